Background: an optimization exercise with open tools, aiming at small area and few clock cycles. Do not read the settings as production practice. Only simulation tests tie the RTL to the original design; equivalence was not proved. Order is by start time. A run may have started before the one above it ended, and the first run may already hold edits. The series may have gaps, and a smaller design here may also do less where the tests do not look. Power and IR drop assume default switching activity.

--- design.v ---
`default_nettype none
package dcache_pkg;
	localparam int word_width      = 32;
	localparam int num_ways        = 2;
	localparam int num_sets        = 8;
	localparam int index_width     = 3;
	localparam int tag_width       = 26;
	localparam int words_per_block = 2;
	localparam int num_frames      = 16;  
	typedef logic [word_width-1:0]  word_t;
	typedef logic [tag_width-1:0]   tag_t;
	typedef logic [index_width-1:0] index_t;
	typedef struct packed {
		tag_t       tag;
		index_t     index;
		logic       word_sel;  
		logic [1:0] byte_off;
	} addr_fields_t;
	typedef union packed {
		word_t        word;
		addr_fields_t fields;
	} dcache_addr_t;
	typedef struct packed {
		logic                              valid;
		logic                              dirty;
		tag_t                              tag;
		word_t [words_per_block-1:0]       data;
	} frame_t;
	typedef struct packed {
		logic [num_ways-1:0] valid;
		logic [num_ways-1:0] dirty;
		logic                hit;
		logic                hit_way;
	} set_status_t;
	typedef struct packed {
		logic   en;
		logic   way;
		index_t index;
		logic   word_we;  
		logic   word_sel;
		word_t  data;
		tag_t   tag;
		logic   valid;
		logic   dirty;
	} frame_wr_t;
	typedef struct packed {
		logic         ren;
		logic         wen;
		dcache_addr_t addr;
		word_t        store;
	} dp_req_t;
	typedef struct packed {
		logic  hit;
		word_t load;
	} dp_rsp_t;
	typedef struct packed {
		logic  ren;
		logic  wen;
		word_t addr;
		word_t store;
	} mem_req_t;
	typedef struct packed {
		logic  dwait;
		word_t load;
	} mem_rsp_t;
	typedef enum logic [2:0] {
		idle,
		wback1,
		wback2,
		alloc1,
		alloc2,
		flush1,
		flush2,
		flushed
	} ctrl_state_t;
endpackage
`default_nettype wire
`timescale 1ns/1ps
`default_nettype none
module dcache_frames (
	input  logic                     CLK,
	input  logic                     nRST,
	input  dcache_pkg::dcache_addr_t lookup_addr,
	output dcache_pkg::set_status_t  status,
	output dcache_pkg::word_t        hit_word,
	input  logic                     victim_way,
	output dcache_pkg::frame_t       victim_frame,
	input  logic [3:0]               flush_frame_num,
	output dcache_pkg::frame_t       flush_frame,
	input  dcache_pkg::frame_wr_t    frame_wr
);
	logic [dcache_pkg::num_ways-1:0][dcache_pkg::num_sets-1:0] valid_q;
	logic [dcache_pkg::num_ways-1:0][dcache_pkg::num_sets-1:0] dirty_q;
	dcache_pkg::tag_t  tag_q [dcache_pkg::num_ways][dcache_pkg::num_sets];
	dcache_pkg::word_t data_q [dcache_pkg::num_ways][dcache_pkg::num_sets]
		[dcache_pkg::words_per_block];
	dcache_pkg::index_t                idx;
	logic [dcache_pkg::num_ways-1:0]   match;
	function automatic dcache_pkg::frame_t read_frame(input logic way,
			input dcache_pkg::index_t set);
		dcache_pkg::frame_t f;
		f.valid = valid_q[way][set];
		f.dirty = dirty_q[way][set];
		f.tag   = tag_q[way][set];
		for (int w = 0; w < dcache_pkg::words_per_block; w++) begin
			f.data[w] = data_q[way][set][w];
		end
		read_frame = f;
	endfunction
	assign idx = lookup_addr.fields.index;
	always_comb begin
		for (int w = 0; w < dcache_pkg::num_ways; w++) begin
			match[w]        = valid_q[w][idx] && (tag_q[w][idx] == lookup_addr.fields.tag);
			status.valid[w] = valid_q[w][idx];
			status.dirty[w] = dirty_q[w][idx];
		end
		status.hit     = |match;
		status.hit_way = match[1];  
		hit_word       = data_q[status.hit_way][idx][lookup_addr.fields.word_sel];
		victim_frame = read_frame(victim_way, idx);
		flush_frame  = read_frame(flush_frame_num[0], flush_frame_num[3:1]);
	end
	always_ff @(posedge CLK, negedge nRST) begin
		if (!nRST) begin
			valid_q <= '0;
			dirty_q <= '0;
		end else if (frame_wr.en) begin
			valid_q[frame_wr.way][frame_wr.index] <= frame_wr.valid;
			dirty_q[frame_wr.way][frame_wr.index] <= frame_wr.dirty;
		end
	end
	always_ff @(posedge CLK) begin
		if (frame_wr.en) begin
			tag_q[frame_wr.way][frame_wr.index] <= frame_wr.tag;
			if (frame_wr.word_we) begin
				data_q[frame_wr.way][frame_wr.index][frame_wr.word_sel] <= frame_wr.data;
			end
		end
	end
endmodule
`default_nettype wire
`timescale 1ns/1ps
`default_nettype none
module dcache_lru (
	input  logic                    CLK,
	input  logic                    nRST,
	input  dcache_pkg::index_t      index,
	input  dcache_pkg::set_status_t status,
	input  logic                    touch,
	input  logic                    touch_way,
	output logic                    victim_way
);
	logic [dcache_pkg::num_sets-1:0] lru_q;
	always_ff @(posedge CLK, negedge nRST) begin
		if (!nRST) begin
			lru_q <= '0;
		end else if (touch) begin
			lru_q[index] <= ~touch_way;  
		end
	end
	always_comb begin
		if (!status.valid[0]) begin
			victim_way = 1'b0;
		end else if (!status.valid[1]) begin
			victim_way = 1'b1;
		end else begin
			victim_way = lru_q[index];
		end
	end
endmodule
`default_nettype wire
`timescale 1ns/1ps
`default_nettype none
module dcache_ctrl (
	input  logic                    CLK,
	input  logic                    nRST,
	input  dcache_pkg::dp_req_t     dp_req,
	input  logic                    halt,
	input  dcache_pkg::set_status_t status,
	input  dcache_pkg::word_t       hit_word,
	input  logic                    victim_way,
	input  dcache_pkg::frame_t      victim_frame,
	input  dcache_pkg::frame_t      flush_frame,
	output logic [3:0]              flush_frame_num,
	output dcache_pkg::frame_wr_t   frame_wr,
	output logic                    touch,
	output logic                    touch_way,
	output dcache_pkg::dp_rsp_t     dp_rsp,
	output logic                    flushed,
	output dcache_pkg::mem_req_t    mem_req,
	input  dcache_pkg::mem_rsp_t    mem_rsp
);
	dcache_pkg::ctrl_state_t state;
	dcache_pkg::ctrl_state_t next_state;
	logic [4:0]              flush_cnt;
	logic [4:0]              next_flush_cnt;
	logic                    victim_q;
	logic                    next_victim;
	logic                    req;
	function automatic dcache_pkg::word_t word_addr(input dcache_pkg::tag_t tag,
			input dcache_pkg::index_t set, input logic word_sel);
		dcache_pkg::dcache_addr_t a;
		a.fields.tag      = tag;
		a.fields.index    = set;
		a.fields.word_sel = word_sel;
		a.fields.byte_off = 2'b00;
		word_addr = a.word;
	endfunction
	assign req             = dp_req.ren | dp_req.wen;
	assign flush_frame_num = flush_cnt[3:0];
	assign flushed         = (state == dcache_pkg::flushed);
	always_ff @(posedge CLK, negedge nRST) begin
		if (!nRST) begin
			state     <= dcache_pkg::idle;
			flush_cnt <= '0;
			victim_q  <= 1'b0;
		end else begin
			state     <= next_state;
			flush_cnt <= next_flush_cnt;
			victim_q  <= next_victim;
		end
	end
	always_comb begin
		next_state     = state;
		next_flush_cnt = flush_cnt;
		next_victim    = victim_q;
		dp_rsp.hit     = 1'b0;
		dp_rsp.load    = hit_word;
		touch          = 1'b0;
		touch_way      = status.hit_way;
		frame_wr       = '0;
		frame_wr.way   = victim_q;  
		frame_wr.index = dp_req.addr.fields.index;
		frame_wr.tag   = dp_req.addr.fields.tag;
		frame_wr.data  = mem_rsp.load;
		mem_req        = '0;
		mem_req.addr   = dp_req.addr.word;
		case (state)
			dcache_pkg::idle: begin
				if (req && status.hit) begin
					dp_rsp.hit = 1'b1;
					touch      = 1'b1;
					if (dp_req.wen) begin
						frame_wr.en       = 1'b1;
						frame_wr.way      = status.hit_way;
						frame_wr.word_we  = 1'b1;
						frame_wr.word_sel = dp_req.addr.fields.word_sel;
						frame_wr.data     = dp_req.store;
						frame_wr.valid    = 1'b1;
						frame_wr.dirty    = 1'b1;
					end
				end else if (req) begin
					next_victim = victim_way;
					if (status.dirty[victim_way]) begin
						next_state = dcache_pkg::wback1;
					end else begin
						next_state = dcache_pkg::alloc1;
					end
				end else if (halt) begin
					next_flush_cnt = '0;
					next_state     = dcache_pkg::flush1;
				end
			end
			dcache_pkg::wback1: begin
				mem_req.wen   = 1'b1;
				mem_req.addr  = word_addr(victim_frame.tag, dp_req.addr.fields.index, 1'b0);
				mem_req.store = victim_frame.data[0];
				if (!mem_rsp.dwait) begin
					next_state = dcache_pkg::wback2;
				end
			end
			dcache_pkg::wback2: begin
				mem_req.wen   = 1'b1;
				mem_req.addr  = word_addr(victim_frame.tag, dp_req.addr.fields.index, 1'b1);
				mem_req.store = victim_frame.data[1];
				if (!mem_rsp.dwait) begin
					frame_wr.en    = 1'b1;  
					frame_wr.tag   = victim_frame.tag;
					frame_wr.valid = 1'b1;
					next_state     = dcache_pkg::alloc1;
				end
			end
			dcache_pkg::alloc1: begin
				mem_req.ren  = 1'b1;
				mem_req.addr = word_addr(dp_req.addr.fields.tag, dp_req.addr.fields.index, 1'b0);
				if (!mem_rsp.dwait) begin
					frame_wr.en      = 1'b1;
					frame_wr.word_we = 1'b1;  
					next_state       = dcache_pkg::alloc2;
				end
			end
			dcache_pkg::alloc2: begin
				mem_req.ren  = 1'b1;
				mem_req.addr = word_addr(dp_req.addr.fields.tag, dp_req.addr.fields.index, 1'b1);
				if (!mem_rsp.dwait) begin
					frame_wr.en       = 1'b1;
					frame_wr.word_we  = 1'b1;
					frame_wr.word_sel = 1'b1;
					frame_wr.valid    = 1'b1;
					next_state        = dcache_pkg::idle;  
				end
			end
			dcache_pkg::flush1: begin
				if (flush_cnt == 5'(dcache_pkg::num_frames)) begin
					next_state = dcache_pkg::flushed;
				end else if (flush_frame.dirty) begin
					mem_req.wen   = 1'b1;
					mem_req.addr  = word_addr(flush_frame.tag, flush_cnt[3:1], 1'b1);
					mem_req.store = flush_frame.data[1];
					if (!mem_rsp.dwait) begin
						next_state = dcache_pkg::flush2;
					end
				end else begin
					next_flush_cnt = flush_cnt + 5'd1;  
				end
			end
			dcache_pkg::flush2: begin
				mem_req.wen   = 1'b1;
				mem_req.addr  = word_addr(flush_frame.tag, flush_cnt[3:1], 1'b0);
				mem_req.store = flush_frame.data[0];
				if (!mem_rsp.dwait) begin
					frame_wr.en    = 1'b1;
					frame_wr.way   = flush_cnt[0];
					frame_wr.index = flush_cnt[3:1];
					frame_wr.tag   = flush_frame.tag;
					next_flush_cnt = flush_cnt + 5'd1;
					next_state     = dcache_pkg::flush1;
				end
			end
			dcache_pkg::flushed: begin
				next_state = dcache_pkg::flushed;  
			end
			default: begin
				next_state = dcache_pkg::idle;
			end
		endcase
	end
endmodule
`default_nettype wire
`timescale 1ns/1ps
`default_nettype none
module dcache (
	input  logic                 CLK,
	input  logic                 nRST,
	input  dcache_pkg::dp_req_t  dp_req,
	input  logic                 halt,
	output dcache_pkg::dp_rsp_t  dp_rsp,
	output logic                 flushed,
	output dcache_pkg::mem_req_t mem_req,
	input  dcache_pkg::mem_rsp_t mem_rsp
);
	dcache_pkg::set_status_t status;
	dcache_pkg::word_t       hit_word;
	logic                    victim_way;
	dcache_pkg::frame_t      victim_frame;
	logic [3:0]              flush_frame_num;
	dcache_pkg::frame_t      flush_frame;
	dcache_pkg::frame_wr_t   frame_wr;
	logic                    touch;
	logic                    touch_way;
	dcache_frames i_frames (
		.CLK             (CLK),
		.nRST            (nRST),
		.lookup_addr     (dp_req.addr),
		.status          (status),
		.hit_word        (hit_word),
		.victim_way      (victim_way),
		.victim_frame    (victim_frame),
		.flush_frame_num (flush_frame_num),
		.flush_frame     (flush_frame),
		.frame_wr        (frame_wr)
	);
	dcache_lru i_lru (
		.CLK        (CLK),
		.nRST       (nRST),
		.index      (dp_req.addr.fields.index),
		.status     (status),
		.touch      (touch),
		.touch_way  (touch_way),
		.victim_way (victim_way)
	);
	dcache_ctrl i_ctrl (
		.CLK             (CLK),
		.nRST            (nRST),
		.dp_req          (dp_req),
		.halt            (halt),
		.status          (status),
		.hit_word        (hit_word),
		.victim_way      (victim_way),
		.victim_frame    (victim_frame),
		.flush_frame     (flush_frame),
		.flush_frame_num (flush_frame_num),
		.frame_wr        (frame_wr),
		.touch           (touch),
		.touch_way       (touch_way),
		.dp_rsp          (dp_rsp),
		.flushed         (flushed),
		.mem_req         (mem_req),
		.mem_rsp         (mem_rsp)
	);
endmodule
`default_nettype wire
`timescale 1ns/1ps
`default_nettype none
module dcache_top (
	input  wire        clk,
	input  wire        rst_n,
	input  wire        dp_ren,
	input  wire        dp_wen,
	input  wire [31:0] dp_addr,
	input  wire [31:0] dp_store,
	input  wire        halt,
	output wire        dp_hit,
	output wire [31:0] dp_load,
	output wire        flushed,
	output wire        mem_ren,
	output wire        mem_wen,
	output wire [31:0] mem_addr,
	output wire [31:0] mem_store,
	input  wire        mem_dwait,
	input  wire [31:0] mem_load
);
	dcache_pkg::dp_req_t  dp_req;
	dcache_pkg::dp_rsp_t  dp_rsp;
	dcache_pkg::mem_req_t mem_req;
	dcache_pkg::mem_rsp_t mem_rsp;
	assign dp_req.ren   = dp_ren;
	assign dp_req.wen   = dp_wen;
	assign dp_req.addr  = dp_addr;
	assign dp_req.store = dp_store;
	assign dp_hit       = dp_rsp.hit;
	assign dp_load      = dp_rsp.load;
	assign mem_ren      = mem_req.ren;
	assign mem_wen      = mem_req.wen;
	assign mem_addr     = mem_req.addr;
	assign mem_store    = mem_req.store;
	assign mem_rsp.dwait = mem_dwait;
	assign mem_rsp.load  = mem_load;
	dcache i_dcache (
		.CLK     (clk),
		.nRST    (rst_n),
		.dp_req  (dp_req),
		.halt    (halt),
		.dp_rsp  (dp_rsp),
		.flushed (flushed),
		.mem_req (mem_req),
		.mem_rsp (mem_rsp)
	);
endmodule
`default_nettype wire
--- run.sh ---
#!/bin/bash
# synth_recipe.tcl (not shown) runs the flow's synth.tcl, then flattens the netlist and writes it again
# the make line also repeats each setting of config.mk as NAME=value (left out here)
make -C /OpenROAD-flow-scripts/flow DESIGN_CONFIG=/design/flow/config.mk WORK_HOME=/design/flow/orfs CLKGATE_MAP_FILE= SYNTH_SCRIPT=/design/flow/synth_recipe.tcl finish
--- config.mk ---
export PLATFORM = sky130hd
export DESIGN_NAME = dcache_top
export DESIGN_NICKNAME = dcache_top
export VERILOG_FILES = /design/flow/design.v
export SDC_FILE = /design/flow/constraint.sdc
export NUM_CORES = 4
export LEC_CHECK = 0
export CAP_MARGIN = 20
export CORE_MARGIN = 2
export CORE_UTILIZATION = 40
export SLEW_MARGIN = 20
--- constraint.sdc ---
create_clock -name core_clock -period 11.0 [get_ports {clk}]
set_input_delay 2.2000 -clock core_clock [delete_from_list [all_inputs] [get_ports {clk}]]
set_output_delay 2.2000 -clock core_clock [all_outputs]
set_load 0.01 [all_outputs]
==> summary.txt, run 1 <==
Routing:
- Dividing the detail-routed wire length by the instance count gives between 30 and 40 um.
- The DRC violations left is 0.
- For this block, the routed nets add up to 236000 um of wire.
- The number of search-and-repair iterations in the first detailed-routing pass is 8.
- The remaining antenna violation count after routing is 0.
- Dividing the detail-routed via count by the number of cells gives about 6.5.
- The initial DRC count is a little under 6k.
- Summing over every cut layer, the via total after detailed routing is ~44k.

Timing:
- The highest attainable clock frequency is between 100 and 150 MHz.
- Across the routed clock network, the largest skew measured is 0.0556 ns.
- The number of endpoints failing setup at the final stage is 0.
- Setup repair after global routing left no endpoint under its margin.
- The ratio of final minimum period to clock period is 85.5%.
- The summed negative setup slack over all endpoints is 0 ns.
- In this run the tightest slew margin relative to its limit is between 20% and 30%.
- The number of endpoints with negative hold slack in the final report is 0.
- The max-slew violation count came to 0.
- The clock period minus worst slack is between 9 and 10 ns.
- At the pin with the least slew margin, the transition time is approximately 1.2 ns.

Synth:
- In this run, distinct cell masters in the synthesized netlist total 73.
- After synthesis, the share of flip-flops with an asynchronous set or reset is 3.29%.
- The cell type with the largest total area after synthesis is edfxtp_1.
- The area share of the leading cell type in the synthesized netlist is a little under 60%.
- Sorting the synthesized cells by area gives the leading types as edfxtp_1 58%, mux4_2 28%, nand2_1 1.7%.
- The area of the mapped netlist is between 0.07 and 0.08 sq mm.
- The cell count after synthesis came out at around 4.0k.
- In the synthesized netlist the dominant register cell turns out to be edfxtp_1.
- Of the synthesized area, sequential elements account for roughly three fifths.
- During synthesis, Yosys emitted a total of 3 warnings.
- After synthesis, the mean cell area works out to 18.8 sq um.
- The number of synthesized register bits is around 1.5k.
- The number of enable-type register cells in the synthesized netlist is 1440.

Run status:
- The flow ran to the end and the layout has no timing, DRC or antenna violations.

Critical path:
- The biggest cell delay along the critical path is 0.96 ns.
- The arrival time reported for the critical path endpoint is ~7.2 ns.
- The slowest stage of the critical path belongs to the cell nor2b_1.
- The reg-to-reg setup timing slack is 4.72 ns.
- For the worst setup path, the data required time is about 8.8 ns.
- Walking the worst path, the cells encountered are buf_8 > nor2b_1 > a22oi_1 > nand2_1 > xnor2_1 > nor3_1 > nor4b_1 > nand4_1 > nor2_4 > buf_4 > nand2_1 > nand2_1 > clkdlybuf4s50_1.
- The worst setup path is of the input port to output pin kind.
- The kind of capture point of the worst setup path is an output pin.
- By instance count, the cell type seen most on the critical path is nand2_1.
- Of all nets on the critical path, the largest fanout is 66.
- STA classifies the critical path startpoint as an input port.

Global routing:
- The first-pass GRT wire length is around 330000 um.
- Global routing used about a quarter of the available tracks across all layers.
- The number of antenna violations at the first check in global routing is 10.
- The number of global-route vias before repair came to 43.7k.
- The aggregate global routing overflow is 0.
- Entering global routing, the biggest net connects between 100 and 150 pins.

Floorplan:
- Row generation in the floorplan step produced 158 rows.
- The number of top-level design ports is 202.
- The die outline height is approximately 440 um.
- The starting density of the core is 40.2%.
- The floorplan step set the die width to about 440 um.
- The region available for standard cell placement spans roughly 0.19 sq mm.
- The overall die area is 0.190 sq mm.

Place:
- Routability-driven placement finished with a final weighted congestion of approximately 0.83.
- The total half-perimeter wirelength after legalization and detailed placement is approximately 140000 um.
- During placement, the flow inserted port buffers numbering between 200 and 250.

Clock network:
- The clock tree synthesis step divided the H-tree into 4 levels.
- For the worst-skew pair, the clock arrives at the later sink with an insertion delay of around 0.8 ns.
- The clock root buffer master is clkbuf_16.
- The buffer count from post-CTS setup fixing is 0.
- In this run, post-CTS hold repair placed 0 buffers.
- The post-cts resize count is 0.
- The tree built by TritonCTS fans out to around 1.5k sinks.
- The maximum number of buffers from clock root to sink is 3.
- The number of clock buffers added by TritonCTS is 160.
- After clock tree synthesis, the clock-pin slew on the worst setup and hold paths is roughly 0.060 ns.
- The TritonCTS clock tree is done.

Power and ir drop:
- VDD sags by at most roughly 0.00015 V.
- The total power density per cell area is ~200 mW/mm^2.
- The completed layout was analyzed and its total power is between 15 and 20 mW.
- Summed over all cells, the static leakage comes to 26.6 nW.

Finish:
- The final-layout fill cell count is 15.6k.
- The share of layout cells above drive strength 1 is a little over a third.
- Compared with the post-synthesis result, the final layout area differs by 14.5%.
- The number of nets in the final layout is between 4k and 5k.

Worst hold path:
- The worst hold-check path type is flip-flop to flip-flop.

Flow run:
- The reported max-cap violation count is 0.
==> final cells by class <==
class	count	area, sq um	share of cell area [%]
timing repair buffer	350	3300	3.87
antenna	4	10.0	0.0117
clock buffer	196	4300	5.04
sequential	1489	44500	52.2
inverter	33	125	0.147
tap	2480	3100	3.64
multi-input combinational	2122	29000	34.0
clock inverter	90	950	1.11
==> synth_stat cells (29+ instances only) <==
| library cell | n |
|---|---|
| a22oi_1 | 42 |
| buf_1 | 79 |
| buf_2 | 33 |
| clkbuf_1 | 191 |
| dfrtp_1 | 49 |
| edfxtp_1 | 1440 |
| inv_1 | 29 |
| mux2_2 | 99 |
| mux2i_1 | 113 |
| mux4_2 | 925 |
| nand2_1 | 328 |
| nand3_1 | 31 |
| nand4_1 | 30 |
| nor2_1 | 92 |
| nor3_1 | 35 |
| o21ai_0 | 87 |
==> through the flow <==
step / util (%) / cells / setup slack (ns) / hold WS, ns / area, sq um
global placement: 43.2 / 6473 / 1.37 / 0.485 / 80000
CTS: 46.0 / 6760 / 1.56 / 0.494 / 85300
detailed placement: 43.2 / 6474 / 1.64 / 0.481 / 80000
finish: 46.0 / 6764 / 1.60 / 0.488 / 85300
floorplan: - / 3959 / 2.54 / 0.459 / 74500
global route: 46.0 / 6761 / 1.42 / 0.505 / 85300
==> critical path, delay by kind of cell <==
kind	cells	cell delay [ns]
AND/OR/NAND/NOR	8	3.03
buffers and inverters	3	1.43
XOR/XNOR	1	0.18
AO/OA/AOI/OAI	1	0.15
==> power breakdown <==
group	internal, mW	switching, mW
clock	3.16	2.30
sequential	6.57	0.194
combinational	2.08	2.71
total	11.8	5.21
==> final timing paths <==
| check | startpoint | endpoint | depth (start not counted) |
|---|---|---|---|
| worst max-delay path | dp_addr[3] | dp_load[11] | 13 |
| min in group asynchronous | rst_n | i_dcache.i_ctrl.flush_cnt[1]$_DFFE_PN0P_ | 2 |
| worst min register to register | i_dcache.i_frames.valid_q[15]$_DFFE_PN0P_ | i_dcache.i_frames.valid_q[15]$_DFFE_PN0P_ | 1 |
| worst max register to register | i_dcache.i_frames.tag_q[12][18]$_DFFE_PP_ | i_dcache.i_frames.tag_q[4][18]$_DFFE_PP_ | 13 |
| worst min-delay path | i_dcache.i_frames.valid_q[15]$_DFFE_PN0P_ | i_dcache.i_frames.valid_q[15]$_DFFE_PN0P_ | 1 |
| max in group asynchronous | rst_n | i_dcache.i_lru.lru_q[1]$_DFFE_PN0P_ | 2 |
==> routing by layer <==
metal  vias up  GRT usage, %  share of wire, %
met3       382          3.69               7.9
met1     23700          33.9                39
met4         4          8.57               3.5
met2      2270          40.5                49
met5         -             0             0.011
li1      17300             -                 -
==> sequential cells by signal, indices dropped and copies added (netlist names) <==
signal                     count
i_dcache.i_frames.valid_q     16
i_dcache.i_ctrl.victim_q       1
i_dcache.i_frames.dirty_q     16
i_dcache.i_ctrl.state          3
i_dcache.i_frames.data_q    1024
i_dcache.i_ctrl.flush_cnt      5
i_dcache.i_frames.tag_q      416
i_dcache.i_lru.lru_q           8
==> layout by cell type (no fill, tap or decap), types with 15 or more instances in the layout <==
cell,netlist,layout
mux2_2,99,99
mux2i_1,113,113
clkdlybuf4s50_1,0,196
inv_1,29,28
nor2_1,92,51
bufinv_16,0,16
a222oi_1,15,15
mux4_2,925,925
nand2_1,328,326
buf_4,5,135
nand3_1,31,30
clkinv_1,3,28
a221oi_1,21,21
a22oi_1,42,42
nor3_1,35,23
a21oi_1,26,25
nand4_1,30,30
xnor2_1,28,28
or3_1,15,15
nor2_4,0,40
clkinv_2,0,29
clkbuf_16,0,166
o21ai_0,87,87
edfxtp_1,1440,1440
dfrtp_1,49,43
o22ai_1,25,25
clkbuf_1,191,27
o211ai_1,19,19
nor2b_1,28,28
==> cell families after synthesis <==
family	synth area share, %
buf+inv	1.93
mux	31.2
simple gates	3.87
xor+xnor	0.482
compound gates	2.66
flops	59.7
fa+ha+maj	0.168
Testbench counts, summed over its fixed seeds: cycles 73,464.
==> run 2: changes to the inputs <==
==> design.v (replaced) <==
`default_nettype none
package dcache_pkg;
	localparam int word_width      = 32;
	localparam int num_ways        = 2;
	localparam int num_sets        = 8;
	localparam int index_width     = 3;
	localparam int tag_width       = 26;
	localparam int words_per_block = 2;
	localparam int num_frames      = 16;
endpackage
`default_nettype wire
`timescale 1ns/1ps
`default_nettype none
module dcache (
	input  logic        clk,
	input  logic        rst_n,
	input  logic        dp_ren,
	input  logic        dp_wen,
	input  logic [31:0] dp_addr,
	input  logic [31:0] dp_store,
	input  logic        halt,
	output logic        dp_hit,
	output logic [31:0] dp_load,
	output logic        flushed,
	output logic        mem_ren,
	output logic        mem_wen,
	output logic [31:0] mem_addr,
	output logic [31:0] mem_store,
	input  logic        mem_dwait,
	input  logic [31:0] mem_load
);
	logic [25:0] tag_q  [16];   
	logic [31:0] data_q [32];   
	logic [15:0] valid_q;       
	logic [31:0] dirty_q;       
	logic [7:0]  lru_q;         
	logic        fill_q;        
	logic        fkill_q;       
	logic [25:0] ftag_q;
	logic [2:0]  fset_q;
	logic        fway_q;
	logic        fword_q;
	logic        req;
	logic [25:0] dtag;
	logic [2:0]  didx;
	logic        dw;
	assign req  = dp_ren | dp_wen;
	assign dtag = dp_addr[31:6];
	assign didx = dp_addr[5:3];
	assign dw   = dp_addr[2];
	logic [4:0]  fl_sel;
	logic        any_dirty;
	always_comb begin
		fl_sel = 5'd0;
		for (int i = 31; i >= 0; i--) begin
			if (dirty_q[i]) fl_sel = 5'(i);
		end
	end
	assign any_dirty = |dirty_q;
	logic [2:0]  set_r;
	logic [25:0] tag0, tag1;
	logic        v0, v1, m0, m1, hit, hw;
	logic        victim;
	logic        dv_c, dv_o, wb_need;
	logic        wword;
	assign set_r = halt ? fl_sel[4:2] : didx;
	assign tag0  = tag_q[{set_r, 1'b0}];
	assign tag1  = tag_q[{set_r, 1'b1}];
	assign v0    = valid_q[{didx, 1'b0}];
	assign v1    = valid_q[{didx, 1'b1}];
	assign m0    = v0 && (tag0 == dtag);
	assign m1    = v1 && (tag1 == dtag);
	assign hit   = m0 | m1;
	assign hw    = m1;
	assign victim  = !v0 ? 1'b0 : (!v1 ? 1'b1 : lru_q[didx]);
	assign dv_c    = dirty_q[{didx, victim, dw}];
	assign dv_o    = dirty_q[{didx, victim, ~dw}];
	assign wb_need = dv_c | dv_o;
	assign wword   = dv_c ? dw : ~dw;
	logic        way_r, word_r;
	logic [31:0] rd0, rd1, rdata;
	assign way_r  = halt ? fl_sel[1] : (hit ? hw : victim);
	assign word_r = halt ? fl_sel[0] : (hit ? dw : wword);
	assign rd0    = data_q[{set_r, 1'b0, word_r}];
	assign rd1    = data_q[{set_r, 1'b1, word_r}];
	assign rdata  = way_r ? rd1 : rd0;
	logic pend, fill_done;
	assign pend      = fill_q && !fkill_q && (fset_q == didx) && (fway_q == hw) && (fword_q == dw);
	assign fill_done = fill_q && !mem_dwait;
	logic        wr_en;      
	logic [4:0]  wr_sel;
	logic        wr_store;   
	logic        alloc;      
	logic        clr_en;     
	logic [4:0]  clr_sel;
	logic        touch;
	logic        touch_way;
	logic        kill;
	always_comb begin
		dp_hit    = 1'b0;
		dp_load   = rdata;
		mem_ren   = 1'b0;
		mem_wen   = 1'b0;
		mem_addr  = {dtag, didx, dw, 2'b00};
		mem_store = rdata;
		wr_en     = 1'b0;
		wr_sel    = {didx, hw, dw};
		wr_store  = 1'b1;
		alloc     = 1'b0;
		clr_en    = 1'b0;
		clr_sel   = {didx, victim, wword};
		touch     = 1'b0;
		touch_way = hw;
		kill      = 1'b0;
		if (fill_q) begin
			mem_ren  = 1'b1;
			mem_addr = {ftag_q, fset_q, fword_q, 2'b00};
			if (!mem_dwait && !fkill_q) begin
				wr_en    = 1'b1;
				wr_sel   = {fset_q, fway_q, fword_q};
				wr_store = 1'b0;
			end
		end else if (halt) begin
			if (any_dirty) begin
				mem_wen  = 1'b1;
				mem_addr = {(fl_sel[1] ? tag1 : tag0), fl_sel[4:2], fl_sel[0], 2'b00};
				clr_en   = !mem_dwait;
				clr_sel  = fl_sel;
			end
		end
		if (req && hit) begin
			if (pend) begin
				if (dp_wen) begin
					dp_hit = 1'b1;
					kill   = 1'b1;
				end else if (fill_done) begin
					dp_hit  = 1'b1;
					dp_load = mem_load;
				end
			end else if (!(dp_wen && fill_done && !fkill_q)) begin
				dp_hit = 1'b1;
			end
			if (dp_hit) begin
				touch = 1'b1;
				if (dp_wen) begin
					wr_en    = 1'b1;
					wr_sel   = {didx, hw, dw};
					wr_store = 1'b1;
				end
			end
		end else if (req && !fill_q) begin
			touch_way = victim;
			if (wb_need) begin
				mem_wen  = 1'b1;
				mem_addr = {(victim ? tag1 : tag0), didx, wword, 2'b00};
				clr_en   = !mem_dwait;
			end else if (dp_ren) begin
				mem_ren = 1'b1;
				if (!mem_dwait) begin
					dp_hit  = 1'b1;
					dp_load = mem_load;
				end
			end else begin
				dp_hit = 1'b1;
			end
			if (dp_hit) begin
				touch    = 1'b1;
				alloc    = 1'b1;
				wr_en    = 1'b1;
				wr_sel   = {didx, victim, dw};
				wr_store = dp_wen;
			end
		end
	end
	assign flushed = halt && !any_dirty && !fill_q;
	logic [31:0] wdata;
	assign wdata = wr_store ? dp_store : mem_load;
	always_ff @(posedge clk) begin
		if (wr_en) begin
			data_q[wr_sel] <= wdata;
		end
		if (alloc) begin
			tag_q[{didx, victim}] <= dtag;
			ftag_q                <= dtag;
			fset_q                <= didx;
			fway_q                <= victim;
			fword_q               <= ~dw;
		end
	end
	always_ff @(posedge clk, negedge rst_n) begin
		if (!rst_n) begin
			valid_q <= '0;
			dirty_q <= '0;
			lru_q   <= '0;
			fill_q  <= 1'b0;
			fkill_q <= 1'b0;
		end else begin
			if (alloc) begin
				valid_q[{didx, victim}] <= 1'b1;
			end
			if (clr_en) begin
				dirty_q[clr_sel] <= 1'b0;
			end
			if (wr_en && wr_store) begin
				dirty_q[wr_sel] <= 1'b1;
			end
			if (touch) begin
				lru_q[didx] <= ~touch_way;
			end
			if (alloc) begin
				fill_q  <= 1'b1;
				fkill_q <= 1'b0;
			end else if (fill_done) begin
				fill_q  <= 1'b0;
			end
			if (kill) begin
				fkill_q <= 1'b1;
			end
		end
	end
endmodule
`default_nettype wire
`timescale 1ns/1ps
`default_nettype none
module dcache_top (
	input  wire        clk,
	input  wire        rst_n,
	input  wire        dp_ren,
	input  wire        dp_wen,
	input  wire [31:0] dp_addr,
	input  wire [31:0] dp_store,
	input  wire        halt,
	output wire        dp_hit,
	output wire [31:0] dp_load,
	output wire        flushed,
	output wire        mem_ren,
	output wire        mem_wen,
	output wire [31:0] mem_addr,
	output wire [31:0] mem_store,
	input  wire        mem_dwait,
	input  wire [31:0] mem_load
);
	dcache i_dcache (
		.clk       (clk),
		.rst_n     (rst_n),
		.dp_ren    (dp_ren),
		.dp_wen    (dp_wen),
		.dp_addr   (dp_addr),
		.dp_store  (dp_store),
		.halt      (halt),
		.dp_hit    (dp_hit),
		.dp_load   (dp_load),
		.flushed   (flushed),
		.mem_ren   (mem_ren),
		.mem_wen   (mem_wen),
		.mem_addr  (mem_addr),
		.mem_store (mem_store),
		.mem_dwait (mem_dwait),
		.mem_load  (mem_load)
	);
endmodule
`default_nettype wire
==> summary.txt, run 2 <==
Synth:
- The area share of the leading cell type in the synthesized netlist is between 50% and 60%.
- The number of warnings printed during yosys synthesis is 1.
- The leading register cell type out of synthesis is edfxtp_1.
- In the synthesized netlist, the number of instances is 6912.
- The fraction of the yosys area taken by sequential cells is between 50% and 60%.
- Sorting the synthesized cells by how often they occur yields 1471 x edfxtp_1, 639 x mux2i_1, 601 x o21ai_0, 555 x nand2_1, 550 x a21oi_1.
- The number of synthesized register bits is about 1.5k.
- Counting distinct cell types in the post-synthesis netlist gives just under 100.
- The dominant combinational cell family by area after synthesis is compound AO/OA/AOI/OAI gates.
- The synthesized netlist devotes under 10% of its cell area to simple gates.
- The average size of a mapped cell is around 11 sq um.
- The synthesized netlist occupies a cell area of about 0.079 sq mm.
- The compound-gate portion of the synthesized area is 19.5%.
- Among all cell types in the netlist, the one instantiated most often is edfxtp_1.
- Of the total synthesized cell area, the portion taken by full adders, half adders and majority gates is less than 1%.
- Summing the areas of all xor and xnor instances in the mapped netlist gives less than 1% of the synthesized area.
- Ranked by total cell area, the synthesized netlist is headed by edfxtp_1 56%, mux2i_1 8.1%, o21ai_0 3.8%.
- The number of enable-type register cells in the synthesized netlist is between 1k and 1.5k.
- Multiplexer cells account for 9.26% of the synthesized area.
- After synthesis, the share of flip-flops with an asynchronous set or reset is ~3.8%.
- The cell type with the largest total area after synthesis is edfxtp_1.

Worst hold path:
- The tightest min-delay check is of the flip-flop to flip-flop type.
- Counting instances, the worst hold path has a depth of 1.

Power and ir drop:
- In this run the static leakage power is approximately 33 nW.
- Dividing total power by cell area gives a power density of between 200 and 300 mW/mm^2.
- The worst vdd rail ir drop is roughly 0.00046 V.

Global routing:
- The number of global-route vias before repair is about 62k.
- The first-pass GRT wire length is approximately 400000 um.
- The aggregate global routing overflow is 0.
- Entering global routing, the biggest net connects around 190 pins.
- The number of antenna violations at the first check in global routing is 11.
- The total global-route track usage is a little over a quarter.

Routing:
- The DRC violations left is 0.
- The via-per-instance ratio is about 6.3.
- In this run the remaining antenna-violating nets after routing total 0.
- After detailed routing, the average wire length per cell comes to between 20 and 30 um.
- The wire length reported by the detailed router is about 280000 um.
- The number of search-and-repair iterations in the first detailed-routing pass is 6.
- The initial DRC count is between 7k and 8k.
- Detailed routing inserted a total of around 64k vias.

Finish:
- The finished layout holds just over 10k standard cells, fillers aside.
- The largest registers in the layout are i_dcache.data_q: 1024 flops, i_dcache.tag_q: 416 flops, i_dcache.dirty_q: 32 flops.
- More flip-flops sit in one register than any other, and that register is i_dcache.data_q.
- The number of nets in the final layout is 7540.
- In the final layout, the share of cells above drive strength 1 is 15.7%.
- The top cell types in the final layout, fill and taps aside, are 1471 x edfxtp_1, 636 x mux2i_1, 600 x o21ai_0.
- The flip-flop count of the largest register, all copies and words added is 1024.
- The most common library cell in the layout ignoring fill and taps is edfxtp_1.
- The area growth from synthesis to final layout is 19.3%.

Critical path:
- The arrival time reported for the critical path endpoint is approximately 8.6 ns.
- The highest net fanout along the worst path is 35.
- The kind of capture point of the worst setup path is an output pin.
- At the worst endpoint, the required time is a little under 9 ns.
- The count of cells along the worst register-to-register path is 21.
- The worst setup path is of the input port to output pin kind.
- The worst setup path is launched from an input port.

Floorplan:
- The starting density of the core is about two fifths.
- From left edge to right edge, the die measures roughly 450 um.
- The number of top-level design ports is 202.
- The die outline height is about 450 um.
- The overall die area is roughly 0.20 sq mm.
- The total area inside the core boundary comes to 0.197 sq mm.
- The floorplan row count is 163.

Timing:
- The routed design could run at a clock period as short as 10.83 ns.
- The number of endpoints with negative hold slack in the final report was 0.
- The post-layout worst setup margin is approximately 0.17 ns.
- The final-layout worst hold slack is around 0.46 ns.
- Measured against its own limit, the worst slew margin works out to a little over a quarter.
- The worst path uses just under 100% of the clock period.
- The number of endpoints failing setup at the final stage is 0.
- The max-slew violation count came to 0.
- The summed negative setup slack over all endpoints is 0 ns.
- The transition at the pin with the smallest max-transition slack is roughly 1.1 ns.
- For the final database, setup skew stands at approximately 0.040 ns.
- The highest attainable clock frequency is 92.3 MHz.
- Setup repair after global routing left no endpoint under its margin.

Clock network:
- The clock slew at the register clock pins of the worst setup and hold paths is roughly 0.060 ns.
- At the later pin of the worst-skew pair, clock insertion delay measures about 0.84 ns.
- The H-tree was split into 4 levels.
- The clock net in this run drives a total of 1529 sinks.
- The TritonCTS clock tree is done.
- Clock tree synthesis inserted a total of about 170 buffers.
- Counting along the longest clock path gives a buffer depth of 3.
- The quantity of hold-fixing buffers added after cts is 0.
- The clock root buffer master is clkbuf_16.

Place:
- Summed over all nets, the half-perimeter wirelength after detailed placement is 169000 um.
- Including well taps, the total number of placed cells is a little under 10k.
- The global placer's final weighted congestion is ~0.91.
- The count of input and output buffers is between 150 and 200.
- The worst slack at placement is -0.572 ns.

Flow run:
- The tool flagged a number of max-cap violations equal to 0.

Run status:
- The run finished with no timing, DRC or antenna violations.
==> run 2: cell families after synthesis <==
| group | Yosys count |
|---|---|
| AO/OA/AOI/OAI | 2396 |
| XOR/XNOR | 81 |
| multiplexers | 714 |
| flip-flops | 1529 |
| other | 1 |
| AND/OR/NAND/NOR | 1371 |
| adder cells (fa/ha/maj) | 16 |
| buffers and inverters | 804 |
==> run 2: stage by stage <==
| stage | power [mW] | area [sq um] | util (%) |
|---|---|---|---|
| finish | 26.5 | 94400 | 47.9 |
| global placement | 20.4 | 88700 | 45.0 |
| global route | 27.5 | 94400 | 47.9 |
| floorplan | 14.9 | 79100 | - |
| CTS | 26.2 | 94200 | 47.8 |
| detailed placement | 20.6 | 88700 | 45.0 |
==> run 2: critical path: stages <==
cell and delay [ns]:
clkdlybuf4s50_1 0.60, nor2_1 0.11, a21o_1 0.26, nor2_8 0.19, buf_12 0.22, mux2i_1 0.40
xor2_1 0.16, a221oi_2 0.35, and3_1 0.21, nand4_1 0.25, or4_4 0.61, a31o_4 0.34
buf_6 0.23, buf_4 0.24, a31oi_1 0.19, o32ai_1 0.11, nor4_1 0.44, buf_4 0.20
o21ai_1 0.07, buf_4 0.19, o31ai_1 0.35, clkdlybuf4s50_1 0.63
==> run 2: layout make-up <==
| class | instances | area, sq um |
|---|---|---|
| Fill cell | 17400 | 103000 |
| Sequential cell | 1529 | 45600 |
| Multi-Input combinational cell | 4580 | 31000 |
| Timing Repair Buffer | 886 | 8200 |
| Clock buffer | 208 | 4380 |
| Tap cell | 2640 | 3300 |
| Inverter | 259 | 980 |
| Clock inverter | 99 | 953 |
| Antenna cell | 8 | 20.0 |
==> run 2: where the power goes <==
part           internal [mW]  leakage [nW]  switching (mW)
Combinational           5.51          16.4            8.33
Sequential              6.88          14.0           0.203
Clock                   3.13          2.60            2.43
==> run 2: metal layers <==
metal,track usage (%),wire [um],part of all wire (%),up-vias
li1,-,-,-,28100
met5,0,13,0.0047,-
met1,36.0,112000,40,31800
met4,11.2,11700,4.2,2
met2,41.3,125000,45,3707
met3,5.47,29300,11,631
==> run 2: timing repair <==
item	CTS	global route
pin swaps	2	4
resized for setup	28	43
setup buffers	4	2
endpoints found under the setup margin	64	64
==> run 2: worst paths after layout <==
kind / from / to / slack, ns
worst max-delay path: dp_addr[3] / dp_load[11] / 0.17
worst min-delay path: i_dcache.valid_q[9]$_DFFE_PN0P_ / i_dcache.valid_q[9]$_DFFE_PN0P_ / 0.46
worst max register to register: i_dcache.dirty_q[11]$_DFF_PN0_ / i_dcache.data_q[3][12]$_DFFE_PP_ / 2.99
worst min register to register: i_dcache.valid_q[9]$_DFFE_PN0P_ / i_dcache.valid_q[9]$_DFFE_PN0P_ / 0.46
max in group asynchronous: rst_n / i_dcache.dirty_q[13]$_DFF_PN0_ / 8.94
min in group asynchronous: rst_n / i_dcache.valid_q[3]$_DFFE_PN0P_ / 1.51
Testbench counts for the RTL of run 2, summed over its fixed seeds: cycles 45,139.
==> run 3: changes to the inputs <==
==> design.v (replaced) <==
`default_nettype none
package dcache_pkg;
	localparam int word_width      = 32;
	localparam int num_ways        = 2;
	localparam int num_sets        = 8;
	localparam int index_width     = 3;
	localparam int tag_width       = 26;
	localparam int words_per_block = 2;
	localparam int num_frames      = 16;
endpackage
`default_nettype wire
`timescale 1ns/1ps
`default_nettype none
module dcache (
	input  logic        clk,
	input  logic        rst_n,
	input  logic        dp_ren,
	input  logic        dp_wen,
	input  logic [31:0] dp_addr,
	input  logic [31:0] dp_store,
	input  logic        halt,
	output logic        dp_hit,
	output logic [31:0] dp_load,
	output logic        flushed,
	output logic        mem_ren,
	output logic        mem_wen,
	output logic [31:0] mem_addr,
	output logic [31:0] mem_store,
	input  logic        mem_dwait,
	input  logic [31:0] mem_load
);
	logic [25:0] tag_q  [16];   
	logic [31:0] data_q [32];   
	logic [15:0] valid_q;       
	logic [31:0] dirty_q;       
	logic [7:0]  lru_q;         
	logic        fill_q;        
	logic        fkill_q;       
	logic [25:0] ftag_q;
	logic [2:0]  fset_q;
	logic        fway_q;
	logic        fword_q;
	logic [7:0]  flset_q;
	logic        req;
	logic [25:0] dtag;
	logic [2:0]  didx;
	logic        dw;
	assign req  = dp_ren | dp_wen;
	assign dtag = dp_addr[31:6];
	assign didx = dp_addr[5:3];
	assign dw   = dp_addr[2];
	logic [7:0]  set_oh;
	always_comb begin
		for (int i = 0; i < 8; i++) begin
			set_oh[i] = halt ? flset_q[i] : (didx == 3'(i));
		end
	end
	logic [25:0] tag_r [2];         
	logic [31:0] data_r [2][2];     
	logic [1:0]  valid_r;
	logic [3:0]  dirty_r;           
	always_comb begin
		for (int w = 0; w < 2; w++) begin
			tag_r[w] = '0;
			for (int s = 0; s < 8; s++) begin
				tag_r[w] = tag_r[w] | ({26{set_oh[s]}} & tag_q[2 * s + w]);
			end
			for (int b = 0; b < 2; b++) begin
				data_r[w][b] = '0;
				for (int s = 0; s < 8; s++) begin
					data_r[w][b] = data_r[w][b] | ({32{set_oh[s]}} & data_q[4 * s + 2 * w + b]);
				end
			end
		end
		valid_r = '0;
		dirty_r = '0;
		for (int s = 0; s < 8; s++) begin
			valid_r = valid_r | ({2{set_oh[s]}} & valid_q[2 * s +: 2]);
			dirty_r = dirty_r | ({4{set_oh[s]}} & dirty_q[4 * s +: 4]);
		end
	end
	logic        m0, m1, hit, hw;
	assign m0  = valid_r[0] && (tag_r[0] == dtag);
	assign m1  = valid_r[1] && (tag_r[1] == dtag);
	assign hit = m0 | m1;
	assign hw  = m1;
	logic        victim;
	logic        dv_c, dv_o, wb_need;
	logic        wword;
	assign victim  = !valid_r[0] ? 1'b0 : (!valid_r[1] ? 1'b1 : lru_q[didx]);
	assign dv_c    = dirty_r[{victim, dw}];
	assign dv_o    = dirty_r[{victim, ~dw}];
	assign wb_need = dv_c | dv_o;
	assign wword   = dv_c ? dw : ~dw;
	logic        fl_any;
	logic        fl_way, fl_word;
	logic        any_dirty;
	assign fl_any    = |dirty_r;
	assign fl_way    = !(dirty_r[0] | dirty_r[1]);
	assign fl_word   = fl_way ? !dirty_r[2] : !dirty_r[0];
	assign any_dirty = |dirty_q;
	logic        wb_way, wb_word;
	assign wb_way  = halt ? fl_way  : victim;
	assign wb_word = halt ? fl_word : wword;
	logic pend, fill_done;
	assign pend      = fill_q && !fkill_q && (fset_q == didx) && (fway_q == hw) && (fword_q == dw);
	assign fill_done = fill_q && !mem_dwait;
	logic        fill_wr;    
	logic        hit_ok;     
	logic        miss_ok;    
	logic        clr_en;     
	logic        kill;
	always_comb begin
		hit_ok  = 1'b0;
		miss_ok = 1'b0;
		kill    = 1'b0;
		if (req && hit) begin
			if (pend) begin
				hit_ok = dp_wen || fill_done;
				kill   = dp_wen;
			end else begin
				hit_ok = !(dp_wen && fill_done && !fkill_q);
			end
		end else if (req && !fill_q && !wb_need) begin
			miss_ok = dp_wen || !mem_dwait;
		end
	end
	assign fill_wr = fill_done && !fkill_q && !kill;
	assign clr_en  = !fill_q && !mem_dwait && mem_wen;
	assign dp_hit  = hit_ok || miss_ok;
	assign flushed = halt && !any_dirty && !fill_q;
	always_comb begin
		if (hit && !pend) begin
			dp_load = hw ? data_r[1][dw] : data_r[0][dw];
		end else begin
			dp_load = mem_load;
		end
	end
	always_comb begin
		mem_ren   = 1'b0;
		mem_wen   = 1'b0;
		mem_store = data_r[wb_way][wb_word];
		if (fill_q) begin
			mem_ren  = 1'b1;
			mem_addr = {ftag_q, fset_q, fword_q, 2'b00};
		end else if (halt) begin
			mem_wen  = fl_any;
			mem_addr = {tag_r[fl_way], flset_idx(flset_q), fl_word, 2'b00};
		end else if (wb_need) begin
			mem_wen  = req && !hit;
			mem_addr = {tag_r[victim], didx, wword, 2'b00};
		end else begin
			mem_ren  = dp_ren && !hit;
			mem_addr = {dtag, didx, dw, 2'b00};
		end
	end
	function automatic logic [2:0] flset_idx(input logic [7:0] oh);
		flset_idx = 3'd0;
		for (int i = 0; i < 8; i++) begin
			if (oh[i]) flset_idx = flset_idx | 3'(i);
		end
	endfunction
	logic        wr_way;
	logic [31:0] wdata;
	logic [31:0] wr_en;
	assign wr_way = m1 | (!m0 & victim);
	assign wdata  = (dp_wen && !fill_wr) ? dp_store : mem_load;
	always_comb begin
		for (int i = 0; i < 32; i++) begin
			wr_en[i] = (fill_wr && (i == {fset_q, fway_q, fword_q})) ||
			           ((hit_ok && dp_wen || miss_ok) && (i == {didx, wr_way, dw}));
		end
	end
	always_ff @(posedge clk) begin
		for (int i = 0; i < 32; i++) begin
			if (wr_en[i]) data_q[i] <= wdata;
		end
		if (miss_ok) begin
			tag_q[{didx, victim}] <= dtag;
			ftag_q                <= dtag;
			fset_q                <= didx;
			fway_q                <= victim;
			fword_q               <= ~dw;
		end
	end
	always_ff @(posedge clk, negedge rst_n) begin
		if (!rst_n) begin
			valid_q <= '0;
			dirty_q <= '0;
			lru_q   <= '0;
			fill_q  <= 1'b0;
			fkill_q <= 1'b0;
			flset_q <= 8'd1;
		end else begin
			if (miss_ok) begin
				valid_q[{didx, victim}] <= 1'b1;
			end
			if (clr_en) begin
				dirty_q[{(halt ? flset_idx(flset_q) : didx), wb_way, wb_word}] <= 1'b0;
			end
			if (dp_hit && dp_wen) begin
				dirty_q[{didx, wr_way, dw}] <= 1'b1;
			end
			if (dp_hit) begin
				lru_q[didx] <= ~wr_way;
			end
			if (miss_ok) begin
				fill_q  <= 1'b1;
				fkill_q <= 1'b0;
			end else if (fill_done) begin
				fill_q  <= 1'b0;
			end
			if (kill) begin
				fkill_q <= 1'b1;
			end
			if (halt && !fill_q && !fl_any) begin
				flset_q <= {flset_q[6:0], flset_q[7]};
			end
		end
	end
endmodule
`default_nettype wire
`timescale 1ns/1ps
`default_nettype none
module dcache_top (
	input  wire        clk,
	input  wire        rst_n,
	input  wire        dp_ren,
	input  wire        dp_wen,
	input  wire [31:0] dp_addr,
	input  wire [31:0] dp_store,
	input  wire        halt,
	output wire        dp_hit,
	output wire [31:0] dp_load,
	output wire        flushed,
	output wire        mem_ren,
	output wire        mem_wen,
	output wire [31:0] mem_addr,
	output wire [31:0] mem_store,
	input  wire        mem_dwait,
	input  wire [31:0] mem_load
);
	dcache i_dcache (
		.clk       (clk),
		.rst_n     (rst_n),
		.dp_ren    (dp_ren),
		.dp_wen    (dp_wen),
		.dp_addr   (dp_addr),
		.dp_store  (dp_store),
		.halt      (halt),
		.dp_hit    (dp_hit),
		.dp_load   (dp_load),
		.flushed   (flushed),
		.mem_ren   (mem_ren),
		.mem_wen   (mem_wen),
		.mem_addr  (mem_addr),
		.mem_store (mem_store),
		.mem_dwait (mem_dwait),
		.mem_load  (mem_load)
	);
endmodule
`default_nettype wire
==> summary.txt, run 3 <==
Finish:
- The most common library cell in the layout ignoring fill and taps is edfxtp_1.
- The share of layout cells above drive strength 1 is 15.0%.
- Excluding fillers, the count of instances in the completed layout stands at around 6.4k.
- The largest registers in the layout are i_dcache.data_q: 1024 flops, i_dcache.tag_q: 416 flops, i_dcache.dirty_q: 32 flops.
- After filler insertion, the fill cell instance count of the layout stands at 13.3k.
- The area growth from synthesis to final layout is 17.3%.
- Counting flops per register, the top entry is i_dcache.data_q.
- The number of nets in the final layout is ~4.3k.
- The library cells used most frequently in the layout, excluding fill and tap cells, are 1471 x edfxtp_1, 313 x a222oi_1, 282 x a22oi_1.
- Summing all flip-flop and latch instances after layout gives between 0.04 and 0.05 sq mm.
- The area used by multi-input combinational logic is between 0.015 and 0.02 sq mm.
- The register with the most flip-flops in the layout has 1024 of them.

Critical path:
- STA classifies the critical path endpoint as an output pin.
- The kind of launch point of the worst setup path is an input port.
- The critical path's slowest cell is nor3b_1.
- Walking the worst path, the cells encountered are clkdlybuf4s50_1 > inv_1 > buf_4 > ha_1 > ha_1 > mux2_8 > buf_4 > a222oi_1 > nor3b_1 > xnor2_1 > or4_1 > nor4_4 > buf_12 > or2_2 > a21boi_4 > buf_12 > nor2_1 > a21oi_1 > clkdlybuf4s50_1.
- The critical path's top delay family is buffers and inverters.
- The biggest cell delay along the critical path is a little over 0.8 ns.
- The reg-to-reg setup timing slack is between 3 and 4 ns.
- STA puts the critical path data arrival time at around 8.5 ns.
- The class of the most critical setup path is input port to output pin.
- In this run the critical register-to-register path is launched from i_dcache.flset_q[5]$_DFFE_PN0P_.
- Tracing the worst setup path back leads to its startpoint at dp_addr[4].
- The sum of buffers and inverters on the critical path is 7.
- The highest net fanout along the worst path is 64.
- The capture point of the critical path is dp_load[9].
- For the worst flop-to-flop path, the logic depth is 16.
- The worst register-to-register path ends at i_dcache.data_q[21][13]$_DFFE_PP_.
- In this run the number of cells on the critical path is 19.
- STA puts the critical path data required time at 8.80 ns.

Power and ir drop:
- The clock network burns between 30% and 40% of the power.
- After layout, the design draws a total of around 15 mW.
- The leakage component of the power is roughly 23 nW.
- Net switching is 27.3% of the power.
- The worst vdd rail ir drop is roughly 0.00017 V.
- The combinational group share of total power is approximately 16%.
- Of the total power, registers draw between 40% and 50%.
- Dividing total power by cell area gives a power density of roughly 200 mW/mm^2.
- The switching power summed over all nets is between 4 and 5 mW.
- The internal power summed over all cells is ~11 mW.

Routing:
- In this run, the number of DRC markers left after iteration 0 of detailed routing was approximately 6.6k.
- The detail route stage leaves a number of antenna-violating nets equal to 0.
- Summed over all layers, the routed wires come to around 210000 um.
- After detailed routing, the number of vias per cell comes to approximately 6.6.
- The detailed router placed between 40k and 50k vias in this run.
- In the routed design, unresolved DRC markers number 0.
- The number of search-and-repair iterations in the first detailed-routing pass is 9.
- After detailed routing, the average wire length per cell comes to 32.3 um.

Synth:
- The number of warnings printed during yosys synthesis is 4.
- The most common cell in the synthesized netlist is edfxtp_1.
- The number of synthesized register bits is 1537.
- The area share of the leading cell type in the synthesized netlist is 70.2%.
- The leading register cell type out of synthesis is edfxtp_1.
- For this run, asynchronously set or reset flops after synthesis account for approximately 4.3%.
- The average size of a mapped cell is 16.0 sq um.
- The share of the Yosys chip area taken by registers is about 73%.
- The number of enable-type register cells in the synthesized netlist is ~1.5k.
- The count of different cell masters after synthesis is between 80 and 90.
- In this run the cell area of the synthesized design comes to between 0.06 and 0.07 sq mm.
- The cell type with the largest total area after synthesis is edfxtp_1.
- The synthesized instance count is approximately 3.9k.
- In the post-synthesis netlist, the biggest area contributors are edfxtp_1 70%, a222oi_1 5.0%, a22oi_1 3.4%.
- Ranked by instance count, the synthesized netlist is headed by 1471 x edfxtp_1, 313 x a222oi_1, 282 x a22oi_1, 216 x clkbuf_1, 155 x and3_1.

Run status:
- The run finished with no timing, DRC or antenna violations.

Global routing:
- The total overflow left after global routing is 0.
- The first global-routing pass estimated between 200000 and 300000 um of wire.
- Across every metal layer, demand over resource in global routing totals between 20% and 30%.
- The number of antenna violations at the first check in global routing came to 7.
- The maximum number of pins on one net before global-route repair is around 130.
- The number of global-route vias before repair came to ~40k.

Clock network:
- The TritonCTS clock tree is done.
- For the worst-skew pair, the clock arrives at the later sink with an insertion delay of 0.83 ns.
- The maximum number of buffers from clock root to sink is 3.
- After clock tree synthesis, the repair step resized 0 gates.
- The number of setup buffers added after CTS is 0.
- In this run the number of H-tree levels came out at 4.
- In this run, CTS created clock tree buffers numbering between 150 and 200.
- The tree is rooted in a clkbuf_16.
- The sink count of the clock tree is approximately 1.5k.
- Clock-pin slew was measured on the worst setup and hold paths at about 0.060 ns.
- The quantity of hold-fixing buffers added after cts is 0.

Timing:
- Static timing analysis puts the maximum clock frequency at between 90 and 100 MHz.
- The worst clock skew is about 0.07 ns.
- The summed negative setup slack over all endpoints is 0 ns.
- Hold is met by ~0.47 ns.
- At the pin with the least slew margin, the transition time is 1.21 ns.
- The worst-case headroom to the max-slew limit is 19.1%.
- The number of endpoints with negative hold slack in the final report came to 0.
- Setup violations remaining at the end of the flow were counted as 0.
- The max-slew violation count is 0.
- The ratio of final minimum period to clock period is 96.9%.
- The clock period minus worst slack is 10.66 ns.
- Setup repair after global routing left no endpoint under its margin.

Floorplan:
- In this run the count of I/O pins placed on the die edge is roughly 200.
- The floorplan row count is 145.
- Once the floorplan was initialized, standard cells occupied 40.3% of the core.
- Measured along the x axis, the die boundary spans roughly 400 um.
- From bottom edge to top edge, the die measures ~400 um.
- The overall die area is 0.160 sq mm.
- The core region is 0.156 sq mm.

Flow run:
- Max-cap violations in this run came to 0.

Place:
- Once detailed placement completed, the half-perimeter wirelength came to 116000 um.
- Buffers placed on the I/O ports in this run total ~200.
- The global placer's final weighted congestion is about 0.93.
- The cell count after placement is roughly 6k.

Worst hold path:
- The worst hold-check path type is flip-flop to flip-flop.
-- run 3: final cells by class --
class	instances	share of cell area, %
Sequential cell	1537	62.1
Multi-Input combinational cell	2080	22.3
Clock buffer	192	5.73
Timing Repair Buffer	371	4.68
Tap cell	2058	3.49
Clock inverter	106	1.49
Inverter	23	0.117
Antenna cell	1	0.00339
-- run 3: worst min-delay path by stage --
stage | start | endpoint | cells past startpoint
final | i_dcache.valid_q[4]$_DFFE_PN0P_ | i_dcache.valid_q[4]$_DFFE_PN0P_ | 1
after global routing | i_dcache.valid_q[15]$_DFFE_PN0P_ | i_dcache.valid_q[15]$_DFFE_PN0P_ | 1
after CTS | i_dcache.valid_q[4]$_DFFE_PN0P_ | i_dcache.valid_q[4]$_DFFE_PN0P_ | 1
after detailed placement | i_dcache.valid_q[4]$_DFFE_PN0P_ | i_dcache.valid_q[4]$_DFFE_PN0P_ | 1
after global placement | i_dcache.valid_q[1]$_DFFE_PN0P_ | i_dcache.valid_q[1]$_DFFE_PN0P_ | 1
after floorplan | i_dcache.valid_q[8]$_DFFE_PN0P_ | i_dcache.valid_q[8]$_DFFE_PN0P_ | 1
-- run 3: per-stage QoR --
step	setup slack [ns]	instance area [sq um]	utilization (%)
5_1_grt	0.110	73700	47.2
2_1_floorplan	1.77	62900	-
3_3_place_gp	0.534	68300	43.7
6_report	0.341	73700	47.2
4_1_cts	0.472	73700	47.2
3_5_place_dp	0.477	68400	43.8
-- run 3: worst register-to-register path, delay by kind of cell, from the launching register on --
| family | cells | cell delay [ns] |
|---|---|---|
| AOI/OAI and AO/OA | 4 | 2.25 |
| and+or+nand+nor | 6 | 1.97 |
| buffers and inverters | 5 | 1.53 |
| DFF | 1 | 0.68 |
| adders and majority gates | 1 | 0.33 |
-- run 3: power groups by stage --
stage / registers [mW] / logic (mW) / clock network [mW]
3_3_place_gp: 7.09 / 2.31 / 0
4_1_cts: 6.98 / 2.34 / 5.47
5_1_grt: 7.01 / 2.49 / 5.72
6_report: 6.98 / 2.36 / 5.42
3_5_place_dp: 7.10 / 2.33 / 0
2_1_floorplan: 7.07 / 1.19 / 0
-- run 3: per-layer routing --
layer	vias up	wire length, um	track usage (%)
met1	21300	80900	34.8
met5	-	79	0
met4	12	7660	9.52
met2	2831	94100	38.7
met3	452	23100	5.21
li1	17200	-	-
-- run 3: cell families (layout without fill, tap and decap cells) --
family / count (synthesis) / in the layout / synth area share [%]
AO/OA/AOI/OAI: 1182 / 1182 / 14.9
multiplexers: 150 / 150 / 3.27
adder cells (fa/ha/maj): 25 / 25 / 0.497
other: 1 / 3 / 0.00596
flip-flops: 1537 / 1537 / 72.9
AND/OR/NAND/NOR: 670 / 670 / 5.64
buffers and inverters: 322 / 692 / 2.10
XOR/XNOR: 51 / 51 / 0.710
Testbench counts for the RTL of run 3, summed over its fixed seeds: cycles 45,194.
==> run 4: changes to the inputs <==
--- a/design.v
+++ b/design.v
@@ -34,12 +34,13 @@
 	logic [15:0] valid_q;       
 	logic [31:0] dirty_q;       
 	logic [7:0]  lru_q;         
-	logic        fill_q;        
-	logic        fkill_q;       
-	logic [25:0] ftag_q;
-	logic [2:0]  fset_q;
-	logic        fway_q;
-	logic        fword_q;
+	logic [1:0]  fv_q;          
+	logic [1:0]  fk_q;          
+	logic [25:0] ft_q [2];
+	logic [2:0]  fs_q [2];
+	logic [1:0]  fw_q;          
+	logic [1:0]  fb_q;          
+	logic        fgo_q;         
 	logic [7:0]  flset_q;
 	logic        req;
 	logic [25:0] dtag;
@@ -102,9 +103,19 @@
 	logic        wb_way, wb_word;
 	assign wb_way  = halt ? fl_way  : victim;
 	assign wb_word = halt ? fl_word : wword;
-	logic pend, fill_done;
-	assign pend      = fill_q && !fkill_q && (fset_q == didx) && (fway_q == hw) && (fword_q == dw);
-	assign fill_done = fill_q && !mem_dwait;
+	logic [1:0]  pend_e;
+	logic        pend, busy, miss_go, fill_go, fill_done;
+	always_comb begin
+		for (int e = 0; e < 2; e++) begin
+			pend_e[e] = fv_q[e] && !fk_q[e] && (fs_q[e] == didx) && (fw_q[e] == hw) && (fb_q[e] == dw);
+		end
+	end
+	assign pend = |pend_e;
+	assign busy = (fv_q[0] && (fs_q[0] == didx) && (fw_q[0] == victim)) ||
+	              (fv_q[1] && (fs_q[1] == didx) && (fw_q[1] == victim));
+	assign miss_go   = !fgo_q && req && !hit && !busy && (wb_need || (dp_ren && !fv_q[1]));
+	assign fill_go   = fgo_q || (fv_q[0] && !miss_go);
+	assign fill_done = fill_go && !mem_dwait;
 	logic        fill_wr;    
 	logic        hit_ok;     
 	logic        miss_ok;    
@@ -115,20 +126,20 @@
 		miss_ok = 1'b0;
 		kill    = 1'b0;
 		if (req && hit) begin
-			if (pend) begin
-				hit_ok = dp_wen || fill_done;
-				kill   = dp_wen;
+			if (dp_wen) begin
+				hit_ok = pend_e[0] || !(fill_done && !fk_q[0]);
+				kill   = hit_ok && pend;
 			end else begin
-				hit_ok = !(dp_wen && fill_done && !fkill_q);
-			end
-		end else if (req && !fill_q && !wb_need) begin
-			miss_ok = dp_wen || !mem_dwait;
-		end
-	end
-	assign fill_wr = fill_done && !fkill_q && !kill;
-	assign clr_en  = !fill_q && !mem_dwait && mem_wen;
+				hit_ok = !pend || (pend_e[0] && fill_done);
+			end
+		end else if (req && !busy && !wb_need) begin
+			miss_ok = dp_wen ? (!fv_q[1] && !(fill_done && !fk_q[0])) : (miss_go && !mem_dwait);
+		end
+	end
+	assign fill_wr = fill_done && !fk_q[0] && !(kill && pend_e[0]);
+	assign clr_en  = mem_wen && !mem_dwait;
 	assign dp_hit  = hit_ok || miss_ok;
-	assign flushed = halt && !any_dirty && !fill_q;
+	assign flushed = halt && !any_dirty && !fv_q[0];
 	always_comb begin
 		if (hit && !pend) begin
 			dp_load = hw ? data_r[1][dw] : data_r[0][dw];
@@ -140,17 +151,17 @@
 		mem_ren   = 1'b0;
 		mem_wen   = 1'b0;
 		mem_store = data_r[wb_way][wb_word];
-		if (fill_q) begin
+		if (fill_go) begin
 			mem_ren  = 1'b1;
-			mem_addr = {ftag_q, fset_q, fword_q, 2'b00};
+			mem_addr = {ft_q[0], fs_q[0], fb_q[0], 2'b00};
 		end else if (halt) begin
-			mem_wen  = fl_any;
+			mem_wen  = fl_any && !fv_q[0];
 			mem_addr = {tag_r[fl_way], flset_idx(flset_q), fl_word, 2'b00};
 		end else if (wb_need) begin
-			mem_wen  = req && !hit;
+			mem_wen  = miss_go;
 			mem_addr = {tag_r[victim], didx, wword, 2'b00};
 		end else begin
-			mem_ren  = dp_ren && !hit;
+			mem_ren  = miss_go;
 			mem_addr = {dtag, didx, dw, 2'b00};
 		end
 	end
@@ -167,20 +178,31 @@
 	assign wdata  = (dp_wen && !fill_wr) ? dp_store : mem_load;
 	always_comb begin
 		for (int i = 0; i < 32; i++) begin
-			wr_en[i] = (fill_wr && (i == {fset_q, fway_q, fword_q})) ||
+			wr_en[i] = (fill_wr && (i == {fs_q[0], fw_q[0], fb_q[0]})) ||
 			           ((hit_ok && dp_wen || miss_ok) && (i == {didx, wr_way, dw}));
 		end
 	end
+	logic fq_new0;
+	assign fq_new0 = !fv_q[0] || (fill_done && !fv_q[1]);
 	always_ff @(posedge clk) begin
 		for (int i = 0; i < 32; i++) begin
 			if (wr_en[i]) data_q[i] <= wdata;
 		end
 		if (miss_ok) begin
 			tag_q[{didx, victim}] <= dtag;
-			ftag_q                <= dtag;
-			fset_q                <= didx;
-			fway_q                <= victim;
-			fword_q               <= ~dw;
+		end
+		if (fill_done) begin
+			ft_q[0] <= ft_q[1];
+			fs_q[0] <= fs_q[1];
+		end
+		if (miss_ok) begin
+			if (fq_new0) begin
+				ft_q[0] <= dtag;
+				fs_q[0] <= didx;
+			end else begin
+				ft_q[1] <= dtag;
+				fs_q[1] <= didx;
+			end
 		end
 	end
 	always_ff @(posedge clk, negedge rst_n) begin
@@ -188,8 +210,11 @@
 			valid_q <= '0;
 			dirty_q <= '0;
 			lru_q   <= '0;
-			fill_q  <= 1'b0;
-			fkill_q <= 1'b0;
+			fv_q    <= '0;
+			fk_q    <= '0;
+			fw_q    <= '0;
+			fb_q    <= '0;
+			fgo_q   <= 1'b0;
 			flset_q <= 8'd1;
 		end else begin
 			if (miss_ok) begin
@@ -204,16 +229,38 @@
 			if (dp_hit) begin
 				lru_q[didx] <= ~wr_way;
 			end
-			if (miss_ok) begin
-				fill_q  <= 1'b1;
-				fkill_q <= 1'b0;
-			end else if (fill_done) begin
-				fill_q  <= 1'b0;
-			end
-			if (kill) begin
-				fkill_q <= 1'b1;
-			end
-			if (halt && !fill_q && !fl_any) begin
+			begin
+				logic [1:0] v, k, w, b;
+				v = fv_q;
+				k = fk_q | ({2{kill}} & pend_e);
+				w = fw_q;
+				b = fb_q;
+				if (fill_done) begin
+					v = {1'b0, v[1]};
+					k = {1'b0, k[1]};
+					w = {1'b0, w[1]};
+					b = {1'b0, b[1]};
+				end
+				if (miss_ok) begin
+					if (!v[0]) begin
+						v[0] = 1'b1;
+						k[0] = 1'b0;
+						w[0] = victim;
+						b[0] = ~dw;
+					end else begin
+						v[1] = 1'b1;
+						k[1] = 1'b0;
+						w[1] = victim;
+						b[1] = ~dw;
+					end
+				end
+				fv_q <= v;
+				fk_q <= k;
+				fw_q <= w;
+				fb_q <= b;
+			end
+			fgo_q <= fill_go && mem_dwait;
+			if (halt && !fv_q[0] && !fl_any) begin
 				flset_q <= {flset_q[6:0], flset_q[7]};
 			end
 		end
==> summary.txt, run 4 <==
Timing:
- The worst-case headroom to the max-slew limit is about a quarter.
- On the final layout, the worst hold slack is between 0.4 and 0.5 ns.
- For the final database, setup skew stands at roughly 0.1 ns.
- The max-slew violation count is 0.
- Adding up every negative setup slack in the final design gives 0 ns.
- The number of endpoints failing setup at the final stage is 0.
- After layout, the worst path uses between 90% and 100% of the clock period.
- Counting I/O delays and the setup requirement, the final critical path takes around 11 ns.
- Timing would allow up to 93.0 MHz.
- The number of endpoints with negative hold slack in the final report is 0.
- Setup repair after global routing left no endpoint under its margin.
- The transition at the pin with the smallest max-transition slack is around 1.1 ns.

Critical path:
- The class of the most critical setup path is input port to output pin.
- The data required time of the worst path is 8.80 ns.
- The highest net fanout along the worst path is 51.
- At the worst endpoint, the arrival time is ~8.6 ns.
- The worst setup path is captured at an output pin.
- The kind of launch point of the worst setup path is an input port.

Clock network:
- The TritonCTS clock tree is done.
- The clock root buffer master is clkbuf_16.
- The maximum number of buffers from clock root to sink is 3.
- CTS built an H-tree with a depth of 4.
- The clock network latency to the later pin of the worst-skew pair is between 0.8 and 0.9 ns.
- Clock-pin slew was measured on the worst setup and hold paths at around 0.06 ns.
- The sink count of the clock tree is between 1.5k and 2k.
- The quantity of hold-fixing buffers added after cts is 0.
- Buffers inserted during clock tree synthesis total roughly 160.

Place:
- Summing all placed instances gives a cell area of 0.0705 sq mm.
- The count of buffers added on input and output ports is roughly 200.
- Summed over all nets, the half-perimeter wirelength after detailed placement is between 100000 and 150000 um.
- The global placer's final weighted congestion is ~0.9.

Global routing:
- The total global-route track usage is approximately 25%.
- Global routing finished with a remaining overflow of 0.
- The number of antenna violations at the first check in global routing was 11.
- The first-pass GRT wire length is 303000 um.
- The maximum number of pins on one net before global-route repair is about 130.
- The number of global-route vias before repair is approximately 42k.

Synth:
- Sequential elements use between 70% and 80% of the synthesized area.
- Averaged over all synthesized cells, the footprint is 15.7 sq um.
- In the synthesized netlist, the number of instances is 4136.
- In the synthesized netlist, the cells that appear most often are 1469 x edfxtp_1, 354 x a222oi_1, 285 x a22oi_1, 203 x nand2_1, 201 x clkbuf_1.
- The area of the mapped netlist is roughly 0.065 sq mm.
- The number of warnings printed during yosys synthesis is 6.
- The cell type with the largest total area after synthesis is edfxtp_1.
- The number of synthesized register bits is ~1.6k.
- The proportion of register bits with asynchronous set or reset after synthesis is 4.65%.
- The share of synthesized area in the top cell type comes to 67.9%.
- Sorting the synthesized cells by area gives the leading types as edfxtp_1 68%, a222oi_1 5.5%, a22oi_1 3.3%.
- The cell with the most instances after synthesis is edfxtp_1.
- Yosys mapped a number of flops with a built-in enable equal to approximately 1.5k.
- Yosys mapped the design onto slightly above 100 distinct sky130hd cell types.
- The leading register cell type out of synthesis is edfxtp_1.

Floorplan:
- The placeable core region is 0.161 sq mm.
- The die covers 0.166 sq mm.
- After floorplanning, the core was divided into about 150 placement rows.
- The starting density of the core is approximately 40%.
- The die span in x is just over 400 um.
- The number of top-level design ports is slightly above 200.
- In this run the vertical extent of the chip is between 400 and 500 um.

Power and ir drop:
- The internal portion of the total power is about 13 mW.
- For this design the ratio of total power to cell area is approximately 260 mW/mm^2.
- The final total power is approximately 20 mW.
- The proportion of power drawn by the clock network is between 20% and 30%.
- The analysis attributes to cell leakage a power of ~24 nW.
- Of the total power, registers draw 38.2%.
- In this run the power spent charging and discharging nets is about 7.0 mW.
- The worst-case IR drop observed on VDD is 0.000276 V.
- Of the total power, the share spent switching nets is 35.5%.
- The combinational group share of total power is between 30% and 40%.

Flow run:
- The tool flagged a number of max-cap violations equal to 0.

Routing:
- Wires add up to around 220000 um.
- The initial DRC count is just over 7k.
- For this block, the via count after detailed routing is 43.5k.
- The detail route stage leaves a number of antenna-violating nets equal to 0.
- Before antenna repair, the detailed router went through 11 iterations.
- After detailed routing, the number of remaining DRC violations is 0.
- Dividing the detail-routed wire length by the instance count gives 32.3 um.
- After detailed routing, the number of vias per cell comes to ~6.5.

Finish:
- The final non-filler cell area is 0.0761 sq mm.
- The register with the most flip-flops in the layout has 1024 of them.
- The library cells used most frequently in the layout, excluding fill and tap cells, are 1469 x edfxtp_1, 354 x a222oi_1, 285 x a22oi_1.
- The number of nets in the final layout is between 4k and 5k.
- Leaving out fill and tap cells, the most frequent cell in the layout is edfxtp_1.
- The share of layout cells above drive strength 1 is 14.5%.
- More flip-flops sit in one register than any other, and that register is i_dcache.data_q.
- The largest registers in the layout are i_dcache.data_q: 1024 flops, i_dcache.tag_q: 416 flops, i_dcache.ft_q: 52 flops.
- The area growth from synthesis to final layout is 17.1%.

Worst hold path:
- The worst hold-check path type is flip-flop to flip-flop.

Run status:
- The run finished with no timing, DRC or antenna violations.
run 4: cell count changes in the layout (fill, tap and decap cells not counted), moves of 23 or more:
| cell | change |
|---|---|
| mux2_1 | +37 |
| dfxtp_1 | +29 |
| and3_1 | -129 |
| nand2_1 | +52 |
| a222oi_1 | +41 |
| o22ai_1 | -26 |
| nand3_1 | +109 |
| a41oi_1 | +29 |
| mux2_2 | -48 |
| a21oi_1 | -33 |
| mux2_4 | +30 |
| o31a_1 | -23 |
| a211oi_1 | -34 |
| mux2i_1 | +50 |
run 4: worst paths after layout:
kind                                                 startpoint                               end  slack [ns]  cells past startpoint
worst max-delay path                                 dp_addr[3]                      mem_addr[23]        0.24                     16
min in group asynchronous                                 rst_n     i_dcache.lru_q[3]$_DFFE_PN0N_        1.28                      1
worst max register to register  i_dcache.flset_q[5]$_DFFE_PN0P_  i_dcache.data_q[2][17]$_DFFE_PP_        4.03                     15
worst min register to register   i_dcache.ft_q[1][15]$_DFFE_PP_      i_dcache.ft_q[0][15]$_DFF_P_        0.45                      2
max in group asynchronous                                 rst_n   i_dcache.flset_q[0]$_DFFE_PN1P_        9.06                      2
worst min-delay path             i_dcache.ft_q[1][15]$_DFFE_PP_      i_dcache.ft_q[0][15]$_DFF_P_        0.45                      2
run 4: cell type report:
class,count,area [sq um]
clock buffers,207,4350
well taps,2160,2700
repair buffers,370,3580
flip-flops and latches,1571,46500
clock inverters,100,1150
fillers,13700,84800
diodes,5,12.5
multi-input cells,2224,17600
inverters,37,139
run 4: power groups by stage:
stage	logic, mW	clock network, mW	registers, mW
6_report	6.60	5.56	7.52
5_1_grt	6.92	5.87	7.55
4_1_cts	6.50	5.62	7.51
3_5_place_dp	6.47	0	7.63
3_3_place_gp	6.41	0	7.61
2_1_floorplan	3.54	0	7.52
run 4: what timing repair did:
item	in CTS	in global routing
resized for setup	0	1
endpoints found under the hold margin	0	0
setup endpoints to repair	0	1
setup buffers	0	0
run 4: metal layers:
metal / vias to the layer above / track usage [%] / share of wire [%]
li1: 17900 / - / -
met1: 22300 / 34.5 / 39
met2: 2838 / 40.1 / 46
met3: 441 / 5.07 / 11
met4: 6 / 10.6 / 4.0
met5: - / 0 / 0.017
run 4: cell families (layout without fill, tap and decap cells):
family          count (synthesis)  after routing  synth area share [%]
mux                           218            218                  4.43
xor+xnor                       56             56                 0.755
flops                        1571           1571                  71.6
buf+inv                       342            714                  2.30
fa+ha+maj                      25             25                 0.481
other cells                     1              7               0.00577
simple gates                  764            764                  6.02
compound gates               1159           1159                  14.4
run 4: critical path, cell delays in order:
cell and delay (ns):
clkdlybuf4s50_1 0.48, buf_4 0.32, ha_2 0.57, and3b_1 0.26, or2_4 0.32, buf_4 0.54
nand2_1 0.14, o2111ai_1 0.29, xor2_1 0.16, or4b_1 0.59, nor4_4 0.53, or3_1 0.26
nand2_2 0.20, buf_4 0.39, a21oi_1 0.60, clkdlybuf4s50_1 0.66
run 4: stage by stage:
step	cells	setup slack [ns]	utilization (%)
after global placement	6357	0.345	43.8
after CTS	6667	0.258	47.2
after floorplan	4137	1.64	-
final	6674	0.244	47.3
after detailed placement	6360	0.287	43.8
after global routing	6672	0.149	47.3
Testbench counts for the RTL of run 4, summed over its fixed seeds: cycles 43,159.
==> run 5: changes to the inputs <==
==> design.v: back to that of run 3 <==
--- a/config.mk
+++ b/config.mk
@@ -8,4 +8,5 @@
 export CAP_MARGIN = 20
 export CORE_MARGIN = 2
 export CORE_UTILIZATION = 40
+export CTS_BUF_LIST = sky130_fd_sc_hd__clkbuf_8
 export SLEW_MARGIN = 20
==> summary.txt, run 5 <==
Run status:
- The flow ran to the end and the layout has no timing, DRC or antenna violations.

Place:
- The congestion estimate from routability-driven global placement came to between 0.9 and 1.
- The worst slack at placement is ~0.48 ns.
- Buffers placed on the I/O ports in this run total 197.
- The wire-length estimate of the detail-placed layout is between 100000 and 150000 um.

Floorplan:
- The die is roughly 400 um tall.
- Pin placement for this block handled a little over 200 I/O pins.
- In this run the horizontal extent of the chip is between 400 and 500 um.
- The overall die area is approximately 0.16 sq mm.
- The starting density of the core is ~40%.
- The floorplan row count is 145.
- The region available for standard cell placement spans between 0.15 and 0.2 sq mm.

Timing:
- The worst clock skew is between 0.1 and 0.15 ns.
- The max-slew violation count came to 0.
- Static timing analysis puts the maximum clock frequency at 94.2 MHz.
- The summed negative setup slack over all endpoints is 0 ns.
- The post-layout worst setup margin is 0.380 ns.
- The number of endpoints with negative hold slack in the final report is 0.
- The worst path in the final design needs a cycle of 10.62 ns, including I/O delays and setup.
- The transition at the pin with the smallest max-transition slack is between 1 and 1.5 ns.
- In this run the tightest slew margin relative to its limit is between 20% and 30%.
- Of the available clock period, the critical path in the final layout requires 96.5%.
- Setup repair after global routing left no endpoint under its margin.
- Setup violations remaining at the end of the flow were counted as 0.
- The final-layout worst hold slack is between 0.4 and 0.5 ns.

Critical path:
- The critical path ends at dp_load[9].
- The worst setup path is of the input port to output pin kind.
- STA classifies the critical path startpoint as an input port.
- The worst setup path startpoint is dp_addr[4].
- The endpoint of the worst-slack reg-to-reg timing path is i_dcache.data_q[21][13]$_DFFE_PP_.
- The startpoint identified for the worst register-to-register timing path is i_dcache.flset_q[5]$_DFFE_PN0P_.
- At the worst endpoint, the required time is 8.80 ns.
- The highest net fanout along the worst path is 64.
- Across all register-to-register paths, the minimum setup slack is 3.96 ns.
- The worst register-to-register path has a depth of 16.
- STA classifies the critical path endpoint as an output pin.
- Data arrives at the worst endpoint at ~8.4 ns.

Routing:
- The number of search-and-repair iterations in the first detailed-routing pass is 9.
- For this block, the routed nets add up to around 210000 um of wire.
- The via-per-instance ratio is about 6.5.
- The detail route stage leaves a number of antenna-violating nets equal to 0.
- The detailed router finished its first iteration with around 6.2k violations.
- The vias after detailed routing is 42.3k.
- The mean routed wirelength per cell is between 30 and 40 um.
- The DRC violations left is 0.

Clock network:
- The clock slew at the register clock pins of the worst setup and hold paths is approximately 0.06 ns.
- In this run the deepest clock path goes through 4 buffers.
- The H-tree was split into 5 levels.
- The quantity of hold-fixing buffers added after cts is 0.
- The clock network latency to the later pin of the worst-skew pair is 0.99 ns.
- The sink count of the clock tree is roughly 1.5k.
- TritonCTS built the clock tree.
- The buffer count from post-CTS setup fixing is 0.
- The post-cts resize count is 0.
- The cell sitting at the root of the clock tree is a clkbuf_8.
- The total CTS buffers is 275.

Global routing:
- The number of antenna violations at the first check in global routing was 7.
- The maximum number of pins on one net before global-route repair is around 130.
- The number of global-route vias before repair was 40.8k.
- The first global-routing pass estimated approximately 300000 um of wire.
- The total global-route track usage is roughly a quarter.
- The aggregate global routing overflow is 0.

Finish:
- The filler cells instantiated in the layout total between 10k and 15k.
- The largest registers in the layout are i_dcache.data_q: 1024 flops, i_dcache.tag_q: 416 flops, i_dcache.dirty_q: 32 flops.
- The core utilization of the finished layout is a little under half.
- The number of nets in the final layout is approximately 4.4k.
- The most common library cell in the layout ignoring fill and taps is edfxtp_1.
- The flip-flop count of the largest register, all copies and words added is just over 1k.
- The area growth from synthesis to final layout is 16.3%.
- Leaving out fill and tap cells, the most frequent cells in the layout are 1471 x edfxtp_1, 313 x a222oi_1, 287 x clkbuf_8.
- i_dcache.data_q holds more flip-flops than any other register.
- Of the cells placed in the final design, the portion with a size suffix greater than 1 is between 15 and 20%.

Synth:
- The leading register cell type out of synthesis is edfxtp_1.
- The cell type with the largest total area after synthesis is edfxtp_1.
- By area the synthesized netlist is led by edfxtp_1 70%, a222oi_1 5.0%, a22oi_1 3.4%.
- The fraction of the yosys area taken by sequential cells is 72.9%.
- The number of synthesized register bits is 1537.
- After technology mapping, the gate count stands at around 4k.
- The number of enable-type register cells in the synthesized netlist is about 1.5k.
- The synthesized netlist occupies a cell area of between 0.06 and 0.07 sq mm.
- In this run the biggest area consumer among cell types represents 70.2% of the synthesized area.
- The number of warnings printed during yosys synthesis is 4.
- The number of different library cells used by synthesis comes to 86.
- Counting flops with an async set or reset pin after synthesis yields a share of ~4.3%.
- The average instance in the mapped netlist occupies 16.0 sq um.
- The cell with the most instances after synthesis is edfxtp_1.
- Sorting the synthesized cells by how often they occur yields 1471 x edfxtp_1, 313 x a222oi_1, 282 x a22oi_1, 216 x clkbuf_1, 155 x and3_1.

Power and ir drop:
- The switching power summed over all nets is slightly below 4 mW.
- Power spread over the standard cell area amounts to between 150 and 200 mW/mm^2.
- The proportion of power drawn by the clock network is about a third.
- For this design the static power due to leakage is approximately 23 nW.
- Across the VDD grid, the largest voltage drop is about 0.00012 V.
- The switching share of power is between 20 and 30%.
- The internal power summed over all cells is roughly 10 mW.
- The design draws 14.1 mW.
- Of the total power, registers draw about half.
- Combinational logic burns 16.8% of the power.

Worst hold path:
- The worst hold-check path type is flip-flop to flip-flop.

Flow run:
- The reported max-cap violation count is 0.
run 5: logic make-up (layout without fill, tap and decap cells):
kind of cell,count (synthesis),count (layout),share of synthesized area [%]
xor gates and xnor gates,51,51,0.710
muxes,150,150,3.27
and+or+nand+nor,670,670,5.64
buffers and inverters,322,843,2.10
other,1,6,0.00596
DFF,1537,1537,72.9
AOI/OAI and AO/OA,1182,1182,14.9
adders and majority gates,25,25,0.497
run 5: cell type report:
class | count | area (sq um) | share of cell area, %
tap | 2058 | 2570 | 3.52
inverter | 23 | 86.3 | 0.118
sequential | 1537 | 45800 | 62.7
antenna | 4 | 10.0 | 0.0137
multi-input combinational | 2080 | 16500 | 22.5
clock inverter | 162 | 741 | 1.01
timing repair buffer | 371 | 3450 | 4.72
clock buffer | 287 | 3950 | 5.40
run 5: per-stage QoR:
step,instance area [sq um],std cells
3_5_place_dp,68400,6068
2_1_floorplan,62900,3939
5_1_grt,73100,6520
6_report,73100,6522
3_3_place_gp,68300,6066
4_1_cts,73100,6517
run 5: worst min-delay path by stage:
| stage | end | start | cells after the start |
|---|---|---|---|
| after floorplan | i_dcache.valid_q[8]$_DFFE_PN0P_ | i_dcache.valid_q[8]$_DFFE_PN0P_ | 1 |
| after global placement | i_dcache.valid_q[1]$_DFFE_PN0P_ | i_dcache.valid_q[1]$_DFFE_PN0P_ | 1 |
| after detailed placement | i_dcache.valid_q[4]$_DFFE_PN0P_ | i_dcache.valid_q[4]$_DFFE_PN0P_ | 1 |
| after CTS | i_dcache.valid_q[4]$_DFFE_PN0P_ | i_dcache.valid_q[4]$_DFFE_PN0P_ | 1 |
| after global routing | i_dcache.valid_q[15]$_DFFE_PN0P_ | i_dcache.valid_q[15]$_DFFE_PN0P_ | 1 |
| final | i_dcache.valid_q[15]$_DFFE_PN0P_ | i_dcache.valid_q[15]$_DFFE_PN0P_ | 1 |
run 5: critical path: stages:
cell	delay, ns
clkdlybuf4s50_1	0.51
inv_1	0.05
buf_4	0.15
ha_1	0.35
ha_1	0.29
mux2_8	0.47
buf_4	0.27
a222oi_1	0.33
nor3b_1	0.81
xnor2_1	0.12
or4_1	0.48
nor4_4	0.28
buf_12	0.33
or2_2	0.28
a21boi_4	0.24
buf_12	0.28
nor2_1	0.07
a21oi_1	0.21
clkdlybuf4s50_1	0.58
run 5: per-layer routing:
metal	up-vias	track usage (%)	share of wire [%]
li1	17400	-	-
met1	21400	34.6	39
met2	2978	39.0	46
met3	537	5.37	11
met4	10	10.5	4.1
met5	-	0	0.042
run 5: power by group through the flow:
stage | clock, mW | sequential [mW] | combinational [mW]
floorplan | 0 | 7.07 | 1.19
global placement | 0 | 7.09 | 2.31
detailed placement | 0 | 7.10 | 2.33
CTS | 4.79 | 6.98 | 2.34
global route | 5.04 | 7.01 | 2.49
finish | 4.72 | 6.99 | 2.37
Testbench counts for the RTL of run 5, summed over its fixed seeds: cycles 45,194.
==> run 6: changes to the inputs <==
--- a/config.mk
+++ b/config.mk
@@ -7,6 +7,7 @@
 export LEC_CHECK = 0
 export CAP_MARGIN = 20
 export CORE_MARGIN = 2
-export CORE_UTILIZATION = 40
-export CTS_BUF_LIST = sky130_fd_sc_hd__clkbuf_8
+export CORE_UTILIZATION = 60
+export CTS_CLUSTER_DIAMETER = 150
+export CTS_CLUSTER_SIZE = 20
 export SLEW_MARGIN = 20
==> summary.txt, run 6 <==
Run status:
- The flow ran to the end, but the layout failed its checks.
- The layout checks failed on setup timing.

Clock network:
- The number of hold buffers added after CTS was 0.
- Clock latency on the worst-skew pair, taken at its later pin, is ~0.70 ns.
- TritonCTS built the clock tree.
- The sink count of the clock tree is approximately 1.5k.
- The maximum number of buffers from clock root to sink is 3.
- The total CTS buffers is 86.
- The tree is rooted in a clkbuf_16.
- The maximum level of the CTS H-tree is 3.
- The clock slew at the register clock pins of the worst setup and hold paths is 0.08 ns.

Global routing:
- Global routing finished with a remaining overflow of 0.
- The number of global-route vias before repair came to 40.5k.
- The global routing stage identified its most utilized layer as met2.
- The global-route track usage on met1 is 54.4%.
- For met3 alone, demand over resource in global routing was 11.2%.
- The first-pass GRT wire length is 290000 um.
- Entering global routing, the biggest net connects between 100 and 150 pins.
- Global routing consumed, on the met2 layer, 56.2% of the routing resources.
- The total global-route track usage is 38.0%.
- The number of antenna violations at the first check in global routing is 7.

Synth:
- A synthesized cell averages around 16 sq um.
- The share of synthesized area in the top cell type comes to ~70%.
- In the synthesized netlist the dominant register cell turns out to be edfxtp_1.
- Of all flip-flops after synthesis, the portion carrying an async set or reset was under 10%.
- The commonest cells after synthesis are 1471 x edfxtp_1, 313 x a222oi_1, 282 x a22oi_1, 216 x clkbuf_1, 155 x and3_1.
- Counting distinct cell types in the post-synthesis netlist gives 86.
- After synthesis the cells add up to approximately 0.063 sq mm.
- The cell type with the largest total area after synthesis is edfxtp_1.
- The cell with the most instances after synthesis is edfxtp_1.
- The number of enable-type register cells in the synthesized netlist is 1471.
- Ranked by total cell area, the synthesized netlist is headed by edfxtp_1 70%, a222oi_1 5.0%, a22oi_1 3.4%.
- Yosys printed 4 warnings.
- The fraction of the yosys area taken by sequential cells is between 70% and 80%.
- Counting flops and latches in the post-synthesis netlist gives roughly 1.5k.
- In the synthesized netlist, the number of instances is between 3k and 4k.

Finish:
- In the final layout, the share of cells above drive strength 1 is a little under an eighth.
- At the end of the flow, the number of nets in the layout was ~4.2k.
- The most common library cell in the layout ignoring fill and taps is edfxtp_1.
- In the layout the commonest cells are 1471 x edfxtp_1, 313 x a222oi_1, 282 x a22oi_1.
- The largest registers in the layout are i_dcache.data_q: 1024 flops, i_dcache.tag_q: 416 flops, i_dcache.dirty_q: 32 flops.
- The antenna diode count is 0.
- The area growth from synthesis to final layout is 10.9%.
- Measured on the finished design, the core utilization comes to ~67%.
- The number of standard cells in the layout, taps in and fillers out is ~5.5k.
- The flip-flop count of the largest register, all copies and words added is 1024.
- The register with the most flip-flops in the final layout is i_dcache.data_q.

Floorplan:
- The initial utilization of the core area, before any placement, comes to 60.6%.
- The number of top-level design ports is 202.
- The placeable core region is between 0.1 and 0.15 sq mm.
- The die covers 0.107 sq mm.
- The die span in x is 328 um.
- The floorplan row count is between 100 and 150.
- Measured along the y axis, the die boundary spans ~330 um.

Routing:
- Across all layers, the routed design uses 42.1k vias.
- The number of search-and-repair iterations in the first detailed-routing pass is 10.
- The via-per-instance ratio is slightly below 8.
- After the first detailed-routing iteration, the DRC count stood at 8415.
- The mean routed wirelength per cell is 37.7 um.
- The remaining antenna violation count after routing is 0.
- The DRC violations left is 0.
- For this block, the routed nets add up to slightly above 200000 um of wire.

Power and ir drop:
- The leakage component of the power is 21.1 nW.
- The total power density per cell area is ~180 mW/mm^2.
- The worst vdd rail ir drop is 0.000167 V.

Timing:
- Setup repair after global routing left no endpoint under its margin.
- The worst clock skew is 0.0303 ns.
- Derived from the worst setup path, the maximum achievable clock frequency is 90.8 MHz.
- The ratio of final minimum period to clock period is 100%.
- Setup violations remaining at the end of the flow were counted as 1.
- After layout, the worst setup slack is -0.00830 ns.
- The max-slew violation count was 0.
- The worst-case headroom to the max-slew limit is about 19%.
- The number of endpoints with negative hold slack in the final report came to 0.
- The transition at the pin with the smallest max-transition slack is around 1.2 ns.
- The smallest clock period supported by the final layout is computed as roughly 11 ns.

Place:
- Port buffering added 197 buffers.
- The congestion estimate from routability-driven global placement came to ~0.95.
- Detailed placement ended at an HPWL of 118000 um.
- The cell count after placement is about 5.4k.

Critical path:
- The data required time of the worst path is a little under 9 ns.
- Along the worst path, the maximum fanout reaches 48.
- The kind of capture point of the worst setup path is an output pin.
- STA puts the critical path data arrival time at 8.81 ns.
- The worst setup path is of the input port to output pin kind.
- STA classifies the critical path startpoint as an input port.

Worst hold path:
- The tightest min-delay check is of the flip-flop to flip-flop type.

Flow run:
- The tool flagged a number of max-cap violations equal to 0.
## run 6: path summary, 6_finish.rpt
path	startpoint	to	slack [ns]	cells past startpoint
max in group asynchronous	rst_n	i_dcache.flset_q[6]$_DFFE_PN0P_	8.64	2
max	dp_addr[4]	dp_load[18]	-0.008	19
max reg2reg	i_dcache.flset_q[4]$_DFFE_PN0P_	i_dcache.data_q[30][4]$_DFFE_PP_	3.72	15
min reg2reg	i_dcache.valid_q[1]$_DFFE_PN0P_	i_dcache.valid_q[1]$_DFFE_PN0P_	0.48	1
min	i_dcache.valid_q[1]$_DFFE_PN0P_	i_dcache.valid_q[1]$_DFFE_PN0P_	0.48	1
min in group asynchronous	rst_n	i_dcache.flset_q[1]$_DFFE_PN0P_	1.72	2
## run 6: where the power goes
| part | switching (mW) | internal (mW) |
|---|---|---|
| Sequential | 0.128 | 6.85 |
| Clock | 1.79 | 1.44 |
| Combinational | 1.59 | 0.796 |
| Total | 3.50 | 9.09 |
## run 6: critical path, cell delays in order
cell and delay, ns:
clkdlybuf4s50_1 0.53, inv_1 0.16, ha_1 0.25, ha_1 0.43
mux2_8 0.62, a221o_1 0.45, a2111oi_2 0.48, xnor2_1 0.30
a2111oi_0 0.46, nand3_1 0.19, nor4_4 0.46, buf_4 0.22
buf_4 0.14, or2_2 0.19, a21boi_4 0.51, buf_12 0.28
nor2_1 0.06, a21oi_1 0.17, clkdlybuf4s50_1 0.58
## run 6: cells by family after synthesis
logic type	count (synthesis)	synth area share [%]
AOI/OAI and AO/OA	1182	14.9
other	1	0.00596
muxes	150	3.27
buffers and inverters	322	2.10
and+or+nand+nor	670	5.64
DFF	1537	72.9
adders and majority gates	25	0.497
xor gates and xnor gates	51	0.710
## run 6: stage by stage
stage	power, mW	setup slack (ns)	hold WS, ns	setup TNS [ns]	cell area [sq um]
floorplan	8.26	1.77	0.435	0	62900
finish	12.6	-0.00830	0.479	-0.00830	69700
global placement	9.36	0.283	0.449	0	67400
CTS	12.5	0.149	0.478	0	69700
detailed placement	9.42	0.194	0.457	0	67400
global route	12.9	0.0357	0.492	0	69700
## run 6: metal layers
layer	share of wire (%)	vias up
met2	45	3590
met4	3.9	6
met1	36	21200
met3	15	470
li1	-	16900
met5	0.017	-
## run 6: layout make-up
class,instances,area (sq um)
Inverter,23,86.3
Timing Repair Buffer,354,3250
Fill cell,6880,34100
Clock buffer,100,2230
Tap cell,1380,1730
Clock inverter,6,106
Multi-Input combinational cell,2080,16500
Sequential cell,1537,45800
## run 6: repair_timing
action                     CTS  global route
setup buffers                0             0
setup endpoints to repair    0            30
gates resized for setup      0             5
==> run 7: changes to the inputs <==
--- a/design.v
+++ b/design.v
@@ -34,12 +34,13 @@
 	logic [15:0] valid_q;       
 	logic [31:0] dirty_q;       
 	logic [7:0]  lru_q;         
-	logic        fill_q;        
-	logic        fkill_q;       
-	logic [25:0] ftag_q;
-	logic [2:0]  fset_q;
-	logic        fway_q;
-	logic        fword_q;
+	logic [1:0]  fv_q;          
+	logic [1:0]  fk_q;          
+	logic [25:0] ft_q [2];
+	logic [2:0]  fs_q [2];
+	logic [1:0]  fw_q;          
+	logic [1:0]  fb_q;          
+	logic        fgo_q;         
 	logic [7:0]  flset_q;
 	logic        req;
 	logic [25:0] dtag;
@@ -87,7 +88,11 @@
 	logic        victim;
 	logic        dv_c, dv_o, wb_need;
 	logic        wword;
-	assign victim  = !valid_r[0] ? 1'b0 : (!valid_r[1] ? 1'b1 : lru_q[didx]);
+	logic [1:0] nd0, nd1;
+	assign nd0     = 2'(dirty_r[0]) + 2'(dirty_r[1]);
+	assign nd1     = 2'(dirty_r[2]) + 2'(dirty_r[3]);
+	assign victim  = !valid_r[0] ? 1'b0 : (!valid_r[1] ? 1'b1 :
+	                 (nd0 < nd1) ? 1'b0 : ((nd1 < nd0) ? 1'b1 : lru_q[didx]));
 	assign dv_c    = dirty_r[{victim, dw}];
 	assign dv_o    = dirty_r[{victim, ~dw}];
 	assign wb_need = dv_c | dv_o;
@@ -102,9 +107,19 @@
 	logic        wb_way, wb_word;
 	assign wb_way  = halt ? fl_way  : victim;
 	assign wb_word = halt ? fl_word : wword;
-	logic pend, fill_done;
-	assign pend      = fill_q && !fkill_q && (fset_q == didx) && (fway_q == hw) && (fword_q == dw);
-	assign fill_done = fill_q && !mem_dwait;
+	logic [1:0]  pend_e;
+	logic        pend, busy, miss_go, fill_go, fill_done;
+	always_comb begin
+		for (int e = 0; e < 2; e++) begin
+			pend_e[e] = fv_q[e] && !fk_q[e] && (fs_q[e] == didx) && (fw_q[e] == hw) && (fb_q[e] == dw);
+		end
+	end
+	assign pend = |pend_e;
+	assign busy = (fv_q[0] && (fs_q[0] == didx) && (fw_q[0] == victim)) ||
+	              (fv_q[1] && (fs_q[1] == didx) && (fw_q[1] == victim));
+	assign miss_go   = !fgo_q && req && !hit && !busy && (wb_need || (dp_ren && !fv_q[1]));
+	assign fill_go   = fgo_q || (fv_q[0] && !miss_go);
+	assign fill_done = fill_go && !mem_dwait;
 	logic        fill_wr;    
 	logic        hit_ok;     
 	logic        miss_ok;    
@@ -115,20 +130,20 @@
 		miss_ok = 1'b0;
 		kill    = 1'b0;
 		if (req && hit) begin
-			if (pend) begin
-				hit_ok = dp_wen || fill_done;
-				kill   = dp_wen;
+			if (dp_wen) begin
+				hit_ok = pend_e[0] || !(fill_done && !fk_q[0]);
+				kill   = hit_ok && pend;
 			end else begin
-				hit_ok = !(dp_wen && fill_done && !fkill_q);
-			end
-		end else if (req && !fill_q && !wb_need) begin
-			miss_ok = dp_wen || !mem_dwait;
-		end
-	end
-	assign fill_wr = fill_done && !fkill_q && !kill;
-	assign clr_en  = !fill_q && !mem_dwait && mem_wen;
+				hit_ok = !pend || (pend_e[0] && fill_done);
+			end
+		end else if (req && !busy && !wb_need) begin
+			miss_ok = dp_wen ? (!fv_q[1] && !(fill_done && !fk_q[0])) : (miss_go && !mem_dwait);
+		end
+	end
+	assign fill_wr = fill_done && !fk_q[0] && !(kill && pend_e[0]);
+	assign clr_en  = mem_wen && !mem_dwait;
 	assign dp_hit  = hit_ok || miss_ok;
-	assign flushed = halt && !any_dirty && !fill_q;
+	assign flushed = halt && !any_dirty && !fv_q[0];
 	always_comb begin
 		if (hit && !pend) begin
 			dp_load = hw ? data_r[1][dw] : data_r[0][dw];
@@ -140,17 +155,17 @@
 		mem_ren   = 1'b0;
 		mem_wen   = 1'b0;
 		mem_store = data_r[wb_way][wb_word];
-		if (fill_q) begin
+		if (fill_go) begin
 			mem_ren  = 1'b1;
-			mem_addr = {ftag_q, fset_q, fword_q, 2'b00};
+			mem_addr = {ft_q[0], fs_q[0], fb_q[0], 2'b00};
 		end else if (halt) begin
-			mem_wen  = fl_any;
+			mem_wen  = fl_any && !fv_q[0];
 			mem_addr = {tag_r[fl_way], flset_idx(flset_q), fl_word, 2'b00};
 		end else if (wb_need) begin
-			mem_wen  = req && !hit;
+			mem_wen  = miss_go;
 			mem_addr = {tag_r[victim], didx, wword, 2'b00};
 		end else begin
-			mem_ren  = dp_ren && !hit;
+			mem_ren  = miss_go;
 			mem_addr = {dtag, didx, dw, 2'b00};
 		end
 	end
@@ -167,20 +182,31 @@
 	assign wdata  = (dp_wen && !fill_wr) ? dp_store : mem_load;
 	always_comb begin
 		for (int i = 0; i < 32; i++) begin
-			wr_en[i] = (fill_wr && (i == {fset_q, fway_q, fword_q})) ||
+			wr_en[i] = (fill_wr && (i == {fs_q[0], fw_q[0], fb_q[0]})) ||
 			           ((hit_ok && dp_wen || miss_ok) && (i == {didx, wr_way, dw}));
 		end
 	end
+	logic fq_new0;
+	assign fq_new0 = !fv_q[0] || (fill_done && !fv_q[1]);
 	always_ff @(posedge clk) begin
 		for (int i = 0; i < 32; i++) begin
 			if (wr_en[i]) data_q[i] <= wdata;
 		end
 		if (miss_ok) begin
 			tag_q[{didx, victim}] <= dtag;
-			ftag_q                <= dtag;
-			fset_q                <= didx;
-			fway_q                <= victim;
-			fword_q               <= ~dw;
+		end
+		if (fill_done) begin
+			ft_q[0] <= ft_q[1];
+			fs_q[0] <= fs_q[1];
+		end
+		if (miss_ok) begin
+			if (fq_new0) begin
+				ft_q[0] <= dtag;
+				fs_q[0] <= didx;
+			end else begin
+				ft_q[1] <= dtag;
+				fs_q[1] <= didx;
+			end
 		end
 	end
 	always_ff @(posedge clk, negedge rst_n) begin
@@ -188,8 +214,11 @@
 			valid_q <= '0;
 			dirty_q <= '0;
 			lru_q   <= '0;
-			fill_q  <= 1'b0;
-			fkill_q <= 1'b0;
+			fv_q    <= '0;
+			fk_q    <= '0;
+			fw_q    <= '0;
+			fb_q    <= '0;
+			fgo_q   <= 1'b0;
 			flset_q <= 8'd1;
 		end else begin
 			if (miss_ok) begin
@@ -204,16 +233,38 @@
 			if (dp_hit) begin
 				lru_q[didx] <= ~wr_way;
 			end
-			if (miss_ok) begin
-				fill_q  <= 1'b1;
-				fkill_q <= 1'b0;
-			end else if (fill_done) begin
-				fill_q  <= 1'b0;
-			end
-			if (kill) begin
-				fkill_q <= 1'b1;
-			end
-			if (halt && !fill_q && !fl_any) begin
+			begin
+				logic [1:0] v, k, w, b;
+				v = fv_q;
+				k = fk_q | ({2{kill}} & pend_e);
+				w = fw_q;
+				b = fb_q;
+				if (fill_done) begin
+					v = {1'b0, v[1]};
+					k = {1'b0, k[1]};
+					w = {1'b0, w[1]};
+					b = {1'b0, b[1]};
+				end
+				if (miss_ok) begin
+					if (!v[0]) begin
+						v[0] = 1'b1;
+						k[0] = 1'b0;
+						w[0] = victim;
+						b[0] = ~dw;
+					end else begin
+						v[1] = 1'b1;
+						k[1] = 1'b0;
+						w[1] = victim;
+						b[1] = ~dw;
+					end
+				end
+				fv_q <= v;
+				fk_q <= k;
+				fw_q <= w;
+				fb_q <= b;
+			end
+			fgo_q <= fill_go && mem_dwait;
+			if (halt && !fv_q[0] && !fl_any) begin
 				flset_q <= {flset_q[6:0], flset_q[7]};
 			end
 		end
==> summary.txt, run 7 <==
Synth:
- Synthesis handed over a netlist of 4031 instances.
- Of all flip-flops after synthesis, the portion carrying an async set or reset was ~4.6%.
- The share of the Yosys chip area taken by registers is approximately 73%.
- Synthesis inferred between 1.5k and 2k register bits.
- The number of warnings printed during yosys synthesis is 6.
- The commonest cells after synthesis are 1469 x edfxtp_1, 329 x a222oi_1, 286 x a22oi_1, 212 x nand2_1, 211 x clkbuf_1.
- For this run, the leading register cell type out of synthesis is edfxtp_1.
- Dividing the synthesized area by the synthesized cell count gives between 15 and 20 sq um.
- In this run, distinct cell masters in the synthesized netlist total 93.
- Yosys mapped a number of flops with a built-in enable equal to 1469.
- After synthesis, the cell types taking the most area are edfxtp_1 69%, a222oi_1 5.2%, a22oi_1 3.4%.
- Summed over its instances, the top area cell type makes up about 70% of the synthesized netlist area.
- edfxtp_1 is the most common cell in the netlist.
- The cell type with the largest total area after synthesis is edfxtp_1.
- The area of the mapped netlist is 0.0639 sq mm.

Timing:
- The post-layout worst setup margin is around 0.23 ns.
- For this run, the top clock speed supported by timing is between 90 and 100 MHz.
- The summed negative setup slack over all endpoints is 0 ns.
- The clock period minus worst slack is roughly 11 ns.
- For the pin with the worst max-slew slack, the measured transition is 1.12 ns.
- Measured against its own limit, the worst slew margin works out to approximately 25%.
- The worst clock skew is approximately 0.044 ns.
- Setup repair after global routing left no endpoint under its margin.
- The number of endpoints failing setup at the final stage is 0.
- The number of endpoints with negative hold slack in the final report is 0.
- The max-slew violation count is 0.
- After layout, the worst path uses 97.9% of the clock period.

Floorplan:
- The floorplan row count is 119.
- The overall die area is roughly 0.11 sq mm.
- The placeable core region is 0.105 sq mm.
- The die outline height is between 300 and 400 um.
- The number of top-level design ports is about 200.
- The starting density of the core is 60.6%.
- The die is 330 um wide.

Place:
- The count of input and output buffers is about 200.
- The total half-perimeter wirelength after legalization and detailed placement is between 100000 and 150000 um.
- OpenSTA, run right after detailed placement, puts the worst setup slack at around 0.044 ns.
- Summing all placed instances gives a cell area of around 0.069 sq mm.
- The global placer's final weighted congestion is about 0.95.

Routing:
- The mean routed wirelength per cell is ~36 um.
- For this run, design rule violations remaining after detail routing come to 0.
- The vias after detailed routing is 42.6k.
- The remaining antenna violation count after routing is 0.
- Summed over all layers, the routed wires come to around 200000 um.
- The first detailed-routing pass ran for 10 iterations.
- After the first detailed-routing iteration, the DRC count stood at about 9k.
- The via-per-instance ratio is about 7.6.

Finish:
- The final-layout fill cell count is roughly 7.0k.
- Compared with the post-synthesis result, the final layout area differs by 11.5%.
- Counting flops per register, the top entry is i_dcache.data_q.
- The flip-flop count of the largest register, all copies and words added is roughly 1.0k.
- The library cells used most frequently in the layout, excluding fill and tap cells, are 1469 x edfxtp_1, 329 x a222oi_1, 286 x a22oi_1.
- The most common library cell in the layout ignoring fill and taps is edfxtp_1.
- The number of nets in the final layout is 4313.
- The share of layout cells above drive strength 1 is roughly an eighth.
- After routing the design area is slightly above 0.07 sq mm.
- The largest registers in the layout are i_dcache.data_q: 1024 flops, i_dcache.tag_q: 416 flops, i_dcache.ft_q: 52 flops.

Critical path:
- STA puts the critical path data required time at roughly 8.8 ns.
- In this run the critical register-to-register path is launched from i_dcache.flset_q[4]$_DFFE_PN0P_.
- Traced cell by cell, the critical path runs through clkdlybuf4s50_1 > inv_1 > ha_1 > ha_1 > mux2_8 > buf_4 > a222oi_1 > or4b_1 > xor2_1 > a2111oi_2 > o2111ai_1 > nor3_2 > nor2_1 > a31oi_4 > buf_12 > mux2_2 > clkdlybuf4s50_1.
- The critical path's slowest cell is a2111oi_2.
- STA classifies the critical path startpoint as an input port.
- The class of the most critical setup path is input port to output pin.
- Along the worst path, the maximum fanout reaches 30.
- The arrival time reported for the critical path endpoint is between 8 and 9 ns.
- The worst setup path startpoint is dp_addr[3].
- The worst register-to-register path ends at i_dcache.data_q[8][25]$_DFFE_PP_.
- The reg-to-reg setup timing slack is around 3.5 ns.
- The kind of capture point of the worst setup path is an output pin.
- The biggest cell delay along the critical path is about 0.71 ns.
- The capture point of the critical path is mem_addr[12].
- The number of cells on the worst reg-to-reg path is 15.

Clock network:
- The cell sitting at the root of the clock tree is a clkbuf_16.
- After clock tree synthesis, the clock-pin slew on the worst setup and hold paths is around 0.10 ns.
- TritonCTS built the clock tree.
- The maximum level of the CTS H-tree is 3.
- Clock tree synthesis inserted a total of 88 buffers.
- The clock passes through at most 3 buffers.
- At the later pin of the worst-skew pair, clock insertion delay measures between 0.7 and 0.8 ns.
- The tree built by TritonCTS fans out to between 1.5k and 2k sinks.

Global routing:
- The maximum number of pins on one net before global-route repair is 84.
- The total global-route track usage is 37.1%.
- The number of antenna violations at the first check in global routing is 5.
- The first-pass GRT wire length is a little under 300000 um.
- Global routing finished with a remaining overflow of 0.
- The number of global-route vias before repair is roughly 41k.

Power and ir drop:
- The total power density per cell area is approximately 190 mW/mm^2.
- The final total power is approximately 13 mW.
- The worst-case IR drop observed on VDD is between 0.00015 and 0.0002 V.
- Summed over all cells, the static leakage comes to 22.1 nW.

Worst hold path:
- The tightest min-delay check is of the flip-flop to flip-flop type.

Flow run:
- Across the run, the number of max-cap violations was 0.

Run status:
- The run finished with no timing, DRC or antenna violations.
-- run 7: changes by cell type after synthesis, sizes merged, moves of 19 or more --
cell	previous run	this run
a211oi	46	16
a21oi	103	60
dfxtp	0	29
nand2	150	216
nor2	124	89
o21ai	100	135
o31ai	16	38
o41ai	27	8
-- run 7: layout make-up --
class / instances / area [sq um] / area share [%]
inverter: 41 / 154 / 0.216
sequential: 1571 / 46500 / 65.3
multi-input combinational: 2108 / 16700 / 23.4
antenna: 4 / 10.0 / 0.0140
clock inverter: 6 / 87.6 / 0.123
clock buffer: 122 / 2370 / 3.33
timing repair buffer: 372 / 3730 / 5.23
tap: 1391 / 1740 / 2.44
-- run 7: report_power, final --
| group | switching (mW) | total [mW] | internal, mW |
|---|---|---|---|
| Sequential | 0.193 | 7.32 | 7.12 |
| Combinational | 1.82 | 2.83 | 1.01 |
| Clock | 1.83 | 3.35 | 1.51 |
-- run 7: how the worst min path moves through the flow --
stage / from / end / slack (ns) / depth (start not counted)
2_1_floorplan: i_dcache.valid_q[1]$_DFFE_PN0N_ / i_dcache.valid_q[1]$_DFFE_PN0N_ / 0.43 / 1
3_3_place_gp: i_dcache.valid_q[1]$_DFFE_PN0N_ / i_dcache.valid_q[1]$_DFFE_PN0N_ / 0.44 / 1
3_5_place_dp: i_dcache.valid_q[13]$_DFFE_PN0N_ / i_dcache.valid_q[13]$_DFFE_PN0N_ / 0.45 / 1
4_1_cts: i_dcache.valid_q[13]$_DFFE_PN0N_ / i_dcache.valid_q[13]$_DFFE_PN0N_ / 0.47 / 1
5_1_grt: i_dcache.valid_q[3]$_DFFE_PN0N_ / i_dcache.valid_q[3]$_DFFE_PN0N_ / 0.48 / 1
6_report: i_dcache.valid_q[13]$_DFFE_PN0N_ / i_dcache.valid_q[13]$_DFFE_PN0N_ / 0.47 / 1
-- run 7: cells by family (layout without fill, tap and decap cells) --
kind of cell,count (synthesis),after routing,synth area share [%]
other,1,6,0.00587
buffers and inverters,353,541,2.26
AOI/OAI and AO/OA,1180,1180,14.7
muxes,164,164,3.47
and+or+nand+nor,686,686,5.59
xor gates and xnor gates,46,46,0.642
DFF,1571,1571,72.8
adders and majority gates,30,30,0.583
-- run 7: critical path: cells and delay by family --
| family | cells | cell delay [ns] |
|---|---|---|
| AO/OA/AOI/OAI | 4 | 1.88 |
| buffers and inverters | 5 | 1.71 |
| AND/OR/NAND/NOR | 3 | 1.03 |
| multiplexers | 2 | 0.82 |
| adder cells (fa/ha/maj) | 2 | 0.61 |
| XOR/XNOR | 1 | 0.18 |
-- run 7: routing by layer --
layer | part of all wire, % | vias up | track usage (%)
li1 | - | 17200 | -
met1 | 38 | 21500 | 55.6
met2 | 44 | 3457 | 53.9
met3 | 15 | 460 | 9.59
met4 | 3.2 | 0 | 11.7
met5 | 0 | - | 0
-- run 7: repair_timing --
action                     in CTS  in global routing
hold buffers                    0                  0
setup buffers                   0                  0
setup endpoints to repair       0                  5
gates resized for setup         0                  2
-- run 7: stage by stage --
step                      util [%]  hold WS (ns)  std cells
after global placement        65.3         0.439       5482
after detailed placement      65.3         0.450       5483
after global routing          67.6         0.483       5613
after floorplan                  -         0.427       4032
final                         67.6         0.469       5615
after CTS                     67.6         0.468       5611
Testbench counts for the RTL of run 7, summed over its fixed seeds: cycles 39,499.
==> run 8: changes to the inputs <==
--- a/design.v
+++ b/design.v
@@ -34,13 +34,12 @@
 	logic [15:0] valid_q;       
 	logic [31:0] dirty_q;       
 	logic [7:0]  lru_q;         
-	logic [1:0]  fv_q;          
-	logic [1:0]  fk_q;          
-	logic [25:0] ft_q [2];
-	logic [2:0]  fs_q [2];
-	logic [1:0]  fw_q;          
-	logic [1:0]  fb_q;          
-	logic        fgo_q;         
+	logic        fill_q;        
+	logic        fkill_q;       
+	logic [25:0] ftag_q;
+	logic [2:0]  fset_q;
+	logic        fway_q;
+	logic        fword_q;
 	logic [7:0]  flset_q;
 	logic        req;
 	logic [25:0] dtag;
@@ -107,19 +106,9 @@
 	logic        wb_way, wb_word;
 	assign wb_way  = halt ? fl_way  : victim;
 	assign wb_word = halt ? fl_word : wword;
-	logic [1:0]  pend_e;
-	logic        pend, busy, miss_go, fill_go, fill_done;
-	always_comb begin
-		for (int e = 0; e < 2; e++) begin
-			pend_e[e] = fv_q[e] && !fk_q[e] && (fs_q[e] == didx) && (fw_q[e] == hw) && (fb_q[e] == dw);
-		end
-	end
-	assign pend = |pend_e;
-	assign busy = (fv_q[0] && (fs_q[0] == didx) && (fw_q[0] == victim)) ||
-	              (fv_q[1] && (fs_q[1] == didx) && (fw_q[1] == victim));
-	assign miss_go   = !fgo_q && req && !hit && !busy && (wb_need || (dp_ren && !fv_q[1]));
-	assign fill_go   = fgo_q || (fv_q[0] && !miss_go);
-	assign fill_done = fill_go && !mem_dwait;
+	logic pend, fill_done;
+	assign pend      = fill_q && !fkill_q && (fset_q == didx) && (fway_q == hw) && (fword_q == dw);
+	assign fill_done = fill_q && !mem_dwait;
 	logic        fill_wr;    
 	logic        hit_ok;     
 	logic        miss_ok;    
@@ -130,20 +119,20 @@
 		miss_ok = 1'b0;
 		kill    = 1'b0;
 		if (req && hit) begin
-			if (dp_wen) begin
-				hit_ok = pend_e[0] || !(fill_done && !fk_q[0]);
-				kill   = hit_ok && pend;
+			if (pend) begin
+				hit_ok = dp_wen || fill_done;
+				kill   = dp_wen;
 			end else begin
-				hit_ok = !pend || (pend_e[0] && fill_done);
-			end
-		end else if (req && !busy && !wb_need) begin
-			miss_ok = dp_wen ? (!fv_q[1] && !(fill_done && !fk_q[0])) : (miss_go && !mem_dwait);
-		end
-	end
-	assign fill_wr = fill_done && !fk_q[0] && !(kill && pend_e[0]);
-	assign clr_en  = mem_wen && !mem_dwait;
+				hit_ok = !(dp_wen && fill_done && !fkill_q);
+			end
+		end else if (req && !fill_q && !wb_need) begin
+			miss_ok = dp_wen || !mem_dwait;
+		end
+	end
+	assign fill_wr = fill_done && !fkill_q && !kill;
+	assign clr_en  = !fill_q && !mem_dwait && mem_wen;
 	assign dp_hit  = hit_ok || miss_ok;
-	assign flushed = halt && !any_dirty && !fv_q[0];
+	assign flushed = halt && !any_dirty && !fill_q;
 	always_comb begin
 		if (hit && !pend) begin
 			dp_load = hw ? data_r[1][dw] : data_r[0][dw];
@@ -155,17 +144,17 @@
 		mem_ren   = 1'b0;
 		mem_wen   = 1'b0;
 		mem_store = data_r[wb_way][wb_word];
-		if (fill_go) begin
+		if (fill_q) begin
 			mem_ren  = 1'b1;
-			mem_addr = {ft_q[0], fs_q[0], fb_q[0], 2'b00};
+			mem_addr = {ftag_q, fset_q, fword_q, 2'b00};
 		end else if (halt) begin
-			mem_wen  = fl_any && !fv_q[0];
+			mem_wen  = fl_any;
 			mem_addr = {tag_r[fl_way], flset_idx(flset_q), fl_word, 2'b00};
 		end else if (wb_need) begin
-			mem_wen  = miss_go;
+			mem_wen  = req && !hit;
 			mem_addr = {tag_r[victim], didx, wword, 2'b00};
 		end else begin
-			mem_ren  = miss_go;
+			mem_ren  = dp_ren && !hit;
 			mem_addr = {dtag, didx, dw, 2'b00};
 		end
 	end
@@ -182,31 +171,20 @@
 	assign wdata  = (dp_wen && !fill_wr) ? dp_store : mem_load;
 	always_comb begin
 		for (int i = 0; i < 32; i++) begin
-			wr_en[i] = (fill_wr && (i == {fs_q[0], fw_q[0], fb_q[0]})) ||
+			wr_en[i] = (fill_wr && (i == {fset_q, fway_q, fword_q})) ||
 			           ((hit_ok && dp_wen || miss_ok) && (i == {didx, wr_way, dw}));
 		end
 	end
-	logic fq_new0;
-	assign fq_new0 = !fv_q[0] || (fill_done && !fv_q[1]);
 	always_ff @(posedge clk) begin
 		for (int i = 0; i < 32; i++) begin
 			if (wr_en[i]) data_q[i] <= wdata;
 		end
 		if (miss_ok) begin
 			tag_q[{didx, victim}] <= dtag;
-		end
-		if (fill_done) begin
-			ft_q[0] <= ft_q[1];
-			fs_q[0] <= fs_q[1];
-		end
-		if (miss_ok) begin
-			if (fq_new0) begin
-				ft_q[0] <= dtag;
-				fs_q[0] <= didx;
-			end else begin
-				ft_q[1] <= dtag;
-				fs_q[1] <= didx;
-			end
+			ftag_q                <= dtag;
+			fset_q                <= didx;
+			fway_q                <= victim;
+			fword_q               <= ~dw;
 		end
 	end
 	always_ff @(posedge clk, negedge rst_n) begin
@@ -214,11 +192,8 @@
 			valid_q <= '0;
 			dirty_q <= '0;
 			lru_q   <= '0;
-			fv_q    <= '0;
-			fk_q    <= '0;
-			fw_q    <= '0;
-			fb_q    <= '0;
-			fgo_q   <= 1'b0;
+			fill_q  <= 1'b0;
+			fkill_q <= 1'b0;
 			flset_q <= 8'd1;
 		end else begin
 			if (miss_ok) begin
@@ -233,38 +208,16 @@
 			if (dp_hit) begin
 				lru_q[didx] <= ~wr_way;
 			end
-			begin
-				logic [1:0] v, k, w, b;
-				v = fv_q;
-				k = fk_q | ({2{kill}} & pend_e);
-				w = fw_q;
-				b = fb_q;
-				if (fill_done) begin
-					v = {1'b0, v[1]};
-					k = {1'b0, k[1]};
-					w = {1'b0, w[1]};
-					b = {1'b0, b[1]};
-				end
-				if (miss_ok) begin
-					if (!v[0]) begin
-						v[0] = 1'b1;
-						k[0] = 1'b0;
-						w[0] = victim;
-						b[0] = ~dw;
-					end else begin
-						v[1] = 1'b1;
-						k[1] = 1'b0;
-						w[1] = victim;
-						b[1] = ~dw;
-					end
-				end
-				fv_q <= v;
-				fk_q <= k;
-				fw_q <= w;
-				fb_q <= b;
-			end
-			fgo_q <= fill_go && mem_dwait;
-			if (halt && !fv_q[0] && !fl_any) begin
+			if (miss_ok) begin
+				fill_q  <= 1'b1;
+				fkill_q <= 1'b0;
+			end else if (fill_done) begin
+				fill_q  <= 1'b0;
+			end
+			if (kill) begin
+				fkill_q <= 1'b1;
+			end
+			if (halt && !fill_q && !fl_any) begin
 				flset_q <= {flset_q[6:0], flset_q[7]};
 			end
 		end
==> summary.txt, run 8 <==
Synth:
- Yosys mapped a number of flops with a built-in enable equal to about 1.5k.
- The largest total area in the synthesized netlist belongs to edfxtp_1.
- Sorting the synthesized cells by how often they occur yields 1471 x edfxtp_1, 358 x a222oi_1, 283 x a22oi_1, 231 x clkbuf_1, 190 x nand2_1.
- Counting flops with an async set or reset pin after synthesis yields a share of under 10%.
- The synthesized instance count is 3952.
- By area the synthesized netlist is led by edfxtp_1 70%, a222oi_1 5.7%, a22oi_1 3.4%.
- The average size of a mapped cell is around 16 sq um.
- Of the post-synthesis cell area, the dominant cell type holds a little over two thirds.
- Among all cell types in the netlist, the one instantiated most often is edfxtp_1.
- The number of warnings printed during yosys synthesis is 4.
- In this run, synthesis produced a sequential element count of 1537.
- The area of the mapped netlist is about 0.063 sq mm.
- Yosys mapped the design onto 85 distinct sky130hd cell types.
- The share of the Yosys chip area taken by registers is between 70% and 80%.
- Among all flip-flop cells after synthesis, the most frequent one is edfxtp_1.

Timing:
- The clock period minus worst slack is 10.73 ns.
- For the pin with the worst max-slew slack, the measured transition is ~1.2 ns.
- Setup violations remaining at the end of the flow were counted as 0.
- On the final layout, the worst clock skew is ~0.050 ns.
- Static timing analysis puts the maximum clock frequency at between 90 and 100 MHz.
- The final critical path takes up a little over nine tenths of the cycle.
- The number of endpoints with negative hold slack in the final report is 0.
- The max-slew violation count came to 0.
- Setup repair after global routing left no endpoint under its margin.
- In this run the tightest slew margin relative to its limit is between 10 and 15%.
- The post-layout worst setup margin is 0.272 ns.
- Adding up every negative setup slack in the final design gives 0 ns.

Clock network:
- The total CTS buffers is 86.
- CTS built an H-tree with a depth of 3.
- The sink count of the clock tree is around 1.5k.
- The clock reaches the later pin of the worst-skew pair after a little over 0.7 ns.
- After clock tree synthesis, the repair step resized 0 gates.
- TritonCTS built the clock tree.
- The clock passes through at most 3 buffers.
- The clock slew at the register clock pins of the worst setup and hold paths is approximately 0.08 ns.
- The quantity of hold-fixing buffers added after cts is 0.
- The tree is rooted in a clkbuf_16.
- Once the clock tree was built, the setup fixing pass inserted 0 buffers.

Routing:
- The detailed router finished its first iteration with ~7.3k violations.
- The number of search-and-repair iterations in the first detailed-routing pass is 11.
- The vias after detailed routing is roughly 42k.
- Dividing the detail-routed via count by the number of cells gives 7.65.
- The remaining antenna violation count after routing is 0.
- For this block, the routed nets add up to roughly 200000 um of wire.
- The mean routed wirelength per cell is around 37 um.
- After detailed routing, the number of remaining DRC violations is 0.

Finish:
- The most common library cell in the layout ignoring fill and taps is edfxtp_1.
- The library cells used most frequently in the layout, excluding fill and tap cells, are 1471 x edfxtp_1, 358 x a222oi_1, 283 x a22oi_1.
- The number of nets in the final layout is between 4k and 5k.
- For this run, the share of the core covered by cells in the final layout is between 60% and 70%.
- The largest registers in the layout are i_dcache.data_q: 1024 flops, i_dcache.tag_q: 416 flops, i_dcache.dirty_q: 32 flops.
- The top register by number of flip-flops is i_dcache.data_q.
- The post-route netlist has 12.1% of its cells at a drive strength greater than 1.
- The register with the most flip-flops in the layout has 1024 of them.
- The area growth from synthesis to final layout is 11.0%.

Floorplan:
- The die outline height is around 330 um.
- The starting density of the core is 60.6%.
- After floorplanning, the core was divided into about 120 placement rows.
- During I/O placement, the number of pins put on the boundary was 202.
- In this run the horizontal extent of the chip is 328 um.
- The floorplan step defined a core boundary enclosing 0.104 sq mm.
- The overall die area is roughly 0.11 sq mm.

Place:
- The worst slack at placement is 0.415 ns.
- The total half-perimeter wirelength after legalization and detailed placement is approximately 110000 um.
- The count of input and output buffers is just under 200.
- The congestion estimate from routability-driven global placement came to between 0.9 and 1.

Global routing:
- Global routing used between 30% and 40% of the available tracks.
- The first global-routing pass estimated between 200000 and 300000 um of wire.
- The number of antenna violations at the first check in global routing is 7.
- The number of global-route vias before repair came to slightly above 40k.
- After global routing the overflow that remains totals 0.
- The maximum number of pins on one net before global-route repair is ~140.

Critical path:
- The arrival time reported for the critical path endpoint is 8.53 ns.
- The critical path's top delay family is buffers and inverters.
- Walking the worst path, the cells encountered are clkdlybuf4s50_1 > inv_1 > ha_1 > ha_1 > mux2_8 > buf_12 > a22o_1 > a2111oi_0 > a21oi_1 > nor4_1 > nand4_1 > nor4_4 > buf_4 > buf_12 > mux4_2 > mux2_2 > clkdlybuf4s50_1.
- Among all stages on the critical path, the largest delay is contributed by a2111oi_0.
- In this design, the stage delay of the slowest critical-path cell is 1.03 ns.
- The critical path is of the input port to output pin type.
- The data required time of the worst path is approximately 8.8 ns.
- The critical path contains buffers and inverters numbering 6 combined.
- STA classifies the critical path endpoint as an output pin.
- The kind of launch point of the worst setup path is an input port.
- In this run the worst path has a maximum fanout of 73.

Flow run:
- Across the run, the number of max-cap violations was 0.

Run status:
- The flow ran to the end and the layout has no timing, DRC or antenna violations.

Power and ir drop:
- The leakage component of the power is 21.8 nW.
- The worst-case IR drop observed on VDD is 0.000253 V.
- For this design the ratio of total power to cell area is roughly 230 mW/mm^2.

Worst hold path:
- The tightest min-delay check is of the flip-flop to flip-flop type.
==> run 8: changes by cell type in the layout (fill, tap and decap cells not counted), sizes merged, moves of 29 or more <==
cell | before | now
and3 | 150 | 34
dfxtp | 29 | 0
o21a | 5 | 35
o22ai | 80 | 30
nand3 | 55 | 189
o31a | 34 | 4
a222oi | 329 | 358
==> run 8: logic make-up (layout without fill, tap and decap cells) <==
logic type | count (synthesis) | after routing | share of synthesized area (%)
AOI/OAI and AO/OA | 1167 | 1167 | 14.9
xor gates and xnor gates | 50 | 50 | 0.697
adders and majority gates | 30 | 30 | 0.593
buffers and inverters | 339 | 496 | 2.12
DFF | 1537 | 1537 | 72.9
muxes | 162 | 162 | 3.48
other | 1 | 3 | 0.00596
and+or+nand+nor | 666 | 666 | 5.33
==> run 8: report_power, final <==
group / leakage [nW] / switching, mW / internal, mW
logic: 6.64 / 3.81 / 1.98
clock network: 1.12 / 1.79 / 1.43
registers: 14.1 / 0.186 / 6.96
total: 21.8 / 5.78 / 10.4
==> run 8: worst paths after layout <==
kind                                                     end  slack, ns  cells past startpoint                             start
hold / removal              i_dcache.valid_q[13]$_DFFE_PN0P_       0.46                      1  i_dcache.valid_q[13]$_DFFE_PN0P_
hold reg to reg             i_dcache.valid_q[13]$_DFFE_PN0P_       0.46                      1  i_dcache.valid_q[13]$_DFFE_PN0P_
setup / recovery                                 dp_load[20]       0.27                     17                        dp_addr[3]
setup reg to reg           i_dcache.data_q[11][29]$_DFFE_PP_       2.93                     23   i_dcache.flset_q[6]$_DFFE_PN0P_
max in group asynchronous    i_dcache.flset_q[2]$_DFFE_PN0P_       8.66                      2                             rst_n
min in group asynchronous      i_dcache.lru_q[0]$_DFFE_PN0N_       1.66                      2                             rst_n
==> run 8: cell type report <==
class | count | area [sq um]
timing repair buffer | 356 | 3360
clock inverter | 7 | 105
tap | 1380 | 1730
fill | 7017 | 34000
antenna | 1 | 2.50
sequential | 1537 | 45800
clock buffer | 99 | 2200
multi-input combinational | 2077 | 16400
inverter | 34 | 128
==> run 8: metal layers <==
layer | global-route usage (%) | wire length, um | up-vias
met5 | 0 | 52 | -
met4 | 18.9 | 11600 | 8
met3 | 7.64 | 26000 | 647
met2 | 59.0 | 94300 | 3523
met1 | 49.0 | 69800 | 20900
li1 | - | - | 16900
==> run 8: worst reg2reg max path: stages, from the launching register on <==
cell and delay (ns):
dfrtp_2 0.39, buf_4 0.28, and2_1 0.32, or2_4 0.33
a222oi_1 0.27, and3_1 0.29, inv_1 0.11, ha_1 0.19
inv_1 0.06, ha_1 0.23, a21oi_1 0.13, a41o_1 0.15
o31a_1 0.21, nor2_2 0.09, buf_4 0.27, o21ai_4 0.19
inv_1 0.23, nor3_1 0.46, nand2_1 0.26, inv_2 0.12
buf_4 0.79, o211ai_1 0.63, o32ai_4 0.98, buf_4 0.66
==> run 8: metrics by stage <==
stage	cell area (sq um)	total power, mW	hold slack [ns]	instances
finish	69800	16.2	0.458	5491
global route	69800	16.6	0.481	5490
CTS	69800	16.0	0.465	5489
detailed placement	67500	12.9	0.445	5383
global placement	67500	12.8	0.433	5383
floorplan	62900	10.3	0.420	3953
Testbench counts for the RTL of run 8, summed over its fixed seeds: cycles 41,193.
==> run 9: changes to the inputs <==
==> design.v: back to that of run 7 <==
==> flow/run.sh (new file) <==
#!/bin/bash
# Standard ORFS layout, with two sizing changes:
#  - port buffers are plain buf_2 cells instead of the platform's default pick
#  - timing repair may resize a cell into a different footprint
# The make output goes to flow_make.log in the work folder.
set -euo pipefail
bash standard.sh MATCH_CELL_FOOTPRINT=0 "BUFFER_PORTS_ARGS=-buffer_cell sky130_fd_sc_hd__buf_2" finish > flow_make.log 2>&1
==> standard.sh (new file) <==
#!/bin/bash
# synth_recipe.tcl (not shown) runs the flow's synth.tcl, then flattens the netlist and writes it again
# the make line also repeats each setting of config.mk as NAME=value (left out here)
make -C /OpenROAD-flow-scripts/flow DESIGN_CONFIG=/design/flow/config.mk WORK_HOME=/design/flow/orfs CLKGATE_MAP_FILE= SYNTH_SCRIPT=/design/flow/synth_recipe.tcl "${@:-finish}"
removed: run.sh
==> summary.txt, run 9 <==
Floorplan:
- The number of top-level design ports is 202.
- After floorplanning, the core was divided into about 120 placement rows.
- The die span in x is roughly 330 um.
- For this configuration, the core starts out at a cell density of about three fifths.
- The die outline height is about 330 um.
- The placeable core region is approximately 0.11 sq mm.
- The overall die area is 0.109 sq mm.

Timing:
- Setup violations remaining at the end of the flow were counted as 0.
- The worst path in the final design needs a cycle of about 10 ns, including I/O delays and setup.
- The max-slew violation count is 0.
- The number of endpoints with negative hold slack in the final report came to 0.
- The post-layout worst setup margin is roughly 0.54 ns.
- After layout, the worst path uses a little over nine tenths of the clock period.
- The summed negative setup slack over all endpoints is 0 ns.
- The transition at the pin with the smallest max-transition slack is between 1 and 1.5 ns.
- Clock skew on the completed layout was measured at ~0.036 ns.
- Setup repair after global routing left no endpoint under its margin.
- Measured against its own limit, the worst slew margin works out to between 20% and 30%.
- The highest attainable clock frequency is 95.6 MHz.

Routing:
- The initial DRC count is slightly below 8k.
- The final layout contains routed wiring with a total length of ~210000 um.
- Using the TritonRoute via totals, the vias-per-cell ratio works out to about 7.6.
- Across all layers, the routed design uses between 40k and 50k vias.
- Dividing the detail-routed wire length by the instance count gives between 30 and 40 um.
- The DRC violations left is 0.
- The remaining antenna violation count after routing is 0.
- The number of search-and-repair iterations in the first detailed-routing pass is 10.

Critical path:
- The worst setup path is launched from an input port.
- Measured in cells, the most critical reg-to-reg path has a length of 14.
- Data on the critical path arrives at its endpoint at ~8.3 ns.
- STA puts the critical path data required time at 8.80 ns.
- Of all nets on the critical path, the largest fanout is 20.
- The class of the most critical setup path is input port to output pin.
- STA classifies the critical path endpoint as an output pin.

Clock network:
- The clock network latency to the later pin of the worst-skew pair is about 0.72 ns.
- The clock net in this run drives a total of 1571 sinks.
- TritonCTS built the clock tree.
- The root buffer cell chosen for the clock tree is clkbuf_16.
- In this run the number of H-tree levels came out at 3.
- The total CTS buffers is between 80 and 90.
- The buffer count from post-CTS setup fixing is 0.
- In this run, post-CTS repair resized a total of 0 instances.
- The quantity of hold-fixing buffers added after cts is 0.
- After clock tree synthesis, the clock-pin slew on the worst setup and hold paths is around 0.09 ns.
- The maximum number of buffers from clock root to sink is 3.

Synth:
- The cell with the most instances after synthesis is edfxtp_1.
- The cell type with the largest total area after synthesis is edfxtp_1.
- Sequential cells were found to cover between 70% and 80% of the synthesized design area.
- Sorting the synthesized cells by how often they occur yields 1469 x edfxtp_1, 329 x a222oi_1, 286 x a22oi_1, 212 x nand2_1, 211 x clkbuf_1.
- The area share of the leading cell type in the synthesized netlist is 69.0%.
- The area of the mapped netlist is 0.0639 sq mm.
- Of all flip-flops after synthesis, the portion carrying an async set or reset was about 4.6%.
- In the post-synthesis netlist, the biggest area contributors are edfxtp_1 69%, a222oi_1 5.2%, a22oi_1 3.4%.
- The number of different library cells used by synthesis comes to a little over 90.
- The number of synthesized register bits is approximately 1.6k.
- The most used flip-flop cell after synthesis is edfxtp_1.
- The number of warnings printed during yosys synthesis is 6.
- The average size of a mapped cell is around 16 sq um.
- The synthesized instance count is approximately 4.0k.
- The number of enable-type register cells in the synthesized netlist is ~1.5k.

Finish:
- Cells with a size suffix above 1 make up 15.8% of the layout.
- The flip-flop count of the largest register, all copies and words added is a little over 1k.
- From synthesis to final layout, the design area changed by 9.69%.
- The finished cells cover around 0.07 sq mm.
- The library cells used most frequently in the layout, excluding fill and tap cells, are 1469 x edfxtp_1, 329 x a222oi_1, 286 x a22oi_1.
- The largest registers in the layout are i_dcache.data_q: 1024 flops, i_dcache.tag_q: 416 flops, i_dcache.ft_q: 52 flops.
- The antenna diode count is 0.
- The number of nets in the final layout is about 4.3k.
- More flip-flops sit in one register than any other, and that register is i_dcache.data_q.
- The most common library cell in the layout ignoring fill and taps is edfxtp_1.

Run status:
- The run finished with no timing, DRC or antenna violations.

Place:
- Once detailed placement completed, the half-perimeter wirelength came to ~120000 um.
- Routability-driven placement finished with a final weighted congestion of ~0.95.
- The post-detailed-placement cell area is 0.0676 sq mm.
- The count of input and output buffers is 197.
- The worst slack at placement is about 0.65 ns.

Global routing:
- The number of antenna violations at the first check in global routing is 8.
- Entering global routing, the biggest net connects 108 pins.
- The first-pass GRT wire length is between 200000 and 300000 um.
- The aggregate global routing overflow is 0.
- The number of global-route vias before repair came to roughly 40k.
- The total global-route track usage is between 30% and 40%.

Power and ir drop:
- The analysis attributes to cell leakage a power of ~22 nW.
- IR analysis of the VDD net gives a maximum drop of around 0.00016 V.
- The total power density per cell area is ~190 mW/mm^2.

Worst hold path:
- The worst hold-check path type is flip-flop to flip-flop.
- Counting instances, the worst hold path has a depth of 1.

Flow run:
- The reported max-cap violation count is 0.
run 9: cell count changes after synthesis, sizes merged, moves of 22 or more:
cell	change
o21a	-30
o22ai	+50
mux2	-24
nand3	-134
mux2i	+26
dfxtp	+29
o211ai	-22
buf	+25
o31a	+30
a222oi	-29
nand2	+26
o31ai	+26
and3	+116
run 9: cell families (layout without fill, tap and decap cells):
| kind of cell | Yosys count | count (layout) | share of synthesized area (%) |
|---|---|---|---|
| DFF | 1571 | 1571 | 72.8 |
| xor gates and xnor gates | 46 | 46 | 0.642 |
| and+or+nand+nor | 686 | 686 | 5.59 |
| buffers and inverters | 353 | 521 | 2.26 |
| other | 1 | 2 | 0.00587 |
| adders and majority gates | 30 | 30 | 0.583 |
| muxes | 164 | 164 | 3.47 |
| AOI/OAI and AO/OA | 1180 | 1180 | 14.7 |
run 9: area by class of cell:
type,instances,area (sq um)
fill,7237,35300
multi-input combinational,2108,16700
sequential,1571,46500
inverter,41,154
timing repair buffer,353,2530
tap,1391,1740
clock inverter,4,87.6
clock buffer,123,2420
run 9: path summary, 6_finish.rpt:
check	start	to	slack [ns]
setup reg to reg	i_dcache.flset_q[2]$_DFFE_PN0P_	i_dcache.data_q[21][3]$_DFFE_PP_	3.64
hold reg to reg	i_dcache.valid_q[9]$_DFFE_PN0N_	i_dcache.valid_q[9]$_DFFE_PN0N_	0.47
setup / recovery	dp_addr[4]	mem_store[31]	0.54
min in group asynchronous	rst_n	i_dcache.valid_q[15]$_DFFE_PN0N_	1.54
max in group asynchronous	rst_n	i_dcache.dirty_q[30]$_DFF_PN0_	8.82
hold / removal	i_dcache.valid_q[9]$_DFFE_PN0N_	i_dcache.valid_q[9]$_DFFE_PN0N_	0.47
run 9: routing by layer:
layer | part of all wire [%] | GRT usage [%] | vias to the layer above
li1 | - | - | 17100
met1 | 37 | 55.1 | 21500
met2 | 44 | 55.3 | 3576
met3 | 15 | 9.56 | 507
met4 | 3.5 | 11.7 | 6
met5 | 0.017 | 0 | -
run 9: critical path, cell delays in order:
cell      delay [ns]
buf_2           0.20
inv_1           0.16
ha_1            0.29
ha_1            0.32
mux2_8          0.39
a222oi_1        0.29
and3_1          0.30
inv_1           0.13
ha_1            0.19
inv_1           0.06
ha_1            0.24
a21oi_1         0.14
a41oi_1         0.07
a31oi_1         0.24
or2_1           0.19
mux4_2          0.52
o21ai_1         0.54
inv_1           0.23
ha_1            0.25
inv_2           0.34
buf_12          0.27
o22ai_1         0.12
nor3_1          0.17
a21oi_1         0.14
buf_2           0.25
run 9: power breakdown:
group / leakage (nW) / switching, mW / internal [mW] / total [mW]
registers: 14.4 / 0.199 / 7.12 / 7.32
logic: 6.47 / 1.82 / 0.826 / 2.64
clock network: 1.21 / 1.85 / 1.54 / 3.39
run 9: metrics by stage:
stage / std cells / util (%) / power, mW / hold WS [ns]
global route: 5591 / 66.5 / 13.7 / 0.487
CTS: 5589 / 66.5 / 13.3 / 0.468
floorplan: 4032 / - / 8.81 / 0.427
finish: 5591 / 66.5 / 13.4 / 0.470
global placement: 5462 / 64.1 / 9.94 / 0.439
detailed placement: 5462 / 64.1 / 10.0 / 0.449
Testbench counts for the RTL of run 9, summed over its fixed seeds: cycles 39,499.
==> run 10: changes to the inputs <==
--- a/config.mk
+++ b/config.mk
@@ -7,7 +7,7 @@
 export LEC_CHECK = 0
 export CAP_MARGIN = 20
 export CORE_MARGIN = 2
-export CORE_UTILIZATION = 60
+export CORE_UTILIZATION = 70
 export CTS_CLUSTER_DIAMETER = 150
 export CTS_CLUSTER_SIZE = 20
 export SLEW_MARGIN = 20
==> summary.txt, run 10 <==
Finish:
- In the final design database the tool counted about 4.3k nets.
- The most common library cell in the layout ignoring fill and taps is edfxtp_1.
- The share of layout cells above drive strength 1 is 15.6%.
- The largest registers in the layout are i_dcache.data_q: 1024 flops, i_dcache.tag_q: 416 flops, i_dcache.ft_q: 52 flops.
- Relative to the synthesized area, the layout overhead comes to 9.01%.
- The flip-flop count of the largest register, all copies and words added is a little over 1k.
- The top register by number of flip-flops is i_dcache.data_q.
- After filler insertion, the fill cell instance count of the layout stands at 5126.
- In the layout the commonest cells are 1469 x edfxtp_1, 329 x a222oi_1, 286 x a22oi_1.
- The core utilization of the finished layout is between 70% and 80%.

Clock network:
- The clock root buffer master is clkbuf_16.
- The number of clock buffers added by TritonCTS is slightly below 90.
- The clock slew at the register clock pins of the worst setup and hold paths is ~0.090 ns.
- The maximum number of buffers from clock root to sink is 3.
- The H-tree was split into 3 levels.
- TritonCTS built the clock tree.
- The sink count of the clock tree is approximately 1.6k.
- Hold repair after CTS inserted 0 buffers.
- The clock network latency to the later pin of the worst-skew pair is approximately 0.72 ns.

Routing:
- The number of search-and-repair iterations in the first detailed-routing pass is 13.
- In the routed layout, each cell is associated on average with a via count of 8.11.
- Dividing the detail-routed wire length by the instance count gives ~37 um.
- The initial DRC count is 9482.
- The final layout contains routed wiring with a total length of roughly 200000 um.
- The remaining antenna violation count after routing is 0.
- The vias after detailed routing is approximately 44k.
- In the routed design, unresolved DRC markers number 0.

Place:
- Port buffering added between 150 and 200 buffers.
- The total half-perimeter wirelength after legalization and detailed placement is about 110000 um.
- The global placer's final weighted congestion is roughly 0.96.

Worst hold path:
- The path class of the tightest hold or removal check is flip-flop to flip-flop.

Synth:
- Sorting the synthesized cells by area gives the leading types as edfxtp_1 69%, a222oi_1 5.2%, a22oi_1 3.4%.
- The count of different cell masters after synthesis is 93.
- In the synthesized netlist, the cells that appear most often are 1469 x edfxtp_1, 329 x a222oi_1, 286 x a22oi_1, 212 x nand2_1, 211 x clkbuf_1.
- The number of synthesized register bits is 1571.
- The cell with the most instances after synthesis is edfxtp_1.
- The cell type with the largest total area after synthesis is edfxtp_1.
- The area share of the leading cell type in the synthesized netlist is between 60 and 70%.
- The synthesized instance count is slightly above 4k.
- The leading register cell type out of synthesis is edfxtp_1.
- Yosys mapped a number of flops with a built-in enable equal to roughly 1.5k.
- The number of warnings printed during yosys synthesis is 6.
- After synthesis, the mean cell area works out to approximately 16 sq um.
- Summing every instance area after synthesis gives approximately 0.064 sq mm.
- The fraction of the yosys area taken by sequential cells is 72.8%.
- The proportion of register bits with asynchronous set or reset after synthesis is around 4.6%.

Floorplan:
- After floorplanning, the core was sized to cover roughly 0.09 sq mm.
- The initial utilization of the core area, before any placement, comes to 70.8%.
- The die outline height is just over 300 um.
- In this run the horizontal extent of the chip is ~310 um.
- The floorplan row count is 110.
- ~200 I/O pins were placed.
- The overall die area is between 0.09 and 0.1 sq mm.

Timing:
- For this run, the top clock speed supported by timing is roughly 92 MHz.
- The max-slew violation count is 0.
- The clock period minus worst slack is around 11 ns.
- The worst-case headroom to the max-slew limit is about a fifth.
- After routing, the total negative slack on setup checks comes to 0 ns.
- The worst clock skew is 0.0409 ns.
- Setup violations remaining at the end of the flow were counted as 0.
- After layout, the worst path uses 98.5% of the clock period.
- The number of endpoints with negative hold slack in the final report was 0.
- Setup repair after global routing left no endpoint under its margin.
- At the pin with the least slew margin, the transition time is about 1.2 ns.

Power and ir drop:
- The leakage component of the power is 22.0 nW.
- For this design the ratio of total power to cell area is around 190 mW/mm^2.
- The worst vdd rail ir drop is roughly 0.00017 V.
- Sequential cells burn between 50% and 60% of the power.
- For this design the total switching power over the nets is 3.85 mW.
- In this run switching power makes up between 20% and 30% of total power.
- The combinational group share of total power is 19.6%.
- Internal power comes to 9.44 mW.
- The proportion of power drawn by the clock network is 25.2%.

Critical path:
- The setup check on the worst reg-to-reg path leaves a slack of between 3 and 4 ns.
- For the worst flop-to-flop path, the logic depth is 14.
- The highest net fanout along the worst path is 62.
- STA classifies the critical path startpoint as an input port.
- In this run the worst setup path terminates at dp_load[28].
- By startpoint and endpoint, the worst setup path is classified as input port to output pin.
- In this run the worst setup path begins at halt.
- The data required time of the worst path is between 8 and 9 ns.
- The reg-to-reg critical path startpoint is i_dcache.flset_q[2]$_DFFE_PN0P_.
- The kind of capture point of the worst setup path is an output pin.
- At the worst endpoint, the arrival time is ~8.6 ns.
- The endpoint of the worst-slack reg-to-reg timing path is i_dcache.data_q[19][1]$_DFFE_PP_.

Global routing:
- Entering global routing, the biggest net connects 136 pins.
- The number of antenna violations at the first check in global routing is 11.
- The number of global-route vias before repair was around 42k.
- Global routing finished with a remaining overflow of 0.
- The total global-route track usage is approximately 42%.
- The first-pass GRT wire length is ~290000 um.

Run status:
- The run finished with no timing, DRC or antenna violations.

Flow run:
- The reported max-cap violation count is 0.
run 10: cell counts after synthesis:
No cell type changed its count.
run 10: cell type report:
cell class                      instances  area, sq um  share of cell area (%)
Sequential cell                      1571        46500                    66.8
Multi-Input combinational cell       2108        16700                    23.9
Timing Repair Buffer                  340         2380                    3.41
Clock buffer                          119         2340                    3.36
Tap cell                             1176         1470                    2.11
Inverter                               41          158                   0.226
Clock inverter                          7          136                   0.196
Antenna cell                           11         27.5                  0.0395
run 10: critical path, cell delays in order:
cell,delay (ns)
buf_4,0.51
buf_4,0.38
nand2b_1,0.82
buf_4,0.34
o22ai_1,0.09
a211oi_1,0.66
xnor2_1,0.20
nor3b_1,0.55
nand4_1,0.41
or4_1,0.67
xnor2_1,0.20
o41ai_1,0.57
or2_2,0.27
buf_12,0.28
nand2_1,0.08
o21ai_0,0.11
buf_2,0.19
run 10: power groups by stage:
stage	clock network, mW	registers (mW)	logic, mW
2_1_floorplan	0	7.38	1.43
5_1_grt	3.54	7.36	2.71
6_report	3.35	7.32	2.61
4_1_cts	3.36	7.32	2.52
3_5_place_dp	0	7.45	2.50
3_3_place_gp	0	7.42	2.43
run 10: per-layer routing:
metal,routed length (um),up-vias,GRT usage (%),share of wire (%)
li1,-,17100,-,-
met1,68300,21200,60.0,34
met2,88100,4463,62.0,44
met3,34600,761,13.1,17
met4,10000,12,18.8,5.0
met5,79,-,0,0.039
run 10: kinds of logic after synthesis:
kind of cell / Yosys count / share of synthesized area (%)
flops: 1571 / 72.8
compound gates: 1180 / 14.7
simple gates: 686 / 5.59
buf+inv: 353 / 2.26
mux: 164 / 3.47
xor+xnor: 46 / 0.642
fa+ha+maj: 30 / 0.583
other cells: 1 / 0.00587
run 10: metrics by stage:
stage	setup slack [ns]	cell area (sq um)	std cells	hold WS, ns	total power [mW]
6_report	0.165	69700	5373	0.472	13.3
5_1_grt	0.0434	69700	5363	0.486	13.6
4_1_cts	0.646	69500	5357	0.469	13.2
3_5_place_dp	0.667	67100	5231	0.449	9.95
3_3_place_gp	0.772	67100	5231	0.441	9.85
2_1_floorplan	0.860	63900	4032	0.427	8.81
run 10: worst min path at each step:
stage / from / end / cells past startpoint
global placement: i_dcache.valid_q[1]$_DFFE_PN0N_ / i_dcache.valid_q[1]$_DFFE_PN0N_ / 1
global route: i_dcache.valid_q[11]$_DFFE_PN0N_ / i_dcache.valid_q[11]$_DFFE_PN0N_ / 1
floorplan: i_dcache.valid_q[1]$_DFFE_PN0N_ / i_dcache.valid_q[1]$_DFFE_PN0N_ / 1
finish: i_dcache.valid_q[13]$_DFFE_PN0N_ / i_dcache.valid_q[13]$_DFFE_PN0N_ / 1
CTS: i_dcache.valid_q[13]$_DFFE_PN0N_ / i_dcache.valid_q[13]$_DFFE_PN0N_ / 1
detailed placement: i_dcache.valid_q[13]$_DFFE_PN0N_ / i_dcache.valid_q[13]$_DFFE_PN0N_ / 1
run 10: repair_timing:
| action | 4_1_cts | 5_1_grt |
|---|---|---|
| setup buffers | 0 | 0 |
| gates resized for setup | 0 | 1 |
| endpoints found under the setup margin | 0 | 10 |
==> run 11: changes to the inputs <==
==> flow/run.sh (replaced) <==
#!/bin/bash
# Standard ORFS layout, with two sizing changes:
#  - port buffers are plain buf_1 cells instead of the platform's default pick
#  - timing repair may resize a cell into a different footprint
# The make output goes to flow_make.log in the work folder.
set -euo pipefail
bash standard.sh MATCH_CELL_FOOTPRINT=0 "BUFFER_PORTS_ARGS=-buffer_cell sky130_fd_sc_hd__buf_1" finish > flow_make.log 2>&1
--- a/config.mk
+++ b/config.mk
@@ -7,7 +7,7 @@
 export LEC_CHECK = 0
 export CAP_MARGIN = 20
 export CORE_MARGIN = 2
-export CORE_UTILIZATION = 70
+export CORE_UTILIZATION = 60
 export CTS_CLUSTER_DIAMETER = 150
-export CTS_CLUSTER_SIZE = 20
+export CTS_CLUSTER_SIZE = 24
 export SLEW_MARGIN = 20
==> summary.txt, run 11 <==
Run status:
- The run finished with no timing, DRC or antenna violations.

Timing:
- The number of endpoints with negative hold slack in the final report was 0.
- For the final routed database, the setup TNS stands at 0 ns.
- Setup violations remaining at the end of the flow were counted as 0.
- The post-layout worst setup margin is approximately 0.24 ns.
- The ratio of final minimum period to clock period is 97.9%.
- The max-slew violation count is 0.
- Subtracting the final worst setup slack from the clock period gives 10.76 ns.
- Setup repair after global routing left no endpoint under its margin.
- The worst clock skew is 0.0372 ns.
- The highest attainable clock frequency is between 90 and 100 MHz.
- The transition at the pin with the smallest max-transition slack is 1.19 ns.
- The worst-case headroom to the max-slew limit is 20.6%.

Clock network:
- The quantity of hold-fixing buffers added after cts is 0.
- The post-cts resize count is 0.
- The clock passes through at most 3 buffers.
- For this design, the sink count on the clock tree is 1571.
- TritonCTS created 75 clock buffers.
- The clock reaches the later pin of the worst-skew pair after 0.70 ns.
- The number of setup buffers added after CTS is 0.
- The H-tree was split into 3 levels.
- The clock slew at the register clock pins of the worst setup and hold paths is ~0.10 ns.
- The TritonCTS clock tree is done.
- The clock root buffer master is clkbuf_16.

Critical path:
- Walking the worst path, the cells encountered are buf_1 > inv_1 > ha_1 > ha_1 > mux2_8 > a222oi_1 > and3_1 > inv_1 > ha_1 > ha_1 > inv_1 > a21oi_1 > a41oi_1 > a31oi_1 > or2_1 > buf_4 > o21ai_2 > buf_4 > inv_1 > ha_1 > inv_2 > nor2_1 > o31a_1 > buf_1.
- STA classifies the critical path endpoint as an output pin.
- The kind of launch point of the worst setup path is an input port.
- The critical path's slowest cell is inv_2.
- The critical path's top delay family is buffers and inverters.
- Data on the critical path arrives at its endpoint at 8.56 ns.
- The data required time of the worst path is approximately 8.8 ns.
- The critical path contains buffers and inverters numbering 9 combined.
- Along the worst path, the maximum fanout reaches 32.
- The most common cell type on the critical path is ha_1.
- The setup path with the least slack is of type input port to output pin.
- The biggest cell delay along the critical path is about 0.76 ns.

Power and ir drop:
- The internal power summed over all cells is 9.21 mW.
- The switching power summed over all nets is 3.84 mW.
- The clock network accounts for a little under a quarter of the total power.
- Dividing total power by cell area gives a power density of approximately 190 mW/mm^2.
- The sequential fraction of design power is 56.1%.
- The worst vdd rail ir drop is between 0.0001 and 0.00015 V.
- Per report_power, the combinational group accounts for between 20% and 30% of the total.
- The analysis attributes to cell leakage a power of between 20 and 25 nW.
- The switching share of power is 29.4%.

Global routing:
- The number of antenna violations at the first check in global routing came to 5.
- In the global route stage, overall resource usage came out at around 37%.
- The first global-routing pass estimated 291000 um of wire.
- The number of global-route vias before repair came to approximately 41k.
- After global routing the overflow that remains totals 0.
- Entering global routing, the biggest net connects 132 pins.

Routing:
- The wire length reported by the detailed router is 206000 um.
- The vias after detailed routing is between 40k and 50k.
- The mean routed wirelength per cell is roughly 37 um.
- The initial DRC count is between 8k and 9k.
- For this run, design rule violations remaining after detail routing come to 0.
- Once detail routing completed, the nets flagged for antenna violations numbered 0.
- The number of search-and-repair iterations in the first detailed-routing pass is 9.
- In the routed layout, each cell is associated on average with a via count of roughly 7.6.

Finish:
- In the layout the commonest cells are 1469 x edfxtp_1, 329 x a222oi_1, 286 x a22oi_1.
- The flip-flop count of the largest register, all copies and words added is roughly 1k.
- Relative to the synthesized area, the layout overhead comes to 8.87%.
- The combined flip-flop and latch cell area is between 0.04 and 0.05 sq mm.
- After filler insertion, the fill cell instance count of the layout stands at 7300.
- Leaving out fill and tap cells, the most frequent cell in the layout is edfxtp_1.
- At the end of the flow, the number of nets in the layout was 4299.
- In the final layout, the registers with the most flip-flops are i_dcache.data_q: 1024 flops, i_dcache.tag_q: 416 flops, i_dcache.ft_q: 52 flops.
- In the final layout, the share of cells above drive strength 1 is between 10% and 20%.
- Ranked by flip-flop count, first place goes to i_dcache.data_q.
- The area used by multi-input combinational logic is approximately 0.017 sq mm.

Synth:
- Summed over all instances, the cell type with the most area after synthesis is edfxtp_1.
- Measured against the total synthesized area, the mux share comes to 3.47%.
- After synthesis, the largest family of logic cells by area is compound AO/OA/AOI/OAI gates.
- By count the netlist is led by 1469 x edfxtp_1, 329 x a222oi_1, 286 x a22oi_1, 212 x nand2_1, 211 x clkbuf_1.
- The adder and majority gate portion of the synthesized area is less than 1%.
- The number of synthesized register bits is approximately 1.6k.
- The compound-gate portion of the synthesized area is between 10 and 15%.
- During synthesis, Yosys emitted a total of 6 warnings.
- The area share of the leading cell type in the synthesized netlist is between 60% and 70%.
- The leading register cell type out of synthesis is edfxtp_1.
- The proportion of register bits with asynchronous set or reset after synthesis is 4.65%.
- The synthesized netlist occupies a cell area of 0.0639 sq mm.
- The fraction of the yosys area taken by sequential cells is 72.8%.
- Synthesis handed over a netlist of 4031 instances.
- Of the total synthesized cell area, the portion taken by AND, OR, NAND and NOR gates is 5.59%.
- Yosys attributes the largest share of cell area to edfxtp_1 69%, a222oi_1 5.2%, a22oi_1 3.4%.
- The cell with the most instances after synthesis is edfxtp_1.
- The synthesized-area fraction occupied by xor and xnor cells is less than 1%.
- The count of different cell masters after synthesis is between 90 and 100.
- The average size of a mapped cell is about 16 sq um.
- The number of enable-type register cells in the synthesized netlist is about 1.5k.

Floorplan:
- The overall die area is 0.109 sq mm.
- During I/O placement, the number of pins put on the boundary was 202.
- The starting density of the core is between 60% and 70%.
- Measured along the y axis, the die boundary spans 330 um.
- The floorplan has around 120 rows.
- The placeable core region is between 0.1 and 0.15 sq mm.
- The die span in x is around 330 um.

Flow run:
- The tool flagged a number of max-cap violations equal to 0.

Place:
- The total half-perimeter wirelength after legalization and detailed placement is roughly 120000 um.
- The worst slack at placement is about 0.4 ns.
- At the end of routability-driven placement, the weighted congestion stood at about 0.9.
- The count of input and output buffers is just under 200.

Worst hold path:
- The tightest min-delay check is of the flip-flop to flip-flop type.
## run 11: worst reg2reg max path, stage by stage (launching register included)
cell and delay (ns):
dfrtp_2 0.69, and2_1 0.39, or2_4 0.38, buf_4 0.75
a21oi_1 0.29, and4_1 0.26, nor3_1 0.56, nand4_1 0.30
nor4_4 0.44, buf_4 0.56, nor2_1 0.34, inv_1 0.16
ha_1 0.23, nand2_1 0.47, o22ai_4 1.07, buf_4 0.40
## run 11: path summary, 6_finish.rpt
| kind | from | end | slack (ns) | cells past startpoint |
|---|---|---|---|---|
| min in group asynchronous | rst_n | i_dcache.valid_q[15]$_DFFE_PN0N_ | 1.66 | 1 |
| hold / removal | i_dcache.valid_q[9]$_DFFE_PN0N_ | i_dcache.valid_q[9]$_DFFE_PN0N_ | 0.48 | 1 |
| max in group asynchronous | rst_n | i_dcache.flset_q[1]$_DFFE_PN0P_ | 8.65 | 1 |
| hold reg to reg | i_dcache.valid_q[9]$_DFFE_PN0N_ | i_dcache.valid_q[9]$_DFFE_PN0N_ | 0.48 | 1 |
| setup / recovery | dp_addr[4] | mem_store[12] | 0.24 | 24 |
| setup reg to reg | i_dcache.flset_q[2]$_DFFE_PN0P_ | i_dcache.data_q[31][21]$_DFFE_PP_ | 3.37 | 15 |
## run 11: cells by family (layout without fill, tap and decap cells)
group                    after synthesis  after routing
other                                  1              7
AO/OA/AOI/OAI                       1180           1180
buffers and inverters                353            526
multiplexers                         164            164
adder cells (fa/ha/maj)               30             30
flip-flops                          1571           1571
XOR/XNOR                              46             46
AND/OR/NAND/NOR                      686            686
## run 11: layer usage
| layer | track usage (%) | up-vias | wire length (um) |
|---|---|---|---|
| li1 | - | 17100 | - |
| met4 | 11.7 | 4 | 6850 |
| met5 | 0 | - | 27 |
| met1 | 55.3 | 21500 | 77900 |
| met3 | 8.80 | 477 | 29600 |
| met2 | 55.8 | 3546 | 91900 |
## run 11: layout make-up
cell class	instances	share of cell area (%)
clock inverter	5	0.106
antenna	5	0.0180
inverter	41	0.221
timing repair buffer	371	3.42
clock buffer	109	2.94
multi-input combinational	2108	23.9
tap	1391	2.50
sequential	1571	66.8
## run 11: power groups by stage
stage / sequential (mW) / clock [mW] / combinational, mW
after floorplan: 7.38 / 0 / 1.43
after global placement: 7.42 / 0 / 2.47
after detailed placement: 7.44 / 0 / 2.54
after CTS: 7.31 / 3.14 / 2.55
after global routing: 7.35 / 3.33 / 2.72
final: 7.32 / 3.13 / 2.61
## run 11: through the flow
stage	hold slack [ns]	total power, mW	cells	cell area (sq um)	util (%)
6_report	0.479	13.1	5601	69600	66.0
2_1_floorplan	0.427	8.81	4032	63900	-
5_1_grt	0.489	13.4	5597	69600	66.0
3_5_place_dp	0.449	9.98	5482	67500	64.0
4_1_cts	0.480	13.0	5596	69600	66.0
3_3_place_gp	0.440	9.89	5481	67400	64.0
==> run 12: changes to the inputs <==
--- a/config.mk
+++ b/config.mk
@@ -5,9 +5,9 @@
 export SDC_FILE = /design/flow/constraint.sdc
 export NUM_CORES = 4
 export LEC_CHECK = 0
-export CAP_MARGIN = 20
+export CAP_MARGIN = 5
 export CORE_MARGIN = 2
 export CORE_UTILIZATION = 60
 export CTS_CLUSTER_DIAMETER = 150
 export CTS_CLUSTER_SIZE = 24
-export SLEW_MARGIN = 20
+export SLEW_MARGIN = 5
==> summary.txt, run 12 <==
Global routing:
- For this run the aggregate overflow at the end of global routing stands at 0.
- The first global-routing pass estimated 291000 um of wire.
- The number of global-route vias before repair is between 40k and 50k.
- The total global-route track usage is between 30% and 40%.
- The number of antenna violations at the first check in global routing came to 6.
- Entering global routing, the biggest net connects 132 pins.

Clock network:
- The clock root buffer master is clkbuf_16.
- The TritonCTS clock tree is done.
- The clock network latency to the later pin of the worst-skew pair is around 0.7 ns.
- The buffer count from post-CTS setup fixing is 0.
- Clock-pin slew was measured on the worst setup and hold paths at about 0.1 ns.
- The maximum number of buffers from clock root to sink is 3.
- The total CTS buffers is 75.
- The H-tree generated during clock tree synthesis spans 3 levels.
- The clock drives about 1.6k sinks.

Synth:
- The compound-gate portion of the synthesized area is 14.7%.
- The adder and majority gate portion of the synthesized area is 0.583%.
- The mux share of post-synthesis cell area is under 10%.
- The average size of a mapped cell is between 15 and 20 sq um.
- The cell type with the largest total area after synthesis is edfxtp_1.
- Counting flops with an async set or reset pin after synthesis yields a share of roughly 4.6%.
- The fraction of the yosys area taken by sequential cells is 72.8%.
- The number of enable-type register cells in the synthesized netlist is between 1k and 1.5k.
- The Yosys step of the flow raised 6 warnings.
- In the post-synthesis netlist, the biggest area contributors are edfxtp_1 69%, a222oi_1 5.2%, a22oi_1 3.4%.
- The number of different library cells used by synthesis comes to 93.
- Of the total synthesized cell area, the portion taken by AND, OR, NAND and NOR gates is 5.59%.
- The dominant combinational cell family by area after synthesis is compound AO/OA/AOI/OAI gates.
- In the synthesized netlist the dominant register cell turns out to be edfxtp_1.
- The synthesized-area fraction occupied by xor and xnor cells is less than 1%.
- Ranked by instance count, the synthesized netlist is headed by 1469 x edfxtp_1, 329 x a222oi_1, 286 x a22oi_1, 212 x nand2_1, 211 x clkbuf_1.
- The number of synthesized register bits is about 1.6k.
- The cell with the most instances after synthesis is edfxtp_1.
- The area of the mapped netlist is 0.0639 sq mm.
- The synthesized design devotes to its leading area cell type between 60% and 70% of total area.
- Synthesis produced a netlist whose cell count is approximately 4k.

Critical path:
- For this design, the slowest cell found on the critical path is inv_2.
- Traced cell by cell, the critical path runs through buf_1 > inv_1 > ha_1 > ha_1 > mux2_8 > a222oi_1 > and3_1 > inv_1 > ha_1 > ha_1 > inv_1 > a21oi_1 > a41oi_1 > a31oi_1 > or2_1 > buf_4 > o21ai_2 > buf_4 > inv_1 > ha_1 > inv_2 > o22ai_1 > o31a_1 > buf_1.
- The most numerous cell type found on the critical path is ha_1.
- The kind of launch point of the worst setup path is an input port.
- The data required time of the worst path is between 8 and 9 ns.
- The kind of capture point of the worst setup path is an output pin.
- The arrival time reported for the critical path endpoint is 8.52 ns.
- The critical path is of the input port to output pin type.
- On the worst path, the slowest cell contributes a delay of roughly 0.77 ns.
- Of all nets on the critical path, the largest fanout is 32.

Timing:
- The number of endpoints failing setup at the final stage is 0.
- Adding up every negative setup slack in the final design gives 0 ns.
- The worst clock skew is roughly 0.042 ns.
- Headroom to the max-slew limit came out at around a tenth.
- The number of endpoints with negative hold slack in the final report is 0.
- The highest attainable clock frequency is roughly 93 MHz.
- The ratio of final minimum period to clock period is 97.5%.
- The max-slew violation count came to 0.
- Setup repair after global routing left no endpoint under its margin.
- After layout, the worst setup slack is 0.280 ns.
- The smallest clock period supported by the final layout is computed as approximately 11 ns.
- At the pin with the least slew margin, the transition time is between 1 and 1.5 ns.

Floorplan:
- The die is approximately 330 um tall.
- The placeable core region is roughly 0.11 sq mm.
- The floorplan has approximately 120 rows.
- The starting density of the core is ~61%.
- The number of top-level design ports is 202.
- The die covers 0.109 sq mm.
- The die span in x is 330 um.

Power and ir drop:
- In this run the static leakage power is between 20 and 25 nW.
- The total power density per cell area is between 150 and 200 mW/mm^2.
- The worst vdd rail ir drop is between 0.0001 and 0.00015 V.
- Power comes to 13.0 mW.

Finish:
- The register with the most flip-flops in the layout has slightly above 1k of them.
- The final non-filler cell area is 0.0695 sq mm.
- The library cell used most frequently in the layout, excluding fill and tap cells, is edfxtp_1.
- Across the whole layout, storage elements account for 0.0465 sq mm.
- For this run, the number of standard cells in the final layout without fillers is 5592.
- The area growth from synthesis to final layout is 8.78%.
- The final-layout fill cell count is 7282.
- Ranked by flip-flop count, first place goes to i_dcache.data_q.
- The number of nets in the final layout is approximately 4.3k.
- In the final layout, the share of cells above drive strength 1 is 11.3%.
- In the final layout, the multi-input gates occupy between 0.015 and 0.02 sq mm.
- The largest registers in the layout are i_dcache.data_q: 1024 flops, i_dcache.tag_q: 416 flops, i_dcache.ft_q: 52 flops.
- The library cells used most frequently in the layout, excluding fill and tap cells, are 1469 x edfxtp_1, 329 x a222oi_1, 286 x a22oi_1.

Place:
- The global placer's final weighted congestion is about 0.9.
- The count of input and output buffers is 197.
- Detailed placement ended at an HPWL of about 120000 um.
- After detailed placement, the total cell area comes to between 0.06 and 0.07 sq mm.
- The worst slack at placement is between 0.3 and 0.4 ns.
- The number of placed instances, taps included, is around 5.5k.

Worst hold path:
- The worst hold-check path type is flip-flop to flip-flop.

Routing:
- The first TritonRoute pass finished after 12 iterations.
- The remaining antenna violation count after routing is 0.
- For this block, the initial DRC count from the detailed router was just over 8k.
- After detailed routing, the average wire length per cell comes to around 37 um.
- The DRC violations left is 0.
- The wire length reported by the detailed router is just over 200000 um.
- Dividing the detail-routed via count by the number of cells gives about 7.6.
- The vias after detailed routing is between 40k and 50k.

Flow run:
- The reported max-cap violation count is 0.

Run status:
- The flow ran to the end and the layout has no timing, DRC or antenna violations.
## run 12: cell counts after synthesis
No cell type changed its count.
## run 12: per-layer routing
layer	routed length, um	GRT usage (%)
met2	92000	55.4
met4	6990	12.2
met3	29200	8.37
met1	78100	56.0
met5	13	0
## run 12: per-stage QoR
stage / utilization, % / hold WS (ns)
6_report: 66.0 / 0.475
5_1_grt: 66.0 / 0.487
4_1_cts: 66.0 / 0.471
3_5_place_dp: 64.0 / 0.444
3_3_place_gp: 64.0 / 0.440
2_1_floorplan: - / 0.427
## run 12: final cells by class
type	instances	area share, %
diodes	5	0.0180
clock buffers	101	2.90
clock inverters	5	0.106
inverters	41	0.221
multi-input cells	2108	24.0
flip-flops and latches	1571	66.9
well taps	1391	2.50
repair buffers	370	3.38
## run 12: kinds of logic (layout without fill, tap and decap cells)
group	count (synthesis)	in the layout
DFF	1571	1571
AOI/OAI and AO/OA	1180	1180
and+or+nand+nor	686	686
buffers and inverters	353	517
muxes	164	164
xor gates and xnor gates	46	46
adders and majority gates	30	30
other	1	7
## run 12: repair_timing
action | CTS | global route
hold buffers | 0 | 0
endpoints found under the setup margin | 0 | 1
resized for setup | 0 | 1
## run 12: critical path: cells and delay by family
kind	cells	cell delay, ns
buf+inv	9	2.31
fa+ha+maj	5	1.41
simple gates	2	0.59
mux	1	0.51
compound gates	7	1.43
## run 12: path summary, 6_finish.rpt
check                                            startpoint                           endpoint  slack [ns]  depth (start not counted)
max                                              dp_addr[4]                       mem_store[4]        0.28                         24
min                        i_dcache.valid_q[11]$_DFFE_PN0N_   i_dcache.valid_q[11]$_DFFE_PN0N_        0.48                          1
max reg2reg                 i_dcache.flset_q[2]$_DFFE_PN0P_  i_dcache.data_q[31][21]$_DFFE_PP_        3.37                         15
min reg2reg                i_dcache.valid_q[11]$_DFFE_PN0N_   i_dcache.valid_q[11]$_DFFE_PN0N_        0.48                          1
max in group asynchronous                             rst_n    i_dcache.flset_q[1]$_DFFE_PN0P_        8.53                          1
min in group asynchronous                             rst_n    i_dcache.valid_q[7]$_DFFE_PN0N_        1.70                          1
## run 12: power breakdown
part           total, mW  internal [mW]  leakage (nW)  switching (mW)
registers           7.32           7.12          14.4           0.193
logic               2.60          0.770          5.96            1.83
clock network       3.10           1.30          1.01            1.79
==> run 13: changes to the inputs <==
--- a/config.mk
+++ b/config.mk
@@ -5,9 +5,9 @@
 export SDC_FILE = /design/flow/constraint.sdc
 export NUM_CORES = 4
 export LEC_CHECK = 0
-export CAP_MARGIN = 5
+export CAP_MARGIN = 20
 export CORE_MARGIN = 2
-export CORE_UTILIZATION = 60
+export CORE_UTILIZATION = 70
 export CTS_CLUSTER_DIAMETER = 150
 export CTS_CLUSTER_SIZE = 24
-export SLEW_MARGIN = 5
+export SLEW_MARGIN = 20
==> summary.txt, run 13 <==
Timing:
- The number of endpoints with negative hold slack in the final report is 0.
- The number of endpoints failing setup at the final stage is 0.
- Setup repair after global routing left no endpoint under its margin.
- The worst path needs approximately 11 ns of the cycle, external delays included.
- The summed negative setup slack over all endpoints is 0 ns.
- On the final layout, the worst clock skew is around 0.041 ns.
- The transition at the pin with the smallest max-transition slack is between 1 and 1.5 ns.
- Derived from the worst setup path, the maximum achievable clock frequency is slightly above 90 MHz.
- The ratio of final minimum period to clock period is about 98%.
- The max-slew violation count is 0.
- The worst-case headroom to the max-slew limit is roughly a fifth.

Floorplan:
- The die is 306 um wide.
- roughly 200 I/O pins were placed.
- The starting density of the core is 70.8%.
- The total area inside the core boundary comes to between 0.09 and 0.1 sq mm.
- The die outline height is between 300 and 400 um.
- The overall die area is approximately 0.094 sq mm.
- After floorplanning, the core was divided into 110 placement rows.

Finish:
- The top register by number of flip-flops is i_dcache.data_q.
- Leaving out fill and tap cells, the most frequent cell in the layout is edfxtp_1.
- The final non-filler cell area is a little under 0.07 sq mm.
- The register with the most flip-flops in the layout has just over 1k of them.
- The top cell types in the final layout, fill and taps aside, are 1469 x edfxtp_1, 329 x a222oi_1, 286 x a22oi_1.
- From synthesis to final layout, the design area changed by 8.23%.
- The share of layout cells above drive strength 1 is between 10% and 20%.
- In the final design database the tool counted about 4.3k nets.
- The largest registers in the layout are i_dcache.data_q: 1024 flops, i_dcache.tag_q: 416 flops, i_dcache.ft_q: 52 flops.

Critical path:
- The class of the most critical setup path is input port to output pin.
- The reg-to-reg setup timing slack is approximately 3.4 ns.
- Among all stages on the critical path, the largest delay is contributed by mux4_2.
- The depth of the critical timing path with buffers and inverters included is 24.
- The worst register-to-register path ends at i_dcache.data_q[23][27]$_DFFE_PP_.
- The kind of capture point of the worst setup path is an output pin.
- The signal on the critical path passes through buf_1 > inv_1 > ha_1 > ha_1 > mux2_8 > a222oi_1 > and3_1 > inv_1 > ha_1 > inv_1 > ha_1 > a21oi_1 > a41oi_1 > a31oi_1 > or2_1 > mux4_2 > o21ai_2 > ha_1 > buf_4 > clkinv_1 > clkbuf_16 > o22ai_1 > o31a_1 > buf_1.
- The critical path contains buffers and inverters numbering 8 combined.
- The count of cells along the worst register-to-register path is 16.
- The worst setup path is launched from an input port.
- The reg-to-reg critical path startpoint is i_dcache.flset_q[2]$_DFFE_PN0P_.
- The data required time of the worst path is just under 9 ns.
- On the critical path the largest part of the delay comes from buffers and inverters.
- The arrival time reported for the critical path endpoint is 8.53 ns.
- In this run the worst path has a maximum fanout of 17.
- The most common cell type on the critical path is ha_1.
- In this design, the stage delay of the slowest critical-path cell is 0.51 ns.

Clock network:
- The total CTS buffers is 75.
- The sink count of the clock tree is around 1.6k.
- In this run the post-CTS setup repair buffer count came out at 0.
- The maximum number of buffers from clock root to sink is 3.
- The clock root buffer master is clkbuf_16.
- The clock reaches the later pin of the worst-skew pair after slightly above 0.7 ns.
- The TritonCTS clock tree is done.
- The clock slew at the register clock pins of the worst setup and hold paths is approximately 0.10 ns.
- The maximum level of the CTS H-tree is 3.
- The quantity of hold-fixing buffers added after cts is 0.

Synth:
- The synthesized instance count is slightly above 4k.
- In this run, synthesis produced a sequential element count of 1571.
- By area the synthesized netlist is led by edfxtp_1 69%, a222oi_1 5.2%, a22oi_1 3.4%.
- Counting flops with a built-in enable in the synthesized netlist gives 1469.
- In the synthesized netlist the dominant register cell turns out to be edfxtp_1.
- The commonest cells after synthesis are 1469 x edfxtp_1, 329 x a222oi_1, 286 x a22oi_1, 212 x nand2_1, 211 x clkbuf_1.
- A synthesized cell averages 15.9 sq um.
- The biggest area contributor in the post-synthesis netlist is edfxtp_1.
- Counting flops with an async set or reset pin after synthesis yields a share of between 4 and 5%.
- The area of the mapped netlist is around 0.064 sq mm.
- The fraction of the yosys area taken by sequential cells is between 70% and 80%.
- The cell with the most instances after synthesis is edfxtp_1.
- The area share of the leading cell type in the synthesized netlist is 69.0%.
- The count of different cell masters after synthesis is 93.
- During synthesis, Yosys emitted a total of 6 warnings.

Global routing:
- The aggregate global routing overflow is 0.
- The number of antenna violations at the first check in global routing is 4.
- The number of global-route vias before repair is 41.8k.
- The maximum number of pins on one net before global-route repair is ~130.
- The first-pass GRT wire length is 284000 um.
- The total global-route track usage is 42.3%.
- Global routing used roughly three fifths of the available met1 tracks.
- met2 is the most crowded layer.
- Global routing consumed, on the met3 layer, around an eighth of the routing resources.
- Global routing consumed, on the met2 layer, a little over three fifths of the routing resources.

Routing:
- The routed layout has 43.2k vias.
- The initial DRC count is 9511.
- The routed design has roughly 200000 um of wire.
- After detailed routing, the number of remaining DRC violations is 0.
- The via-per-instance ratio is a little over 8.
- For this run, the detailed router's first-pass iteration total came to 15.
- Dividing the detail-routed wire length by the instance count gives about 37 um.
- The detail route stage leaves a number of antenna-violating nets equal to 0.

Power and ir drop:
- The worst vdd rail ir drop is 0.000167 V.
- The leakage component of the power is about 21 nW.
- Dividing total power by cell area gives a power density of 188 mW/mm^2.
- Summing internal, switching and leakage power gives 13.0 mW.

Worst hold path:
- The destination of the worst hold path is i_dcache.valid_q[1]$_DFFE_PN0N_.
- Along the worst hold path, the cell count comes to 1.
- The source of the worst hold timing path is i_dcache.valid_q[1]$_DFFE_PN0N_.
- The worst hold-check path type is flip-flop to flip-flop.

Place:
- The global placer's final weighted congestion is between 0.9 and 1.
- The count of input and output buffers is ~200.
- The post-detailed-placement cell area is about 0.067 sq mm.
- The wire-length estimate of the detail-placed layout is around 110000 um.

Flow run:
- The tool flagged a number of max-cap violations equal to 0.

Run status:
- The flow ran to the end and the layout has no timing, DRC or antenna violations.
[run 13: changes by cell type in the layout (fill, tap and decap cells not counted), moves of 2 or more]
cell	change
inv_16	-2
clkbuf_4	-2
buf_12	-7
clkinv_1	+2
buf_2	+2
clkbuf_1	-6
buf_16	+7
buf_4	-17
clkinv_8	+2
[run 13: cell type report]
class                      instances  area (sq um)
inverter                          41           154
tap                             1176          1470
fill                            5153         21100
multi-input combinational       2108         16700
antenna                            6          15.0
timing repair buffer             354          2300
clock buffer                      95          1990
sequential                      1571         46500
clock inverter                     6          75.1
[run 13: timing repair]
item / 4_1_cts / 5_1_grt
endpoints found under the setup margin: 0 / 9
hold endpoints to repair: 0 / 0
gates resized for setup: 0 / 1
[run 13: metrics by stage]
stage               cells  hold slack, ns  util [%]  worst slack (ns)
finish               5357           0.470      76.6             0.267
global route         5352           0.499      76.6           0.00213
CTS                  5348           0.465      76.5             0.256
detailed placement   5247           0.443      74.2             0.278
global placement     5238           0.438      74.0             0.390
floorplan            4032           0.427         -             0.860
[run 13: kinds of logic after synthesis]
group	Yosys count	synth area share (%)
flip-flops	1571	72.8
AO/OA/AOI/OAI	1180	14.7
AND/OR/NAND/NOR	686	5.59
buffers and inverters	353	2.26
multiplexers	164	3.47
XOR/XNOR	46	0.642
adder cells (fa/ha/maj)	30	0.583
other	1	0.00587
[run 13: worst max path at each step]
stage | from | endpoint
after floorplan | dp_addr[4] | mem_store[0]
final | dp_addr[4] | mem_store[12]
after global placement | dp_addr[4] | mem_store[12]
after detailed placement | dp_addr[3] | mem_store[12]
after global routing | dp_addr[4] | mem_store[12]
after CTS | dp_addr[3] | mem_store[12]
[run 13: power by group]
part           total, mW  internal [mW]  switching, mW  leakage [nW]
registers           7.33           7.13          0.207          14.4
logic               2.59          0.776           1.82          5.90
clock network       3.07           1.29           1.78          1.00
[run 13: metal layers]
metal / routed length (um) / share of wire (%)
met1: 67500 / 34
met2: 88800 / 44
met3: 34100 / 17
met4: 9640 / 4.8
met5: 24 / 0.012
==> run 14: changes to the inputs <==
--- a/design.v
+++ b/design.v
@@ -31,9 +31,8 @@
 );
 	logic [25:0] tag_q  [16];   
 	logic [31:0] data_q [32];   
-	logic [15:0] valid_q;       
+	logic [1:0]  sst_q [8];
 	logic [31:0] dirty_q;       
-	logic [7:0]  lru_q;         
 	logic [1:0]  fv_q;          
 	logic [1:0]  fk_q;          
 	logic [25:0] ft_q [2];
@@ -59,6 +58,7 @@
 	logic [25:0] tag_r [2];         
 	logic [31:0] data_r [2][2];     
 	logic [1:0]  valid_r;
+	logic [1:0]  sst_r;
 	logic [3:0]  dirty_r;           
 	always_comb begin
 		for (int w = 0; w < 2; w++) begin
@@ -73,14 +73,15 @@
 				end
 			end
 		end
-		valid_r = '0;
+		sst_r   = '0;
 		dirty_r = '0;
 		for (int s = 0; s < 8; s++) begin
-			valid_r = valid_r | ({2{set_oh[s]}} & valid_q[2 * s +: 2]);
+			sst_r   = sst_r | ({2{set_oh[s]}} & sst_q[s]);
 			dirty_r = dirty_r | ({4{set_oh[s]}} & dirty_q[4 * s +: 4]);
 		end
 	end
 	logic        m0, m1, hit, hw;
+	assign valid_r = {sst_r[1], |sst_r};
 	assign m0  = valid_r[0] && (tag_r[0] == dtag);
 	assign m1  = valid_r[1] && (tag_r[1] == dtag);
 	assign hit = m0 | m1;
@@ -92,7 +93,7 @@
 	assign nd0     = 2'(dirty_r[0]) + 2'(dirty_r[1]);
 	assign nd1     = 2'(dirty_r[2]) + 2'(dirty_r[3]);
 	assign victim  = !valid_r[0] ? 1'b0 : (!valid_r[1] ? 1'b1 :
-	                 (nd0 < nd1) ? 1'b0 : ((nd1 < nd0) ? 1'b1 : lru_q[didx]));
+	                 (nd0 < nd1) ? 1'b0 : ((nd1 < nd0) ? 1'b1 : sst_r[0]));
 	assign dv_c    = dirty_r[{victim, dw}];
 	assign dv_o    = dirty_r[{victim, ~dw}];
 	assign wb_need = dv_c | dv_o;
@@ -211,9 +212,8 @@
 	end
 	always_ff @(posedge clk, negedge rst_n) begin
 		if (!rst_n) begin
-			valid_q <= '0;
+			for (int i = 0; i < 8; i++) sst_q[i] <= 2'd0;
 			dirty_q <= '0;
-			lru_q   <= '0;
 			fv_q    <= '0;
 			fk_q    <= '0;
 			fw_q    <= '0;
@@ -221,9 +221,6 @@
 			fgo_q   <= 1'b0;
 			flset_q <= 8'd1;
 		end else begin
-			if (miss_ok) begin
-				valid_q[{didx, victim}] <= 1'b1;
-			end
 			if (clr_en) begin
 				dirty_q[{(halt ? flset_idx(flset_q) : didx), wb_way, wb_word}] <= 1'b0;
 			end
@@ -231,7 +228,7 @@
 				dirty_q[{didx, wr_way, dw}] <= 1'b1;
 			end
 			if (dp_hit) begin
-				lru_q[didx] <= ~wr_way;
+				sst_q[didx] <= (valid_r[1] || (miss_ok && victim)) ? {1'b1, ~wr_way} : 2'd1;
 			end
 			begin
 				logic [1:0] v, k, w, b;
--- a/config.mk
+++ b/config.mk
@@ -7,7 +7,7 @@
 export LEC_CHECK = 0
 export CAP_MARGIN = 20
 export CORE_MARGIN = 2
-export CORE_UTILIZATION = 70
+export CORE_UTILIZATION = 60
 export CTS_CLUSTER_DIAMETER = 150
-export CTS_CLUSTER_SIZE = 24
+export CTS_CLUSTER_SIZE = 20
 export SLEW_MARGIN = 20
==> summary.txt, run 14 <==
Finish:
- The largest registers in the layout are i_dcache.data_q: 1024 flops, i_dcache.tag_q: 416 flops, i_dcache.ft_q: 52 flops.
- The register with the most flip-flops in the final layout is i_dcache.data_q.
- The flip-flop count of the largest register, all copies and words added is approximately 1.0k.
- The area growth from synthesis to final layout is 9.49%.
- The library cells used most frequently in the layout, excluding fill and tap cells, are 1469 x edfxtp_1, 522 x a22oi_1, 437 x o21ai_0.
- The net count of the finished layout is 4387.
- The share of layout cells above drive strength 1 is approximately 11%.
- The library cell used most frequently in the layout, excluding fill and tap cells, is edfxtp_1.

Synth:
- The cell count after synthesis came out at between 4k and 5k.
- Sequential elements use between 70 and 80% of the synthesized area.
- Summed over its instances, the top area cell type makes up 70.2% of the synthesized netlist area.
- The average size of a mapped cell is ~15 sq um.
- Yosys attributes the largest share of cell area to edfxtp_1 70%, a22oi_1 6.2%, o21ai_0 3.5%.
- Of all cell types, the one taking the most synthesized area is edfxtp_1.
- The cell with the most instances after synthesis is edfxtp_1.
- The mapped netlist covers roughly 0.063 sq mm.
- After synthesis, the most frequently instantiated cells are 1469 x edfxtp_1, 522 x a22oi_1, 437 x o21ai_0, 224 x clkbuf_1, 209 x nand4_1.
- The count of different cell masters after synthesis is 88.
- After synthesis, the share of flip-flops with an asynchronous set or reset is slightly above 4%.
- The synthesized design contains approximately 1.6k register bits.
- The most used flip-flop cell after synthesis is edfxtp_1.
- The number of enable-type register cells in the synthesized netlist is between 1k and 1.5k.
- The number of warnings printed during yosys synthesis is 7.

Routing:
- The vias after detailed routing is just over 40k.
- Summed over all layers, the routed wires come to ~200000 um.
- The count of nets left with antenna violations once routing finished came out at 0.
- For this block, the initial DRC count from the detailed router was 6101.
- The number of search-and-repair iterations in the first detailed-routing pass is 6.
- For this run, design rule violations remaining after detail routing come to 0.
- The via-per-instance ratio is 7.26.
- The mean routed wirelength per cell is roughly 36 um.

Clock network:
- Counting along the longest clock path gives a buffer depth of 3.
- After clock tree synthesis, the setup repair step added 0 buffers.
- The clock slew at the register clock pins of the worst setup and hold paths is 0.09 ns.
- The sink count of the clock tree is about 1.6k.
- Post-CTS repair changed the size of 0 cells.
- The clock root buffer master is clkbuf_16.
- The clock tree synthesis step divided the H-tree into 3 levels.
- TritonCTS built the clock tree.
- The quantity of hold-fixing buffers added after cts is 0.
- The clock network latency to the later pin of the worst-skew pair is ~0.7 ns.
- The total CTS buffers is slightly below 90.

Global routing:
- The number of antenna violations at the first check in global routing is 10.
- The total global-route track usage is between 30% and 40%.
- The number of global-route vias before repair is around 39k.
- The aggregate global routing overflow is 0.
- Entering global routing, the biggest net connects approximately 100 pins.
- The first-pass GRT wire length is around 290000 um.

Critical path:
- STA classifies the critical path startpoint as an input port.
- The data required time of the worst path is between 8 and 9 ns.
- Of all nets on the critical path, the largest fanout is 29.
- The class of the most critical setup path is input port to output pin.
- Data arrives at the worst endpoint at ~8.1 ns.
- The kind of capture point of the worst setup path is an output pin.

Timing:
- The max-slew violation count was 0.
- The ratio of final minimum period to clock period is around 93%.
- Setup violations remaining at the end of the flow were counted as 0.
- The final-layout worst hold slack is approximately 0.48 ns.
- After routing, the total negative slack on setup checks comes to 0 ns.
- The clock period minus worst slack is 10.26 ns.
- The number of endpoints with negative hold slack in the final report was 0.
- The worst-case headroom to the max-slew limit is roughly an eighth.
- Derived from the worst setup path, the maximum achievable clock frequency is about 97 MHz.
- The worst clock skew is around 0.036 ns.
- For the pin with the worst max-slew slack, the measured transition is ~1.3 ns.
- Setup repair after global routing left no endpoint under its margin.

Floorplan:
- For this design the top-level I/O count stands at 202.
- The core region is between 0.1 and 0.15 sq mm.
- The die outline height is 328 um.
- The overall die area is about 0.11 sq mm.
- The die span in x is 328 um.
- Row generation in the floorplan step produced between 100 and 150 rows.
- The starting density of the core is between 60% and 70%.

Worst hold path:
- The worst hold-check path type is flip-flop to flip-flop.

Place:
- During placement, the flow inserted port buffers numbering 197.
- Routability-driven placement finished with a final weighted congestion of between 0.9 and 1.
- The total half-perimeter wirelength after legalization and detailed placement is between 100000 and 150000 um.

Power and ir drop:
- The worst-case IR drop observed on VDD is around 0.00018 V.
- The leakage component of the power is about 21 nW.
- The total power density per cell area is approximately 190 mW/mm^2.

Run status:
- The flow ran to the end and the layout has no timing, DRC or antenna violations.

Flow run:
- The reported max-cap violation count is 0.
## run 14: cell count changes in the layout (fill, tap and decap cells not counted), moves of 33 or more
| cell | delta |
|---|---|
| a222oi_1 | -297 |
| o21ai_0 | +333 |
| nand4_1 | +186 |
| nand2_1 | -76 |
| o31ai_1 | -34 |
| a22oi_1 | +236 |
| nor4_1 | +38 |
| o21a_1 | +54 |
| o22ai_1 | -36 |
| and3_1 | -134 |
| nor3_1 | +33 |
| nand3_1 | -40 |
## run 14: power breakdown
group,switching (mW),internal (mW)
Clock,1.87,1.53
Sequential,0.162,7.02
Combinational,1.70,0.653
## run 14: final timing paths
kind	from	to	slack (ns)	cells after the start
max	halt	dp_hit	0.74	19
min	i_dcache.ft_q[0][25]$_DFF_P_	i_dcache.ft_q[0][25]$_DFF_P_	0.48	2
max reg2reg	i_dcache.flset_q[3]$_DFFE_PN0P_	i_dcache.data_q[6][20]$_DFFE_PP_	3.21	22
min reg2reg	i_dcache.ft_q[0][25]$_DFF_P_	i_dcache.ft_q[0][25]$_DFF_P_	0.48	2
max in group asynchronous	rst_n	i_dcache.dirty_q[26]$_DFF_PN0_	8.72	2
min in group asynchronous	rst_n	i_dcache.sst_q[1][0]$_DFFE_PN0P_	1.68	2
## run 14: per-layer routing
metal  global-route usage [%]  part of all wire [%]
met2                     59.0                    46
met1                     52.9                    37
met3                     6.81                    11
met4                     17.3                   5.1
met5                        0                 0.013
## run 14: area by class of cell
type / instances / area (sq um)
Sequential cell: 1563 / 46300
Fill cell: 7426 / 34800
Multi-Input combinational cell: 2217 / 15800
Clock buffer: 124 / 2400
Timing Repair Buffer: 349 / 2260
Tap cell: 1380 / 1730
Inverter: 49 / 185
Clock inverter: 5 / 88.8
Antenna cell: 5 / 12.5
## run 14: critical path: stages
cell       delay (ns)
clkbuf_2         0.51
and2_2           0.63
or2_4            0.67
a22oi_1          0.14
nand3_1          0.26
ha_1             0.19
inv_1            0.04
ha_1             0.29
a21oi_1          0.12
o21ai_0          0.08
a21bo_2          0.21
buf_4            0.22
mux2i_2          0.43
o2111ai_1        0.25
o31ai_4          0.79
and4b_1          0.28
o31a_2           0.38
inv_2            0.12
buf_1            0.19
## run 14: cell families (layout without fill, tap and decap cells)
family / count (synthesis) / count (layout) / share of synthesized area (%)
xor gates and xnor gates: 19 / 19 / 0.265
other: 1 / 7 / 0.00597
buffers and inverters: 338 / 527 / 2.17
AOI/OAI and AO/OA: 1296 / 1296 / 13.6
DFF: 1563 / 1563 / 73.7
adders and majority gates: 18 / 18 / 0.354
muxes: 147 / 147 / 3.21
and+or+nand+nor: 735 / 735 / 6.68
## run 14: through the flow
step	std cells	instance area [sq um]	power, mW	setup WS [ns]	utilization [%]
after detailed placement	5557	66300	9.61	0.808	63.9
after CTS	5686	68800	12.9	0.803	66.3
after floorplan	4118	62800	8.51	2.34	-
final	5692	68800	12.9	0.741	66.4
after global routing	5691	68800	13.3	0.446	66.4
after global placement	5557	66300	9.57	0.799	63.9
Testbench counts for the RTL of run 14, summed over its fixed seeds: cycles 39,499.
==> run 15: changes to the inputs <==
==> run.sh (new file) <==
#!/bin/bash
# synth_recipe.tcl (not shown) runs the flow's synth.tcl, then flattens the netlist and writes it again
# the make line also repeats each setting of config.mk as NAME=value (left out here)
make -C /OpenROAD-flow-scripts/flow DESIGN_CONFIG=/design/flow/config.mk WORK_HOME=/design/flow/orfs CLKGATE_MAP_FILE= SYNTH_SCRIPT=/design/flow/synth_recipe.tcl finish
removed: flow/run.sh
removed: standard.sh
==> summary.txt, run 15 <==
Synth:
- The synthesized netlist occupies a cell area of around 0.063 sq mm.
- In the post-synthesis netlist, the biggest area contributors are edfxtp_1 70%, a22oi_1 6.2%, o21ai_0 3.5%.
- The compound-gate portion of the synthesized area is around 14%.
- For this run, the register share of the synthesized area comes to about three quarters.
- Counting flops with a built-in enable in the synthesized netlist gives approximately 1.5k.
- Synthesis produced a netlist whose cell count is around 4.1k.
- The adder and majority gate portion of the synthesized area is less than 1%.
- The area share of and/or/nand/nor cells after synthesis is 6.68%.
- After Yosys synthesis, XOR and XNOR cells account for less than 1% of the synthesized area.
- The leading register cell type out of synthesis is edfxtp_1.
- Yosys printed 7 warnings.
- The synthesized netlist contains 88 unique library cells.
- The portion of synthesized area spent on multiplexers is under 10%.
- The cell type with the largest total area after synthesis is edfxtp_1.
- After synthesis, the largest area contributor takes up between 70% and 80% of total cell area.
- Counting instances in the post-synthesis netlist gives the leading cell types as 1469 x edfxtp_1, 522 x a22oi_1, 437 x o21ai_0, 224 x clkbuf_1, 209 x nand4_1.
- Yosys instantiated no cell more often than edfxtp_1.
- The average size of a mapped cell is between 15 and 20 sq um.
- For this run, asynchronously set or reset flops after synthesis account for a little over 4%.
- The dominant combinational cell family by area after synthesis is compound AO/OA/AOI/OAI gates.
- The number of synthesized register bits is ~1.6k.

Clock network:
- The maximum level of the CTS H-tree is 3.
- TritonCTS built the clock tree.
- Post-CTS timing repair inserted 0 buffers for setup.
- In this run the clock root is driven by a clkbuf_16.
- Post-CTS repair changed the size of 0 cells.
- Clock tree synthesis inserted a total of between 80 and 90 buffers.
- The quantity of hold-fixing buffers added after cts is 0.
- The clock network latency to the later pin of the worst-skew pair is 0.72 ns.
- After clock tree synthesis, the clock-pin slew on the worst setup and hold paths is about 0.080 ns.
- The clock drives between 1.5k and 2k sinks.
- The longest clock path from root to sink contains 3 buffers.

Routing:
- The wire length reported by the detailed router is 200000 um.
- The mean routed wirelength per cell is approximately 35 um.
- The detail route stage leaves a number of antenna-violating nets equal to 0.
- The initial DRC count is ~6.5k.
- After detailed routing, the number of remaining DRC violations is 0.
- For this block, the via count after detailed routing is between 40k and 50k.
- The via-per-instance ratio is roughly 7.3.
- The number of search-and-repair iterations in the first detailed-routing pass is 8.

Critical path:
- For the worst setup path, the data arrival time is roughly 8.2 ns.
- The data required time of the worst path is between 8 and 9 ns.
- The worst setup path is launched from an input port.
- By startpoint and endpoint, the worst setup path is classified as input port to output pin.
- In this run the worst path has a maximum fanout of 17.
- The reg-to-reg setup timing slack is 3.63 ns.
- Counting cells, the worst reg-to-reg path comes to 22.
- The worst setup path is captured at an output pin.

Timing:
- The max-slew violation count is 0.
- The transition at the pin with the smallest max-transition slack is approximately 1.2 ns.
- The number of endpoints failing setup at the final stage is 0.
- The highest attainable clock frequency is between 90 and 100 MHz.
- The clock arrives with 0.0408 ns of skew.
- The number of endpoints with negative hold slack in the final report came to 0.
- The worst-case headroom to the max-slew limit is slightly above 20%.
- The clock period minus worst slack is roughly 10 ns.
- The ratio of final minimum period to clock period is about 94%.
- Setup total negative slack on the finished layout was measured at 0 ns.
- Setup repair after global routing left no endpoint under its margin.

Finish:
- Across the whole layout, storage elements account for around 0.046 sq mm.
- The flip-flop count of the largest register, all copies and words added is between 1k and 1.5k.
- The area growth from synthesis to final layout is 11.3%.
- More flip-flops sit in one register than any other, and that register is i_dcache.data_q.
- The final-layout fill cell count is around 7.3k.
- The most common library cell in the layout ignoring fill and taps is edfxtp_1.
- In the final layout, the registers with the most flip-flops are i_dcache.data_q: 1024 flops, i_dcache.tag_q: 416 flops, i_dcache.ft_q: 52 flops.
- The post-route netlist has 11.0% of its cells at a drive strength greater than 1.
- The library cells used most frequently in the layout, excluding fill and tap cells, are 1469 x edfxtp_1, 522 x a22oi_1, 437 x o21ai_0.
- The number of nets in the final layout is about 4.4k.
- In the final layout, the multi-input gates occupy roughly 0.016 sq mm.

Floorplan:
- From left edge to right edge, the die measures about 330 um.
- The die outline height is between 300 and 400 um.
- The floorplan step defined a core boundary enclosing ~0.10 sq mm.
- The overall die area is 0.107 sq mm.
- The number of top-level design ports is between 200 and 250.
- The floorplan row count is around 120.
- For this configuration, the core starts out at a cell density of 60.6%.

Global routing:
- The maximum number of pins on one net before global-route repair is 71.
- The number of antenna violations at the first check in global routing was 9.
- The number of global-route vias before repair came to ~39k.
- The total global-route track usage is between 30% and 40%.
- The first global-routing pass estimated 281000 um of wire.
- The total overflow left after global routing is 0.

Place:
- The HPWL after detailed placement is between 100000 and 150000 um.
- In this run the tool buffered the top-level ports with 197 buffer cells.
- The global placer's final weighted congestion is 0.938.

Power and ir drop:
- The worst vdd rail ir drop is between 0.00015 and 0.0002 V.
- The final total power is between 10 and 15 mW.
- The leakage component of the power is roughly 22 nW.
- In this run the power density over the cells is between 150 and 200 mW/mm^2.

Worst hold path:
- Along the worst hold path, the cell count comes to 2.
- The worst hold path belongs to the class flip-flop to flip-flop.

Flow run:
- The reported max-cap violation count is 0.

Run status:
- The flow ran to the end and the layout has no timing, DRC or antenna violations.
[run 15: cell counts after synthesis]
No cell type changed its count.
[run 15: kinds of logic (layout without fill, tap and decap cells)]
kind of cell	after synthesis	count (layout)
AOI/OAI and AO/OA	1296	1296
xor gates and xnor gates	19	19
adders and majority gates	18	18
buffers and inverters	338	532
DFF	1563	1563
muxes	147	147
other	1	3
and+or+nand+nor	735	735
[run 15: final cells by class]
cell class / count / area share (%)
Antenna cell: 1 / 0.00358
Tap cell: 1380 / 2.47
Inverter: 49 / 0.265
Clock buffer: 119 / 3.34
Clock inverter: 7 / 0.202
Sequential cell: 1563 / 66.2
Timing Repair Buffer: 357 / 4.93
Multi-Input combinational cell: 2217 / 22.6
[run 15: critical path, cell delays in order]
cell and delay [ns]:
clkdlybuf4s50_1 0.96, nor4bb_4 0.59, o21ai_0 0.16, and4_1 0.17
nand3_1 0.20, ha_1 0.29, ha_1 0.30, nand2_1 0.06
o21ai_1 0.06, a21bo_2 0.23, mux4_2 0.35, o21a_1 0.25
ha_2 0.79, buf_4 0.44, a222oi_1 0.15, nand2_1 0.11
o21a_1 0.18, clkdlybuf4s50_1 0.63
[run 15: path summary, 6_finish.rpt]
kind,endpoint,from
max in group asynchronous,i_dcache.sst_q[0][0]$_DFFE_PN0P_,rst_n
min,i_dcache.ft_q[0][1]$_DFF_P_,i_dcache.ft_q[0][1]$_DFF_P_
min reg2reg,i_dcache.ft_q[0][1]$_DFF_P_,i_dcache.ft_q[0][1]$_DFF_P_
max,mem_store[14],dp_addr[5]
max reg2reg,i_dcache.data_q[6][7]$_DFFE_PP_,i_dcache.flset_q[2]$_DFFE_PN0P_
min in group asynchronous,i_dcache.dirty_q[22]$_DFF_PN0_,rst_n
[run 15: power breakdown]
part	leakage, nW	internal [mW]	switching (mW)	total (mW)
Clock	1.19	1.50	1.89	3.39
Sequential	14.3	7.02	0.169	7.19
Combinational	6.26	0.853	1.68	2.53
[run 15: stage by stage]
| step | cells | hold slack, ns | setup slack, ns | instance area [sq um] | utilization [%] |
|---|---|---|---|---|---|
| final | 5693 | 0.479 | 0.611 | 70000 | 67.5 |
| after global routing | 5693 | 0.494 | 0.332 | 70000 | 67.5 |
| after CTS | 5691 | 0.480 | 0.707 | 70000 | 67.5 |
| after detailed placement | 5565 | 0.464 | 0.731 | 67500 | 65.1 |
| after global placement | 5565 | 0.457 | 0.806 | 67500 | 65.1 |
| after floorplan | 4118 | 0.448 | 2.34 | 62800 | - |
[run 15: per-layer routing]
layer	global-route usage, %	routed length, um	vias up
met2	58.5	94000	2982
li1	-	-	17000
met1	51.6	73600	20900
met3	6.32	23300	501
met4	14.7	8670	10
met5	0	65	-
==> run 16: changes to the inputs <==
--- a/design.v
+++ b/design.v
@@ -116,10 +116,16 @@
 		end
 	end
 	assign pend = |pend_e;
-	assign busy = (fv_q[0] && (fs_q[0] == didx) && (fw_q[0] == victim)) ||
-	              (fv_q[1] && (fs_q[1] == didx) && (fw_q[1] == victim));
+	logic [1:0]  vict_e, drop_e;
+	always_comb begin
+		for (int e = 0; e < 2; e++) begin
+			vict_e[e] = fv_q[e] && (fs_q[e] == didx) && (fw_q[e] == victim);
+		end
+	end
+	assign drop_e = {2{req && !hit}} & vict_e & {1'b1, !fgo_q};
+	assign busy   = |vict_e;
 	assign miss_go   = !fgo_q && req && !hit && !busy && (wb_need || (dp_ren && !fv_q[1]));
-	assign fill_go   = fgo_q || (fv_q[0] && !miss_go);
+	assign fill_go   = fgo_q || (fv_q[0] && !miss_go && !drop_e[0]);
 	assign fill_done = fill_go && !mem_dwait;
 	logic        fill_wr;    
 	logic        hit_ok;     
@@ -196,7 +202,7 @@
 		if (miss_ok) begin
 			tag_q[{didx, victim}] <= dtag;
 		end
-		if (fill_done) begin
+		if (fill_done || drop_e[0]) begin
 			ft_q[0] <= ft_q[1];
 			fs_q[0] <= fs_q[1];
 		end
@@ -236,7 +242,8 @@
 				k = fk_q | ({2{kill}} & pend_e);
 				w = fw_q;
 				b = fb_q;
-				if (fill_done) begin
+				v[1] = v[1] && !drop_e[1];
+				if (fill_done || drop_e[0]) begin
 					v = {1'b0, v[1]};
 					k = {1'b0, k[1]};
 					w = {1'b0, w[1]};
==> flow/run.sh (new file) <==
#!/bin/bash
# Standard ORFS layout, with two sizing changes:
#  - port buffers are plain buf_1 cells instead of the platform's default pick
#  - timing repair may resize a cell into a different footprint
# The make output goes to flow_make.log in the work folder.
set -euo pipefail
bash standard.sh MATCH_CELL_FOOTPRINT=0 "BUFFER_PORTS_ARGS=-buffer_cell sky130_fd_sc_hd__buf_1" finish > flow_make.log 2>&1
==> standard.sh (new file) <==
#!/bin/bash
# synth_recipe.tcl (not shown) runs the flow's synth.tcl, then flattens the netlist and writes it again
# the make line also repeats each setting of config.mk as NAME=value (left out here)
make -C /OpenROAD-flow-scripts/flow DESIGN_CONFIG=/design/flow/config.mk WORK_HOME=/design/flow/orfs CLKGATE_MAP_FILE= SYNTH_SCRIPT=/design/flow/synth_recipe.tcl "${@:-finish}"
removed: run.sh
==> summary.txt, run 16 <==
Clock network:
- The quantity of hold-fixing buffers added after cts is 0.
- For the worst-skew pair, the clock arrives at the later sink with an insertion delay of just over 0.7 ns.
- The tree is rooted in a clkbuf_16.
- The total CTS buffers is 88.
- TritonCTS built the clock tree.
- The maximum number of buffers from clock root to sink is 3.
- The H-tree was split into 3 levels.
- The post-cts resize count is 0.
- Buffers added to address setup during post-CTS repair amount to 0.
- After clock tree synthesis, the clock-pin slew on the worst setup and hold paths is ~0.090 ns.
- The sink count of the clock tree is about 1.6k.

Floorplan:
- between 200 and 250 I/O pins were placed.
- The starting density of the core is between 60% and 70%.
- From bottom edge to top edge, the die measures approximately 330 um.
- The die covers approximately 0.11 sq mm.
- After floorplanning, the core was divided into around 120 placement rows.
- The floorplan step defined a core boundary enclosing about 0.11 sq mm.
- The die span in x is between 300 and 400 um.

Finish:
- The share of layout cells above drive strength 1 is 10.6%.
- The largest registers in the layout are i_dcache.data_q: 1024 flops, i_dcache.tag_q: 416 flops, i_dcache.ft_q: 52 flops.
- The area growth from synthesis to layout is 8.67%.
- i_dcache.data_q holds more flip-flops than any other register.
- The library cells used most frequently in the layout, excluding fill and tap cells, are 1469 x edfxtp_1, 371 x o21ai_0, 304 x a22oi_1.
- The most common library cell in the layout ignoring fill and taps is edfxtp_1.
- The flip-flop count of the largest register, all copies and words added is between 1k and 1.5k.
- The net count of the finished layout is between 4k and 5k.

Timing:
- The max-slew violation count is 0.
- Setup repair after global routing left no endpoint under its margin.
- The transition at the pin with the smallest max-transition slack is ~1.1 ns.
- Timing would allow up to a little under 100 MHz.
- For the final routed database, the setup TNS stands at 0 ns.
- The worst-case headroom to the max-slew limit is between 20% and 30%.
- The worst path uses a little over nine tenths of the clock period.
- The number of endpoints failing setup at the final stage is 0.
- Clock skew on the completed layout was measured at 0.0321 ns.
- After layout, the minimum clock period comes to approximately 10 ns.
- The number of endpoints with negative hold slack in the final report came to 0.
- Setup slack on the critical path of the routed design comes to a little over 0.6 ns.
- The final-layout worst hold slack is approximately 0.51 ns.

Critical path:
- The data required time of the worst path is about 8.8 ns.
- The critical path is of the input port to output pin type.
- The highest net fanout along the worst path is 39.
- The kind of launch point of the worst setup path is an input port.
- The reg-to-reg setup timing slack is around 4.1 ns.
- The kind of capture point of the worst setup path is an output pin.
- At the worst endpoint, the arrival time is between 8 and 9 ns.
- The count of cells along the worst register-to-register path is 13.

Synth:
- Of the post-synthesis cell area, the dominant cell type holds 69.1%.
- For this run, the register share of the synthesized area comes to 72.6%.
- The count of different cell masters after synthesis is 91.
- After synthesis, the most frequently instantiated cells are 1469 x edfxtp_1, 375 x o21ai_0, 304 x a22oi_1, 213 x clkbuf_1, 153 x a22o_1.
- The synthesized design contains approximately 1.5k enable-type register cells.
- The leading register cell type out of synthesis is edfxtp_1.
- The synthesized instance count is 4194.
- The area of the mapped netlist is ~0.064 sq mm.
- By instance count, the leading cell after synthesis is edfxtp_1.
- The largest total area in the synthesized netlist belongs to edfxtp_1.
- Synthesis inferred 1563 register bits.
- Sorting the synthesized cells by area gives the leading types as edfxtp_1 69%, a22oi_1 3.6%, o21ai_0 2.9%.
- The number of warnings printed during yosys synthesis is 7.
- The average size of a mapped cell is approximately 15 sq um.
- The proportion of register bits with asynchronous set or reset after synthesis is approximately 4.2%.

Worst hold path:
- The worst hold-check path type is flip-flop to flip-flop.
- The worst hold path cell count is 1.

Place:
- The total half-perimeter wirelength after legalization and detailed placement is about 110000 um.
- Buffers placed on the I/O ports in this run total between 150 and 200.
- The global placer's final weighted congestion is approximately 0.96.
- Timing analysis after detailed placement gives a worst setup slack of between 0.8 and 0.9 ns.

Routing:
- The DRC violations left is 0.
- The vias after detailed routing is approximately 42k.
- The remaining antenna violation count after routing is 0.
- Dividing the detail-routed wire length by the instance count gives 34.5 um.
- The pre-antenna-repair detailed-routing pass consisted of 25 iterations.
- Using the TritonRoute via totals, the vias-per-cell ratio works out to between 7 and 8.
- For this block, the routed nets add up to between 150000 and 200000 um of wire.
- The initial DRC count is 5576.

Power and ir drop:
- Dividing total power by cell area gives a power density of 196 mW/mm^2.
- The leakage component of the power is ~22 nW.
- IR analysis of the VDD net gives a maximum drop of ~0.00017 V.
- Total power for the finished layout comes to 13.6 mW.

Global routing:
- The total global-route track usage is ~36%.
- The number of global-route vias before repair is between 30k and 40k.
- The number of antenna violations at the first check in global routing is 7.
- The aggregate global routing overflow is 0.
- Entering global routing, the biggest net connects around 140 pins.
- The first-pass GRT wire length is between 200000 and 300000 um.

Flow run:
- The reported max-cap violation count is 0.

Run status:
- The flow ran to the end and the layout has no timing, DRC or antenna violations.
-- run 16: changes by cell type after synthesis, sizes merged, moves of 27 or more --
cell	before	now
o21ai	471	381
nor4	61	34
mux2i	12	64
a22oi	522	305
a22o	33	153
o31ai	3	68
nand4	211	106
and3	16	145
a221oi	0	130
-- run 16: cells by family after synthesis --
kind of cell / share of synthesized area [%]
adders and majority gates: 0.333
DFF: 72.6
muxes: 3.79
xor gates and xnor gates: 0.261
and+or+nand+nor: 6.51
other: 0.00588
buffers and inverters: 2.22
AOI/OAI and AO/OA: 14.3
-- run 16: routing by layer --
metal / global-route usage (%) / vias up / wire [um]
met4: 15.2 / 0 / 9150
met5: 0 / - / 0
met1: 51.1 / 21300 / 75400
met2: 57.8 / 2729 / 93300
met3: 5.64 / 488 / 20800
li1: - / 17300 / -
-- run 16: through the flow --
step | cell area, sq um | instances | utilization [%]
final | 69400 | 5755 | 65.8
after global placement | 66800 | 5628 | 63.4
after global routing | 69300 | 5751 | 65.8
after CTS | 69300 | 5749 | 65.8
after detailed placement | 66900 | 5631 | 63.5
after floorplan | 63800 | 4195 | -
-- run 16: cell type report --
| cell class | count | area (sq um) |
|---|---|---|
| fill | 7561 | 36100 |
| multi-input combinational | 2285 | 16700 |
| clock inverter | 6 | 93.8 |
| timing repair buffer | 340 | 1980 |
| tap | 1391 | 1740 |
| inverter | 52 | 195 |
| clock buffer | 112 | 2330 |
| antenna | 6 | 15.0 |
| sequential | 1563 | 46300 |
-- run 16: final timing paths --
path / startpoint / end
max in group asynchronous: rst_n / i_dcache.sst_q[2][0]$_DFFE_PN0P_
max reg2reg: i_dcache.flset_q[2]$_DFFE_PN0P_ / i_dcache.data_q[25][12]$_DFFE_PP_
min: i_dcache.sst_q[7][1]$_DFFE_PN0P_ / i_dcache.sst_q[7][1]$_DFFE_PN0P_
max: dp_addr[5] / mem_store[20]
min in group asynchronous: rst_n / i_dcache.flset_q[2]$_DFFE_PN0P_
min reg2reg: i_dcache.sst_q[7][1]$_DFFE_PN0P_ / i_dcache.sst_q[7][1]$_DFFE_PN0P_
-- run 16: critical path, cell delays in order --
cell	delay (ns)
buf_1	0.66
nor4b_4	0.37
buf_4	0.62
o21ai_0	0.22
nand4_1	0.15
nor3_1	0.08
buf_4	0.16
xnor2_1	0.15
ha_1	0.25
nand2_1	0.09
a21boi_1	0.21
o21ai_1	0.12
buf_4	0.24
mux2i_1	0.59
inv_1	0.24
ha_1	0.28
inv_2	0.53
buf_4	0.31
o22ai_1	0.09
nor3_1	0.18
a21oi_1	0.17
buf_1	0.22
-- run 16: power breakdown --
group | switching [mW] | internal, mW
Sequential | 0.194 | 7.14
Combinational | 2.04 | 0.864
Clock | 1.88 | 1.50
Testbench counts for the RTL of run 16, summed over its fixed seeds: cycles 38,848.
==> run 17: changes to the inputs <==
--- a/config.mk
+++ b/config.mk
@@ -8,6 +8,7 @@
 export CAP_MARGIN = 20
 export CORE_MARGIN = 2
 export CORE_UTILIZATION = 60
-export CTS_CLUSTER_DIAMETER = 150
-export CTS_CLUSTER_SIZE = 20
+export CTS_BUF_LIST = sky130_fd_sc_hd__clkbuf_8
+export CTS_CLUSTER_DIAMETER = 80
+export CTS_CLUSTER_SIZE = 15
 export SLEW_MARGIN = 20
==> summary.txt, run 17 <==
Run status:
- The flow ran to the end and the layout has no timing, DRC or antenna violations.

Synth:
- The area share of and/or/nand/nor cells after synthesis is around 6.5%.
- During synthesis, Yosys emitted a total of 7 warnings.
- Synthesis instantiated 91 different standard cells from the library.
- Of the total synthesized cell area, the portion taken by XOR and XNOR cells is 0.261%.
- The cell type with the largest total area after synthesis is edfxtp_1.
- The dominant combinational cell family by area after synthesis is compound AO/OA/AOI/OAI gates.
- The adder and majority gate portion of the synthesized area is less than 1%.
- By instance count, the leading cell after synthesis is edfxtp_1.
- The cell count after synthesis came out at around 4.2k.
- After synthesis, the most frequently instantiated cells are 1469 x edfxtp_1, 375 x o21ai_0, 304 x a22oi_1, 213 x clkbuf_1, 153 x a22o_1.
- The fraction of the yosys area taken by sequential cells is between 70 and 80%.
- The compound-gate portion of the synthesized area is between 10% and 20%.
- After synthesis, the mean cell area works out to 15.2 sq um.
- The area of the mapped netlist is 0.0638 sq mm.
- The area share of the leading cell type in the synthesized netlist is between 60 and 70%.
- Yosys mapped a number of flops with a built-in enable equal to 1469.
- In the synthesized netlist the async set-or-reset flop fraction comes to 4.16%.
- Measured against the total synthesized area, the mux share comes to about 3.8%.
- The leading register cell type out of synthesis is edfxtp_1.
- Counting flops and latches in the post-synthesis netlist gives about 1.6k.
- After synthesis, the cell types taking the most area are edfxtp_1 69%, a22oi_1 3.6%, o21ai_0 2.9%.

Routing:
- The mean routed wirelength per cell is between 30 and 40 um.
- The initial DRC count is 5599.
- The number of search-and-repair iterations in the first detailed-routing pass is 25.
- Using the TritonRoute via totals, the vias-per-cell ratio works out to 7.24.
- Once detail routing completed, the nets flagged for antenna violations numbered 0.
- The wire length reported by the detailed router is ~200000 um.
- The DRC violations left is 0.
- The final route contains 41.9k vias.

Timing:
- The number of endpoints with negative hold slack in the final report came to 0.
- In the final timing run, aggregate negative setup slack is 0 ns.
- The clock period minus worst slack is 10.31 ns.
- Of the available clock period, the critical path in the final layout requires 93.7%.
- At the pin with the least slew margin, the transition time is 1.17 ns.
- Clock skew on the completed layout was measured at approximately 0.045 ns.
- Setup violations remaining at the end of the flow were counted as 0.
- The max-slew violation count was 0.
- Setup repair after global routing left no endpoint under its margin.
- The highest attainable clock frequency is between 90 and 100 MHz.
- Measured against its own limit, the worst slew margin works out to between 20% and 30%.

Power and ir drop:
- Summed over all cells, the static leakage comes to approximately 22 nW.
- The worst-case IR drop observed on VDD is roughly 0.00013 V.
- The final total power is 13.0 mW.
- In this run the power density over the cells is between 150 and 200 mW/mm^2.

Floorplan:
- The starting density of the core is between 60% and 70%.
- The overall die area is ~0.11 sq mm.
- Pin placement for this block handled 202 I/O pins.
- The die span in x is between 300 and 400 um.
- The die outline height is about 330 um.
- The initialized floorplan defines ~120 standard-cell rows.
- The region available for standard cell placement spans 0.105 sq mm.

Global routing:
- Summed over all layers, the global routing overflow is 0.
- The first-pass GRT wire length is between 200000 and 300000 um.
- The total global-route track usage is a little over a third.
- The number of antenna violations at the first check in global routing came to 9.
- Entering global routing, the biggest net connects ~140 pins.
- The number of global-route vias before repair was between 30k and 40k.

Critical path:
- The critical path's top delay family is buffers and inverters.
- Data on the critical path arrives at its endpoint at about 8.1 ns.
- The class of the most critical setup path is input port to output pin.
- STA classifies the critical path endpoint as an output pin.
- For this design, the slowest cell found on the critical path is buf_1.
- The worst setup path startpoint is dp_addr[5].
- STA classifies the critical path startpoint as an input port.
- The critical path goes through buf_1 > nor4b_4 > buf_4 > o21ai_0 > nand4_1 > nor3_1 > buf_4 > xnor2_1 > ha_1 > nand2_1 > a21boi_1 > o21ai_1 > buf_4 > mux2i_1 > inv_1 > ha_1 > inv_2 > buf_4 > o22ai_1 > nor3_1 > a21oi_1 > buf_1.
- The worst register-to-register path begins at i_dcache.flset_q[1]$_DFFE_PN0P_.
- The sum of buffers and inverters on the critical path is 8.
- The data required time of the worst path is ~8.8 ns.
- The cell that appears most often on the critical path is buf_4.
- The highest net fanout along the worst path is 39.
- The largest single stage delay on the critical path is approximately 0.63 ns.

Clock network:
- The maximum number of buffers from clock root to sink is 3.
- After clock tree synthesis, the setup repair step added 0 buffers.
- The clock slew at the register clock pins of the worst setup and hold paths is roughly 0.10 ns.
- The total CTS buffers is 115.
- The TritonCTS clock tree is done.
- CTS built an H-tree with a depth of 3.
- The post-cts resize count is 0.
- The tree built by TritonCTS fans out to around 1.6k sinks.
- The tree is rooted in a clkbuf_8.
- The number of hold buffers added after CTS was 0.
- The clock network latency to the later pin of the worst-skew pair is around 0.84 ns.

Finish:
- The register with the most flip-flops in the final layout is i_dcache.data_q.
- The largest registers in the layout are i_dcache.data_q: 1024 flops, i_dcache.tag_q: 416 flops, i_dcache.ft_q: 52 flops.
- The library cells used most frequently in the layout, excluding fill and tap cells, are 1469 x edfxtp_1, 371 x o21ai_0, 304 x a22oi_1.
- The library cell used most frequently in the layout, excluding fill and tap cells, is edfxtp_1.
- The register with the most flip-flops in the layout has approximately 1.0k of them.
- The number of nets in the final layout is 4476.
- The post-route netlist has between 10% and 20% of its cells at a drive strength greater than 1.
- The area growth from synthesis to final layout is 7.61%.

Place:
- The total half-perimeter wirelength after legalization and detailed placement is 112000 um.
- Buffers placed on the I/O ports in this run total between 150 and 200.
- The congestion estimate from routability-driven global placement came to 0.960.

Worst hold path:
- The worst hold path belongs to the class flip-flop to flip-flop.
- The startpoint identified for the worst hold timing path is i_dcache.sst_q[7][1]$_DFFE_PN0P_.

Flow run:
- The reported max-cap violation count is 0.
==> run 17: cell counts after synthesis <==
No cell type changed its count.
==> run 17: logic make-up after synthesis <==
group / after synthesis
and+or+nand+nor: 756
buffers and inverters: 347
adders and majority gates: 17
other: 1
AOI/OAI and AO/OA: 1302
muxes: 189
DFF: 1563
xor gates and xnor gates: 19
==> run 17: worst paths after layout <==
| path | slack [ns] | to | cells after the start |
|---|---|---|---|
| worst min register to register | 0.52 | i_dcache.sst_q[7][1]$_DFFE_PN0P_ | 1 |
| worst max-delay path | 0.69 | mem_store[2] | 22 |
| worst max register to register | 4.01 | i_dcache.data_q[26][15]$_DFFE_PP_ | 14 |
| min in group asynchronous | 1.55 | i_dcache.flset_q[1]$_DFFE_PN0P_ | 2 |
| worst min-delay path | 0.52 | i_dcache.sst_q[7][1]$_DFFE_PN0P_ | 1 |
| max in group asynchronous | 8.80 | i_dcache.sst_q[1][1]$_DFFE_PN0P_ | 2 |
==> run 17: layout make-up <==
class,count,area (sq um)
multi-input cells,2285,16700
diodes,4,10.0
inverters,52,195
fillers,7655,36700
clock inverters,31,158
repair buffers,340,1980
clock buffers,116,1600
well taps,1391,1740
flip-flops and latches,1563,46300
==> run 17: metrics by stage <==
stage	cells	util [%]	hold WS, ns	cell area (sq um)	setup WS, ns
after floorplan	4195	-	0.472	63800	1.48
after global placement	5628	63.4	0.485	66800	0.867
after detailed placement	5631	63.5	0.490	66900	0.827
after CTS	5778	65.1	0.513	68700	0.789
after global routing	5781	65.1	0.529	68700	0.374
final	5782	65.2	0.516	68700	0.691
==> run 17: report_power, final <==
| group | switching [mW] | internal [mW] | leakage [nW] |
|---|---|---|---|
| logic | 2.03 | 0.864 | 6.26 |
| registers | 0.194 | 7.14 | 14.3 |
| clock network | 1.80 | 0.963 | 0.990 |
==> run 17: per-layer routing <==
layer	part of all wire, %	global-route usage [%]	vias to the layer above
met4	4.4	14.7	2
met2	47	58.1	2778
met3	11	5.79	472
li1	-	-	17300
met5	0.0060	0	-
met1	38	51.1	21300
==> run 17: worst reg2reg max path, cell delays in order (launching register included) <==
cell     delay, ns
dfrtp_1       0.42
and2_2        0.29
buf_4         0.34
o21ai_0       0.32
nand4_1       0.20
o21ai_0       0.84
nand4_1       0.26
or4_1         0.45
or4_1         0.73
a21o_1        0.23
a221o_1       0.46
and2_1        0.54
buf_4         0.37
o21ai_4       0.52
buf_4         0.59
==> run 18: changes to the inputs <==
--- a/config.mk
+++ b/config.mk
@@ -7,8 +7,9 @@
 export LEC_CHECK = 0
 export CAP_MARGIN = 20
 export CORE_MARGIN = 2
-export CORE_UTILIZATION = 60
+export CORE_UTILIZATION = 72
 export CTS_BUF_LIST = sky130_fd_sc_hd__clkbuf_8
 export CTS_CLUSTER_DIAMETER = 80
 export CTS_CLUSTER_SIZE = 15
+export PLACE_DENSITY = 0.85
 export SLEW_MARGIN = 20
==> summary.txt, run 18 <==
Run status:
- The flow ran to the end and the layout has no timing, DRC or antenna violations.

Finish:
- The area used by multi-input combinational logic is 0.0166 sq mm.
- The post-route netlist has approximately 11% of its cells at a drive strength greater than 1.
- The top cell types in the final layout, fill and taps aside, are 1469 x edfxtp_1, 371 x o21ai_0, 304 x a22oi_1.
- The core utilization of the finished layout is between 70% and 80%.
- The number of standard cells in the layout, taps in and fillers out is approximately 5.6k.
- The area growth from synthesis to layout is 7.30%.
- The most common library cell in the layout ignoring fill and taps is edfxtp_1.
- Fill cells in the final layout number 4768.
- The register with the most flip-flops in the layout has about 1.0k of them.
- The combined flip-flop and latch cell area is 0.0463 sq mm.
- The number of nets in the final layout is 4470.
- With fillers left out, the area of the finished cells amounts to between 0.06 and 0.07 sq mm.
- The largest registers in the layout are i_dcache.data_q: 1024 flops, i_dcache.tag_q: 416 flops, i_dcache.ft_q: 52 flops.
- The top register by number of flip-flops is i_dcache.data_q.

Floorplan:
- After floorplanning, the core was divided into 109 placement rows.
- 202 I/O pins were placed.
- The die covers a little over 0.09 sq mm.
- From left edge to right edge, the die measures between 300 and 400 um.
- The starting density of the core is between 70 and 80%.
- The die outline height is 302 um.
- The core region is ~0.088 sq mm.

Routing:
- After detailed routing, the number of remaining DRC violations is 0.
- The mean routed wirelength per cell is about 35 um.
- Once detail routing completed, the nets flagged for antenna violations numbered 0.
- The first routing iteration left 8399 violations.
- After detailed routing, the number of vias per cell comes to 7.88.
- Before antenna repair, the detailed router went through 9 iterations.
- Summed over all layers, the routed wires come to ~190000 um.
- The vias after detailed routing is about 44k.

Synth:
- After synthesis, the share of flip-flops with an asynchronous set or reset is about 4.2%.
- Summing the areas of all fa, ha and maj instances in the mapped netlist gives less than 1% of the synthesized area.
- Averaged over all synthesized cells, the footprint is between 15 and 20 sq um.
- The compound-gate portion of the synthesized area is ~14%.
- The mux share of post-synthesis cell area is around 3.8%.
- The synthesized-area fraction occupied by xor and xnor cells is 0.261%.
- Of the post-synthesis cell area, the dominant cell type holds just under 70%.
- For this run, the register share of the synthesized area comes to around 73%.
- The cell with the most instances after synthesis is edfxtp_1.
- The synthesized instance count is ~4.2k.
- edfxtp_1 takes more of the synthesized area than any other cell.
- By area, the combinational part of the netlist is dominated by compound AO/OA/AOI/OAI gates.
- Sorting the synthesized cells by how often they occur yields 1469 x edfxtp_1, 375 x o21ai_0, 304 x a22oi_1, 213 x clkbuf_1, 153 x a22o_1.
- The netlist uses 91 different library cells.
- The synthesized design contains between 1k and 1.5k enable-type register cells.
- The cell area that synthesis handed to floorplanning was 0.0638 sq mm.
- The synthesized design contains approximately 1.6k register bits.
- The leading register cell type out of synthesis is edfxtp_1.
- The area share of and/or/nand/nor cells after synthesis is under 10%.
- The number of warnings printed during yosys synthesis is 7.
- By area the synthesized netlist is led by edfxtp_1 69%, a22oi_1 3.6%, o21ai_0 2.9%.

Timing:
- On the final layout, the worst clock skew is 0.0555 ns.
- Setup slack on the critical path of the routed design comes to between 0.6 and 0.7 ns.
- For this run, the top clock speed supported by timing is ~96 MHz.
- The transition at the pin with the smallest max-transition slack is ~1.3 ns.
- The ratio of final minimum period to clock period is a little over nine tenths.
- The clock period minus worst slack is about 10 ns.
- The number of endpoints failing setup at the final stage is 0.
- The worst pin sits at a relative slew slack of between 10% and 20%.
- The final-layout worst hold slack is between 0.5 and 0.6 ns.
- Adding up every negative setup slack in the final design gives 0 ns.
- Setup repair after global routing left no endpoint under its margin.
- The number of endpoints with negative hold slack in the final report is 0.
- The max-slew violation count came to 0.

Global routing:
- The aggregate global routing overflow is 0.
- The number of antenna violations at the first check in global routing is 3.
- The first-pass GRT wire length is 277000 um.
- The total global-route track usage is a little over two fifths.
- Entering global routing, the biggest net connects 71 pins.
- The number of global-route vias before repair is approximately 42k.

Place:
- Once detailed placement completed, the half-perimeter wirelength came to about 110000 um.
- The placed instances occupy a cell area of ~0.066 sq mm.
- Timing analysis after detailed placement gives a worst setup slack of 0.889 ns.
- Port buffering added about 200 buffers.
- The cell count after placement is roughly 5.4k.
- The global placer's final weighted congestion is roughly 0.99.

Clock network:
- After clock tree synthesis, the clock-pin slew on the worst setup and hold paths is around 0.11 ns.
- The cell sitting at the root of the clock tree is a clkbuf_8.
- The TritonCTS clock tree is done.
- The post-cts resize count is 0.
- The clock passes through at most 3 buffers.
- After clock tree synthesis, the flow added hold-fix buffers numbering 0.
- In this run the post-CTS setup repair buffer count came out at 0.
- For the worst-skew pair, the clock arrives at the later sink with an insertion delay of slightly above 0.8 ns.
- The tree built by TritonCTS fans out to 1563 sinks.
- CTS built an H-tree with a depth of 3.
- Counting the buffers created by CTS gives 115.

Worst hold path:
- The worst hold path terminates at i_dcache.sst_q[2][0]$_DFFE_PN0P_.
- The worst hold-check path type is flip-flop to flip-flop.
- In this run the most critical hold path is launched from i_dcache.sst_q[2][0]$_DFFE_PN0P_.
- The worst hold path cell count is 1.

Critical path:
- The kind of capture point of the worst setup path is an output pin.
- The worst register-to-register path begins at i_dcache.flset_q[6]$_DFFE_PN0P_.
- For the worst setup path, the data required time is ~9 ns.
- The count of cells along the worst register-to-register path is 15.
- The worst setup path is launched from an input port.
- The arrival time reported for the critical path endpoint is 8.19 ns.
- The highest net fanout along the worst path is 32.
- The endpoint of the worst-slack reg-to-reg timing path is i_dcache.data_q[19][16]$_DFFE_PP_.
- By startpoint and endpoint, the worst setup path is classified as input port to output pin.
- The reg-to-reg setup timing slack is about 3.6 ns.

Power and ir drop:
- The total power density per cell area is around 190 mW/mm^2.
- The worst vdd rail ir drop is roughly 0.00015 V.
- Summing internal, switching and leakage power gives about 13 mW.
- The analysis attributes to cell leakage a power of around 22 nW.

Flow run:
- Across the run, the number of max-cap violations was 0.
## run 18: routing by layer
layer  global-route usage (%)  share of wire [%]  wire length (um)  up-vias
met5                        0              0.014                27        -
li1                         -                  -                 -    17400
met2                     63.0                 44             86100     4570
met4                     22.2                6.3             12200        4
met3                     13.0                 18             34500      931
met1                     57.6                 32             61600    20900
## run 18: worst max-delay path by stage
| stage | from | endpoint | slack [ns] | cells after the start |
|---|---|---|---|---|
| after floorplan | halt | mem_store[10] | 1.48 | 21 |
| after global placement | dp_addr[4] | mem_store[1] | 0.98 | 23 |
| after detailed placement | dp_addr[4] | mem_store[23] | 0.89 | 22 |
| after CTS | dp_addr[4] | mem_store[23] | 0.85 | 22 |
| after global routing | dp_addr[5] | mem_store[23] | 0.48 | 22 |
| final | dp_addr[4] | mem_store[1] | 0.61 | 23 |
## run 18: power breakdown
group | total, mW | internal (mW) | leakage [nW] | switching [mW]
sequential | 7.36 | 7.14 | 14.3 | 0.220
clock | 2.75 | 0.980 | 1.01 | 1.77
combinational | 2.88 | 0.848 | 6.30 | 2.04
## run 18: area by class of cell
type / instances / area share (%)
antenna: 2 / 0.00731
clock buffer: 115 / 2.31
inverter: 52 / 0.285
timing repair buffer: 334 / 3.01
tap: 1165 / 2.13
clock inverter: 39 / 0.314
sequential: 1563 / 67.6
multi-input combinational: 2285 / 24.3
## run 18: critical path, cell delays in order
cell and delay [ns]:
buf_1 0.32, buf_4 0.38, nor4b_4 0.09, or2_4 0.46
a22oi_1 0.26, nand4_1 0.30, ha_1 0.31, inv_1 0.05
ha_1 0.24, a21o_1 0.19, a21o_1 0.18, o21ai_1 0.08
buf_4 0.30, mux4_2 0.57, a21boi_1 0.16, buf_4 0.19
inv_1 0.11, ha_1 0.21, inv_2 0.77, o22ai_1 0.20
nor3_1 0.19, a21oi_1 0.17, buf_1 0.20
## run 18: kinds of logic (layout without fill, tap and decap cells)
| family | count (synthesis) | after routing |
|---|---|---|
| XOR/XNOR | 19 | 19 |
| buffers and inverters | 347 | 540 |
| adder cells (fa/ha/maj) | 17 | 17 |
| AO/OA/AOI/OAI | 1302 | 1302 |
| flip-flops | 1563 | 1563 |
| multiplexers | 189 | 189 |
| other | 1 | 4 |
| AND/OR/NAND/NOR | 756 | 756 |
==> run 19: changes to the inputs <==
--- a/config.mk
+++ b/config.mk
@@ -7,9 +7,9 @@
 export LEC_CHECK = 0
 export CAP_MARGIN = 20
 export CORE_MARGIN = 2
-export CORE_UTILIZATION = 72
+export CORE_UTILIZATION = 60
 export CTS_BUF_LIST = sky130_fd_sc_hd__clkbuf_8
 export CTS_CLUSTER_DIAMETER = 80
 export CTS_CLUSTER_SIZE = 15
-export PLACE_DENSITY = 0.85
+export PLACE_DENSITY = 0.8
 export SLEW_MARGIN = 20
==> summary.txt, run 19 <==
Global routing:
- The number of global-route vias before repair is 41.1k.
- Global routing used 9.25% of the available met3 tracks.
- The layer carrying the most global-route usage is met2.
- The maximum number of pins on one net before global-route repair is between 100 and 150.
- The number of antenna violations at the first check in global routing is 10.
- The total global-route track usage is between 30% and 40%.
- Global routing consumed, on the met2 layer, a little over half of the routing resources.
- Summed over all layers, the global routing overflow is 0.
- Global routing used 47.5% of the available met1 tracks.
- The first-pass GRT wire length is about 270000 um.

Finish:
- The register with the most flip-flops in the layout has 1024 of them.
- In the final layout, the registers with the most flip-flops are i_dcache.data_q: 1024 flops, i_dcache.tag_q: 416 flops, i_dcache.ft_q: 52 flops.
- The most common library cell in the layout ignoring fill and taps is edfxtp_1.
- In the final layout, the share of cells above drive strength 1 is approximately 11%.
- The top register by number of flip-flops is i_dcache.data_q.
- In the layout the commonest cells are 1469 x edfxtp_1, 371 x o21ai_0, 304 x a22oi_1.
- With fillers left out, the area of the finished cells amounts to roughly 0.069 sq mm.
- The area growth from synthesis to final layout is 7.95%.
- For this run, the post-layout net count is between 4k and 5k.

Timing:
- The clock period minus worst slack is 10.25 ns.
- Setup repair after global routing left no endpoint under its margin.
- The number of endpoints failing setup at the final stage is 0.
- For the pin with the worst max-slew slack, the measured transition is around 1.2 ns.
- For the final routed database, the setup TNS stands at 0 ns.
- The post-layout worst setup margin is around 0.75 ns.
- Across the routed clock network, the largest skew measured is 0.0703 ns.
- The number of endpoints with negative hold slack in the final report was 0.
- Derived from the worst setup path, the maximum achievable clock frequency is 97.6 MHz.
- The max-slew violation count is 0.
- Measured against its own limit, the worst slew margin works out to ~18%.
- In the finished design, the share of the clock period the worst path needs comes to 93.2%.

Clock network:
- Buffers added to address setup during post-CTS repair amount to 0.
- In this run the deepest clock path goes through 3 buffers.
- The clock root buffer master is clkbuf_8.
- The total CTS buffers is roughly 120.
- TritonCTS built the clock tree.
- The post-cts resize count is 0.
- The clock slew at the register clock pins of the worst setup and hold paths is 0.09 ns.
- The maximum level of the CTS H-tree is 3.
- The sink count of the clock tree is around 1.6k.
- After clock tree synthesis, the flow added hold-fix buffers numbering 0.
- The clock network latency to the later pin of the worst-skew pair is 0.87 ns.

Floorplan:
- The floorplan step defined a die boundary enclosing between 0.1 and 0.15 sq mm.
- The total area inside the core boundary comes to approximately 0.11 sq mm.
- The die span in x is 330 um.
- The floorplan row count is ~120.
- From bottom edge to top edge, the die measures about 330 um.
- The starting density of the core is between 60 and 70%.
- The number of top-level design ports is between 200 and 250.

Critical path:
- At the worst endpoint, the required time is 8.80 ns.
- The worst setup path is captured at an output pin.
- At the worst endpoint, the arrival time is 8.05 ns.
- The endpoint identified for the worst register-to-register timing path is i_dcache.data_q[19][10]$_DFFE_PP_.
- The kind of launch point of the worst setup path is an input port.
- The number of cells on the worst reg-to-reg path is 15.
- The startpoint identified for the worst register-to-register timing path is i_dcache.flset_q[7]$_DFFE_PN0P_.
- In this run the worst path has a maximum fanout of 42.
- The reg-to-reg setup timing slack is 4.21 ns.
- The class of the most critical setup path is input port to output pin.

Synth:
- By count the netlist is led by 1469 x edfxtp_1, 375 x o21ai_0, 304 x a22oi_1, 213 x clkbuf_1, 153 x a22o_1.
- Of all cell types, the one taking the most synthesized area is edfxtp_1.
- The area of the mapped netlist is roughly 0.064 sq mm.
- The cell with the most instances after synthesis is edfxtp_1.
- Counting flops with a built-in enable in the synthesized netlist gives approximately 1.5k.
- After synthesis, the cell types taking the most area are edfxtp_1 69%, a22oi_1 3.6%, o21ai_0 2.9%.
- The leading register cell type out of synthesis is edfxtp_1.
- Synthesis handed over a netlist of ~4.2k instances.
- The count of different cell masters after synthesis is 91.
- During synthesis, Yosys emitted a total of 7 warnings.
- The share of synthesized area in the top cell type comes to slightly below 70%.
- The number of synthesized register bits is around 1.6k.
- The average size of a mapped cell is roughly 15 sq um.
- The fraction of the yosys area taken by sequential cells is between 70% and 80%.
- The proportion of register bits with asynchronous set or reset after synthesis is 4.16%.

Power and ir drop:
- The total power density per cell area is 190 mW/mm^2.
- For this design the static power due to leakage is about 22 nW.
- The worst vdd rail ir drop is ~0.00014 V.

Place:
- The count of input and output buffers is roughly 200.
- The post-detailed-placement cell area is approximately 0.067 sq mm.
- The worst slack at placement is 0.903 ns.
- The HPWL after detailed placement is 108000 um.
- The global placer's final weighted congestion is 0.986.

Routing:
- The vias after detailed routing is approximately 43k.
- The routed design has 191000 um of wire.
- The number of search-and-repair iterations in the first detailed-routing pass is 18.
- The mean routed wirelength per cell is around 33 um.
- In the routed design, unresolved DRC markers number 0.
- The remaining antenna violation count after routing is 0.
- The initial DRC count is approximately 7.4k.
- After detailed routing, the number of vias per cell comes to around 7.4.

Worst hold path:
- For hold timing, the worst endpoint is i_dcache.sst_q[0][1]$_DFFE_PN0P_.
- The worst hold path cell count is 1.
- In this run the worst hold path is classified as flip-flop to flip-flop.
- The source of the worst hold timing path is i_dcache.sst_q[0][1]$_DFFE_PN0P_.

Run status:
- The run finished with no timing, DRC or antenna violations.

Flow run:
- The reported max-cap violation count is 0.
[run 19: metal layers]
layer  wire length (um)  up-vias
met5                 59        -
li1                   -    17400
met3              29100      699
met2              86400     3957
met1              66100    21000
met4               9650        6
[run 19: worst max-delay path, cell delays in order]
cell and delay [ns]:
clkbuf_2 0.39, nor4b_4 0.36, buf_4 0.27, or2_4 0.30, buf_4 0.62, a22oi_1 0.19
and4_1 0.32, xnor2_1 0.28, nor4_1 0.13, nand4_1 0.20, buf_4 0.72, nor2b_1 0.17
a21oi_4 0.74, buf_4 0.45, nand2_1 0.13, o21ai_0 0.12, buf_4 0.21, buf_1 0.16
[run 19: area by class of cell]
class / count / area [sq um]
sequential: 1563 / 46300
fill: 7162 / 36500
multi-input combinational: 2285 / 16600
timing repair buffer: 342 / 2100
tap: 1391 / 1740
clock buffer: 117 / 1610
clock inverter: 54 / 299
inverter: 52 / 195
antenna: 7 / 17.5
[run 19: worst max path at each step]
stage                     start       endpoint  slack [ns]
after floorplan            halt  mem_store[10]        1.48
after global placement     halt  mem_store[25]        1.07
after detailed placement   halt  mem_store[20]        0.90
after CTS                  halt  mem_store[20]        0.87
after global routing       halt  mem_store[25]        0.59
final                      halt    dp_load[21]        0.75
[run 19: cell families after synthesis]
kind of cell | synth area share [%]
flip-flops | 72.6
AO/OA/AOI/OAI | 14.3
AND/OR/NAND/NOR | 6.51
buffers and inverters | 2.22
multiplexers | 3.79
XOR/XNOR | 0.261
adder cells (fa/ha/maj) | 0.333
other | 0.00588
[run 19: where the power goes]
| group | leakage, nW | internal, mW | switching [mW] |
|---|---|---|---|
| logic | 6.33 | 0.882 | 2.03 |
| clock network | 1.12 | 0.991 | 1.83 |
| registers | 14.3 | 7.14 | 0.206 |
[run 19: per-stage QoR]
stage | utilization [%] | total power, mW | std cells | hold WS (ns)
after global placement | 63.3 | 10.2 | 5624 | 0.481
after floorplan | - | 9.05 | 4195 | 0.472
after global routing | 65.4 | 13.4 | 5809 | 0.525
after detailed placement | 63.4 | 10.3 | 5627 | 0.492
final | 65.4 | 13.1 | 5811 | 0.511
after CTS | 65.2 | 13.0 | 5798 | 0.513

==> port drivers added, routing unchanged <==
How much do the figures lean on ideal ports? The routed layouts below were timed once more, with nothing changed but the port constraints. Step 1 sets driving cells, clkbuf_16 on the clock port and buf_2 on the other inputs (assumed; they add their load-dependent delay and slew). Step 2 moves the port delays by t, midway between the first and last clock arrival at a register: inputs arrive t later, outputs are due t later. That takes back most of the time a late clock gives input paths. Three values: no drivers, after step 1, after step 2; two values: the first two.
run | shift t [ns] | setup WS [ns] | worst slew at a driven data input, ns
run 1 | 0.892 | 1.600 / 1.554 / 1.554 | 0.15
run 2 | 0.915 | 0.165 / 0.076 / 0.076 | 0.16
run 3 | 0.877 | 0.341 / 0.299 / 0.299 | 0.13
run 4 | 0.869 | 0.244 / 0.176 / 0.176 | 0.17
run 5 | 1.016 | 0.380 / 0.338 / 0.338 | 0.13
run 6 | 0.760 | -0.008 / -0.031 / -0.031 | 0.10
run 7 | 0.781 | 0.228 / 0.197 / 0.197 | 0.16
run 8 | 0.776 | 0.272 / 0.244 / 0.181 | 0.11
run 9 | 0.784 | 0.535 / 0.503 / 0.503 | 0.17
run 10 | 0.772 | 0.165 / 0.131 / 0.131 | 0.12
run 11 | 0.760 | 0.235 / 0.206 / 0.206 | 0.10
run 12 | 0.762 | 0.280 / 0.254 / 0.254 | 0.09
run 13 | 0.764 | 0.267 / 0.232 / 0.232 | 0.14
run 14 | 0.764 | 0.741 / 0.709 / 0.709 | 0.14
run 15 | 0.784 | 0.611 / 0.519 / 0.519 | 0.18
run 16 | 0.774 | 0.615 / 0.586 / 0.586 | 0.11
run 17 | 0.900 | 0.691 / 0.662 / 0.662 | 0.11
run 18 | 0.879 | 0.614 / 0.591 / 0.591 | 0.11
run 19 | 0.914 | 0.753 / 0.729 / 0.729 | 0.17
The setup slack of run 15, which loses most, moves by -0.092 ns with the drivers and by -0.092 ns with both steps.
